This is an optimization exercise on Yosys and OpenROAD, whose aim is small area, a short achievable clock period and few clock cycles, not a production implementation. Where RTL was checked, it was by simulation tests only, not by an equivalence proof against the original. Order is by start time. A run may have started before the one above it ended, and the first run may already hold edits. The series may have gaps, and a smaller design here may also do less where the tests do not look. No functional check of the RTL was part of runs 2 to 17, 22, 26 and 29.

==> design.v <==
package dehaze_pkg;
    localparam int img_dim = 8;
    localparam int num_pix = img_dim * img_dim;
    function automatic logic [6:0] gain_lut(input logic [7:0] d);
        case (d)
            8'd0: gain_lut = 7'd64;
            8'd1: gain_lut = 7'd64;
            8'd2: gain_lut = 7'd64;
            8'd3: gain_lut = 7'd64;
            8'd4: gain_lut = 7'd61;
            8'd5: gain_lut = 7'd61;
            8'd6: gain_lut = 7'd61;
            8'd7: gain_lut = 7'd59;
            8'd8: gain_lut = 7'd59;
            8'd9: gain_lut = 7'd59;
            8'd10: gain_lut = 7'd57;
            8'd11: gain_lut = 7'd57;
            8'd12: gain_lut = 7'd57;
            8'd13: gain_lut = 7'd57;
            8'd14: gain_lut = 7'd55;
            8'd15: gain_lut = 7'd55;
            8'd16: gain_lut = 7'd55;
            8'd17: gain_lut = 7'd53;
            8'd18: gain_lut = 7'd53;
            8'd19: gain_lut = 7'd53;
            8'd20: gain_lut = 7'd51;
            8'd21: gain_lut = 7'd51;
            8'd22: gain_lut = 7'd51;
            8'd23: gain_lut = 7'd51;
            8'd24: gain_lut = 7'd50;
            8'd25: gain_lut = 7'd50;
            8'd26: gain_lut = 7'd50;
            8'd27: gain_lut = 7'd48;
            8'd28: gain_lut = 7'd48;
            8'd29: gain_lut = 7'd48;
            8'd30: gain_lut = 7'd47;
            8'd31: gain_lut = 7'd47;
            8'd32: gain_lut = 7'd47;
            8'd33: gain_lut = 7'd47;
            8'd34: gain_lut = 7'd45;
            8'd35: gain_lut = 7'd45;
            8'd36: gain_lut = 7'd45;
            8'd37: gain_lut = 7'd44;
            8'd38: gain_lut = 7'd44;
            8'd39: gain_lut = 7'd44;
            8'd40: gain_lut = 7'd43;
            8'd41: gain_lut = 7'd43;
            8'd42: gain_lut = 7'd43;
            8'd43: gain_lut = 7'd43;
            8'd44: gain_lut = 7'd42;
            8'd45: gain_lut = 7'd42;
            8'd46: gain_lut = 7'd42;
            8'd47: gain_lut = 7'd41;
            8'd48: gain_lut = 7'd41;
            8'd49: gain_lut = 7'd41;
            8'd50: gain_lut = 7'd40;
            8'd51: gain_lut = 7'd40;
            8'd52: gain_lut = 7'd40;
            8'd53: gain_lut = 7'd40;
            8'd54: gain_lut = 7'd39;
            8'd55: gain_lut = 7'd39;
            8'd56: gain_lut = 7'd39;
            8'd57: gain_lut = 7'd38;
            8'd58: gain_lut = 7'd38;
            8'd59: gain_lut = 7'd38;
            8'd60: gain_lut = 7'd37;
            8'd61: gain_lut = 7'd37;
            8'd62: gain_lut = 7'd37;
            8'd63: gain_lut = 7'd37;
            8'd64: gain_lut = 7'd36;
            8'd65: gain_lut = 7'd36;
            8'd66: gain_lut = 7'd36;
            8'd67: gain_lut = 7'd35;
            8'd68: gain_lut = 7'd35;
            8'd69: gain_lut = 7'd35;
            8'd70: gain_lut = 7'd34;
            8'd71: gain_lut = 7'd34;
            8'd72: gain_lut = 7'd34;
            8'd73: gain_lut = 7'd34;
            8'd74: gain_lut = 7'd34;
            8'd75: gain_lut = 7'd34;
            8'd76: gain_lut = 7'd34;
            8'd77: gain_lut = 7'd33;
            8'd78: gain_lut = 7'd33;
            8'd79: gain_lut = 7'd33;
            8'd80: gain_lut = 7'd32;
            8'd81: gain_lut = 7'd32;
            8'd82: gain_lut = 7'd32;
            8'd83: gain_lut = 7'd32;
            8'd84: gain_lut = 7'd32;
            8'd85: gain_lut = 7'd32;
            8'd86: gain_lut = 7'd32;
            8'd87: gain_lut = 7'd31;
            8'd88: gain_lut = 7'd31;
            8'd89: gain_lut = 7'd31;
            8'd90: gain_lut = 7'd30;
            8'd91: gain_lut = 7'd30;
            8'd92: gain_lut = 7'd30;
            8'd93: gain_lut = 7'd30;
            8'd94: gain_lut = 7'd30;
            8'd95: gain_lut = 7'd30;
            8'd96: gain_lut = 7'd30;
            8'd97: gain_lut = 7'd29;
            8'd98: gain_lut = 7'd29;
            8'd99: gain_lut = 7'd29;
            8'd100: gain_lut = 7'd29;
            8'd101: gain_lut = 7'd29;
            8'd102: gain_lut = 7'd29;
            8'd103: gain_lut = 7'd29;
            8'd104: gain_lut = 7'd28;
            8'd105: gain_lut = 7'd28;
            8'd106: gain_lut = 7'd28;
            8'd107: gain_lut = 7'd28;
            8'd108: gain_lut = 7'd28;
            8'd109: gain_lut = 7'd28;
            8'd110: gain_lut = 7'd27;
            8'd111: gain_lut = 7'd27;
            8'd112: gain_lut = 7'd27;
            8'd113: gain_lut = 7'd27;
            8'd114: gain_lut = 7'd27;
            8'd115: gain_lut = 7'd27;
            8'd116: gain_lut = 7'd27;
            8'd117: gain_lut = 7'd26;
            8'd118: gain_lut = 7'd26;
            8'd119: gain_lut = 7'd26;
            8'd120: gain_lut = 7'd26;
            8'd121: gain_lut = 7'd26;
            8'd122: gain_lut = 7'd26;
            8'd123: gain_lut = 7'd26;
            8'd124: gain_lut = 7'd25;
            8'd125: gain_lut = 7'd25;
            8'd126: gain_lut = 7'd25;
            8'd127: gain_lut = 7'd25;
            8'd128: gain_lut = 7'd25;
            8'd129: gain_lut = 7'd25;
            8'd130: gain_lut = 7'd25;
            8'd131: gain_lut = 7'd25;
            8'd132: gain_lut = 7'd25;
            8'd133: gain_lut = 7'd25;
            8'd134: gain_lut = 7'd24;
            8'd135: gain_lut = 7'd24;
            8'd136: gain_lut = 7'd24;
            8'd137: gain_lut = 7'd24;
            8'd138: gain_lut = 7'd24;
            8'd139: gain_lut = 7'd24;
            8'd140: gain_lut = 7'd23;
            8'd141: gain_lut = 7'd23;
            8'd142: gain_lut = 7'd23;
            8'd143: gain_lut = 7'd23;
            8'd144: gain_lut = 7'd23;
            8'd145: gain_lut = 7'd23;
            8'd146: gain_lut = 7'd23;
            8'd147: gain_lut = 7'd23;
            8'd148: gain_lut = 7'd23;
            8'd149: gain_lut = 7'd23;
            8'd150: gain_lut = 7'd22;
            8'd151: gain_lut = 7'd22;
            8'd152: gain_lut = 7'd22;
            8'd153: gain_lut = 7'd22;
            8'd154: gain_lut = 7'd22;
            8'd155: gain_lut = 7'd22;
            8'd156: gain_lut = 7'd22;
            8'd157: gain_lut = 7'd22;
            8'd158: gain_lut = 7'd22;
            8'd159: gain_lut = 7'd22;
            8'd160: gain_lut = 7'd21;
            8'd161: gain_lut = 7'd21;
            8'd162: gain_lut = 7'd21;
            8'd163: gain_lut = 7'd21;
            8'd164: gain_lut = 7'd21;
            8'd165: gain_lut = 7'd21;
            8'd166: gain_lut = 7'd21;
            8'd167: gain_lut = 7'd21;
            8'd168: gain_lut = 7'd21;
            8'd169: gain_lut = 7'd21;
            8'd170: gain_lut = 7'd21;
            8'd171: gain_lut = 7'd21;
            8'd172: gain_lut = 7'd21;
            8'd173: gain_lut = 7'd21;
            8'd174: gain_lut = 7'd20;
            8'd175: gain_lut = 7'd20;
            8'd176: gain_lut = 7'd20;
            8'd177: gain_lut = 7'd20;
            8'd178: gain_lut = 7'd20;
            8'd179: gain_lut = 7'd20;
            8'd180: gain_lut = 7'd20;
            8'd181: gain_lut = 7'd20;
            8'd182: gain_lut = 7'd20;
            8'd183: gain_lut = 7'd20;
            8'd184: gain_lut = 7'd20;
            8'd185: gain_lut = 7'd20;
            8'd186: gain_lut = 7'd20;
            8'd187: gain_lut = 7'd19;
            8'd188: gain_lut = 7'd19;
            8'd189: gain_lut = 7'd19;
            8'd190: gain_lut = 7'd19;
            8'd191: gain_lut = 7'd19;
            8'd192: gain_lut = 7'd19;
            8'd193: gain_lut = 7'd19;
            8'd194: gain_lut = 7'd19;
            8'd195: gain_lut = 7'd19;
            8'd196: gain_lut = 7'd19;
            8'd197: gain_lut = 7'd19;
            8'd198: gain_lut = 7'd19;
            8'd199: gain_lut = 7'd19;
            8'd200: gain_lut = 7'd18;
            8'd201: gain_lut = 7'd18;
            8'd202: gain_lut = 7'd18;
            8'd203: gain_lut = 7'd18;
            8'd204: gain_lut = 7'd18;
            8'd205: gain_lut = 7'd18;
            8'd206: gain_lut = 7'd18;
            8'd207: gain_lut = 7'd18;
            8'd208: gain_lut = 7'd18;
            8'd209: gain_lut = 7'd18;
            8'd210: gain_lut = 7'd18;
            8'd211: gain_lut = 7'd18;
            8'd212: gain_lut = 7'd18;
            8'd213: gain_lut = 7'd18;
            8'd214: gain_lut = 7'd17;
            8'd215: gain_lut = 7'd17;
            8'd216: gain_lut = 7'd17;
            8'd217: gain_lut = 7'd17;
            8'd218: gain_lut = 7'd17;
            8'd219: gain_lut = 7'd17;
            8'd220: gain_lut = 7'd17;
            8'd221: gain_lut = 7'd17;
            8'd222: gain_lut = 7'd17;
            8'd223: gain_lut = 7'd17;
            8'd224: gain_lut = 7'd17;
            8'd225: gain_lut = 7'd17;
            8'd226: gain_lut = 7'd17;
            8'd227: gain_lut = 7'd17;
            8'd228: gain_lut = 7'd17;
            8'd229: gain_lut = 7'd17;
            8'd230: gain_lut = 7'd17;
            8'd231: gain_lut = 7'd17;
            8'd232: gain_lut = 7'd17;
            8'd233: gain_lut = 7'd17;
            8'd234: gain_lut = 7'd16;
            8'd235: gain_lut = 7'd16;
            8'd236: gain_lut = 7'd16;
            8'd237: gain_lut = 7'd16;
            8'd238: gain_lut = 7'd16;
            8'd239: gain_lut = 7'd16;
            8'd240: gain_lut = 7'd16;
            8'd241: gain_lut = 7'd16;
            8'd242: gain_lut = 7'd16;
            8'd243: gain_lut = 7'd16;
            8'd244: gain_lut = 7'd16;
            8'd245: gain_lut = 7'd16;
            8'd246: gain_lut = 7'd16;
            8'd247: gain_lut = 7'd16;
            8'd248: gain_lut = 7'd16;
            8'd249: gain_lut = 7'd16;
            8'd250: gain_lut = 7'd16;
            8'd251: gain_lut = 7'd16;
            8'd252: gain_lut = 7'd16;
            8'd253: gain_lut = 7'd16;
            8'd254: gain_lut = 7'd16;
            8'd255: gain_lut = 7'd16;
            default: gain_lut = 7'd16;
        endcase
    endfunction
endpackage
`timescale 1ns/1ps
module dehaze_top (
    input  logic        clk,
    input  logic        rst,
    input  logic        in_req,
    output logic        in_ack,
    input  logic [23:0] in_pix,      
    output logic        out_req,
    input  logic        out_ack,
    output logic [23:0] out_pix,     
    output logic        out_last
);
    logic        i_full;            
    logic [23:0] ipix;
    logic [23:0] ch [0:8];          
    logic [5:0]  cnt;               
    logic [3:0]  nold;              
    logic        oraw;              
    logic [6:0]  gain;
    logic [7:0]  vm [0:7];          
    logic [7:0]  v3p;               
    logic [7:0]  pmin;              
    function automatic logic [7:0] min2(input logic [7:0] a, input logic [7:0] b);
        min2 = (a < b) ? a : b;
    endfunction
    function automatic logic [7:0] min3(input logic [23:0] p);
        min3 = min2(p[23:16], min2(p[15:8], p[7:0]));
    endfunction
    function automatic logic [7:0] recover(input logic [7:0] c, input logic [6:0] g);
        logic [7:0]  inv;
        logic [14:0] prod;
        logic [10:0] scaled;
        inv     = 8'd255 - c;
        prod    = g * inv;
        scaled  = prod[14:4];
        recover = (scaled > 11'd255) ? 8'd0 : 8'd255 - scaled[7:0];
    endfunction
    logic [7:0] m_new, m_up, v3, dark, vm_new;
    logic [3:0] nnew;
    logic       out_free, do_in, do_drain, c8_valid, interior;
    assign m_new  = min3(ipix);
    assign m_up   = min3(ch[7]);
    assign v3     = min2(vm[7], m_new);
    assign dark   = min2(pmin, v3);
    assign vm_new = min2(m_up, m_new);
    assign nnew     = (cnt > 6'd8) ? 4'd9 : cnt[3:0];
    assign out_free = (!oraw && !out_req) || (out_req && out_ack);
    assign do_in    = i_full && out_free;
    assign do_drain = !i_full && (nold != 4'd0) && out_free;
    assign c8_valid = (nold != 4'd0) || (cnt > 6'd8);
    assign interior = (cnt[2:1] != 2'd0) && (cnt[5:4] != 2'd0);
    always_ff @(posedge clk or posedge rst) begin
        if (rst) begin
            i_full  <= 1'b0;
            in_ack  <= 1'b0;
            cnt     <= '0;
            nold    <= '0;
            oraw    <= 1'b0;
            out_req <= 1'b0;
        end else begin
            if (in_req && !in_ack && !i_full) begin
                i_full <= 1'b1;
                in_ack <= 1'b1;
            end else if (in_ack && !in_req) begin
                in_ack <= 1'b0;
            end
            if (out_req && out_ack) out_req <= 1'b0;
            if (oraw && !out_ack) begin
                oraw    <= 1'b0;
                out_req <= 1'b1;
            end
            if (do_in) begin
                i_full <= 1'b0;
                cnt    <= cnt + 1'b1;
                if (cnt == 6'd63) nold <= 4'd9;
                else if (nold != 4'd0) nold <= nold - 1'b1;
                if (c8_valid) oraw <= 1'b1;
            end else if (do_drain) begin
                nold <= nold - 1'b1;
                oraw <= 1'b1;
            end
        end
    end
    always_ff @(posedge clk) begin
        if (!i_full) ipix <= in_pix;
        if (do_in) begin
            ch[0] <= ipix;
            vm[0] <= vm_new;
            for (int k = 1; k < 8; k++) vm[k] <= vm[k-1];
            v3p  <= v3;
            pmin <= min2(v3p, v3);
        end
        for (int k = 1; k < 9; k++) begin
            if (do_in || (do_drain && nnew < 4'(k))) ch[k] <= ch[k-1];
        end
        if (do_in || do_drain) begin
            out_pix  <= ch[8];
            out_last <= (nold == 4'd1);
            gain     <= (do_in && interior) ? dehaze_pkg::gain_lut(dark) : 7'd16;
        end else if (oraw && !out_ack) begin
            out_pix[23:16] <= recover(out_pix[23:16], gain);
            out_pix[15:8]  <= recover(out_pix[15:8], gain);
            out_pix[7:0]   <= recover(out_pix[7:0], gain);
        end
    end
endmodule
==> run.sh <==
#!/bin/bash
# synth_recipe.tcl (not shown) runs the flow's synth.tcl, then flattens the netlist and writes it again
# the make line also repeats each setting of config.mk as NAME=value (left out here)
make -C /OpenROAD-flow-scripts/flow DESIGN_CONFIG=/design/flow/config.mk WORK_HOME=/design/flow/orfs CLKGATE_MAP_FILE= SYNTH_SCRIPT=/design/flow/synth_recipe.tcl finish
==> config.mk <==
export PLATFORM = sky130hd
export DESIGN_NAME = dehaze_top
export DESIGN_NICKNAME = dehaze_top
export VERILOG_FILES = /design/flow/design.v
export SDC_FILE = /design/flow/constraint.sdc
export NUM_CORES = 4
export LEC_CHECK = 0
export CAP_MARGIN = 20
export CORE_MARGIN = 2
export CORE_UTILIZATION = 30
export SLEW_MARGIN = 20
==> constraint.sdc <==
create_clock -name core_clock -period 25.0 [get_ports {clk}]
set_input_delay 5.0000 -clock core_clock [delete_from_list [all_inputs] [get_ports {clk}]]
set_output_delay 5.0000 -clock core_clock [all_outputs]
set_load 0.01 [all_outputs]
==> flow_summary.ini, run 1 <==
[setup_path]
crit_path_start_kind = flip-flop
ff2ff_setup_slack_ns = 14.91
slowest_stage = and2_1
r2r_end = gain[0]
cp_max_fo = 19
arrival_ns = 10.34
worstSetupEndpointType = flip-flop
r2r_start = ipix[1]
cp_data_required_time_ns = 25.25
critical_path.max_stage_delay_ns = 0.64
r2r_cells = 37
path_common_cell = a21oi_1
path_class = flip-flop to flip-flop

[grt]
grt_pass1_vias = 12100
grt-ovfl-total = 0
grt_pass1_wl_um = 66700
antenna_found_initial = 0
grtUsageTotal_pct = 12.2
grt_max_degree = 69

[die]
placementRows = 94
core_area_um2 = 65900
start_util_pct = 30.3
die_height_um = 262
die-area_um2 = 68700
dieWidth_um = 262
pin_count = 55

[worst_hold_path]
hp-class = flip-flop to flip-flop
holdPathEnd = ch[2][22]
min_path_cells = 0
hold_start = ch[1][22]

[clock_tree]
post_cts_resized = 0
clock-root-buffer = clkbuf_16
h-tree-depth = 2
post-cts-setup-buffer-count = 0
cts_tree = built
cts_sinks = 366
cts_buffers = 39
postCtsHoldBufs = 0
insertion_delay_ns = 0.54
clock_path_buffers = 3
clk_pin_slew_ns = 0.06

[route]
wirelength_um = 40500
wire_per_inst_um = 16.3
vias_per_cell = 4.71
antenna_left = 0
vias = 11700
drtIter0Drc = 767
drc = 0
first_pass_iters = 5

[yosys]
synth.ff_latch_count = 366
synth_area_um2 = 20000
yosysUniqueCellTypes = 81
synth_edf_count = 352
syn_inst = 1530
synth-seq-area-share_pct = 54.6
syn-num-nets = 1790
yosysWarnings = 3
ys_async_sr_fraction_pct = 3.83
ys.flop_type = edfxtp_1
syn_avg_cell_area_um2 = 13.1

[timing]
slew_violations = 0
fin_crit_sh_pct = 40.4
rsz0062_at_grt = no
min_period_ns = 10.09
fin_setup_tns_ns = 0
finalSetupViolCount = 0
fmax_mhz = 99.1
whs_ns = 0.398
clock_skew_ns = 0.0221
maxSlewHeadroom_pct = 32.0
hold_violations = 0
worst_slew_pin_slew_ns = 1.02

[layout]
nNetsFinal = 1857
register_area_um2 = 10900
antennaDiodeCount = 0
drive_above_1_share_pct = 7.27
multi_input_area_um2 = 8370
syn2layout_area_growth_pct = 14.2
fillerInstances = 6433
final_cells = 2487

[flow_run]
max_cap_viol_count = 0

[status]
run_status = no timing/DRC/antenna violations

[placement]
place_congestion = 0.880
io_buffers = 54
hpwl_um = 30100
post-place-cells = 2419
Yosys cell counts (19+ instances only):
library cell	number	area (um^2)
nor3_1	22	110
edfxtp_1	352	10600
nand2_1	48	180
xor2_1	19	166
nor2_1	76	285
nand3_1	21	105
a21oi_1	50	250
nor2b_1	70	438
inv_1	149	559
clkbuf_1	34	128
fa_1	84	1680
ha_1	148	1850
a21o_1	32	240
o21ai_0	48	240
nand2b_1	107	669
cell families (layout without fill, tap and decap cells):
group,Yosys count,after routing,share of synthesized area (%)
adder cells (fa/ha/maj),239,239,18.0
AO/OA/AOI/OAI,263,263,9.53
multiplexers,32,32,1.71
XOR/XNOR,29,29,1.27
AND/OR/NAND/NOR,407,407,11.1
flip-flops,366,366,54.6
buffers and inverters,194,287,3.74
registers in the layout, indices dropped and copies added (netlist names), 4 cells and up:
signal   cells
v3p          8
out_pix     24
ch         216
cnt          6
vm          64
ipix        24
nold         4
pmin         8
gain         7
metrics by stage:
stage	utilization, %	instance area (um^2)	setup slack, ns
6_report	34.6	22800	14.91
5_1_grt	34.6	22800	13.85
4_1_cts	34.6	22800	15.02
3_5_place_dp	32.7	21600	15.04
3_3_place_gp	32.7	21500	15.29
2_1_floorplan	-	20000	16.12
critical path, delay by kind of cell, from the launching register on:
family                   cells  cell delay [ns]
AO/OA/AOI/OAI               17             4.86
adder cells (fa/ha/maj)      5             1.35
buffers and inverters        3             0.32
flip-flops                   1             0.41
AND/OR/NAND/NOR             12             2.89
how the worst max path moves through the flow:
stage            start       end  slack [ns]  cells after the start
2_1_floorplan  out_ack  ch[3][0]       16.12                      4
3_3_place_gp   ipix[1]   gain[0]       15.29                     35
3_5_place_dp   ipix[1]   gain[0]       15.04                     40
4_1_cts        ipix[1]   gain[0]       15.02                     40
5_1_grt        ipix[1]   gain[0]       13.85                     40
6_report       ipix[1]   gain[0]       14.91                     37
per-layer routing:
layer  track usage (%)  vias to the layer above  routed length, um
met5                 0                        -                  0
met4              3.44                        0                787
met3              1.61                       56               1420
met2              19.5                      202              18500
met1              17.2                     5782              19700
li1                  -                     5681                  -
cells in the final DEF (no fill, tap or decap), types with 7 or more instances in the layout:
cell type / instances
nor4_1: 11
dfrtp_1: 14
mux2_2: 17
a211oi_1: 8
nand2b_1: 107
inv_1: 149
xor2_1: 19
a21o_1: 32
and2_1: 10
mux2i_1: 15
a221oi_1: 8
clkdlybuf4s50_1: 54
clkinv_1: 11
o21ai_0: 44
xnor2_1: 10
edfxtp_1: 352
clkbuf_16: 39
fa_1: 84
nand3_1: 21
o211ai_1: 9
o21a_1: 11
nand2_1: 47
a22o_1: 18
a21oi_1: 50
ha_1: 148
nor3_1: 22
nor2_1: 76
nand4_1: 10
nor2b_1: 70
maj3_1: 7
buf_4: 10
final cells by class:
type	instances	share of cell area [%]
clock buffers	42	4.33
multi-input cells	970	36.7
repair buffers	66	2.80
flip-flops and latches	366	47.9
inverters	154	2.54
clock inverters	25	1.03
well taps	864	4.74
Testbench counts, summed over its fixed seeds: cycles 8,352.
Power of run 1 is not shown: default switching activity piles up to over one toggle a cycle in this logic, so the estimate is an artifact.
==> run 2: changes to the inputs <==
--- a/design.v
+++ b/design.v
@@ -290,14 +290,26 @@
     endfunction
     function automatic logic [7:0] min3(input logic [23:0] p);
-        min3 = min2(p[23:16], min2(p[15:8], p[7:0]));
+        logic rg, rb, gb;
+        rg = p[23:16] < p[15:8];
+        rb = p[23:16] < p[7:0];
+        gb = p[15:8]  < p[7:0];
+        min3 = (rg && rb) ? p[23:16] : (!rg && gb) ? p[15:8] : p[7:0];
     endfunction
     function automatic logic [7:0] recover(input logic [7:0] c, input logic [6:0] g);
-        logic [7:0]  inv;
-        logic [14:0] prod;
-        logic [10:0] scaled;
-        inv     = 8'd255 - c;
-        prod    = g * inv;
-        scaled  = prod[14:4];
-        recover = (scaled > 11'd255) ? 8'd0 : 8'd255 - scaled[7:0];
+        logic [7:0]  u;
+        logic [13:0] s, k, pp, ns, nk;
+        logic [14:0] p;
+        u = ~c;
+        s = {6'b0, u & {8{g[0]}}};
+        k = 14'd0;
+        for (int j = 1; j < 6; j++) begin
+            pp = {6'b0, u & {8{g[j]}}} << j;
+            ns = s ^ k ^ pp;
+            nk = ((s & k) | (s & pp) | (k & pp)) << 1;
+            s  = ns;
+            k  = nk;
+        end
+        p = {1'b0, s + k} | (g[6] ? {1'b0, u, 6'b0} : 15'd0);
+        recover = (|p[14:12]) ? 8'd0 : ~p[11:4];
     endfunction
     logic [7:0] m_new, m_up, v3, dark, vm_new;
@@ -307,5 +319,5 @@
     assign m_up   = min3(ch[7]);
     assign v3     = min2(vm[7], m_new);
-    assign dark   = min2(pmin, v3);
+    assign dark   = min2(min2(pmin, vm[7]), m_new);
     assign vm_new = min2(m_up, m_new);
     assign nnew     = (cnt > 6'd8) ? 4'd9 : cnt[3:0];
--- a/config.mk
+++ b/config.mk
@@ -8,4 +8,4 @@
 export CAP_MARGIN = 20
 export CORE_MARGIN = 2
-export CORE_UTILIZATION = 30
+export CORE_UTILIZATION = 50
 export SLEW_MARGIN = 20
==> run 2 against run 1 <==
Via count is 5.7% lower. Still clean. Maximum frequency up 6.1%. Die area shrank 41%. Non-clock buffer count is 2 lower.
==> flow_summary.ini, run 2 <==
[timing]
clock_skew_ns = 0.0173
worst_slew_pin_slew_ns = 1.02
fin_setup_tns_ns = 0
maxSlewHeadroom_pct = 32.2
fin_crit_sh_pct = 38.0
rsz0062_at_grt = no
hold_violations = 0
slew_violations = 0
fmax_mhz = 105
finalSetupViolCount = 0
min_period_ns = 9.51

[die]
start_util_pct = 50.4
core_area_um2 = 38500
dieWidth_um = 201
die_height_um = 201
die-area_um2 = 40400
placementRows = 72
pin_count = 55

[setup_path]
path_class = input port to flip-flop
ff2ff_setup_slack_ns = 18.58
worstSetupEndpointType = flip-flop
critical_path.max_stage_delay_ns = 0.96
cp_data_required_time_ns = 25.14
slowest_stage = and3_1
cp_max_fo = 25
path_common_cell = inv_1
arrival_ns = 9.65
crit_chain = clkdlybuf4s50_1 -> inv_1 -> nand2_1 -> nand3_1 -> inv_4 -> o21ai_0 -> inv_1 -> nand2_1 -> inv_1 -> and3_1
critPathBufInv = 5
cpLargestDelayFamily = buffers and inverters
crit_path_start_kind = input port

[flow_run]
max_cap_viol_count = 0

[placement]
io_buffers = 54
place_congestion = 0.837
hpwl_um = 25700

[yosys]
syn-num-nets = 1690
syn_inst = 1459
yosysUniqueCellTypes = 75
synth_top_cell_area_share_pct = 54.5
synth.ff_latch_count = 366
ys_top_cells_by_area = edfxtp_1 (54%), fa_1 (8.4%), ha_1 (7.9%)
synth-seq-area-share_pct = 56.3
synth_commonest_cells = edfxtp_1 (352), inv_1 (175), ha_1 (122)
ys.flop_type = edfxtp_1
yosysWarnings = 3
ys_async_sr_fraction_pct = 3.83
synth_edf_count = 352
synth_area_um2 = 19400
yosys.area.top_type = edfxtp_1
syn_avg_cell_area_um2 = 13.3
yosysMostFrequentCell = edfxtp_1

[clock_tree]
cts_tree = built
postCtsHoldBufs = 0
clock-root-buffer = clkbuf_16
h-tree-depth = 2
cts_sinks = 366
insertion_delay_ns = 0.52
clk_pin_slew_ns = 0.06
post-cts-setup-buffer-count = 0
cts_buffers = 37
clock_path_buffers = 3
post_cts_resized = 0

[layout]
layout_commonest_cell = edfxtp_1
nNetsFinal = 1755
largest_reg_flops = 216
top_regs = ch: 216 flops, vm: 64 flops
regMostFlops = ch
drive_above_1_share_pct = 7.02
most-common-layout-cells = edfxtp_1 (352), inv_1 (175), ha_1 (122)
antennaDiodeCount = 0
syn2layout_area_growth_pct = 12.1

[worst_hold_path]
hp-class = flip-flop to flip-flop

[route]
vias = 11100
drc = 0
antenna_left = 0
wire_per_inst_um = 16.7
vias_per_cell = 5.34
first_pass_iters = 5
drtIter0Drc = 646
wirelength_um = 34700

[grt]
grt_pass1_vias = 11300
grtUsageTotal_pct = 18.1
grt_pass1_wl_um = 59200
grt_max_degree = 90
antenna_found_initial = 0
grt-ovfl-total = 0

[status]
run_status = no timing/DRC/antenna violations
## run 2: changes by cell type in the layout (fill, tap and decap cells not counted), moves of 11 or more
cell,change
nor2_1,-30
ha_1,-26
inv_1,+26
nand2_1,+23
nand2b_1,-21
a32o_1,+12
xor2_1,-11
## run 2: layout make-up
class                      count  area (um^2)
fill                        3217        16700
timing repair buffer          64          619
tap                          518          648
clock buffer                  46          981
multi-input combinational    876         7670
clock inverter                21          233
inverter                     179          674
sequential                   366        10900
## run 2: logic make-up (layout without fill, tap and decap cells)
| family | after synthesis | in the layout | share of synthesized area (%) |
|---|---|---|---|
| mux | 46 | 46 | 2.71 |
| xor+xnor | 20 | 20 | 0.903 |
| flops | 366 | 366 | 56.3 |
| buf+inv | 217 | 310 | 4.50 |
| compound gates | 249 | 249 | 9.41 |
| simple gates | 352 | 352 | 9.65 |
| fa+ha+maj | 209 | 209 | 16.5 |
## run 2: layer usage
layer	wire length (um)	global-route usage, %	share of wire [%]	vias to the layer above
li1	-	-	-	5356
met1	15700	24.7	45	5430
met2	17000	30.6	49	210
met3	1220	2.26	3.5	58
met4	779	5.56	2.2	0
met5	0	0	0	-
## run 2: through the flow
stage / instances / hold WS (ns) / worst slack (ns) / utilization, % / instance area [um^2]
after global routing: 2070 / 0.408 / 14.94 / 56.5 / 21700
after floorplan: 1459 / 0.400 / 14.71 / - / 19400
after global placement: 2003 / 0.400 / 15.20 / 53.3 / 20500
after CTS: 2070 / 0.396 / 15.47 / 56.5 / 21700
final: 2070 / 0.404 / 15.49 / 56.5 / 21700
after detailed placement: 2003 / 0.405 / 14.96 / 53.3 / 20500
## run 2: path summary, 6_finish.rpt
kind	cells after the start	startpoint	end
worst min-delay path	0	ch[5][21]	ch[6][21]
max in group asynchronous	2	rst	oraw
worst max-delay path	10	out_ack	ch[1][22]
worst max register to register	21	ipix[23]	pmin[3]
worst min register to register	0	ch[5][21]	ch[6][21]
min in group asynchronous	2	rst	cnt[0]
Power of run 2 is left out for the same reason.
==> run 3: changes to the inputs <==
--- a/config.mk
+++ b/config.mk
@@ -6,4 +6,5 @@
 export NUM_CORES = 4
 export LEC_CHECK = 0
+export ABC_CLOCK_PERIOD_IN_PS = 5000
 export CAP_MARGIN = 20
 export CORE_MARGIN = 2
==> run 3 against run 2 <==
Still clean. Critical path depth unchanged. Non-clock buffer count unchanged. Utilization stayed put. Wire length is the same. Sequential share of layout area is the same. Register-to-register slack is essentially flat.
==> flow_summary.ini, run 3 <==
[status]
run_status = no timing/DRC/antenna violations

[clock_tree]
postCtsHoldBufs = 0
post-cts-setup-buffer-count = 0
clock-root-buffer = clkbuf_16
cts_tree = built
cts_sinks = 366
post_cts_resized = 0
clock_path_buffers = 3
h-tree-depth = 2
cts_buffers = 37
clk_pin_slew_ns = 0.06
insertion_delay_ns = 0.52

[timing]
hold_violations = 0
fin_setup_tns_ns = 0
maxSlewHeadroom_pct = 32.2
finalSetupViolCount = 0
rsz0062_at_grt = no
slew_violations = 0
clock_skew_ns = 0.0173
fmax_mhz = 105
worst_slew_pin_slew_ns = 1.02
min_period_ns = 9.51
fin_crit_sh_pct = 38.0

[worst_hold_path]
hp-class = flip-flop to flip-flop
hold_start = ch[5][21]

[layout]
regMostFlops = ch
layout_commonest_cell = edfxtp_1
most-common-layout-cells = edfxtp_1 (352), inv_1 (175), ha_1 (122)
antennaDiodeCount = 0
drive_above_1_share_pct = 7.02
largest_reg_flops = 216
syn2layout_area_growth_pct = 12.1
top_regs = ch: 216 flops, vm: 64 flops
nNetsFinal = 1755

[setup_path]
cp_data_required_time_ns = 25.14
cpLargestDelayFamily = buffers and inverters
path_class = input port to flip-flop
critical_path.max_stage_delay_ns = 0.96
startpoint = out_ack
arrival_ns = 9.65
crit_chain = clkdlybuf4s50_1 -> inv_1 -> nand2_1 -> nand3_1 -> inv_4 -> o21ai_0 -> inv_1 -> nand2_1 -> inv_1 -> and3_1
crit_path_start_kind = input port
cp_max_fo = 25
critPathBufInv = 5
worstSetupEndpointType = flip-flop
path_common_cell = inv_1
slowest_stage = and3_1
r2r_start = ipix[23]

[yosys]
synth_comb_area_leader = adder cells
ys.flop_type = edfxtp_1
syn_avg_cell_area_um2 = 13.3
synth-compound-area-share_pct = 9.42
synth_area_um2 = 19400
syn_inst = 1459
synth-seq-area-share_pct = 56.3
ys_async_sr_fraction_pct = 3.83
syn-num-nets = 1690
ys_top_cells_by_area = edfxtp_1 (54%), fa_1 (8.4%), ha_1 (7.9%)
synth_edf_count = 352
synthMuxAreaShare_pct = 2.71
yosysUniqueCellTypes = 75
yosysWarnings = 3
synth_commonest_cells = edfxtp_1 (352), inv_1 (175), ha_1 (122)
yosys.area.top_type = edfxtp_1
synth-xor-area-share_pct = 0.903
synth_top_cell_area_share_pct = 54.5
synth_fa_ha_area_share_pct = 16.5
synth-simple-area-share_pct = 9.65
synth.ff_latch_count = 366
yosysMostFrequentCell = edfxtp_1

[placement]
io_buffers = 54
place_congestion = 0.837
hpwl_um = 25700

[route]
wirelength_um = 34700
vias_per_cell = 5.34
first_pass_iters = 5
drc = 0
vias = 11100
drtIter0Drc = 646
wire_per_inst_um = 16.7
antenna_left = 0

[die]
pin_count = 55
die_height_um = 201
placementRows = 72
start_util_pct = 50.4
dieWidth_um = 201
core_area_um2 = 38500
die-area_um2 = 40400

[grt]
grt-ovfl-total = 0
grt_pass1_vias = 11300
grtUsageTotal_pct = 18.1
grt_max_degree = 90
grt_pass1_wl_um = 59200
antenna_found_initial = 0

[flow_run]
max_cap_viol_count = 0
run 3: cell counts in the layout (fill, tap and decap cells not counted):
No cell type changed its count.
run 3: worst paths after layout:
path | to | slack, ns | cells past startpoint
min in group asynchronous | cnt[0] | 4.81 | 2
worst min-delay path | ch[6][21] | 0.40 | 0
worst max-delay path | ch[1][22] | 15.49 | 10
worst min register to register | ch[6][21] | 0.40 | 0
worst max register to register | pmin[3] | 18.58 | 21
max in group asynchronous | oraw | 19.85 | 2
run 3: cells by family (layout without fill, tap and decap cells):
| logic type | Yosys count | count (layout) |
|---|---|---|
| AOI/OAI and AO/OA | 249 | 249 |
| xor gates and xnor gates | 20 | 20 |
| and+or+nand+nor | 352 | 352 |
| adders and majority gates | 209 | 209 |
| muxes | 46 | 46 |
| buffers and inverters | 217 | 310 |
| DFF | 366 | 366 |
run 3: per-stage QoR:
step | cell area [um^2] | std cells | setup slack (ns) | hold slack, ns | utilization, %
global route | 21700 | 2070 | 14.94 | 0.408 | 56.5
global placement | 20500 | 2003 | 15.20 | 0.400 | 53.3
CTS | 21700 | 2070 | 15.47 | 0.396 | 56.5
finish | 21700 | 2070 | 15.49 | 0.404 | 56.5
detailed placement | 20500 | 2003 | 14.96 | 0.405 | 53.3
floorplan | 19400 | 1459 | 14.71 | 0.400 | -
run 3: final cells by class:
type | count | area [um^2]
Multi-Input combinational cell | 876 | 7670
Fill cell | 3217 | 16700
Inverter | 179 | 674
Tap cell | 518 | 648
Sequential cell | 366 | 10900
Clock buffer | 46 | 981
Clock inverter | 21 | 233
Timing Repair Buffer | 64 | 619
run 3: per-layer routing:
metal,up-vias,share of wire [%],global-route usage (%)
li1,5356,-,-
met1,5430,45,24.7
met2,210,49,30.6
met3,58,3.5,2.26
met4,0,2.2,5.56
met5,-,0,0
Power of run 3 is left out for the same reason.
==> run 4: changes to the inputs <==
--- a/config.mk
+++ b/config.mk
@@ -6,7 +6,6 @@
 export NUM_CORES = 4
 export LEC_CHECK = 0
-export ABC_CLOCK_PERIOD_IN_PS = 5000
-export CAP_MARGIN = 20
+export CAP_MARGIN = 50
 export CORE_MARGIN = 2
 export CORE_UTILIZATION = 50
-export SLEW_MARGIN = 20
+export SLEW_MARGIN = 90
==> run 4 against run 3 <==
Still clean on timing, DRC and antenna. Non-clock buffer count rose by 998. Register-to-register slack got worse by 18 ns. Global-route usage rose by 12 points. Critical endpoint is now gain[0]. Largest cell class is now multi-input gates. Highest routed layer is now met5.
==> flow_summary.ini, run 4 <==
[status]
run_status = no timing/DRC/antenna violations

[yosys]
ys_top_cells_by_area = edfxtp_1 (54%), fa_1 (8.4%), ha_1 (7.9%)
yosysUniqueCellTypes = 75
synth_commonest_cells = edfxtp_1 (352), inv_1 (175), ha_1 (122)
yosysMostFrequentCell = edfxtp_1
synth-seq-area-share_pct = 56.3
synth_top_cell_area_share_pct = 54.5
syn_inst = 1459
synth.ff_latch_count = 366
yosysWarnings = 3
syn_avg_cell_area_um2 = 13.3
synth_edf_count = 352
ys_async_sr_fraction_pct = 3.83
synth_area_um2 = 19400
syn-num-nets = 1690
yosys.area.top_type = edfxtp_1
ys.flop_type = edfxtp_1

[setup_path]
arrival_ns = 24.52
slowest_stage = clkdlybuf4s50_1
crit_path_start_kind = flip-flop
path_common_cell = clkdlybuf4s50_1
path_class = flip-flop to flip-flop
startpoint = vm[7][1]
cp_data_required_time_ns = 25.32
r2r_start = vm[7][1]
critPathBufInv = 63
r2r_cells = 78
cp_max_fo = 7
path_depth = 78
cpLargestDelayFamily = buffers and inverters
critical_path.max_stage_delay_ns = 0.53
ff2ff_setup_slack_ns = 0.80
r2r_end = gain[0]
worstSetupEndpointType = flip-flop

[die]
die-area_um2 = 40400
placementRows = 72
start_util_pct = 50.4
core_area_um2 = 38500
die_height_um = 201
dieWidth_um = 201
pin_count = 55

[layout]
most-common-layout-cells = clkdlybuf4s50_1 (416), edfxtp_1 (352), clkbuf_2 (271)
regMostFlops = ch
syn2layout_area_growth_pct = 69.0
largest_reg_flops = 216
nNetsFinal = 2753
fillerInstances = 1614
final_util_pct = 85.2
top_regs = ch: 216 flops, vm: 64 flops
layout_commonest_cell = clkdlybuf4s50_1
register_area_um2 = 11000
drive_above_1_share_pct = 38.2
multi_input_area_um2 = 11100
finalInstanceArea_um2 = 32800

[placement]
place_congestion = 0.837
hpwl_um = 43900
io_buffers = 54
placed_area_um2 = 28600

[route]
wirelength_um = 98500
vias_per_cell = 6.24
antenna_left = 0
drtIter0Drc = 2394
wire_per_inst_um = 32.1
drc = 0
vias = 19200
first_pass_iters = 12

[grt]
met2_usage_pct = 51.3
grt_pass1_vias = 17000
met3_usage_pct = 5.91
grtUsageTotal_pct = 29.9
top_usage_layer = met2
grt_pass1_wl_um = 92800
grt_max_degree = 18
grt-ovfl-total = 0
met1_usage_pct = 34.0
antenna_found_initial = 9

[flow_run]
max_cap_viol_count = 0

[timing]
fmax_mhz = 41.3
maxSlewHeadroom_pct = 60.0
fin_crit_sh_pct = 96.8
min_period_ns = 24.20
finalSetupViolCount = 0
worst_slew_pin_slew_ns = 0.597
hold_violations = 0
rsz0062_at_grt = no
clock_skew_ns = 0.0285
slew_violations = 0

[clock_tree]
clk_pin_slew_ns = 0.08
cts_tree = built
cts_buffers = 37
clock-root-buffer = clkbuf_16
insertion_delay_ns = 0.57
h-tree-depth = 2
clock_path_buffers = 3
cts_sinks = 366

[worst_hold_path]
min_path_cells = 0
hold_start = ch[2][6]
hp-class = flip-flop to flip-flop
holdPathEnd = ch[3][6]
-- run 4: cell counts after synthesis --
No cell type changed its count.
-- run 4: worst reg2reg max path, delay by kind of cell, from the launching register on --
kind / cells / cell delay, ns
mux: 1 / 0.37
buf+inv: 63 / 20.39
compound gates: 11 / 2.03
simple gates: 1 / 0.17
flops: 1 / 0.44
fa+ha+maj: 2 / 0.52
-- run 4: kinds of logic (layout without fill, tap and decap cells) --
group	after synthesis	in the layout	share of synthesized area [%]
other	0	5	0
AO/OA/AOI/OAI	249	249	9.41
AND/OR/NAND/NOR	352	352	9.65
buffers and inverters	217	1309	4.50
adder cells (fa/ha/maj)	209	209	16.5
flip-flops	366	366	56.3
multiplexers	46	46	2.71
XOR/XNOR	20	20	0.903
-- run 4: cell type report --
type	instances	share of cell area (%)
tap	518	1.98
clock buffer	40	2.92
inverter	179	2.41
antenna	5	0.0382
clock inverter	28	1.03
sequential	366	33.4
timing repair buffer	1062	24.5
multi-input combinational	876	33.7
-- run 4: layer usage --
layer,up-vias,share of wire [%]
met1,9188,31
met4,21,11
met2,1782,43
li1,7364,-
met5,-,0.61
met3,831,14
-- run 4: worst max-delay path by stage --
stage | end | slack (ns)
after floorplan | ch[1][0] | 14.71
after global placement | ch[1][14] | 15.20
after detailed placement | gain[0] | -3.80
after CTS | gain[0] | 0.20
after global routing | gain[0] | 0.57
final | gain[0] | 0.80
-- run 4: timing repair --
action / CTS / global route
hold buffers: 0 / 0
pin swaps: 1 / 7
setup buffers: 2 / 13
endpoints found under the setup margin: 5 / 20
endpoints found under the hold margin: 0 / 0
resized for setup: 11 / 50
-- run 4: metrics by stage --
step,hold slack [ns],setup slack (ns),setup TNS [ns],std cells
after global routing,0.423,0.570,0,3071
after CTS,0.406,0.205,0,2850
after global placement,0.400,15.20,0,2003
after detailed placement,0.405,-3.80,-7.77,2799
after floorplan,0.400,14.71,0,1459
final,0.411,0.795,0,3074
Power of run 4 is left out for the same reason.
==> run 5: changes to the inputs <==
--- a/config.mk
+++ b/config.mk
@@ -6,6 +6,6 @@
 export NUM_CORES = 4
 export LEC_CHECK = 0
-export CAP_MARGIN = 50
+export CAP_MARGIN = 80
 export CORE_MARGIN = 2
 export CORE_UTILIZATION = 50
-export SLEW_MARGIN = 90
+export SLEW_MARGIN = 80
==> run 5 against run 4 <==
Global-route usage decreased by 11 points. Cell area decreased by 30%. Setup slack improved by 16 ns. Critical path type is now input port to flip-flop.
==> flow_summary.ini, run 5 <==
[setup_path]
path_class = input port to flip-flop
arrival_ns = 8.47
cpLargestDelayFamily = buffers and inverters
crit_chain = clkdlybuf4s50_1 -> o211ai_1 -> clkdlybuf4s25_1 -> clkdlybuf4s50_1 -> clkdlybuf4s25_1 -> o21ai_4 -> o21ai_4 -> inv_6 -> nand2_2 -> a21oi_4 -> buf_2 -> buf_2 -> buf_2
r2r_start = ipix[22]
worstSetupEndpointType = flip-flop
critical_path.max_stage_delay_ns = 0.51
path_common_cell = buf_2
critPathBufInv = 8
slowest_stage = clkdlybuf4s50_1
startpoint = out_ack
crit_path_start_kind = input port
cp_max_fo = 25
cp_data_required_time_ns = 25.23

[yosys]
syn_avg_cell_area_um2 = 13.3
synth_top_cell_area_share_pct = 54.5
yosysMostFrequentCell = edfxtp_1
syn-num-nets = 1690
yosysUniqueCellTypes = 75
ys.flop_type = edfxtp_1
synth.ff_latch_count = 366
synth_commonest_cells = edfxtp_1 (352), inv_1 (175), ha_1 (122)
yosysWarnings = 3
synth_edf_count = 352
ys_top_cells_by_area = edfxtp_1 (54%), fa_1 (8.4%), ha_1 (7.9%)
yosys.area.top_type = edfxtp_1
synth_area_um2 = 19400
ys_async_sr_fraction_pct = 3.83
syn_inst = 1459
synth-seq-area-share_pct = 56.3

[layout]
top_regs = ch: 216 flops, vm: 64 flops
most-common-layout-cells = edfxtp_1 (352), inv_1 (168), ha_1 (121)
nNetsFinal = 1845
layout_commonest_cell = edfxtp_1
largest_reg_flops = 216
regMostFlops = ch
drive_above_1_share_pct = 16.8
fillerInstances = 3053
antennaDiodeCount = 0
syn2layout_area_growth_pct = 19.0

[worst_hold_path]
hold_start = ch[6][20]
hp-class = flip-flop to flip-flop

[timing]
clock_skew_ns = 0.0254
rsz0062_at_grt = no
min_period_ns = 8.24
finalSetupViolCount = 0
fin_setup_tns_ns = 0
hold_violations = 0
fmax_mhz = 121
fin_crit_sh_pct = 32.9
maxSlewHeadroom_pct = 80.6
slew_violations = 0
worst_slew_pin_slew_ns = 0.285

[clock_tree]
insertion_delay_ns = 0.53
cts_buffers = 37
clock-root-buffer = clkbuf_16
cts_tree = built
cts_sinks = 366
postCtsHoldBufs = 0
clock_path_buffers = 3
h-tree-depth = 2
post-cts-setup-buffer-count = 0
clk_pin_slew_ns = 0.06
post_cts_resized = 0

[die]
dieWidth_um = 201
core_area_um2 = 38500
die_height_um = 201
placementRows = 72
pin_count = 55
start_util_pct = 50.4
die-area_um2 = 40400

[route]
drtIter0Drc = 593
vias = 11400
first_pass_iters = 4
vias_per_cell = 5.27
wire_per_inst_um = 16.8
drc = 0
wirelength_um = 36300
antenna_left = 0

[flow_run]
max_cap_viol_count = 0

[grt]
grt-ovfl-total = 0
grt_max_degree = 37
grt_pass1_vias = 11600
grtUsageTotal_pct = 18.6
antenna_found_initial = 0
grt_pass1_wl_um = 60700

[status]
run_status = no timing/DRC/antenna violations

[placement]
hpwl_um = 27200
place_congestion = 0.837
io_buffers = 54
run 5: cell count changes in the layout (fill, tap and decap cells not counted), moves of 41 or more:
| cell | before | now |
|---|---|---|
| clkbuf_1 | 53 | 9 |
| clkbuf_2 | 271 | 13 |
| buf_4 | 54 | 9 |
| clkdlybuf4s50_1 | 416 | 57 |
| a21oi_1 | 4 | 45 |
| buf_1 | 109 | 6 |
run 5: final timing paths:
path                            cells past startpoint  slack (ns)   endpoint
worst max register to register                     25       18.67    gain[2]
worst min-delay path                                0        0.40  ch[7][20]
worst max-delay path                               13       16.76  ch[3][15]
worst min register to register                      0        0.40  ch[7][20]
max in group asynchronous                           2       20.08     i_full
min in group asynchronous                           2        4.73     cnt[0]
run 5: through the flow:
step | hold WS [ns] | cell area [um^2] | util (%) | instances | setup slack, ns
floorplan | 0.400 | 19400 | - | 1459 | 14.71
global placement | 0.400 | 20500 | 53.3 | 2003 | 15.20
detailed placement | 0.405 | 21700 | 56.3 | 2078 | 16.23
CTS | 0.403 | 22800 | 59.2 | 2144 | 16.76
global route | 0.413 | 23100 | 60.0 | 2159 | 16.59
finish | 0.402 | 23100 | 60.0 | 2159 | 16.76
run 5: final cells by class:
class | count | area [um^2] | share of cell area (%)
Multi-Input combinational cell | 876 | 8310 | 36.0
Sequential cell | 366 | 10900 | 47.3
Inverter | 179 | 699 | 3.03
Timing Repair Buffer | 154 | 1360 | 5.89
Clock buffer | 46 | 960 | 4.16
Tap cell | 518 | 648 | 2.81
Clock inverter | 20 | 178 | 0.770
run 5: layer usage:
layer  part of all wire [%]  GRT usage (%)
met5                      0              0
met4                    2.3           6.11
met3                    2.7           2.18
met2                     50           31.6
met1                     45           25.0
run 5: kinds of logic (layout without fill, tap and decap cells):
logic type / Yosys count / count (layout) / synth area share [%]
flops: 366 / 366 / 56.3
simple gates: 352 / 352 / 9.65
compound gates: 249 / 249 / 9.41
buf+inv: 217 / 399 / 4.50
fa+ha+maj: 209 / 209 / 16.5
mux: 46 / 46 / 2.71
xor+xnor: 20 / 20 / 0.903
Power of run 5 is left out for the same reason.
==> run 6: changes to the inputs <==
--- a/design.v
+++ b/design.v
@@ -321,8 +321,12 @@
     assign dark   = min2(min2(pmin, vm[7]), m_new);
     assign vm_new = min2(m_up, m_new);
+    logic [8:0] shift_ok;           
     assign nnew     = (cnt > 6'd8) ? 4'd9 : cnt[3:0];
     assign out_free = (!oraw && !out_req) || (out_req && out_ack);
     assign do_in    = i_full && out_free;
     assign do_drain = !i_full && (nold != 4'd0) && out_free;
+    for (genvar k = 0; k < 9; k++) begin : g_ok
+        assign shift_ok[k] = i_full || ((nold != 4'd0) && nnew < 4'(k));
+    end
     assign c8_valid = (nold != 4'd0) || (cnt > 6'd8);
     assign interior = (cnt[2:1] != 2'd0) && (cnt[5:4] != 2'd0);
@@ -369,5 +373,5 @@
         end
         for (int k = 1; k < 9; k++) begin
-            if (do_in || (do_drain && nnew < 4'(k))) ch[k] <= ch[k-1];
+            if (shift_ok[k] && out_free) ch[k] <= ch[k-1];
         end
         if (do_in || do_drain) begin
--- a/config.mk
+++ b/config.mk
@@ -8,4 +8,4 @@
 export CAP_MARGIN = 80
 export CORE_MARGIN = 2
-export CORE_UTILIZATION = 50
+export CORE_UTILIZATION = 70
 export SLEW_MARGIN = 80
==> run 6 against run 5 <==
Register-to-register slack worse by 1.7 ns. Clock-buffer cell count is 3 lower. Non-clock buffer count is 26 higher. Die area is 29% lower. Highest routed layer unchanged. Final cell count is 7.5% lower. First-iteration DRC count is 110% higher. Utilization is 25 points higher. Setup slack worse by 0.57 ns. Via count is 12% higher. Critical endpoint is now ch[3][12].
==> flow_summary.ini, run 6 <==
[flow_run]
max_cap_viol_count = 0

[clock_tree]
h-tree-depth = 2
postCtsHoldBufs = 0
post-cts-setup-buffer-count = 0
cts_sinks = 366
insertion_delay_ns = 0.55
cts_tree = built
cts_buffers = 35
post_cts_resized = 0
clock_path_buffers = 3
clock-root-buffer = clkbuf_16
clk_pin_slew_ns = 0.07

[route]
wire_per_inst_um = 23.1
vias_per_cell = 6.38
first_pass_iters = 6
wirelength_um = 46100
drtIter0Drc = 1244
vias = 12700
antenna_left = 0
drc = 0

[die]
placementRows = 60
core_area_um2 = 27000
die-area_um2 = 28700
pin_count = 55
start_util_pct = 71.1
die_height_um = 169
dieWidth_um = 169

[layout]
most-common-layout-cells = edfxtp_1 (352), inv_1 (170), ha_1 (122)
final_cells = 1996
fillerInstances = 1267
syn2layout_area_growth_pct = 20.0
layout_commonest_cell = edfxtp_1
regMostFlops = ch
drive_above_1_share_pct = 18.7
nNetsFinal = 1860
largest_reg_flops = 216
top_regs = ch: 216 flops, vm: 64 flops

[grt]
grt-ovfl-total = 0
grt_max_degree = 31
antenna_found_initial = 2
grt_pass1_vias = 13000
grtUsageTotal_pct = 32.5
grt_pass1_wl_um = 70900

[yosys]
yosys.area.top_type = edfxtp_1
ys.flop_type = edfxtp_1
synth-seq-area-share_pct = 57.0
ys_async_sr_fraction_pct = 3.83
synth.ff_latch_count = 366
synth_commonest_cells = edfxtp_1 (352), inv_1 (177), ha_1 (122)
yosysUniqueCellTypes = 67
syn-num-nets = 1683
yosysWarnings = 3
synth_edf_count = 352
syn_avg_cell_area_um2 = 13.2
synth_top_cell_area_share_pct = 55.1
ys_top_cells_by_area = edfxtp_1 (55%), fa_1 (8.5%), ha_1 (8.0%)
synth_area_um2 = 19200
yosysMostFrequentCell = edfxtp_1
syn_inst = 1452

[setup_path]
cp_max_fo = 5
crit_path_start_kind = input port
worstSetupEndpointType = flip-flop
cp_data_required_time_ns = 25.22
arrival_ns = 9.03
path_class = input port to flip-flop

[timing]
fmax_mhz = 113
fin_setup_tns_ns = 0
hold_violations = 0
maxSlewHeadroom_pct = 75.0
rsz0062_at_grt = no
whs_ns = 0.409
finalSetupViolCount = 0
min_period_ns = 8.81
worst_slack_ns = 16.19
slew_violations = 0
clock_skew_ns = 0.0254
fin_crit_sh_pct = 35.2
worst_slew_pin_slew_ns = 0.373

[worst_hold_path]
hp-class = flip-flop to flip-flop

[placement]
io_buffers = 54
hpwl_um = 30400
post-place-cells = 1914
place_congestion = 0.906
place_ws_ns = 15.87

[status]
run_status = no timing/DRC/antenna violations
## run 6: final cells by class
type                    instances  area, um^2  share of cell area, %
flip-flops and latches        366       10900                   47.5
multi-input cells             868        8380                   36.4
repair buffers                180        1490                   6.49
clock buffers                  43         937                   4.07
inverters                     178         691                   3.00
well taps                     341         427                   1.85
clock inverters                18         151                  0.658
diodes                          2        5.00                 0.0218
## run 6: through the flow
stage	utilization, %	instance area (um^2)
3_5_place_dp	80.0	21500
5_1_grt	85.4	23000
4_1_cts	84.0	22600
2_1_floorplan	-	19200
6_report	85.4	23000
3_3_place_gp	74.6	20100
## run 6: worst max-delay path, cell delays in order
cell             delay, ns
clkdlybuf4s50_1       0.52
o211ai_1              0.12
buf_1                 0.14
clkdlybuf4s25_1       0.29
clkdlybuf4s25_1       0.32
buf_1                 0.14
buf_1                 0.10
nor4_2                0.15
buf_1                 0.20
buf_1                 0.23
nor2_4                0.10
buf_4                 0.18
a211oi_4              0.23
buf_1                 0.24
clkdlybuf4s15_2       0.30
buf_2                 0.18
buf_2                 0.18
buf_2                 0.18
buf_1                 0.22
## run 6: path summary, 6_finish.rpt
| check | slack [ns] | cells after the start | start | to |
|---|---|---|---|---|
| max | 16.19 | 19 | out_ack | ch[3][12] |
| min | 0.41 | 0 | ch[6][1] | ch[7][1] |
| max reg2reg | 16.97 | 29 | ipix[17] | gain[0] |
| min reg2reg | 0.41 | 0 | ch[6][1] | ch[7][1] |
| max in group asynchronous | 20.05 | 2 | rst | cnt[4] |
| min in group asynchronous | 4.76 | 2 | rst | out_req |
## run 6: routing by layer
metal  wire [um]  track usage [%]  part of all wire (%)
met5           0                0                     0
met4        2760             18.7                   6.0
met3        3030             5.04                   6.6
met2       23400             56.0                    51
met1       17000             39.2                    37
## run 6: cell families after synthesis
kind of cell    count (synthesis)  share of synthesized area, %
compound gates                253                          9.29
flops                         366                          57.0
fa+ha+maj                     210                          16.8
simple gates                  351                          9.78
buf+inv                       218                          4.33
mux                            34                          1.91
xor+xnor                       20                         0.914
Power of run 6 is left out for the same reason.
==> run 7: changes to the inputs <==
--- a/design.v
+++ b/design.v
@@ -282,4 +282,6 @@
     logic [3:0]  nold;              
     logic        oraw;              
+    logic        pin;               
+    logic        pdr;               
     logic [6:0]  gain;
     logic [7:0]  vm [0:7];          
@@ -321,12 +323,8 @@
     assign dark   = min2(min2(pmin, vm[7]), m_new);
     assign vm_new = min2(m_up, m_new);
-    logic [8:0] shift_ok;           
     assign nnew     = (cnt > 6'd8) ? 4'd9 : cnt[3:0];
     assign out_free = (!oraw && !out_req) || (out_req && out_ack);
-    assign do_in    = i_full && out_free;
-    assign do_drain = !i_full && (nold != 4'd0) && out_free;
-    for (genvar k = 0; k < 9; k++) begin : g_ok
-        assign shift_ok[k] = i_full || ((nold != 4'd0) && nnew < 4'(k));
-    end
+    assign do_in    = i_full && !pin && out_free;
+    assign do_drain = !i_full && !pdr && (nold != 4'd0) && out_free;
     assign c8_valid = (nold != 4'd0) || (cnt > 6'd8);
     assign interior = (cnt[2:1] != 2'd0) && (cnt[5:4] != 2'd0);
@@ -339,10 +337,22 @@
             oraw    <= 1'b0;
             out_req <= 1'b0;
+            pin     <= 1'b0;
+            pdr     <= 1'b0;
         end else begin
-            if (in_req && !in_ack && !i_full) begin
+            if (in_req && !in_ack && (!i_full || pin)) begin
                 i_full <= 1'b1;
                 in_ack <= 1'b1;
-            end else if (in_ack && !in_req) begin
-                in_ack <= 1'b0;
+            end else begin
+                if (in_ack && !in_req) in_ack <= 1'b0;
+                if (pin) i_full <= 1'b0;
+            end
+            pin <= do_in;
+            pdr <= do_drain;
+            if (pin) begin
+                cnt <= cnt + 1'b1;
+                if (cnt == 6'd63) nold <= 4'd9;
+                else if (nold != 4'd0) nold <= nold - 1'b1;
+            end else if (pdr) begin
+                nold <= nold - 1'b1;
             end
             if (out_req && out_ack) out_req <= 1'b0;
@@ -351,19 +361,10 @@
                 out_req <= 1'b1;
             end
-            if (do_in) begin
-                i_full <= 1'b0;
-                cnt    <= cnt + 1'b1;
-                if (cnt == 6'd63) nold <= 4'd9;
-                else if (nold != 4'd0) nold <= nold - 1'b1;
-                if (c8_valid) oraw <= 1'b1;
-            end else if (do_drain) begin
-                nold <= nold - 1'b1;
-                oraw <= 1'b1;
-            end
+            if ((do_in && c8_valid) || do_drain) oraw <= 1'b1;
         end
     end
     always_ff @(posedge clk) begin
-        if (!i_full) ipix <= in_pix;
-        if (do_in) begin
+        if (!i_full || pin) ipix <= in_pix;
+        if (pin) begin
             ch[0] <= ipix;
             vm[0] <= vm_new;
@@ -373,5 +374,5 @@
         end
         for (int k = 1; k < 9; k++) begin
-            if (shift_ok[k] && out_free) ch[k] <= ch[k-1];
+            if (pin || (pdr && nnew < 4'(k))) ch[k] <= ch[k-1];
         end
         if (do_in || do_drain) begin
==> run 7 against run 6 <==
Critical endpoint is now pmin[6]. First-iteration DRC count fell by 31%. Die area rose by 1.6%. Critical path depth rose by 11.
==> flow_summary.ini, run 7 <==
[status]
run_status = no timing/DRC/antenna violations

[layout]
nNetsFinal = 1845
layout_commonest_cell = edfxtp_1
syn2layout_area_growth_pct = 18.5
finalInstanceArea_um2 = 23100
most-common-layout-cells = edfxtp_1 (352), inv_1 (169), ha_1 (119)
largest_reg_flops = 216
register_area_um2 = 11000
fillerInstances = 1377
drive_above_1_share_pct = 17.0
antennaDiodeCount = 0
multi_input_area_um2 = 8410
final_util_pct = 83.6
top_regs = ch: 216 flops, vm: 64 flops
regMostFlops = ch

[yosys]
synth.ff_latch_count = 368
ys_async_sr_fraction_pct = 4.35
yosysUniqueCellTypes = 83
synth-seq-area-share_pct = 56.3
yosysMostFrequentCell = edfxtp_1
synth_area_um2 = 19500
synth_edf_count = 352
syn-num-nets = 1697
ys_top_cells_by_area = edfxtp_1 (54%), fa_1 (8.3%), ha_1 (7.8%)
syn_inst = 1466
ys.flop_type = edfxtp_1
synth_top_cell_area_share_pct = 54.2
yosys.area.top_type = edfxtp_1
synth_commonest_cells = edfxtp_1 (352), inv_1 (174), ha_1 (122)
syn_avg_cell_area_um2 = 13.3
yosysWarnings = 3

[clock_tree]
cts_buffers = 35
clock-root-buffer = clkbuf_16
insertion_delay_ns = 0.54
cts_tree = built
postCtsHoldBufs = 0
post-cts-setup-buffer-count = 0
clock_path_buffers = 3
h-tree-depth = 2
cts_sinks = 368
clk_pin_slew_ns = 0.07
post_cts_resized = 0

[die]
pin_count = 55
die-area_um2 = 29200
dieWidth_um = 171
placementRows = 61
core_area_um2 = 27600
die_height_um = 171
start_util_pct = 70.5

[setup_path]
worstSetupEndpointType = flip-flop
arrival_ns = 7.45
critical_path.max_stage_delay_ns = 0.58
path_class = flip-flop to flip-flop
slowest_stage = clkdlybuf4s50_1
cp_data_required_time_ns = 25.28
crit_path_start_kind = flip-flop
cp_max_fo = 15

[placement]
place_congestion = 0.924
place_ws_ns = 17.45
hpwl_um = 29200
io_buffers = 54
placed_area_um2 = 21500

[grt]
grt_pass1_vias = 12600
grt_max_degree = 31
grtUsageTotal_pct = 30.4
grt_pass1_wl_um = 67600
grt-ovfl-total = 0
antenna_found_initial = 0

[timing]
finalSetupViolCount = 0
min_period_ns = 7.17
fin_crit_sh_pct = 28.7
clock_skew_ns = 0.0173
fmax_mhz = 140
hold_violations = 0
maxSlewHeadroom_pct = 78.6
worst_slack_ns = 17.83
slew_violations = 0
rsz0062_at_grt = no
worst_slew_pin_slew_ns = 0.321
fin_setup_tns_ns = 0

[route]
drtIter0Drc = 857
first_pass_iters = 5
vias = 12200
antenna_left = 0
wire_per_inst_um = 21.3
drc = 0
wirelength_um = 43000
vias_per_cell = 6.06

[flow_run]
max_cap_viol_count = 0

[worst_hold_path]
hp-class = flip-flop to flip-flop
## run 7: changes by cell type after synthesis, sizes merged, moves of 6 or more
| cell | change |
|---|---|
| a21oi | -8 |
| buf | +8 |
| clkbuf | -13 |
| mux2i | +9 |
| nand2 | +20 |
| nand3 | +7 |
| nand4 | -6 |
| nor2 | -19 |
| nor3 | -6 |
| nor4 | -9 |
| o211ai | -9 |
| o21ai | +20 |
| or3 | +8 |
## run 7: metal layers
layer	vias to the layer above	GRT usage (%)	routed length [um]
met5	-	0	0
met4	0	13.7	1950
met3	138	3.75	2150
met2	491	54.1	22600
met1	6051	37.4	16300
li1	5550	-	-
## run 7: worst paths after layout
check	endpoint	startpoint	slack, ns	cells after the start
min in group asynchronous	in_ack	rst	4.75	2
hold / removal	ch[7][1]	ch[6][1]	0.41	0
hold reg to reg	ch[7][1]	ch[6][1]	0.41	0
max in group asynchronous	pin	rst	20.05	2
setup / recovery	pmin[6]	ipix[5]	17.83	30
setup reg to reg	pmin[6]	ipix[5]	17.83	30
## run 7: layout make-up
cell class,instances,share of cell area (%)
Clock buffer,40,3.92
Sequential cell,368,47.5
Inverter,178,2.94
Multi-Input combinational cell,885,36.4
Clock inverter,22,1.34
Tap cell,378,2.05
Timing Repair Buffer,146,5.78
## run 7: cell families after synthesis
family | Yosys count | synth area share [%]
simple gates | 350 | 9.72
buf+inv | 213 | 4.32
flops | 368 | 56.3
fa+ha+maj | 211 | 16.6
mux | 46 | 2.75
compound gates | 259 | 9.48
xor+xnor | 19 | 0.854
## run 7: per-stage QoR
step	std cells	hold slack, ns
after floorplan	1466	0.400
after global placement	1871	0.400
after detailed placement	1935	0.405
after CTS	1997	0.412
after global routing	2017	0.419
final	2017	0.414
## run 7: critical path: cells and delay by family, from the launching register on
| kind | cells | cell delay, ns |
|---|---|---|
| AO/OA/AOI/OAI | 10 | 2.16 |
| adder cells (fa/ha/maj) | 3 | 0.75 |
| buffers and inverters | 9 | 2.33 |
| flip-flops | 1 | 0.52 |
| multiplexers | 1 | 0.31 |
| AND/OR/NAND/NOR | 7 | 0.81 |
Power of run 7 is left out for the same reason.
==> run 8: changes to the inputs <==
--- a/config.mk
+++ b/config.mk
@@ -6,6 +6,6 @@
 export NUM_CORES = 4
 export LEC_CHECK = 0
-export CAP_MARGIN = 80
+export CAP_MARGIN = 20
 export CORE_MARGIN = 2
 export CORE_UTILIZATION = 70
-export SLEW_MARGIN = 80
+export SLEW_MARGIN = 20
==> run 8 against run 7 <==
Clock skew is 0.0042 ns higher. Wire length is 7.0% lower. Maximum frequency is 1.1% lower. Via count is 4.1% lower. Critical path type is now input port to flip-flop. Global-route usage is 1.7 points lower. Register-to-register slack better by 0.42 ns. Final cell count is 4.2% lower. Synthesized area stayed put. Highest routed layer unchanged. Critical path depth is 25 lower.
==> flow_summary.ini, run 8 <==
[yosys]
syn_avg_cell_area_um2 = 13.3
synth-seq-area-share_pct = 56.3
syn-num-nets = 1697
yosysUniqueCellTypes = 83
synth_commonest_cells = edfxtp_1 (352), inv_1 (174), ha_1 (122)
ys.flop_type = edfxtp_1
synth.ff_latch_count = 368
synth_area_um2 = 19500
ys_top_cells_by_area = edfxtp_1 (54%), fa_1 (8.3%), ha_1 (7.8%)
synth_edf_count = 352
synth_top_cell_area_share_pct = 54.2
yosysWarnings = 3
syn_inst = 1466
ys_async_sr_fraction_pct = 4.35
yosys.area.top_type = edfxtp_1
yosysMostFrequentCell = edfxtp_1

[route]
vias_per_cell = 6.07
first_pass_iters = 6
wire_per_inst_um = 20.7
drc = 0
vias = 11700
wirelength_um = 40000
antenna_left = 0
drtIter0Drc = 887

[grt]
grt_pass1_vias = 12000
antenna_found_initial = 0
grtUsageTotal_pct = 28.6
grt_pass1_wl_um = 63900
grt-ovfl-total = 0
grt_max_degree = 76

[layout]
most-common-layout-cells = edfxtp_1 (352), inv_1 (174), ha_1 (122)
nNetsFinal = 1762
finalInstanceArea_um2 = 21600
drive_above_1_share_pct = 7.40
syn2layout_area_growth_pct = 10.9
regMostFlops = ch
fillerInstances = 1652
largest_reg_flops = 216
antennaDiodeCount = 0
top_regs = ch: 216 flops, vm: 64 flops
layout_commonest_cell = edfxtp_1

[placement]
io_buffers = 54
hpwl_um = 27300
place_congestion = 0.924
placed_area_um2 = 20400

[setup_path]
worstSetupEndpointType = flip-flop
crit_chain = clkdlybuf4s50_1 -> a21oi_1 -> nor4_1 -> or2_2 -> a21o_1
slowest_stage = a21o_1
cp_max_fo = 36
critical_path.max_stage_delay_ns = 0.78
path_class = input port to flip-flop
ff2ff_setup_slack_ns = 18.25
arrival_ns = 7.39
cp_data_required_time_ns = 25.14
r2r_cells = 23
r2r_start = ipix[15]
crit_path_start_kind = input port
r2r_end = pmin[5]

[worst_hold_path]
min_path_cells = 0
hold_start = ch[0][11]
holdPathEnd = ch[1][11]
hp-class = flip-flop to flip-flop

[timing]
hold_violations = 0
min_period_ns = 7.24
clock_skew_ns = 0.0215
maxSlewHeadroom_pct = 25.4
rsz0062_at_grt = no
worst_slew_pin_slew_ns = 1.11
fin_setup_tns_ns = 0
fmax_mhz = 138
slew_violations = 0
fin_crit_sh_pct = 29.0
finalSetupViolCount = 0

[clock_tree]
clock_path_buffers = 3
postCtsHoldBufs = 0
cts_buffers = 35
post-cts-setup-buffer-count = 0
clock-root-buffer = clkbuf_16
cts_sinks = 368
post_cts_resized = 0
clk_pin_slew_ns = 0.07
cts_tree = built
h-tree-depth = 2
insertion_delay_ns = 0.54

[status]
run_status = no timing/DRC/antenna violations

[flow_run]
max_cap_viol_count = 0

[die]
dieWidth_um = 171
core_area_um2 = 27600
die-area_um2 = 29200
placementRows = 61
start_util_pct = 70.5
die_height_um = 171
pin_count = 55
run 8: cell types whose count changed in the layout (fill, tap and decap cells not counted), sizes merged, moves of 2 or more:
cell           delta
clkbuf           -17
buf              -41
clkdlybuf4s18    -14
clkdlybuf4s15     -6
inv               +2
clkdlybuf4s50     -5
clkinvlp          -2
run 8: how the worst max path moves through the flow:
stage / start / slack (ns) / end
floorplan: out_ack / 17.79 / out_pix[0]
global placement: out_ack / 17.29 / out_pix[14]
detailed placement: out_ack / 17.22 / out_pix[12]
CTS: out_ack / 17.76 / out_pix[6]
global route: out_ack / 17.54 / out_pix[6]
finish: out_ack / 17.76 / out_pix[6]
run 8: cell families (layout without fill, tap and decap cells):
kind of cell / Yosys count / count (layout) / synth area share (%)
DFF: 368 / 368 / 56.3
and+or+nand+nor: 350 / 350 / 9.72
adders and majority gates: 211 / 211 / 16.6
muxes: 46 / 46 / 2.75
buffers and inverters: 213 / 302 / 4.32
AOI/OAI and AO/OA: 259 / 259 / 9.48
xor gates and xnor gates: 19 / 19 / 0.854
run 8: cell type report:
cell class              instances  area [um^2]  area share [%]
clock buffers                  39          901            4.17
flip-flops and latches        368        11000            50.8
clock inverters                22          279            1.29
well taps                     378          473            2.19
inverters                     178          668            3.09
repair buffers                 63          616            2.85
multi-input cells             885         7690            35.6
run 8: critical path: cells and delay by family:
kind | cells | cell delay (ns)
compound gates | 2 | 0.88
simple gates | 2 | 0.97
buf+inv | 1 | 0.52
run 8: per-stage QoR:
| stage | setup slack [ns] | utilization [%] | instances | hold WS [ns] |
|---|---|---|---|---|
| after detailed placement | 17.22 | 73.8 | 1871 | 0.405 |
| after global routing | 17.54 | 78.2 | 1933 | 0.422 |
| after global placement | 17.29 | 73.8 | 1871 | 0.400 |
| after floorplan | 17.79 | - | 1466 | 0.400 |
| after CTS | 17.76 | 78.1 | 1932 | 0.412 |
| final | 17.76 | 78.2 | 1933 | 0.414 |
run 8: per-layer routing:
metal	wire, um	track usage (%)
met2	20400	50.4
met5	0	0
met1	15400	35.5
met4	1950	12.8
met3	2260	4.00
Power of run 8 is left out for the same reason.
==> run 9: changes to the inputs <==
--- a/design.v
+++ b/design.v
@@ -315,5 +315,5 @@
         recover = (|p[14:12]) ? 8'd0 : ~p[11:4];
     endfunction
-    logic [7:0] m_new, m_up, v3, dark, vm_new;
+    logic [7:0] m_new, m_up, v3, dark, pm_new, vm_new;
     logic [3:0] nnew;
     logic       out_free, do_in, do_drain, c8_valid, interior;
@@ -322,4 +322,5 @@
     assign v3     = min2(vm[7], m_new);
     assign dark   = min2(min2(pmin, vm[7]), m_new);
+    assign pm_new = min2(min2(v3p, vm[7]), m_new);
     assign vm_new = min2(m_up, m_new);
     assign nnew     = (cnt > 6'd8) ? 4'd9 : cnt[3:0];
@@ -371,5 +372,5 @@
             for (int k = 1; k < 8; k++) vm[k] <= vm[k-1];
             v3p  <= v3;
-            pmin <= min2(v3p, v3);
+            pmin <= pm_new;
         end
         for (int k = 1; k < 9; k++) begin
--- a/config.mk
+++ b/config.mk
@@ -6,6 +6,6 @@
 export NUM_CORES = 4
 export LEC_CHECK = 0
-export CAP_MARGIN = 20
+export CAP_MARGIN = 80
 export CORE_MARGIN = 2
 export CORE_UTILIZATION = 70
-export SLEW_MARGIN = 20
+export SLEW_MARGIN = 80
==> run 9 against run 8 <==
Still clean. Global-route usage grew 1.7 points. Maximum frequency grew 4.0%. Clock skew shrank 0.0030 ns. Sequential share of layout area shrank 4.4 points. Synthesized cell count grew 2.4%. Cell area grew 9.5%. Setup slack gained 0.28 ns. Via count grew 9.9%. Wire length grew 14%. Final cell count grew 7.1%. First-iteration DRC count grew 25%. Non-clock buffer count grew 110. Critical endpoint is now out_pix[23]. Largest cell class unchanged. Highest routed layer unchanged.
==> flow_summary.ini, run 9 <==
[flow_run]
max_cap_viol_count = 0

[setup_path]
ff2ff_setup_slack_ns = 18.20
cp_data_required_time_ns = 25.40
arrival_ns = 7.37
critical_path.max_stage_delay_ns = 0.50
critPathBufInv = 3
slowest_stage = clkdlybuf4s50_1
path_common_cell = buf_6
path_class = input port to flip-flop
crit_path_start_kind = input port
crit_chain = clkdlybuf4s50_1 -> a21oi_4 -> nor2_2 -> or2_4 -> buf_6 -> buf_6 -> a2111oi_2 -> and2_2 -> a32o_1
cpLargestDelayFamily = buffers and inverters
cp_max_fo = 17
worstSetupEndpointType = flip-flop

[timing]
fin_crit_sh_pct = 27.9
slew_violations = 0
rsz0062_at_grt = no
clock_skew_ns = 0.0185
worst_slew_pin_slew_ns = 0.309
fin_setup_tns_ns = 0
maxSlewHeadroom_pct = 78.8
hold_violations = 0
finalSetupViolCount = 0
fmax_mhz = 144
min_period_ns = 6.97
worst_slack_ns = 18.03

[clock_tree]
h-tree-depth = 2
postCtsHoldBufs = 0
cts_sinks = 368
post-cts-setup-buffer-count = 0
post_cts_resized = 0
clock_path_buffers = 3
clock-root-buffer = clkbuf_16
clk_pin_slew_ns = 0.06
cts_buffers = 37
insertion_delay_ns = 0.55
cts_tree = built

[yosys]
synth_edf_count = 352
synth.ff_latch_count = 368
yosysWarnings = 3
syn_inst = 1501
ys_async_sr_fraction_pct = 4.35
ys.flop_type = edfxtp_1
syn_avg_cell_area_um2 = 13.1
yosys.area.top_type = edfxtp_1
yosysMostFrequentCell = edfxtp_1
synth_area_um2 = 19700
synth_top_cell_area_share_pct = 53.7
syn-num-nets = 1739
yosysUniqueCellTypes = 70
ys_top_cells_by_area = edfxtp_1 (54%), fa_1 (8.2%), ha_1 (8.2%)
synth-seq-area-share_pct = 55.8
synth_commonest_cells = edfxtp_1 (352), inv_1 (162), ha_1 (129)

[placement]
place_congestion = 0.887
place_ws_ns = 17.43
post-place-cells = 1985
hpwl_um = 29400
io_buffers = 54

[grt]
grt-ovfl-total = 0
antenna_found_initial = 0
grt_pass1_wl_um = 68000
grt_max_degree = 26
grtUsageTotal_pct = 30.4
grt_pass1_vias = 12700

[layout]
most-common-layout-cells = edfxtp_1 (352), inv_1 (155), ha_1 (128)
antennaDiodeCount = 0
multi_input_area_um2 = 8770
final_cells = 2071
register_area_um2 = 11000
largest_reg_flops = 216
layout_commonest_cell = edfxtp_1
nNetsFinal = 1904
top_regs = ch: 216 flops, vm: 64 flops
syn2layout_area_growth_pct = 20.2
drive_above_1_share_pct = 19.3
regMostFlops = ch
fillerInstances = 1324

[route]
vias_per_cell = 6.22
wirelength_um = 45600
antenna_left = 0
drc = 0
first_pass_iters = 6
vias = 12900
drtIter0Drc = 1106
wire_per_inst_um = 22.0

[die]
pin_count = 55
dieWidth_um = 172
core_area_um2 = 27700
die-area_um2 = 29500
placementRows = 61
die_height_um = 172
start_util_pct = 71.0

[worst_hold_path]
hp-class = flip-flop to flip-flop

[status]
run_status = no timing/DRC/antenna violations
[run 9: cell count changes after synthesis, moves of 7 or more]
cell,change
inv_1,-12
o21ai_0,-9
nand4_1,+8
or3_1,-11
clkbuf_1,+8
mux2_4,-8
nor2_1,+17
a21oi_1,+8
ha_1,+7
mux2_2,+9
[run 9: area by class of cell]
class	count	share of cell area (%)
inverters	167	2.72
flip-flops and latches	368	46.4
clock inverters	22	1.29
clock buffers	44	4.03
multi-input cells	919	37.1
repair buffers	173	6.45
well taps	378	2.00
[run 9: path summary, 6_finish.rpt]
kind | start | to | depth (start not counted)
max | out_ack | out_pix[23] | 9
min | ch[3][15] | ch[4][15] | 0
max reg2reg | vm[7][4] | gain[3] | 32
min reg2reg | ch[3][15] | ch[4][15] | 0
max in group asynchronous | rst | pin | 2
min in group asynchronous | rst | nold[0] | 2
[run 9: cell families after synthesis]
group,Yosys count,share of synthesized area [%]
AOI/OAI and AO/OA,265,9.41
muxes,50,2.83
and+or+nand+nor,368,9.96
xor gates and xnor gates,20,0.891
adders and majority gates,216,16.8
DFF,368,55.8
buffers and inverters,214,4.38
[run 9: metrics by stage]
step / hold WS [ns] / utilization (%) / area (um^2)
2_1_floorplan: 0.400 / - / 19700
3_3_place_gp: 0.400 / 74.1 / 20500
3_5_place_dp: 0.405 / 79.1 / 21900
4_1_cts: 0.394 / 83.7 / 23200
5_1_grt: 0.402 / 85.4 / 23600
6_report: 0.413 / 85.4 / 23600
[run 9: worst reg2reg max path: cells and delay by family, from the launching register on]
family | cells | cell delay, ns
DFF | 1 | 0.48
buffers and inverters | 13 | 2.56
and+or+nand+nor | 4 | 0.47
AOI/OAI and AO/OA | 11 | 2.30
muxes | 1 | 0.09
adders and majority gates | 3 | 0.70
[run 9: routing by layer]
layer	wire [um]	vias to the layer above	track usage (%)
li1	-	5730	-
met1	17200	6274	38.2
met2	23000	680	53.2
met3	3120	203	4.30
met4	2330	0	12.5
met5	0	-	0
Power of run 9 is left out for the same reason.
==> run 10: changes to the inputs <==
==> flow/run.sh (new file) <==
#!/bin/bash
# Own flow: the standard synthesis, then the standard ORFS layout with the
# platform's delay cells kept out of buffering and resizing (they otherwise end
# up as port and wire buffers). Each step's output goes to its own log here.
set -euo pipefail
PLATFORM_DONT_USE="sky130_fd_sc_hd__probe_p_8 sky130_fd_sc_hd__probec_p_8 sky130_fd_sc_hd__lpflow_bleeder_1 sky130_fd_sc_hd__lpflow_clkbufkapwr_1 sky130_fd_sc_hd__lpflow_clkbufkapwr_16 sky130_fd_sc_hd__lpflow_clkbufkapwr_2 sky130_fd_sc_hd__lpflow_clkbufkapwr_4 sky130_fd_sc_hd__lpflow_clkbufkapwr_8 sky130_fd_sc_hd__lpflow_clkinvkapwr_1 sky130_fd_sc_hd__lpflow_clkinvkapwr_16 sky130_fd_sc_hd__lpflow_clkinvkapwr_2 sky130_fd_sc_hd__lpflow_clkinvkapwr_4 sky130_fd_sc_hd__lpflow_clkinvkapwr_8 sky130_fd_sc_hd__lpflow_decapkapwr_12 sky130_fd_sc_hd__lpflow_decapkapwr_3 sky130_fd_sc_hd__lpflow_decapkapwr_4 sky130_fd_sc_hd__lpflow_decapkapwr_6 sky130_fd_sc_hd__lpflow_decapkapwr_8 sky130_fd_sc_hd__lpflow_inputiso0n_1 sky130_fd_sc_hd__lpflow_inputiso0p_1 sky130_fd_sc_hd__lpflow_inputiso1n_1 sky130_fd_sc_hd__lpflow_inputiso1p_1 sky130_fd_sc_hd__lpflow_inputisolatch_1 sky130_fd_sc_hd__lpflow_isobufsrc_1 sky130_fd_sc_hd__lpflow_isobufsrc_16 sky130_fd_sc_hd__lpflow_isobufsrc_2 sky130_fd_sc_hd__lpflow_isobufsrc_4 sky130_fd_sc_hd__lpflow_isobufsrc_8 sky130_fd_sc_hd__lpflow_isobufsrckapwr_16 sky130_fd_sc_hd__lpflow_lsbuf_lh_hl_isowell_tap_1 sky130_fd_sc_hd__lpflow_lsbuf_lh_hl_isowell_tap_2 sky130_fd_sc_hd__lpflow_lsbuf_lh_hl_isowell_tap_4 sky130_fd_sc_hd__lpflow_lsbuf_lh_isowell_4 sky130_fd_sc_hd__lpflow_lsbuf_lh_isowell_tap_1 sky130_fd_sc_hd__lpflow_lsbuf_lh_isowell_tap_2 sky130_fd_sc_hd__lpflow_lsbuf_lh_isowell_tap_4"
DELAY_CELLS="sky130_fd_sc_hd__clkdlybuf4s15_1 sky130_fd_sc_hd__clkdlybuf4s15_2 sky130_fd_sc_hd__clkdlybuf4s18_1 sky130_fd_sc_hd__clkdlybuf4s18_2 sky130_fd_sc_hd__clkdlybuf4s25_1 sky130_fd_sc_hd__clkdlybuf4s25_2 sky130_fd_sc_hd__clkdlybuf4s50_1 sky130_fd_sc_hd__clkdlybuf4s50_2 sky130_fd_sc_hd__dlygate4sd1_1 sky130_fd_sc_hd__dlygate4sd2_1 sky130_fd_sc_hd__dlygate4sd3_1 sky130_fd_sc_hd__dlymetal6s2s_1 sky130_fd_sc_hd__dlymetal6s4s_1 sky130_fd_sc_hd__dlymetal6s6s_1"
bash standard.sh synth > synth.log 2>&1
bash standard.sh "DONT_USE_CELLS=$PLATFORM_DONT_USE $DELAY_CELLS" finish > layout.log 2>&1
test -s out/final.def
==> standard.sh (new file) <==
#!/bin/bash
# synth_recipe.tcl (not shown) runs the flow's synth.tcl, then flattens the netlist and writes it again
# the make line also repeats each setting of config.mk as NAME=value (left out here)
make -C /OpenROAD-flow-scripts/flow DESIGN_CONFIG=/design/flow/config.mk WORK_HOME=/design/flow/orfs CLKGATE_MAP_FILE= SYNTH_SCRIPT=/design/flow/synth_recipe.tcl "${@:-finish}"
removed: run.sh
==> run 10 against run 9 <==
Register-to-register slack better by 0.31 ns. Sequential share of layout area is 0.98 points higher. Synthesized cell count stayed put. Critical path type unchanged. Critical endpoint is now out_pix[11]. Largest cell class unchanged. Highest routed layer is now met5.
==> flow_summary.ini, run 10 <==
[grt]
grt-ovfl-total = 0
grt_pass1_vias = 12800
grt_max_degree = 28
antenna_found_initial = 1
grt_pass1_wl_um = 67100
grtUsageTotal_pct = 29.7

[die]
core_area_um2 = 27700
die_height_um = 172
placementRows = 61
dieWidth_um = 172
die-area_um2 = 29500
pin_count = 55
start_util_pct = 71.0

[layout]
fillerInstances = 1407
syn2layout_area_growth_pct = 17.7
regMostFlops = ch
most-common-layout-cells = edfxtp_1 (352), inv_1 (155), ha_1 (128)
largest_reg_flops = 216
drive_above_1_share_pct = 19.8
top_regs = ch: 216 flops, vm: 64 flops
layout_commonest_cell = edfxtp_1
nNetsFinal = 1911

[timing]
fin_setup_tns_ns = 0
fmax_mhz = 152
hold_violations = 0
finalSetupViolCount = 0
worst_slew_pin_slew_ns = 0.394
slew_violations = 0
maxSlewHeadroom_pct = 73.6
min_period_ns = 6.57
fin_crit_sh_pct = 26.3
clock_skew_ns = 0.0351
rsz0062_at_grt = no

[setup_path]
path_class = input port to flip-flop
crit_path_start_kind = input port
cp_data_required_time_ns = 25.40
cpLargestDelayFamily = compound AO/OA/AOI/OAI gates
cp_max_fo = 17
slowest_stage = a2111oi_2
arrival_ns = 6.97
critPathBufInv = 3
critical_path.max_stage_delay_ns = 0.31
crit_chain = buf_1 -> a21oi_4 -> nor2_2 -> or2_4 -> buf_6 -> buf_8 -> a2111oi_2 -> and2_2 -> a32o_1
worstSetupEndpointType = flip-flop

[route]
antenna_left = 0
vias_per_cell = 6.17
wire_per_inst_um = 21.7
drc = 0
vias = 12800
wirelength_um = 45100
first_pass_iters = 5
drtIter0Drc = 975

[clock_tree]
insertion_delay_ns = 0.55
cts_buffers = 37
postCtsHoldBufs = 0
post-cts-setup-buffer-count = 0
post_cts_resized = 0
clock_path_buffers = 3
cts_tree = built
clk_pin_slew_ns = 0.06
clock-root-buffer = clkbuf_16
cts_sinks = 368
h-tree-depth = 2

[yosys]
synth_area_um2 = 19700
ys_async_sr_fraction_pct = 4.35
yosysMostFrequentCell = edfxtp_1
yosysUniqueCellTypes = 70
syn_avg_cell_area_um2 = 13.1
synth_top_cell_area_share_pct = 53.7
ys.flop_type = edfxtp_1
syn_inst = 1501
synth-seq-area-share_pct = 55.8
yosysWarnings = 3
synth.ff_latch_count = 368
yosys.area.top_type = edfxtp_1
synth_commonest_cells = edfxtp_1 (352), inv_1 (162), ha_1 (129)
syn-num-nets = 1739
synth_edf_count = 352
ys_top_cells_by_area = edfxtp_1 (54%), fa_1 (8.2%), ha_1 (8.2%)

[worst_hold_path]
hp-class = flip-flop to flip-flop

[placement]
io_buffers = 54
place_congestion = 0.901
hpwl_um = 29300

[status]
run_status = no timing/DRC/antenna violations

[flow_run]
max_cap_viol_count = 0
[run 10: cells by family after synthesis]
kind of cell	synth area share, %
AND/OR/NAND/NOR	9.96
buffers and inverters	4.38
AO/OA/AOI/OAI	9.41
flip-flops	55.8
multiplexers	2.83
adder cells (fa/ha/maj)	16.8
XOR/XNOR	0.891
[run 10: layout make-up]
cell class / instances / area, um^2 / area share (%)
Antenna cell: 1 / 2.50 / 0.0108
Sequential cell: 368 / 11000 / 47.4
Timing Repair Buffer: 180 / 1060 / 4.58
Tap cell: 378 / 473 / 2.04
Multi-Input combinational cell: 919 / 8770 / 37.9
Inverter: 167 / 644 / 2.78
Clock inverter: 26 / 287 / 1.24
Clock buffer: 41 / 941 / 4.06
[run 10: path summary, 6_finish.rpt]
check | endpoint | slack [ns] | from | cells past startpoint
max | out_pix[11] | 18.43 | out_ack | 9
min | ch[7][15] | 0.41 | ch[6][15] | 0
max reg2reg | gain[3] | 18.51 | vm[7][1] | 32
min reg2reg | ch[7][15] | 0.41 | ch[6][15] | 0
max in group asynchronous | cnt[1] | 20.43 | rst | 2
min in group asynchronous | nold[3] | 4.37 | rst | 2
[run 10: layer usage]
metal	track usage (%)	part of all wire, %	up-vias	routed length (um)
li1	-	-	5753	-
met1	37.2	38	6351	17000
met2	51.8	51	583	23100
met3	4.44	6.5	144	2920
met4	12.6	4.6	2	2070
met5	0	0.029	-	13
[run 10: through the flow]
| stage | util, % | cells | setup slack [ns] | hold WS, ns | instance area [um^2] |
|---|---|---|---|---|---|
| final | 83.6 | 2080 | 18.43 | 0.406 | 23200 |
| after global routing | 83.6 | 2079 | 18.07 | 0.413 | 23200 |
| after CTS | 82.1 | 2061 | 18.35 | 0.403 | 22700 |
| after detailed placement | 77.7 | 1994 | 17.84 | 0.405 | 21500 |
| after global placement | 72.8 | 1896 | 17.65 | 0.400 | 20200 |
| after floorplan | - | 1501 | 17.78 | 0.400 | 19700 |
Power of run 10 is left out for the same reason.
==> run 11: changes to the inputs <==
--- a/config.mk
+++ b/config.mk
@@ -6,6 +6,6 @@
 export NUM_CORES = 4
 export LEC_CHECK = 0
-export CAP_MARGIN = 80
+export CAP_MARGIN = 50
 export CORE_MARGIN = 2
 export CORE_UTILIZATION = 70
-export SLEW_MARGIN = 80
+export SLEW_MARGIN = 50
==> run 11 against run 10 <==
Still clean on timing, DRC and antenna. Non-clock buffer count is 109 lower. Setup slack worse by 0.32 ns. Final cell count decreased by 5.3%. Wire length fell by 15%. Worst hold slack better by 0.0059 ns. Via count shrank 7.9%. Maximum frequency shrank 4.6%. Utilization shrank 5.8 points. Clock-buffer cell count did not move. Clock skew down 0.011 ns. Synthesized cell count unchanged. Sequential share of layout area increased by 3.5 points. Critical path type is now flip-flop to flip-flop. Critical endpoint is now gain[3].
==> flow_summary.ini, run 11 <==
[die]
die-area_um2 = 29500
die_height_um = 172
start_util_pct = 71.0
placementRows = 61
pin_count = 55
dieWidth_um = 172
core_area_um2 = 27700

[setup_path]
r2r_cells = 24
cpLargestDelayFamily = compound AO/OA/AOI/OAI gates
path_class = flip-flop to flip-flop
crit_chain = inv_1 -> ha_1 -> a211o_1 -> a31oi_1 -> o21a_1 -> a211o_1 -> mux2i_1 -> a21oi_1 -> buf_1 -> inv_1 -> ha_1 -> a21o_1 -> a21oi_1 -> nor2b_1 -> nor3_1 -> o311a_4 -> nor2_1 -> a21oi_1 -> inv_1 -> ha_1 -> mux2i_1 -> o221ai_1 -> a311oi_1 -> a211oi_1
arrival_ns = 7.12
r2r_end = gain[3]
slowest_stage = o311a_4
worstSetupEndpointType = flip-flop
r2r_start = ipix[10]
crit_path_start_kind = flip-flop
critPathBufInv = 4
ff2ff_setup_slack_ns = 18.11
cp_max_fo = 52
cp_data_required_time_ns = 25.24
critical_path.max_stage_delay_ns = 0.63

[timing]
hold_violations = 0
worst_slew_pin_slew_ns = 0.792
maxSlewHeadroom_pct = 47.1
slew_violations = 0
fmax_mhz = 145
fin_setup_tns_ns = 0
min_period_ns = 6.89
rsz0062_at_grt = no
finalSetupViolCount = 0
fin_crit_sh_pct = 27.5
clock_skew_ns = 0.0242

[route]
drc = 0
drtIter0Drc = 820
antenna_left = 0
first_pass_iters = 5
wire_per_inst_um = 19.4
wirelength_um = 38200
vias_per_cell = 6.00
vias = 11800

[clock_tree]
clk_pin_slew_ns = 0.06
cts_tree = built
post-cts-setup-buffer-count = 0
postCtsHoldBufs = 0
clock_path_buffers = 3
cts_sinks = 368
cts_buffers = 36
post_cts_resized = 0
h-tree-depth = 2
clock-root-buffer = clkbuf_16
insertion_delay_ns = 0.54

[grt]
antenna_found_initial = 0
grt_pass1_vias = 11900
grt_pass1_wl_um = 61700
grtUsageTotal_pct = 27.0
grt-ovfl-total = 0
grt_max_degree = 53

[layout]
regMostFlops = ch
most-common-layout-cells = edfxtp_1 (352), inv_1 (160), ha_1 (129)
finalInstanceArea_um2 = 21600
syn2layout_area_growth_pct = 9.59
fillerInstances = 1665
nNetsFinal = 1801
layout_commonest_cell = edfxtp_1
top_regs = ch: 216 flops, vm: 64 flops
largest_reg_flops = 216
drive_above_1_share_pct = 8.11
final_util_pct = 77.8

[yosys]
syn-num-nets = 1739
synth_top_cell_area_share_pct = 53.7
synth-seq-area-share_pct = 55.8
yosysUniqueCellTypes = 70
syn_inst = 1501
synth_commonest_cells = edfxtp_1 (352), inv_1 (162), ha_1 (129)
synth_area_um2 = 19700
yosysMostFrequentCell = edfxtp_1
yosysWarnings = 3
syn_avg_cell_area_um2 = 13.1
yosys.area.top_type = edfxtp_1
ys_top_cells_by_area = edfxtp_1 (54%), fa_1 (8.2%), ha_1 (8.2%)
synth.ff_latch_count = 368
synth_edf_count = 352
ys.flop_type = edfxtp_1
ys_async_sr_fraction_pct = 4.35

[flow_run]
max_cap_viol_count = 0

[worst_hold_path]
min_path_cells = 0
hp-class = flip-flop to flip-flop
hold_start = vm[6][7]
holdPathEnd = vm[7][7]

[status]
run_status = no timing/DRC/antenna violations

[placement]
place_congestion = 0.901
placed_area_um2 = 20300
io_buffers = 54
hpwl_um = 26000
run 11: changes by cell type in the layout (fill, tap and decap cells not counted), sizes merged:
cell	delta
buf	-103
clkbuf	-6
clkinv	-3
inv	+2
clkinvlp	-1
run 11: routing by layer:
metal	global-route usage, %	routed length, um	vias to the layer above
li1	-	-	5517
met1	35.6	15800	5745
met2	45.4	18600	453
met3	3.68	2100	102
met4	11.5	1620	0
met5	0	0	-
run 11: worst reg2reg max path: cells and delay by family (launching register included):
kind                       cells  cell delay [ns]
muxes                          2             0.30
and+or+nand+nor                3             0.40
AOI/OAI and AO/OA             12             3.37
buffers and inverters          4             1.05
DFF                            1             0.44
adders and majority gates      3             1.02
run 11: cell type report:
type	instances	area [um^2]	share of cell area, %
flip-flops and latches	368	11000	50.9
clock buffers	41	920	4.27
inverters	167	627	2.91
multi-input cells	919	7940	36.8
diodes	1	2.50	0.0116
repair buffers	71	343	1.59
clock inverters	24	274	1.27
well taps	378	473	2.19
run 11: worst max path at each step:
stage / startpoint / endpoint / slack [ns] / depth (start not counted)
floorplan: out_ack / out_pix[0] / 17.78 / 6
global route: ipix[10] / gain[3] / 17.73 / 24
global placement: out_ack / out_pix[19] / 17.65 / 5
detailed placement: out_ack / out_pix[6] / 17.68 / 7
CTS: out_ack / out_pix[6] / 18.22 / 7
finish: ipix[10] / gain[3] / 18.11 / 24
run 11: cell families (layout without fill, tap and decap cells):
family          after synthesis  count (layout)  share of synthesized area, %
flops                       368             368                          55.8
fa+ha+maj                   216             216                          16.8
xor+xnor                     20              20                         0.891
buf+inv                     214             303                          4.38
other cells                   0               1                             0
simple gates                368             368                          9.96
compound gates              265             265                          9.41
mux                          50              50                          2.83
run 11: metrics by stage:
step / worst slack (ns) / hold WS [ns] / std cells
floorplan: 17.78 / 0.400 / 1501
global placement: 17.65 / 0.400 / 1896
detailed placement: 17.68 / 0.405 / 1901
CTS: 18.22 / 0.416 / 1966
global route: 17.73 / 0.419 / 1968
finish: 18.11 / 0.412 / 1969
Power of run 11 is left out for the same reason.
==> run 12: changes to the inputs <==
--- a/config.mk
+++ b/config.mk
@@ -6,6 +6,6 @@
 export NUM_CORES = 4
 export LEC_CHECK = 0
-export CAP_MARGIN = 50
+export CAP_MARGIN = 20
 export CORE_MARGIN = 2
 export CORE_UTILIZATION = 70
-export SLEW_MARGIN = 50
+export SLEW_MARGIN = 20
==> run 12 against run 11 <==
Still clean. Non-clock buffer count down 7. Flip-flop and latch count unchanged. Synthesized cell count unchanged. Clock skew up 0.0044 ns. Final cell count down 0.41%. Via count down 0.11%. First-iteration DRC count down 8.2%. Clock-buffer cell count unchanged.
==> flow_summary.ini, run 12 <==
[clock_tree]
clock_path_buffers = 3
post_cts_resized = 0
insertion_delay_ns = 0.54
cts_sinks = 368
clock-root-buffer = clkbuf_16
cts_buffers = 36
cts_tree = built
post-cts-setup-buffer-count = 0
clk_pin_slew_ns = 0.07
postCtsHoldBufs = 0
h-tree-depth = 2

[die]
pin_count = 55
dieWidth_um = 172
die_height_um = 172
core_area_um2 = 27700
placementRows = 61
die-area_um2 = 29500
start_util_pct = 71.0

[setup_path]
worstSetupEndpointType = flip-flop
arrival_ns = 7.71
cp_data_required_time_ns = 25.26
slowest_stage = mux2i_1
path_common_cell = ha_1
path_class = flip-flop to flip-flop
crit_path_start_kind = flip-flop
critical_path.max_stage_delay_ns = 0.94
ff2ff_setup_slack_ns = 17.56
crit_chain = ha_1 -> and2_1 -> a221oi_1 -> o21a_1 -> nand2_1 -> a311oi_2 -> buf_1 -> inv_1 -> ha_1 -> a21oi_1 -> nor2_1 -> nor3_1 -> o311a_2 -> mux2i_1 -> a311oi_1 -> a31oi_1 -> o211ai_1 -> a32o_1
crit_end = gain[0]
r2r_start = ipix[23]
r2r_cells = 18
r2r_end = gain[0]
cp_max_fo = 52
startpoint = ipix[23]

[yosys]
synth_area_um2 = 19700
syn_inst = 1501
synth-seq-area-share_pct = 55.8
ys_top_cells_by_area = edfxtp_1 (54%), fa_1 (8.2%), ha_1 (8.2%)
yosys.area.top_type = edfxtp_1
yosysUniqueCellTypes = 70
synth_top_cell_area_share_pct = 53.7
syn_avg_cell_area_um2 = 13.1
synth_edf_count = 352
synth.ff_latch_count = 368
yosysWarnings = 3
synth_commonest_cells = edfxtp_1 (352), inv_1 (162), ha_1 (129)
syn-num-nets = 1739
ys.flop_type = edfxtp_1
ys_async_sr_fraction_pct = 4.35
yosysMostFrequentCell = edfxtp_1

[layout]
most-common-layout-cells = edfxtp_1 (352), inv_1 (162), ha_1 (129)
top_regs = ch: 216 flops, vm: 64 flops
nNetsFinal = 1794
fillerInstances = 1730
regMostFlops = ch
layout_commonest_cell = edfxtp_1
drive_above_1_share_pct = 6.45
largest_reg_flops = 216
syn2layout_area_growth_pct = 8.72

[route]
first_pass_iters = 5
wirelength_um = 38500
drc = 0
vias = 11800
antenna_left = 0
vias_per_cell = 6.02
drtIter0Drc = 753
wire_per_inst_um = 19.6

[grt]
grt_pass1_wl_um = 62800
grtUsageTotal_pct = 27.6
grt_pass1_vias = 12000
antenna_found_initial = 0
grt-ovfl-total = 0
grt_max_degree = 75

[timing]
finalSetupViolCount = 0
slew_violations = 0
clock_skew_ns = 0.0286
fin_setup_tns_ns = 0
whs_ns = 0.398
hold_violations = 0
min_period_ns = 7.44
rsz0062_at_grt = no
fmax_mhz = 134
worst_slew_pin_slew_ns = 1.03
fin_crit_sh_pct = 29.8
maxSlewHeadroom_pct = 29.6

[flow_run]
max_cap_viol_count = 0

[worst_hold_path]
hp-class = flip-flop to flip-flop
hold_start = ch[5][12]

[placement]
io_buffers = 54
hpwl_um = 25800
place_congestion = 0.901

[status]
run_status = no timing/DRC/antenna violations
## run 12: cell types whose count changed in the layout (fill, tap and decap cells not counted), sizes merged
cell,before,now
buf,71,63
clkbuf,41,42
clkinv,18,20
clkinvlp,2,1
inv,167,165
## run 12: per-stage QoR
step | util (%) | worst slack [ns] | area [um^2] | cells
6_report | 77.2 | 17.56 | 21400 | 1961
5_1_grt | 77.2 | 17.25 | 21400 | 1960
4_1_cts | 77.1 | 17.81 | 21400 | 1960
3_5_place_dp | 72.8 | 17.52 | 20200 | 1896
3_3_place_gp | 72.8 | 17.65 | 20200 | 1896
2_1_floorplan | - | 17.78 | 19700 | 1501
## run 12: metal layers
| layer | vias to the layer above | track usage, % | wire (um) | part of all wire, % |
|---|---|---|---|---|
| li1 | 5515 | - | - | - |
| met4 | 0 | 10.5 | 1350 | 3.5 |
| met5 | - | 0 | 0 | 0 |
| met3 | 90 | 3.24 | 1650 | 4.3 |
| met2 | 372 | 46.5 | 19000 | 49 |
| met1 | 5827 | 37.2 | 16500 | 43 |
## run 12: worst max-delay path: cells and delay by family, from the launching register on
family	cells	cell delay [ns]
AOI/OAI and AO/OA	9	3.00
adders and majority gates	2	0.79
and+or+nand+nor	4	0.72
buffers and inverters	2	1.22
muxes	1	0.94
DFF	1	0.49
## run 12: worst min path at each step
stage	end	slack (ns)	cells after the start
2_1_floorplan	ch[1][0]	0.40	0
3_3_place_gp	vm[3][4]	0.40	0
3_5_place_dp	ch[1][3]	0.40	0
4_1_cts	ch[7][15]	0.40	0
5_1_grt	ch[5][20]	0.41	0
6_report	ch[6][12]	0.40	0
## run 12: logic make-up after synthesis
group / Yosys count / share of synthesized area (%)
buffers and inverters: 214 / 4.38
xor gates and xnor gates: 20 / 0.891
DFF: 368 / 55.8
adders and majority gates: 216 / 16.8
AOI/OAI and AO/OA: 265 / 9.41
and+or+nand+nor: 368 / 9.96
muxes: 50 / 2.83
## run 12: cell type report
type | instances | area, um^2 | area share [%]
Multi-Input combinational cell | 919 | 7870 | 36.8
Clock buffer | 41 | 941 | 4.40
Inverter | 167 | 627 | 2.93
Sequential cell | 368 | 11000 | 51.3
Tap cell | 378 | 473 | 2.21
Antenna cell | 1 | 2.50 | 0.0117
Timing Repair Buffer | 64 | 243 | 1.14
Clock inverter | 23 | 250 | 1.17
Power of run 12 is left out for the same reason.
==> run 13: changes to the inputs <==
--- a/design.v
+++ b/design.v
@@ -282,4 +282,5 @@
     logic [3:0]  nold;              
     logic        oraw;              
+    logic        ordy;              
     logic        pin;               
     logic        pdr;               
@@ -288,12 +289,16 @@
     logic [7:0]  v3p;               
     logic [7:0]  pmin;              
+    function automatic logic lt8(input logic [7:0] a, input logic [7:0] b);
+        lt8 = 1'b0;
+        for (int i = 0; i < 8; i++) lt8 = (~a[i] & b[i]) | (~(a[i] & ~b[i]) & lt8);
+    endfunction
     function automatic logic [7:0] min2(input logic [7:0] a, input logic [7:0] b);
-        min2 = (a < b) ? a : b;
+        min2 = lt8(a, b) ? a : b;
     endfunction
     function automatic logic [7:0] min3(input logic [23:0] p);
         logic rg, rb, gb;
-        rg = p[23:16] < p[15:8];
-        rb = p[23:16] < p[7:0];
-        gb = p[15:8]  < p[7:0];
+        rg = lt8(p[23:16], p[15:8]);
+        rb = lt8(p[23:16], p[7:0]);
+        gb = lt8(p[15:8], p[7:0]);
         min3 = (rg && rb) ? p[23:16] : (!rg && gb) ? p[15:8] : p[7:0];
     endfunction
@@ -325,5 +330,5 @@
     assign vm_new = min2(m_up, m_new);
     assign nnew     = (cnt > 6'd8) ? 4'd9 : cnt[3:0];
-    assign out_free = (!oraw && !out_req) || (out_req && out_ack);
+    assign out_free = (!oraw && !ordy && !out_req) || (out_req && out_ack);
     assign do_in    = i_full && !pin && out_free;
     assign do_drain = !i_full && !pdr && (nold != 4'd0) && out_free;
@@ -337,4 +342,5 @@
             nold    <= '0;
             oraw    <= 1'b0;
+            ordy    <= 1'b0;
             out_req <= 1'b0;
             pin     <= 1'b0;
@@ -358,9 +364,7 @@
             end
             if (out_req && out_ack) out_req <= 1'b0;
-            if (oraw && !out_ack) begin
-                oraw    <= 1'b0;
-                out_req <= 1'b1;
-            end
-            if ((do_in && c8_valid) || do_drain) oraw <= 1'b1;
+            if ((oraw || ordy) && !out_ack) out_req <= 1'b1;
+            ordy <= (oraw || ordy) && out_ack;
+            oraw <= (do_in && c8_valid) || do_drain;
         end
     end
@@ -377,12 +381,12 @@
             if (pin || (pdr && nnew < 4'(k))) ch[k] <= ch[k-1];
         end
-        if (do_in || do_drain) begin
-            out_pix  <= ch[8];
-            out_last <= (nold == 4'd1);
-            gain     <= (do_in && interior) ? dehaze_pkg::gain_lut(dark) : 7'd16;
-        end else if (oraw && !out_ack) begin
+        gain <= (i_full && interior) ? dehaze_pkg::gain_lut(dark) : 7'd16;
+        if (oraw) begin
             out_pix[23:16] <= recover(out_pix[23:16], gain);
             out_pix[15:8]  <= recover(out_pix[15:8], gain);
             out_pix[7:0]   <= recover(out_pix[7:0], gain);
+        end else if (do_in || do_drain) begin
+            out_pix  <= ch[8];
+            out_last <= (nold == 4'd1);
         end
     end
--- a/config.mk
+++ b/config.mk
@@ -6,6 +6,6 @@
 export NUM_CORES = 4
 export LEC_CHECK = 0
-export CAP_MARGIN = 20
+export CAP_MARGIN = 50
 export CORE_MARGIN = 2
 export CORE_UTILIZATION = 70
-export SLEW_MARGIN = 20
+export SLEW_MARGIN = 50
==> run 13 against run 12 <==
Synthesized area rose by 0.71%. Global-route usage grew 4.9 points. Non-clock buffer count grew 5. Via count is 13% higher. Synthesized cell count grew 5.1%. Sequential share of layout area is 0.97 points lower. Die area is 0.69% higher. Wire length up 21%. Cell area grew 1.5%. Utilization grew 0.76 points. Setup slack improved by 1.1 ns.
==> flow_summary.ini, run 13 <==
[die]
die_height_um = 172
die-area_um2 = 29700
placementRows = 61
pin_count = 55
start_util_pct = 71.1
core_area_um2 = 27900
dieWidth_um = 172

[yosys]
yosysWarnings = 3
synth-xor-area-share_pct = 0.752
synth_fa_ha_area_share_pct = 12.5
synth-seq-area-share_pct = 55.2
synthMuxAreaShare_pct = 2.37
syn_avg_cell_area_um2 = 12.6
synth_area_um2 = 19800
synth_comb_area_leader = compound AO/OA/AOI/OAI gates
syn_inst = 1577
synth_commonest_cells = edfxtp_1 (345), inv_1 (142), nor2b_1 (108)
synth.ff_latch_count = 369
yosys.area.top_type = edfxtp_1
ys_top_cells_by_area = edfxtp_1 (52%), fa_1 (8.2%), nor2b_1 (3.4%)
synth_edf_count = 345
yosysMostFrequentCell = edfxtp_1
syn-num-nets = 1732
yosysUniqueCellTypes = 102
ys_async_sr_fraction_pct = 4.61
synth_top_cell_area_share_pct = 52.3
ys.flop_type = edfxtp_1
synth-compound-area-share_pct = 13.1
synth-simple-area-share_pct = 12.3

[setup_path]
r2r_start = ipix[4]
crit_path_start_kind = flip-flop
path_class = flip-flop to primary output
critPathBufInv = 1
cpLargestDelayFamily = flip-flops
crit_chain = buf_1
startpoint = out_pix[18]
cp_max_fo = 8
r2r_cells = 20
slowest_stage = edfxtp_1
path_depth = 1
cp_data_required_time_ns = 20.00
critical_path.max_stage_delay_ns = 0.59
worstSetupEndpointType = primary output
arrival_ns = 1.32

[timing]
fin_setup_tns_ns = 0
slew_violations = 0
hold_violations = 0
fin_crit_sh_pct = 25.3
clock_skew_ns = 0.0396
finalSetupViolCount = 0
worst_slew_pin_slew_ns = 0.754
rsz0062_at_grt = no
fmax_mhz = 158
min_period_ns = 6.32
maxSlewHeadroom_pct = 49.7

[clock_tree]
cts_sinks = 369
cts_tree = built
insertion_delay_ns = 0.56
post_cts_resized = 0
clock_path_buffers = 3
clock-root-buffer = clkbuf_16
postCtsHoldBufs = 0
cts_buffers = 38
clk_pin_slew_ns = 0.06
post-cts-setup-buffer-count = 0
h-tree-depth = 2

[layout]
syn2layout_area_growth_pct = 9.63
layout_commonest_cell = edfxtp_1
drive_above_1_share_pct = 8.78
nNetsFinal = 1788
antennaDiodeCount = 0
largest_reg_flops = 216
final_util_pct = 77.9
top_regs = ch: 216 flops, vm: 64 flops
regMostFlops = ch
most-common-layout-cells = edfxtp_1 (345), inv_1 (140), nor2b_1 (108)
final_cells = 2041

[grt]
grt-ovfl-total = 0
grt_max_degree = 46
grtUsageTotal_pct = 32.5
antenna_found_initial = 1
grt_pass1_wl_um = 72600
grt_pass1_vias = 13600

[route]
vias_per_cell = 6.56
wire_per_inst_um = 22.8
wirelength_um = 46600
drc = 0
vias = 13400
first_pass_iters = 7
antenna_left = 0
drtIter0Drc = 1582

[placement]
place_congestion = 0.954
post-place-cells = 1970
io_buffers = 54
hpwl_um = 31000

[worst_hold_path]
hp-class = flip-flop to flip-flop
min_path_cells = 0
hold_start = ch[2][20]

[status]
run_status = no timing/DRC/antenna violations

[flow_run]
max_cap_viol_count = 0
==> run 13: layer usage <==
layer | global-route usage, % | routed length (um) | vias to the layer above
met5 | 0 | 0 | -
met4 | 15.7 | 2360 | 0
met3 | 6.16 | 3980 | 204
met2 | 54.0 | 22400 | 810
met1 | 41.4 | 17900 | 6486
li1 | - | - | 5880
==> run 13: path summary, 6_finish.rpt <==
path	endpoint	slack, ns
max reg2reg	gain[0]	18.89
max in group asynchronous	pin	20.24
max	out_pix[18]	18.68
min reg2reg	ch[3][20]	0.42
min	ch[3][20]	0.42
min in group asynchronous	in_ack	4.40
==> run 13: kinds of logic (layout without fill, tap and decap cells) <==
| kind of cell | Yosys count | after routing |
|---|---|---|
| AND/OR/NAND/NOR | 457 | 457 |
| adder cells (fa/ha/maj) | 154 | 154 |
| flip-flops | 369 | 369 |
| XOR/XNOR | 17 | 17 |
| multiplexers | 45 | 45 |
| AO/OA/AOI/OAI | 338 | 338 |
| buffers and inverters | 197 | 283 |
==> run 13: cell type report <==
type	instances	area [um^2]
Clock buffer	47	985
Inverter	144	541
Fill cell	1609	6140
Timing Repair Buffer	69	309
Clock inverter	23	263
Multi-Input combinational cell	1011	8210
Tap cell	378	473
Sequential cell	369	10900
==> run 13: through the flow <==
step                worst slack, ns  instance area (um^2)  hold slack (ns)
floorplan                     18.63                 19800            0.400
global placement              18.22                 20300            0.400
detailed placement            18.40                 20400            0.405
CTS                           18.73                 21700            0.417
global route                  18.64                 21700            0.420
finish                        18.68                 21700            0.416
Power of run 13 is left out for the same reason.
==> run 14: changes to the inputs <==
--- a/design.v
+++ b/design.v
@@ -282,5 +282,4 @@
     logic [3:0]  nold;              
     logic        oraw;              
-    logic        ordy;              
     logic        pin;               
     logic        pdr;               
@@ -330,5 +329,5 @@
     assign vm_new = min2(m_up, m_new);
     assign nnew     = (cnt > 6'd8) ? 4'd9 : cnt[3:0];
-    assign out_free = (!oraw && !ordy && !out_req) || (out_req && out_ack);
+    assign out_free = (!oraw && !out_req) || (out_req && out_ack);
     assign do_in    = i_full && !pin && out_free;
     assign do_drain = !i_full && !pdr && (nold != 4'd0) && out_free;
@@ -342,5 +341,4 @@
             nold    <= '0;
             oraw    <= 1'b0;
-            ordy    <= 1'b0;
             out_req <= 1'b0;
             pin     <= 1'b0;
@@ -364,7 +362,9 @@
             end
             if (out_req && out_ack) out_req <= 1'b0;
-            if ((oraw || ordy) && !out_ack) out_req <= 1'b1;
-            ordy <= (oraw || ordy) && out_ack;
-            oraw <= (do_in && c8_valid) || do_drain;
+            if (oraw && !out_ack) begin
+                oraw    <= 1'b0;
+                out_req <= 1'b1;
+            end
+            if ((do_in && c8_valid) || do_drain) oraw <= 1'b1;
         end
     end
@@ -381,12 +381,12 @@
             if (pin || (pdr && nnew < 4'(k))) ch[k] <= ch[k-1];
         end
-        gain <= (i_full && interior) ? dehaze_pkg::gain_lut(dark) : 7'd16;
-        if (oraw) begin
+        if (do_in || do_drain) begin
+            out_pix  <= ch[8];
+            out_last <= (nold == 4'd1);
+            gain     <= (do_in && interior) ? dehaze_pkg::gain_lut(dark) : 7'd16;
+        end else if (oraw && !out_ack) begin
             out_pix[23:16] <= recover(out_pix[23:16], gain);
             out_pix[15:8]  <= recover(out_pix[15:8], gain);
             out_pix[7:0]   <= recover(out_pix[7:0], gain);
-        end else if (do_in || do_drain) begin
-            out_pix  <= ch[8];
-            out_last <= (nold == 4'd1);
         end
     end
==> run 14 against run 13 <==
Wire length is 9.5% lower. Non-clock buffer count is 1 lower. Sequential share of layout area up 1.1 points. Global-route usage down 2.7 points. Still clean. Setup slack got worse by 0.24 ns. Cell area decreased by 1.9%. First-iteration DRC count down 20%. Via count down 4.8%.
==> flow_summary.ini, run 14 <==
[timing]
fmax_mhz = 152
fin_crit_sh_pct = 26.2
rsz0062_at_grt = no
slew_violations = 0
worst_slack_ns = 18.44
maxSlewHeadroom_pct = 51.6
worst_slew_pin_slew_ns = 0.722
finalSetupViolCount = 0
min_period_ns = 6.56
hold_violations = 0
fin_setup_tns_ns = 0
clock_skew_ns = 0.0178
whs_ns = 0.411

[layout]
regMostFlops = ch
most-common-layout-cells = edfxtp_1 (352), inv_1 (147), nor2b_1 (110)
drive_above_1_share_pct = 8.33
syn2layout_area_growth_pct = 9.14
largest_reg_flops = 216
finalInstanceArea_um2 = 21300
top_regs = ch: 216 flops, vm: 64 flops
layout_commonest_cell = edfxtp_1
antennaDiodeCount = 0
nNetsFinal = 1763

[placement]
place_congestion = 0.996
placed_area_um2 = 20100
place_ws_ns = 17.67
hpwl_um = 29200
io_buffers = 54

[setup_path]
slowest_stage = or2_4
worstSetupEndpointType = flip-flop
arrival_ns = 6.95
path_class = input port to flip-flop
r2r_cells = 15
cp_data_required_time_ns = 25.39
crit_path_start_kind = input port
cp_max_fo = 36
critical_path.max_stage_delay_ns = 0.43
crit_chain = buf_1 -> a21oi_1 -> nor2_1 -> or2_4 -> a2111oi_0 -> and2_1 -> a32o_1

[yosys]
yosys.area.top_type = edfxtp_1
yosysMostFrequentCell = edfxtp_1
yosysWarnings = 3
synth_area_um2 = 19500
ys_async_sr_fraction_pct = 4.35
synth.ff_latch_count = 368
synth_commonest_cells = edfxtp_1 (352), inv_1 (148), nor2b_1 (110)
ys_top_cells_by_area = edfxtp_1 (54%), fa_1 (8.3%), nor2b_1 (3.5%)
syn_avg_cell_area_um2 = 12.6
syn-num-nets = 1706
synth-seq-area-share_pct = 56.2
yosysUniqueCellTypes = 88
synth_top_cell_area_share_pct = 54.1
synth_edf_count = 352
ys.flop_type = edfxtp_1
syn_inst = 1551

[route]
vias = 12700
wire_per_inst_um = 21.0
drc = 0
drtIter0Drc = 1268
vias_per_cell = 6.34
first_pass_iters = 6
antenna_left = 0
wirelength_um = 42200

[die]
pin_count = 55
dieWidth_um = 171
core_area_um2 = 27600
die_height_um = 171
start_util_pct = 70.7
die-area_um2 = 29200
placementRows = 61

[clock_tree]
insertion_delay_ns = 0.53
clock_path_buffers = 3
h-tree-depth = 2
clock-root-buffer = clkbuf_16
cts_buffers = 35
clk_pin_slew_ns = 0.07
post-cts-setup-buffer-count = 0
postCtsHoldBufs = 0
cts_tree = built
cts_sinks = 368
post_cts_resized = 0

[grt]
grt_pass1_vias = 12600
grt_max_degree = 53
grt-ovfl-total = 0
antenna_found_initial = 1
grtUsageTotal_pct = 29.7
grt_pass1_wl_um = 67200

[worst_hold_path]
hp-class = flip-flop to flip-flop
min_path_cells = 0

[status]
run_status = no timing/DRC/antenna violations

[flow_run]
max_cap_viol_count = 0
run 14: cell types whose count changed after synthesis, moves of 8 or more:
cell       change
nand2_1       -11
a32o_1        +14
o2bb2ai_1     -26
a31oi_1       -12
nand2b_1      +11
a221oi_1      +13
a211oi_1      +12
o211ai_1       -8
nand3_1        -8
a21oi_1       +29
nor2_1        -12
clkbuf_1      -12
a22o_1        +14
run 14: worst paths after layout:
path	startpoint	endpoint	slack, ns
min	ch[2][8]	ch[3][8]	0.41
min in group asynchronous	rst	cnt[5]	4.42
max reg2reg	ipix[18]	gain[0]	18.97
min reg2reg	ch[2][8]	ch[3][8]	0.41
max	out_ack	out_pix[21]	18.44
max in group asynchronous	rst	pin	20.28
run 14: logic make-up (layout without fill, tap and decap cells):
group / after synthesis / count (layout) / synth area share [%]
AND/OR/NAND/NOR: 440 / 440 / 12.3
XOR/XNOR: 20 / 20 / 0.897
buffers and inverters: 197 / 279 / 3.95
AO/OA/AOI/OAI: 343 / 343 / 12.4
multiplexers: 35 / 35 / 1.92
flip-flops: 368 / 368 / 56.2
adder cells (fa/ha/maj): 148 / 148 / 12.4
run 14: final cells by class:
| cell class | instances | area, um^2 |
|---|---|---|
| multi-input combinational | 986 | 7850 |
| clock inverter | 25 | 254 |
| tap | 378 | 473 |
| timing repair buffer | 68 | 322 |
| clock buffer | 37 | 883 |
| inverter | 149 | 559 |
| sequential | 368 | 11000 |
| fill | 1738 | 6320 |
run 14: routing by layer:
metal | GRT usage [%] | vias to the layer above | wire (um)
li1 | - | 5774 | -
met1 | 38.8 | 6218 | 16600
met2 | 50.7 | 609 | 21100
met3 | 4.30 | 143 | 2920
met4 | 11.9 | 0 | 1610
met5 | 0 | - | 0
run 14: critical path: cells and delay by family:
family                 cells  cell delay (ns)
AO/OA/AOI/OAI              3             0.93
buffers and inverters      1             0.11
AND/OR/NAND/NOR            3             0.90
run 14: through the flow:
stage,util [%],cells
detailed placement,72.9,1948
floorplan,-,1551
finish,77.1,2011
CTS,77.0,2010
global route,77.1,2011
global placement,72.5,1942
Power of run 14 is left out for the same reason.
==> run 15: changes to the inputs <==
--- a/design.v
+++ b/design.v
@@ -282,4 +282,5 @@
     logic [3:0]  nold;              
     logic        oraw;              
+    logic        ordy;              
     logic        pin;               
     logic        pdr;               
@@ -329,5 +330,5 @@
     assign vm_new = min2(m_up, m_new);
     assign nnew     = (cnt > 6'd8) ? 4'd9 : cnt[3:0];
-    assign out_free = (!oraw && !out_req) || (out_req && out_ack);
+    assign out_free = (!oraw && !ordy && !out_req) || (out_req && out_ack);
     assign do_in    = i_full && !pin && out_free;
     assign do_drain = !i_full && !pdr && (nold != 4'd0) && out_free;
@@ -341,4 +342,5 @@
             nold    <= '0;
             oraw    <= 1'b0;
+            ordy    <= 1'b0;
             out_req <= 1'b0;
             pin     <= 1'b0;
@@ -362,9 +364,7 @@
             end
             if (out_req && out_ack) out_req <= 1'b0;
-            if (oraw && !out_ack) begin
-                oraw    <= 1'b0;
-                out_req <= 1'b1;
-            end
-            if ((do_in && c8_valid) || do_drain) oraw <= 1'b1;
+            if ((oraw || ordy) && !out_ack) out_req <= 1'b1;
+            ordy <= (oraw || ordy) && out_ack;
+            oraw <= (do_in && c8_valid) || do_drain;
         end
     end
@@ -381,12 +381,12 @@
             if (pin || (pdr && nnew < 4'(k))) ch[k] <= ch[k-1];
         end
-        if (do_in || do_drain) begin
-            out_pix  <= ch[8];
-            out_last <= (nold == 4'd1);
-            gain     <= (do_in && interior) ? dehaze_pkg::gain_lut(dark) : 7'd16;
-        end else if (oraw && !out_ack) begin
+        gain <= (i_full && interior) ? dehaze_pkg::gain_lut(dark) : 7'd16;
+        if (oraw) begin
             out_pix[23:16] <= recover(out_pix[23:16], gain);
             out_pix[15:8]  <= recover(out_pix[15:8], gain);
             out_pix[7:0]   <= recover(out_pix[7:0], gain);
+        end else if (do_in || do_drain) begin
+            out_pix  <= ch[8];
+            out_last <= (nold == 4'd1);
         end
     end
--- a/config.mk
+++ b/config.mk
@@ -9,3 +9,4 @@
 export CORE_MARGIN = 2
 export CORE_UTILIZATION = 70
+export CTS_BUF_LIST = sky130_fd_sc_hd__clkbuf_8
 export SLEW_MARGIN = 50
==> run 15 against run 14 <==
Synthesized area is 1.4% higher. Critical endpoint is now out_pix[19]. Synthesized cell count is 1.7% higher. Utilization is 0.43 points higher. Register-to-register slack hardly changed. Still clean.
==> flow_summary.ini, run 15 <==
[status]
run_status = no timing/DRC/antenna violations

[route]
drc = 0
antenna_left = 0
first_pass_iters = 8
drtIter0Drc = 1535
vias_per_cell = 6.36
wirelength_um = 43800
wire_per_inst_um = 21.1
vias = 13200

[grt]
grt_max_degree = 46
grt_pass1_vias = 13200
grt_pass1_wl_um = 68700
grtUsageTotal_pct = 30.4
grt-ovfl-total = 0
antenna_found_initial = 0

[setup_path]
cp_max_fo = 8
crit_path_start_kind = flip-flop
slowest_stage = edfxtp_1
critical_path.max_stage_delay_ns = 0.54
cpLargestDelayFamily = flip-flops
arrival_ns = 1.35
path_class = flip-flop to primary output
cp_data_required_time_ns = 20.00
critPathBufInv = 1
crit_chain = buf_1
worstSetupEndpointType = primary output

[clock_tree]
post-cts-setup-buffer-count = 0
cts_tree = built
postCtsHoldBufs = 0
clk_pin_slew_ns = 0.07
post_cts_resized = 0
insertion_delay_ns = 0.63
clock-root-buffer = clkbuf_8
cts_sinks = 369
clock_path_buffers = 3
cts_buffers = 57
h-tree-depth = 2

[yosys]
synth_commonest_cells = edfxtp_1 (345), inv_1 (142), nor2b_1 (108)
synth_edf_count = 345
synth-compound-area-share_pct = 13.1
syn_avg_cell_area_um2 = 12.6
ys_async_sr_fraction_pct = 4.61
ys_top_cells_by_area = edfxtp_1 (52%), fa_1 (8.2%), nor2b_1 (3.4%)
syn_inst = 1577
yosysWarnings = 3
synth_top_cell_area_share_pct = 52.3
synth-xor-area-share_pct = 0.752
synth_area_um2 = 19800
synth-seq-area-share_pct = 55.2
synthMuxAreaShare_pct = 2.37
synth-simple-area-share_pct = 12.3
yosys.area.top_type = edfxtp_1
ys.flop_type = edfxtp_1
synth_fa_ha_area_share_pct = 12.5
syn-num-nets = 1732
yosysUniqueCellTypes = 102
synth_comb_area_leader = compound AO/OA/AOI/OAI gates
synth.ff_latch_count = 369
yosysMostFrequentCell = edfxtp_1

[layout]
syn2layout_area_growth_pct = 9.09
largest_reg_flops = 216
drive_above_1_share_pct = 9.78
layout_commonest_cell = edfxtp_1
top_regs = ch: 216 flops, vm: 64 flops
final_cells = 2077
regMostFlops = ch
fillerInstances = 1655
nNetsFinal = 1807
most-common-layout-cells = edfxtp_1 (345), inv_1 (156), nor2b_1 (108)

[timing]
worst_slew_pin_slew_ns = 0.739
fin_crit_sh_pct = 25.4
min_period_ns = 6.35
rsz0062_at_grt = no
finalSetupViolCount = 0
fin_setup_tns_ns = 0
fmax_mhz = 157
clock_skew_ns = 0.0534
slew_violations = 0
hold_violations = 0
maxSlewHeadroom_pct = 50.7
whs_ns = 0.398

[placement]
hpwl_um = 31000
post-place-cells = 1970
io_buffers = 54
place_congestion = 0.954

[flow_run]
max_cap_viol_count = 0

[die]
placementRows = 61
start_util_pct = 71.1
pin_count = 55
dieWidth_um = 172
die-area_um2 = 29700
die_height_um = 172
core_area_um2 = 27900

[worst_hold_path]
hp-class = flip-flop to flip-flop
run 15: cell types whose count changed after synthesis, moves of 8 or more:
cell	before	now
a211oi_1	23	11
nand2b_1	97	86
nand2_1	63	74
a21oi_1	82	53
o2bb2ai_1	2	28
a22o_1	14	0
clkbuf_1	31	43
nor2_1	66	78
a31oi_1	8	20
a32o_1	16	2
a221oi_1	13	0
nand3_1	19	27
o211ai_1	6	14
run 15: routing by layer:
| layer | global-route usage [%] | wire (um) | up-vias |
|---|---|---|---|
| li1 | - | - | 5933 |
| met1 | 39.9 | 17100 | 6374 |
| met2 | 50.3 | 21000 | 739 |
| met3 | 5.42 | 3840 | 170 |
| met4 | 13.6 | 1820 | 0 |
| met5 | 0 | 0 | - |
run 15: logic make-up (layout without fill, tap and decap cells):
logic type                 Yosys count  in the layout
DFF                                369            369
AOI/OAI and AO/OA                  338            338
buffers and inverters              197            318
and+or+nand+nor                    457            457
xor gates and xnor gates            17             17
muxes                               45             45
other                                0              1
adders and majority gates          154            154
run 15: final cells by class:
type	instances	area, um^2	share of cell area [%]
sequential	369	10900	50.6
multi-input combinational	1011	8210	38.0
clock buffer	61	840	3.89
inverter	144	541	2.50
tap	378	473	2.19
timing repair buffer	69	309	1.43
clock inverter	44	299	1.38
antenna	1	2.50	0.0116
run 15: through the flow:
stage | utilization [%] | worst slack [ns] | cell area, um^2
finish | 77.6 | 18.65 | 21600
CTS | 77.4 | 18.62 | 21600
detailed placement | 73.3 | 18.40 | 20400
global placement | 73.0 | 18.22 | 20300
global route | 77.6 | 18.57 | 21600
floorplan | - | 18.63 | 19800
run 15: path summary, 6_finish.rpt:
path                             start          end  slack [ns]  depth (start not counted)
max in group asynchronous          rst          pin       20.28                          2
min in group asynchronous          rst       cnt[4]        4.34                          2
setup / recovery           out_pix[19]  out_pix[19]       18.65                          1
hold reg to reg               ch[2][3]     ch[3][3]        0.40                          0
setup reg to reg              vm[7][7]      gain[0]       18.98                         19
hold / removal                ch[2][3]     ch[3][3]        0.40                          0
Power of run 15 is left out for the same reason.
==> run 16: changes to the inputs <==
--- a/config.mk
+++ b/config.mk
@@ -6,7 +6,7 @@
 export NUM_CORES = 4
 export LEC_CHECK = 0
+export ABC_AREA = 1
 export CAP_MARGIN = 50
 export CORE_MARGIN = 2
 export CORE_UTILIZATION = 70
-export CTS_BUF_LIST = sky130_fd_sc_hd__clkbuf_8
 export SLEW_MARGIN = 50
==> run 16 against run 15 <==
Cell area is 6.2% lower. Utilization is 0.47 points higher. Maximum frequency is 2.1% higher. First-iteration DRC count is 39% lower. Flip-flop and latch count stayed put. Synthesized cell count is 6.3% higher. Critical path depth stayed put. Wire length is 16% lower. Via count is 8.7% lower. Die area is 6.5% lower. Highest routed layer unchanged.
==> flow_summary.ini, run 16 <==
[setup_path]
critPathBufInv = 1
critical_path.max_stage_delay_ns = 0.48
worstSetupEndpointType = primary output
cp_max_fo = 6
crit_path_start_kind = flip-flop
cp_data_required_time_ns = 20.00
r2r_start = gain[0]
arrival_ns = 1.22
ff2ff_setup_slack_ns = 19.32
r2r_end = out_pix[6]
crit_end = out_pix[22]
crit_chain = buf_1
cpLargestDelayFamily = flip-flops
slowest_stage = edfxtp_1
path_depth = 1
r2r_cells = 20
path_class = flip-flop to primary output
startpoint = out_pix[22]

[grt]
antenna_found_initial = 0
grt_pass1_wl_um = 60500
grtUsageTotal_pct = 27.5
grt-ovfl-total = 0
grt_pass1_vias = 12000
grt_max_degree = 81

[yosys]
synth_edf_count = 345
ys_top_cells_by_area = edfxtp_1 (56%), fa_1 (8.8%), nand2_1 (7.6%)
ys.flop_type = edfxtp_1
synth_top_cell_area_share_pct = 56.1
synth_commonest_cells = nand2_1 (374), edfxtp_1 (345), inv_1 (265)
synth.ff_latch_count = 369
yosysUniqueCellTypes = 51
syn-num-nets = 1831
syn_avg_cell_area_um2 = 11.0
yosysWarnings = 3
yosys.area.top_type = edfxtp_1
yosysMostFrequentCell = nand2_1
syn_inst = 1676
synth_area_um2 = 18500
ys_async_sr_fraction_pct = 4.61
synth-seq-area-share_pct = 59.1

[placement]
io_buffers = 54
hpwl_um = 25300
place_congestion = 0.905

[layout]
syn2layout_area_growth_pct = 9.72
most-common-layout-cells = nand2_1 (373), edfxtp_1 (345), inv_1 (260)
regMostFlops = ch
top_regs = ch: 216 flops, vm: 64 flops
largest_reg_flops = 216
antennaDiodeCount = 0
nNetsFinal = 1905
drive_above_1_share_pct = 8.06
layout_commonest_cell = nand2_1

[clock_tree]
insertion_delay_ns = 0.54
cts_tree = built
post-cts-setup-buffer-count = 0
cts_buffers = 36
cts_sinks = 369
clock_path_buffers = 3
clk_pin_slew_ns = 0.06
h-tree-depth = 2
clock-root-buffer = clkbuf_16
post_cts_resized = 0
postCtsHoldBufs = 0

[die]
placementRows = 59
core_area_um2 = 26000
die-area_um2 = 27700
dieWidth_um = 166
die_height_um = 166
start_util_pct = 71.1
pin_count = 55

[timing]
rsz0062_at_grt = no
fin_crit_sh_pct = 24.9
clock_skew_ns = 0.0343
fmax_mhz = 161
slew_violations = 0
whs_ns = 0.409
min_period_ns = 6.22
maxSlewHeadroom_pct = 55.3
hold_violations = 0
fin_setup_tns_ns = 0
worst_slew_pin_slew_ns = 0.670
finalSetupViolCount = 0

[route]
vias = 12100
wire_per_inst_um = 17.4
vias_per_cell = 5.72
wirelength_um = 36800
antenna_left = 0
drc = 0
first_pass_iters = 5
drtIter0Drc = 938

[status]
run_status = no timing/DRC/antenna violations

[flow_run]
max_cap_viol_count = 0

[worst_hold_path]
hold_start = ch[0][21]
hp-class = flip-flop to flip-flop
==> run 16: worst min-delay path by stage <==
stage,to,slack (ns),depth (start not counted)
global route,ch[1][21],0.42,0
global placement,ch[4][12],0.40,0
finish,ch[1][21],0.41,0
floorplan,ch[1][0],0.40,0
detailed placement,ch[1][0],0.40,0
CTS,ch[5][5],0.41,0
==> run 16: cells by family after synthesis <==
logic type	count (synthesis)	share of synthesized area [%]
flops	369	59.1
xor+xnor	8	0.379
fa+ha+maj	127	11.9
simple gates	650	14.7
buf+inv	308	6.57
compound gates	214	7.31
==> run 16: area by class of cell <==
cell class	instances	area, um^2
fill	1600	5710
inverter	278	1050
tap	335	419
timing repair buffer	66	287
clock inverter	18	277
multi-input combinational	999	6380
sequential	369	10900
clock buffer	45	935
==> run 16: stage by stage <==
| stage | cells | util, % | setup WS (ns) | cell area (um^2) |
|---|---|---|---|---|
| after global routing | 2110 | 78.0 | 18.72 | 20300 |
| after floorplan | 1676 | - | 18.56 | 18500 |
| after CTS | 2108 | 77.9 | 18.77 | 20200 |
| after global placement | 2045 | 73.2 | 18.09 | 19000 |
| after detailed placement | 2045 | 73.3 | 18.36 | 19000 |
| final | 2110 | 78.0 | 18.78 | 20300 |
==> run 16: layer usage <==
layer | global-route usage, % | wire length [um]
met5 | 0 | 0
met4 | 9.18 | 1230
met3 | 3.45 | 2050
met2 | 48.3 | 18700
met1 | 36.0 | 14800
Power of run 16 is left out for the same reason.
==> run 17: changes to the inputs <==
--- a/config.mk
+++ b/config.mk
@@ -6,7 +6,8 @@
 export NUM_CORES = 4
 export LEC_CHECK = 0
-export ABC_AREA = 1
 export CAP_MARGIN = 50
 export CORE_MARGIN = 2
 export CORE_UTILIZATION = 70
+export CTS_CLUSTER_DIAMETER = 60
+export CTS_CLUSTER_SIZE = 25
 export SLEW_MARGIN = 50
==> run 17 against run 16 <==
First-iteration DRC count up 58%. Critical path depth unchanged. Critical endpoint unchanged. Wire length up 21%. Worst hold slack worse by 0.0057 ns.
==> flow_summary.ini, run 17 <==
[yosys]
yosysUniqueCellTypes = 102
synth_fa_ha_area_share_pct = 12.5
yosysWarnings = 3
synth-simple-area-share_pct = 12.3
syn_inst = 1577
synth_top_cell_area_share_pct = 52.3
synth-xor-area-share_pct = 0.752
syn_avg_cell_area_um2 = 12.6
ys_async_sr_fraction_pct = 4.61
synth-compound-area-share_pct = 13.1
yosysMostFrequentCell = edfxtp_1
yosys.area.top_type = edfxtp_1
synth_comb_area_leader = compound AO/OA/AOI/OAI gates
ys.flop_type = edfxtp_1
synth_area_um2 = 19800
syn-num-nets = 1732
synth.ff_latch_count = 369
synthMuxAreaShare_pct = 2.37
synth_edf_count = 345
synth-seq-area-share_pct = 55.2
ys_top_cells_by_area = edfxtp_1 (52%), fa_1 (8.2%), nor2b_1 (3.4%)
synth_commonest_cells = edfxtp_1 (345), inv_1 (142), nor2b_1 (108)

[clock_tree]
post_cts_resized = 0
h-tree-depth = 1
cts_tree = built
clock_path_buffers = 3
clock-root-buffer = clkbuf_16
clk_pin_slew_ns = 0.10
insertion_delay_ns = 0.57
cts_buffers = 26
post-cts-setup-buffer-count = 0
postCtsHoldBufs = 0
cts_sinks = 369

[grt]
grt_pass1_vias = 13200
met3_usage_pct = 6.68
grt_max_degree = 46
met1_usage_pct = 40.1
grt_pass1_wl_um = 69600
antenna_found_initial = 2
grtUsageTotal_pct = 30.9
met2_usage_pct = 50.7
grt-ovfl-total = 0
top_usage_layer = met2

[placement]
hpwl_um = 31000
placed_area_um2 = 20400
post-place-cells = 1970
place_congestion = 0.954
place_ws_ns = 18.40
io_buffers = 54

[layout]
top_regs = ch: 216 flops, vm: 64 flops
layout_commonest_cell = edfxtp_1
antennaDiodeCount = 0
drive_above_1_share_pct = 8.10
syn2layout_area_growth_pct = 8.24
most-common-layout-cells = edfxtp_1 (345), inv_1 (140), nor2b_1 (108)
fillerInstances = 1667
regMostFlops = ch
multi_input_area_um2 = 8210
finalInstanceArea_um2 = 21400
largest_reg_flops = 216
nNetsFinal = 1776
final_cells = 2019
register_area_um2 = 10900

[setup_path]
crit_path_start_kind = flip-flop
cpLargestDelayFamily = flip-flops
cp_max_fo = 8
path_class = flip-flop to primary output
arrival_ns = 1.28
cp_data_required_time_ns = 20.00
slowest_stage = edfxtp_1
critPathBufInv = 1
critical_path.max_stage_delay_ns = 0.52
crit_chain = buf_1
worstSetupEndpointType = primary output

[flow_run]
max_cap_viol_count = 0

[timing]
fmax_mhz = 159
hold_violations = 0
clock_skew_ns = 0.0260
maxSlewHeadroom_pct = 47.3
min_period_ns = 6.28
finalSetupViolCount = 0
worst_slack_ns = 18.72
fin_setup_tns_ns = 0
slew_violations = 0
worst_slew_pin_slew_ns = 0.791
fin_crit_sh_pct = 25.1
rsz0062_at_grt = no

[route]
wire_per_inst_um = 22.1
antenna_left = 0
vias = 13100
wirelength_um = 44700
vias_per_cell = 6.48
drc = 0
first_pass_iters = 6
drtIter0Drc = 1479

[worst_hold_path]
hp-class = flip-flop to flip-flop

[die]
die-area_um2 = 29700
pin_count = 55
die_height_um = 172
start_util_pct = 71.1
placementRows = 61
dieWidth_um = 172
core_area_um2 = 27900

[status]
run_status = no timing/DRC/antenna violations
==> run 17: kinds of logic (layout without fill, tap and decap cells) <==
group / after synthesis / in the layout
multiplexers: 45 / 45
AND/OR/NAND/NOR: 457 / 457
AO/OA/AOI/OAI: 338 / 338
adder cells (fa/ha/maj): 154 / 154
XOR/XNOR: 17 / 17
buffers and inverters: 197 / 261
flip-flops: 369 / 369
==> run 17: final timing paths <==
path	cells after the start	from	to	slack (ns)
max	1	out_pix[22]	out_pix[22]	18.72
min	0	ch[1][18]	ch[2][18]	0.40
max reg2reg	19	vm[7][7]	gain[0]	18.88
min reg2reg	0	ch[1][18]	ch[2][18]	0.40
max in group asynchronous	2	rst	pin	20.25
min in group asynchronous	2	rst	cnt[0]	4.39
==> run 17: layout make-up <==
cell class                 instances  share of cell area [%]
sequential                       369                    51.0
multi-input combinational       1011                    38.3
clock buffer                      32                    3.19
inverter                         144                    2.52
tap                              378                    2.21
timing repair buffer              69                    1.44
clock inverter                    16                    1.35
==> run 17: per-stage QoR <==
step,utilization (%),hold slack [ns]
2_1_floorplan,-,0.400
3_3_place_gp,73.0,0.400
3_5_place_dp,73.3,0.405
4_1_cts,76.8,0.406
5_1_grt,77.0,0.409
6_report,77.0,0.404
==> run 17: per-layer routing <==
layer / share of wire (%) / wire length (um)
met1: 40 / 17700
met2: 48 / 21300
met5: 0.036 / 16
met3: 8.5 / 3780
met4: 4.2 / 1870
Power of run 17 is left out for the same reason.
==> run 18: changes to the inputs <==
--- a/design.v
+++ b/design.v
@@ -327,5 +327,5 @@
     assign v3     = min2(vm[7], m_new);
     assign dark   = min2(min2(pmin, vm[7]), m_new);
-    assign pm_new = min2(min2(v3p, vm[7]), m_new);
+    assign pm_new = min2(v3p, v3);
     assign vm_new = min2(m_up, m_new);
     assign nnew     = (cnt > 6'd8) ? 4'd9 : cnt[3:0];
@@ -383,10 +383,8 @@
         gain <= (i_full && interior) ? dehaze_pkg::gain_lut(dark) : 7'd16;
         if (oraw) begin
-            out_pix[23:16] <= recover(out_pix[23:16], gain);
-            out_pix[15:8]  <= recover(out_pix[15:8], gain);
-            out_pix[7:0]   <= recover(out_pix[7:0], gain);
-        end else if (do_in || do_drain) begin
-            out_pix  <= ch[8];
-            out_last <= (nold == 4'd1);
+            out_pix[23:16] <= recover(ch[8][23:16], gain);
+            out_pix[15:8]  <= recover(ch[8][15:8], gain);
+            out_pix[7:0]   <= recover(ch[8][7:0], gain);
+            out_last       <= (nold == 4'd1);
         end
     end
--- a/config.mk
+++ b/config.mk
@@ -6,8 +6,7 @@
 export NUM_CORES = 4
 export LEC_CHECK = 0
+export ABC_AREA = 1
 export CAP_MARGIN = 50
 export CORE_MARGIN = 2
 export CORE_UTILIZATION = 70
-export CTS_CLUSTER_DIAMETER = 60
-export CTS_CLUSTER_SIZE = 25
 export SLEW_MARGIN = 50
==> run 18 against run 17 <==
Clock skew shrank 0.0030 ns. Non-clock buffer count shrank 4. Synthesized cell count grew 0.51%. Global-route usage shrank 2.8 points. Clock-buffer cell count grew 11. Flip-flop and latch count is the same. Wire length shrank 19%. Via count shrank 11%. First-iteration DRC count shrank 30%. Worst hold slack gained 0.0047 ns. Critical path depth is the same. Register-to-register slack gained 0.25 ns. Largest cell class unchanged. Highest routed layer is now met4.
==> flow_summary.ini, run 18 <==
[grt]
grt_pass1_vias = 11800
antenna_found_initial = 0
grtUsageTotal_pct = 28.0
grt_max_degree = 49
grt_pass1_wl_um = 58500
grt-ovfl-total = 0
met3_usage_pct = 4.60
met2_usage_pct = 49.4
top_usage_layer = met2
met1_usage_pct = 33.2

[timing]
finalSetupViolCount = 0
clock_skew_ns = 0.0230
hold_violations = 0
min_period_ns = 6.05
slew_violations = 0
fin_setup_tns_ns = 0
rsz0062_at_grt = no
worst_slew_pin_slew_ns = 0.660
maxSlewHeadroom_pct = 56.0
fin_crit_sh_pct = 24.2
fmax_mhz = 165

[route]
drtIter0Drc = 1037
wire_per_inst_um = 17.9
drc = 0
antenna_left = 0
vias = 11700
wirelength_um = 36200
vias_per_cell = 5.78
first_pass_iters = 5

[setup_path]
crit_path_start_kind = flip-flop
cp_max_fo = 3
crit_chain = buf_1
r2r_cells = 17
path_class = flip-flop to primary output
slowest_stage = dfrtp_1
arrival_ns = 1.05
cp_data_required_time_ns = 20.00
critical_path.max_stage_delay_ns = 0.39
critPathBufInv = 1
r2r_end = out_pix[22]
r2r_start = gain[0]
ff2ff_setup_slack_ns = 19.13
cpLargestDelayFamily = flip-flops
worstSetupEndpointType = primary output

[worst_hold_path]
hold_start = ch[1][3]
min_path_cells = 0
hp-class = flip-flop to flip-flop
holdPathEnd = ch[2][3]

[clock_tree]
cts_buffers = 37
clk_pin_slew_ns = 0.07
post-cts-setup-buffer-count = 0
post_cts_resized = 0
cts_sinks = 369
clock_path_buffers = 3
insertion_delay_ns = 0.53
clock-root-buffer = clkbuf_16
postCtsHoldBufs = 0
h-tree-depth = 2
cts_tree = built

[yosys]
yosysMostFrequentCell = edfxtp_1
ys_top_cells_by_area = edfxtp_1 (57%), fa_1 (9.0%), nand2_1 (6.8%)
yosysUniqueCellTypes = 59
yosysWarnings = 3
synth-seq-area-share_pct = 60.4
synth_edf_count = 345
syn_avg_cell_area_um2 = 11.4
yosys.area.top_type = edfxtp_1
syn-num-nets = 1740
synth_commonest_cells = edfxtp_1 (345), nand2_1 (327), inv_1 (248)
ys.flop_type = edfxtp_1
syn_inst = 1585
ys_async_sr_fraction_pct = 4.61
synth.ff_latch_count = 369
synth_top_cell_area_share_pct = 57.3
synth_area_um2 = 18100

[status]
run_status = no timing/DRC/antenna violations

[layout]
regMostFlops = ch
most-common-layout-cells = edfxtp_1 (345), nand2_1 (327), inv_1 (244)
nNetsFinal = 1820
syn2layout_area_growth_pct = 10.8
drive_above_1_share_pct = 9.04
fillerInstances = 1463
top_regs = ch: 216 flops, vm: 64 flops
antennaDiodeCount = 0
largest_reg_flops = 216
layout_commonest_cell = edfxtp_1

[die]
placementRows = 58
pin_count = 55
start_util_pct = 71.6
die-area_um2 = 27100
dieWidth_um = 165
die_height_um = 165
core_area_um2 = 25300

[flow_run]
max_cap_viol_count = 0

[placement]
hpwl_um = 24100
place_congestion = 0.908
io_buffers = 54
-- run 18: through the flow --
stage	std cells	setup slack [ns]	hold slack, ns	util, %	cell area, um^2
after floorplan	1585	18.83	0.400	-	18100
after global placement	1953	19.26	0.400	73.9	18700
after detailed placement	1954	19.19	0.405	74.1	18700
after CTS	2021	18.93	0.406	79.1	20000
after global routing	2023	18.81	0.416	79.4	20000
final	2023	18.95	0.408	79.4	20000
-- run 18: logic make-up after synthesis --
logic type      after synthesis  share of synthesized area, %
compound gates              172                          6.07
xor+xnor                     14                         0.678
fa+ha+maj                   127                          12.1
buf+inv                     292                          6.21
flops                       369                          60.4
simple gates                611                          14.5
-- run 18: final cells by class --
class,instances,area (um^2),area share [%]
multi-input combinational,924,6110,30.5
clock buffer,43,948,4.73
sequential,369,10900,54.6
inverter,268,1010,5.03
clock inverter,24,322,1.60
tap,330,413,2.06
timing repair buffer,65,307,1.53
-- run 18: per-layer routing --
| metal | vias to the layer above | share of wire [%] |
|---|---|---|
| met2 | 518 | 50 |
| met4 | 0 | 5.8 |
| met5 | - | 0 |
| met1 | 5577 | 38 |
| met3 | 163 | 5.9 |
| li1 | 5436 | - |
-- run 18: how the worst max path moves through the flow --
stage	startpoint	end	slack (ns)	cells past startpoint
after floorplan	pin	ch[1][0]	18.83	6
after global placement	out_ack	oraw	19.26	6
after detailed placement	gain[0]	out_pix[22]	19.19	17
after CTS	out_pix[17]	out_pix[17]	18.93	1
after global routing	gain[0]	out_pix[22]	18.81	17
final	in_ack	in_ack	18.95	1
Testbench counts for the RTL of run 18, summed over its fixed seeds: cycles 8,352.
Power of run 18 is left out for the same reason.
==> run 19: changes to the inputs <==
--- a/config.mk
+++ b/config.mk
@@ -10,3 +10,5 @@
 export CORE_MARGIN = 2
 export CORE_UTILIZATION = 70
+export CTS_CLUSTER_DIAMETER = 60
+export CTS_CLUSTER_SIZE = 25
 export SLEW_MARGIN = 50
==> run 19 against run 18 <==
Still clean. Synthesized cell count unchanged. First-iteration DRC count down 13%. Via count down 3.8%. Final cell count down 1.0%. Maximum frequency down 0.65%. Clock-buffer cell count down 12. Global-route usage down 2.3 points. Cell area down 2.3%. Register-to-register slack worse by 0.09 ns. Critical endpoint unchanged. Largest cell class unchanged.
==> flow_summary.ini, run 19 <==
[yosys]
synth_edf_count = 345
synth.ff_latch_count = 369
yosysWarnings = 3
synth_area_um2 = 18100
yosys.area.top_type = edfxtp_1
ys_async_sr_fraction_pct = 4.61
ys.flop_type = edfxtp_1
synth-seq-area-share_pct = 60.4
yosysMostFrequentCell = edfxtp_1
syn-num-nets = 1740
syn_inst = 1585
yosysUniqueCellTypes = 59
ys_top_cells_by_area = edfxtp_1 (57%), fa_1 (9.0%), nand2_1 (6.8%)
synth_top_cell_area_share_pct = 57.3
syn_avg_cell_area_um2 = 11.4
synth_commonest_cells = edfxtp_1 (345), nand2_1 (327), inv_1 (248)

[timing]
fin_setup_tns_ns = 0
fmax_mhz = 164
clock_skew_ns = 0.0294
finalSetupViolCount = 0
slew_violations = 0
rsz0062_at_grt = no
min_period_ns = 6.09
maxSlewHeadroom_pct = 53.7
hold_violations = 0
fin_crit_sh_pct = 24.3
worst_slew_pin_slew_ns = 0.695

[clock_tree]
clk_pin_slew_ns = 0.09
clock_path_buffers = 3
cts_tree = built
post-cts-setup-buffer-count = 0
postCtsHoldBufs = 0
h-tree-depth = 1
post_cts_resized = 0
cts_sinks = 369
insertion_delay_ns = 0.55
cts_buffers = 25
clock-root-buffer = clkbuf_16

[layout]
multi_input_area_um2 = 6100
largest_reg_flops = 216
fillerInstances = 1567
syn2layout_area_growth_pct = 8.17
most-common-layout-cells = edfxtp_1 (345), nand2_1 (327), inv_1 (244)
top_regs = ch: 216 flops, vm: 64 flops
layout_commonest_cell = edfxtp_1
drive_above_1_share_pct = 7.95
antennaDiodeCount = 0
nNetsFinal = 1808
regMostFlops = ch
register_area_um2 = 10900

[setup_path]
worstSetupEndpointType = primary output
critical_path.max_stage_delay_ns = 0.40
arrival_ns = 1.09
cp_max_fo = 3
slowest_stage = dfrtp_1
crit_chain = buf_1
cpLargestDelayFamily = flip-flops
cp_data_required_time_ns = 20.00
crit_path_start_kind = flip-flop
critPathBufInv = 1
path_class = flip-flop to primary output

[placement]
io_buffers = 54
place_congestion = 0.908
hpwl_um = 24100

[status]
run_status = no timing/DRC/antenna violations

[die]
die_height_um = 165
start_util_pct = 71.6
die-area_um2 = 27100
pin_count = 55
core_area_um2 = 25300
dieWidth_um = 165
placementRows = 58

[route]
antenna_left = 0
wire_per_inst_um = 16.5
vias_per_cell = 5.62
wirelength_um = 33000
drc = 0
drtIter0Drc = 900
vias = 11200
first_pass_iters = 5

[worst_hold_path]
hp-class = flip-flop to flip-flop

[grt]
grt_max_degree = 49
antenna_found_initial = 0
grtUsageTotal_pct = 25.7
grt_pass1_wl_um = 54400
grt_pass1_vias = 11300
grt-ovfl-total = 0

[flow_run]
max_cap_viol_count = 0
[run 19: cell counts after synthesis]
No cell type changed its count.
[run 19: area by class of cell]
| class | count | area share (%) |
|---|---|---|
| Clock buffer | 31 | 3.31 |
| Clock inverter | 15 | 0.825 |
| Timing Repair Buffer | 65 | 1.56 |
| Sequential cell | 369 | 55.9 |
| Tap cell | 330 | 2.11 |
| Multi-Input combinational cell | 924 | 31.2 |
| Inverter | 268 | 5.15 |
[run 19: worst reg2reg max path, cell delays in order, from the launching register on]
cell	delay [ns]
dfxtp_1	0.40
clkinv_1	0.47
nor2_1	0.25
ha_1	0.26
inv_1	0.08
fa_1	0.42
fa_1	0.56
inv_1	0.06
fa_1	0.51
fa_1	0.55
ha_1	0.27
fa_1	0.43
a31oi_1	0.24
nor2_1	0.08
o21ai_0	0.22
a21oi_1	0.09
or4_1	0.57
a221oi_1	0.31
[run 19: cells by family (layout without fill, tap and decap cells)]
family / after synthesis / in the layout / share of synthesized area [%]
and+or+nand+nor: 611 / 611 / 14.5
adders and majority gates: 127 / 127 / 12.1
AOI/OAI and AO/OA: 172 / 172 / 6.07
xor gates and xnor gates: 14 / 14 / 0.678
DFF: 369 / 369 / 60.4
buffers and inverters: 292 / 379 / 6.21
[run 19: final timing paths]
| path | startpoint | end | slack [ns] | depth (start not counted) |
|---|---|---|---|---|
| hold / removal | ch[5][13] | ch[6][13] | 0.42 | 0 |
| setup reg to reg | gain[0] | out_pix[22] | 19.04 | 17 |
| max in group asynchronous | rst | pin | 20.33 | 2 |
| hold reg to reg | ch[5][13] | ch[6][13] | 0.42 | 0 |
| min in group asynchronous | rst | cnt[3] | 4.38 | 2 |
| setup / recovery | in_ack | in_ack | 18.91 | 1 |
[run 19: metrics by stage]
step / worst slack, ns / instance area (um^2) / cells / hold WS, ns / util (%)
5_1_grt: 18.71 / 19600 / 2002 / 0.425 / 77.5
2_1_floorplan: 18.83 / 18100 / 1585 / 0.400 / -
4_1_cts: 18.89 / 19500 / 2000 / 0.409 / 77.3
3_3_place_gp: 19.26 / 18700 / 1953 / 0.400 / 73.9
6_report: 18.91 / 19600 / 2002 / 0.416 / 77.5
3_5_place_dp: 19.19 / 18700 / 1954 / 0.405 / 74.1
[run 19: metal layers]
metal	wire length (um)	global-route usage (%)	share of wire (%)
met1	13200	31.9	40
met2	16800	45.7	51
met3	1750	3.62	5.3
met4	1330	10.7	4.0
met5	0	0	0
Power of run 19 is left out for the same reason.
==> run 20: changes to the inputs <==
--- a/config.mk
+++ b/config.mk
@@ -10,5 +10,5 @@
 export CORE_MARGIN = 2
 export CORE_UTILIZATION = 70
-export CTS_CLUSTER_DIAMETER = 60
-export CTS_CLUSTER_SIZE = 25
+export CTS_CLUSTER_DIAMETER = 70
+export CTS_CLUSTER_SIZE = 32
 export SLEW_MARGIN = 50
==> run 20 against run 19 <==
Register-to-register slack worse by 0.03 ns. Flip-flop and latch count stayed put. Die area stayed put. Synthesized area stayed put. Still clean on timing, DRC and antenna. Clock-buffer cell count is 10 lower. Cell area is 0.76% lower. Critical path type unchanged. Non-clock buffer count stayed put. Critical path depth stayed put. Wire length hardly changed.
==> flow_summary.ini, run 20 <==
[timing]
hold_violations = 0
fin_setup_tns_ns = 0
rsz0062_at_grt = no
worst_slew_pin_slew_ns = 0.721
slew_violations = 0
clock_skew_ns = 0.0131
maxSlewHeadroom_pct = 52.0
min_period_ns = 6.07
fin_crit_sh_pct = 24.3
finalSetupViolCount = 0
fmax_mhz = 165

[clock_tree]
clock-root-buffer = clkbuf_16
postCtsHoldBufs = 0
post-cts-setup-buffer-count = 0
clk_pin_slew_ns = 0.11
cts_sinks = 369
clock_path_buffers = 3
cts_buffers = 19
post_cts_resized = 0
h-tree-depth = 1
cts_tree = built
insertion_delay_ns = 0.54

[yosys]
synth-seq-area-share_pct = 60.4
yosysWarnings = 3
yosysUniqueCellTypes = 59
syn-num-nets = 1740
ys_async_sr_fraction_pct = 4.61
synth_top_cell_area_share_pct = 57.3
yosysMostFrequentCell = edfxtp_1
synth_edf_count = 345
ys_top_cells_by_area = edfxtp_1 (57%), fa_1 (9.0%), nand2_1 (6.8%)
synth_area_um2 = 18100
synth.ff_latch_count = 369
syn_inst = 1585
yosys.area.top_type = edfxtp_1
synth_commonest_cells = edfxtp_1 (345), nand2_1 (327), inv_1 (248)
ys.flop_type = edfxtp_1
syn_avg_cell_area_um2 = 11.4

[layout]
regMostFlops = ch
drive_above_1_share_pct = 7.48
nNetsFinal = 1802
antennaDiodeCount = 0
most-common-layout-cells = edfxtp_1 (345), nand2_1 (327), inv_1 (244)
fillerInstances = 1598
layout_commonest_cell = edfxtp_1
largest_reg_flops = 216
syn2layout_area_growth_pct = 7.35
top_regs = ch: 216 flops, vm: 64 flops

[grt]
grt_pass1_wl_um = 54400
grt_max_degree = 49
met1_usage_pct = 31.4
antenna_found_initial = 0
grt_pass1_vias = 11300
met2_usage_pct = 47.1
grt-ovfl-total = 0
top_usage_layer = met2
grtUsageTotal_pct = 25.8
met3_usage_pct = 3.21

[setup_path]
critPathBufInv = 1
crit_path_start_kind = flip-flop
cp_max_fo = 3
crit_chain = buf_1
r2r_cells = 17
worstSetupEndpointType = primary output
slowest_stage = dfrtp_1
cpLargestDelayFamily = flip-flops
arrival_ns = 1.07
path_class = flip-flop to primary output
cp_data_required_time_ns = 20.00
critical_path.max_stage_delay_ns = 0.41
path_depth = 1

[placement]
place_congestion = 0.908
io_buffers = 54
hpwl_um = 24100

[route]
drtIter0Drc = 809
vias_per_cell = 5.63
vias = 11200
drc = 0
first_pass_iters = 5
wirelength_um = 33000
wire_per_inst_um = 16.6
antenna_left = 0

[die]
dieWidth_um = 165
pin_count = 55
die-area_um2 = 27100
die_height_um = 165
core_area_um2 = 25300
start_util_pct = 71.6
placementRows = 58

[worst_hold_path]
min_path_cells = 0
hp-class = flip-flop to flip-flop

[flow_run]
max_cap_viol_count = 0

[status]
run_status = no timing/DRC/antenna violations
run 20: cell types whose count changed in the layout (fill, tap and decap cells not counted), moves of 2 or more:
cell       previous run  this run
inv_12                4         0
clkbuf_1              6         2
inv_16                0         4
clkinv_4              3         0
clkinv_16             0         2
clkinv_1              5         3
clkbuf_16            25        19
run 20: metal layers:
layer,share of wire (%),vias to the layer above
li1,-,5365
met3,4.8,86
met5,0,-
met2,52,329
met4,3.7,0
met1,40,5408
run 20: path summary, 6_finish.rpt:
path                           start          end  slack (ns)
setup / recovery              in_ack       in_ack       18.93
hold / removal             ch[6][14]    ch[7][14]        0.42
setup reg to reg             gain[0]  out_pix[22]       19.01
hold reg to reg            ch[6][14]    ch[7][14]        0.42
max in group asynchronous        rst          pin       20.33
min in group asynchronous        rst      out_req        4.39
run 20: logic make-up (layout without fill, tap and decap cells):
| family | count (synthesis) | after routing | synth area share, % |
|---|---|---|---|
| simple gates | 611 | 611 | 14.5 |
| flops | 369 | 369 | 60.4 |
| fa+ha+maj | 127 | 127 | 12.1 |
| buf+inv | 292 | 364 | 6.21 |
| xor+xnor | 14 | 14 | 0.678 |
| compound gates | 172 | 172 | 6.07 |
run 20: final cells by class:
type / count / area (um^2) / area share, %
well taps: 330 / 413 / 2.13
clock inverters: 10 / 178 / 0.915
clock buffers: 21 / 483 / 2.49
inverters: 268 / 1010 / 5.19
multi-input cells: 924 / 6100 / 31.4
repair buffers: 65 / 305 / 1.57
flip-flops and latches: 369 / 10900 / 56.3
run 20: through the flow:
step / utilization, % / worst slack [ns] / std cells / hold slack (ns) / area, um^2
finish: 76.9 / 18.93 / 1987 / 0.421 / 19400
global route: 76.9 / 18.72 / 1987 / 0.425 / 19400
CTS: 76.7 / 18.90 / 1985 / 0.426 / 19400
detailed placement: 74.1 / 19.19 / 1954 / 0.405 / 18700
global placement: 73.9 / 19.26 / 1953 / 0.400 / 18700
floorplan: - / 18.83 / 1585 / 0.400 / 18100
Power of run 20 is left out for the same reason.
==> run 21: changes to the inputs <==
--- a/config.mk
+++ b/config.mk
@@ -7,8 +7,8 @@
 export LEC_CHECK = 0
 export ABC_AREA = 1
-export CAP_MARGIN = 50
+export CAP_MARGIN = 30
 export CORE_MARGIN = 2
 export CORE_UTILIZATION = 70
-export CTS_CLUSTER_DIAMETER = 70
-export CTS_CLUSTER_SIZE = 32
-export SLEW_MARGIN = 50
+export CTS_CLUSTER_DIAMETER = 60
+export CTS_CLUSTER_SIZE = 25
+export SLEW_MARGIN = 30
==> run 21 against run 20 <==
Non-clock buffer count is 3 lower. Largest cell class unchanged. Highest routed layer is now met5. Critical endpoint unchanged. Cell area increased by 1.1%. First-iteration DRC count grew 22%. Still clean on timing, DRC and antenna. Sequential share of layout area is 0.64 points lower.
==> flow_summary.ini, run 21 <==
[yosys]
synth_edf_count = 345
synth_commonest_cells = edfxtp_1 (345), nand2_1 (327), inv_1 (248)
synth-seq-area-share_pct = 60.4
yosysMostFrequentCell = edfxtp_1
ys.flop_type = edfxtp_1
syn_avg_cell_area_um2 = 11.4
yosys.area.top_type = edfxtp_1
synth_top_cell_area_share_pct = 57.3
yosysWarnings = 3
syn_inst = 1585
synth.ff_latch_count = 369
ys_top_cells_by_area = edfxtp_1 (57%), fa_1 (9.0%), nand2_1 (6.8%)
synth_area_um2 = 18100
syn-num-nets = 1740
ys_async_sr_fraction_pct = 4.61
yosysUniqueCellTypes = 59

[setup_path]
crit_path_start_kind = flip-flop
r2r_end = out_pix[22]
cp_max_fo = 3
slowest_stage = dfrtp_1
worstSetupEndpointType = primary output
path_class = flip-flop to primary output
startpoint = in_ack
cp_data_required_time_ns = 20.00
crit_end = in_ack
crit_chain = buf_1
critical_path.max_stage_delay_ns = 0.40
critPathBufInv = 1
ff2ff_setup_slack_ns = 19.09
path_depth = 1
r2r_start = gain[0]
arrival_ns = 1.09
r2r_cells = 17
cpLargestDelayFamily = flip-flops

[timing]
hold_violations = 0
clock_skew_ns = 0.0183
maxSlewHeadroom_pct = 36.5
finalSetupViolCount = 0
fin_crit_sh_pct = 24.4
fin_setup_tns_ns = 0
slew_violations = 0
fmax_mhz = 164
worst_slew_pin_slew_ns = 0.946
min_period_ns = 6.09
rsz0062_at_grt = no

[grt]
grtUsageTotal_pct = 25.9
antenna_found_initial = 1
grt_pass1_wl_um = 54500
grt_pass1_vias = 11200
grt_max_degree = 65
grt-ovfl-total = 0

[layout]
drive_above_1_share_pct = 7.85
regMostFlops = ch
syn2layout_area_growth_pct = 8.56
fillerInstances = 1537
largest_reg_flops = 216
most-common-layout-cells = edfxtp_1 (345), nand2_1 (327), inv_1 (247)
layout_commonest_cell = edfxtp_1
nNetsFinal = 1807
antennaDiodeCount = 0
final_cells = 1999
top_regs = ch: 216 flops, vm: 64 flops

[die]
dieWidth_um = 165
core_area_um2 = 25300
placementRows = 58
pin_count = 55
die-area_um2 = 27100
start_util_pct = 71.6
die_height_um = 165

[route]
wire_per_inst_um = 16.8
wirelength_um = 33600
first_pass_iters = 7
drtIter0Drc = 991
drc = 0
antenna_left = 0
vias = 11400
vias_per_cell = 5.70

[clock_tree]
cts_sinks = 369
cts_tree = built
insertion_delay_ns = 0.57
cts_buffers = 27
postCtsHoldBufs = 0
clock-root-buffer = clkbuf_16
h-tree-depth = 1
clock_path_buffers = 3
post_cts_resized = 0
clk_pin_slew_ns = 0.09
post-cts-setup-buffer-count = 0

[placement]
place_congestion = 0.908
hpwl_um = 24100
io_buffers = 54
post-place-cells = 1953

[worst_hold_path]
hp-class = flip-flop to flip-flop
hold_start = ch[1][23]

[status]
run_status = no timing/DRC/antenna violations

[flow_run]
max_cap_viol_count = 0
-- run 21: cell counts after synthesis --
No cell type changed its count.
-- run 21: cells by family (layout without fill, tap and decap cells) --
group	count (synthesis)	after routing	synth area share, %
buf+inv	292	376	6.21
flops	369	369	60.4
fa+ha+maj	127	127	12.1
compound gates	172	172	6.07
xor+xnor	14	14	0.678
simple gates	611	611	14.5
-- run 21: how the worst min path moves through the flow --
stage,endpoint,slack [ns],cells past startpoint
detailed placement,ch[2][10],0.40,0
floorplan,ch[1][0],0.40,0
global route,ch[2][9],0.41,0
global placement,vm[4][5],0.40,0
CTS,ch[3][19],0.41,0
finish,ch[2][23],0.41,0
-- run 21: layout make-up --
| class | instances | area, um^2 | area share [%] |
|---|---|---|---|
| inverter | 268 | 1010 | 5.13 |
| clock inverter | 19 | 284 | 1.45 |
| tap | 330 | 413 | 2.10 |
| clock buffer | 27 | 676 | 3.44 |
| sequential | 369 | 10900 | 55.7 |
| multi-input combinational | 924 | 6090 | 31.0 |
| timing repair buffer | 62 | 243 | 1.24 |
-- run 21: per-stage QoR --
stage / cell area, um^2 / hold slack [ns] / worst slack, ns / utilization, %
after floorplan: 18100 / 0.400 / 18.83 / -
after global placement: 18700 / 0.400 / 19.26 / 73.9
after detailed placement: 18700 / 0.405 / 19.19 / 73.9
after CTS: 19600 / 0.413 / 18.88 / 77.7
after global routing: 19600 / 0.413 / 18.78 / 77.8
final: 19600 / 0.412 / 18.91 / 77.8
-- run 21: per-layer routing --
metal	up-vias	wire length [um]	global-route usage, %	share of wire (%)
met3	121	1840	3.37	5.5
met5	-	13	0	0.039
li1	5397	-	-	-
met4	2	1540	10.8	4.6
met1	5441	12900	31.4	38
met2	431	17300	46.9	51
Power of run 21 is left out for the same reason.
==> run 22: changes to the inputs <==
--- a/design.v
+++ b/design.v
@@ -307,4 +307,6 @@
         logic [13:0] s, k, pp, ns, nk;
         logic [14:0] p;
+        logic [5:0]  hi;
+        logic        cy;
         u = ~c;
         s = {6'b0, u & {8{g[0]}}};
@@ -317,5 +319,11 @@
             k  = nk;
         end
-        p = {1'b0, s + k} | (g[6] ? {1'b0, u, 6'b0} : 15'd0);
+        cy = 1'b0;
+        for (int i = 0; i < 8; i++) begin
+            ns[i] = s[i] ^ k[i] ^ cy;
+            cy    = (s[i] & k[i]) | (s[i] & cy) | (k[i] & cy);
+        end
+        hi = s[13:8] + k[13:8] + {5'b0, cy};
+        p  = {1'b0, hi, ns[7:0]} | (g[6] ? {1'b0, u, 6'b0} : 15'd0);
         recover = (|p[14:12]) ? 8'd0 : ~p[11:4];
     endfunction
--- a/config.mk
+++ b/config.mk
@@ -7,8 +7,8 @@
 export LEC_CHECK = 0
 export ABC_AREA = 1
-export CAP_MARGIN = 30
+export CAP_MARGIN = 50
 export CORE_MARGIN = 2
 export CORE_UTILIZATION = 70
 export CTS_CLUSTER_DIAMETER = 60
 export CTS_CLUSTER_SIZE = 25
-export SLEW_MARGIN = 30
+export SLEW_MARGIN = 50
==> run 22 against run 21 <==
Non-clock buffer count is 2 higher. First-iteration DRC count is 6.7% higher. Maximum frequency is 0.25% lower. Via count is 0.64% lower. Global-route usage hardly changed. Worst hold slack better by 0.0028 ns. Clock-buffer cell count is 2 higher. Clock skew hardly changed. Setup slack worse by 0.015 ns. Final cell count is 1.6% higher. Still clean on timing, DRC and antenna. Largest cell class unchanged. Synthesized cell count is 1.6% higher.
==> flow_summary.ini, run 22 <==
[route]
drc = 0
routed.top_layer = met4
wl_met2_um = 16700
route.met3.wl_um = 1670
vias_per_cell = 5.58
wirelength_um = 33400
drtIter0Drc = 1057
vias = 11300
antenna_left = 0
first_pass_iters = 7
wire_per_inst_um = 16.4
m1WireLength_um = 13500

[timing]
rsz0062_at_grt = no
worst_slew_pin_slew_ns = 0.635
maxSlewHeadroom_pct = 57.6
finalSetupViolCount = 0
fin_setup_tns_ns = 0
hold_violations = 0
slew_violations = 0
fmax_mhz = 164
worst_slack_ns = 18.89
min_period_ns = 6.11
clock_skew_ns = 0.0179
whs_ns = 0.415
fin_crit_sh_pct = 24.4

[status]
run_status = no timing/DRC/antenna violations

[setup_path]
path_class = flip-flop to primary output
worstSetupEndpointType = primary output
cpLargestDelayFamily = flip-flops
cp_data_required_time_ns = 20.00
crit_chain = buf_1
cp_max_fo = 3
critical_path.max_stage_delay_ns = 0.40
arrival_ns = 1.11
critPathBufInv = 1
crit_path_start_kind = flip-flop
slowest_stage = dfrtp_1

[clock_tree]
h-tree-depth = 1
insertion_delay_ns = 0.58
post_cts_resized = 0
clock_path_buffers = 3
cts_sinks = 369
clk_pin_slew_ns = 0.09
cts_buffers = 28
cts_tree = built
postCtsHoldBufs = 0
post-cts-setup-buffer-count = 0
clock-root-buffer = clkbuf_16

[die]
placementRows = 58
dieWidth_um = 165
core_area_um2 = 25300
die-area_um2 = 27200
start_util_pct = 71.6
pin_count = 55
die_height_um = 165

[layout]
nNetsFinal = 1836
top_regs = ch: 216 flops, vm: 64 flops
layout_commonest_cell = nand2_1
finalInstanceArea_um2 = 19800
antennaDiodeCount = 0
syn2layout_area_growth_pct = 9.21
drive_above_1_share_pct = 7.88
most-common-layout-cells = nand2_1 (361), edfxtp_1 (345), inv_1 (266)
regMostFlops = ch
largest_reg_flops = 216
fillerInstances = 1582

[grt]
grt_pass1_wl_um = 54300
grt_pass1_vias = 11000
grtUsageTotal_pct = 25.9
grt-ovfl-total = 0
grt_max_degree = 83
antenna_found_initial = 0

[yosys]
yosysWarnings = 3
yosys.area.top_type = edfxtp_1
synth_area_um2 = 18100
yosysUniqueCellTypes = 53
syn_inst = 1611
synth_commonest_cells = nand2_1 (363), edfxtp_1 (345), inv_1 (269)
syn-num-nets = 1766
synth.ff_latch_count = 369
synth_top_cell_area_share_pct = 57.1
syn_avg_cell_area_um2 = 11.3
synth_edf_count = 345
yosysMostFrequentCell = nand2_1
ys.flop_type = edfxtp_1
ys_async_sr_fraction_pct = 4.61
synth-seq-area-share_pct = 60.3
ys_top_cells_by_area = edfxtp_1 (57%), fa_1 (9.6%), nand2_1 (7.5%)

[placement]
place_ws_ns = 19.10
place_congestion = 0.927
hpwl_um = 24000
io_buffers = 54
placed_area_um2 = 18700

[flow_run]
max_cap_viol_count = 0

[worst_hold_path]
hp-class = flip-flop to flip-flop
## run 22: cell count changes after synthesis, moves of 4 or more
cell / previous run / this run
xnor2_1: 8 / 4
nand3_1: 66 / 78
nand2_1: 327 / 363
a211oi_1: 6 / 10
nand4_1: 5 / 1
ha_1: 46 / 40
o21ai_1: 12 / 6
fa_1: 81 / 87
a21oi_1: 33 / 20
inv_2: 17 / 13
inv_1: 248 / 269
## run 22: routing by layer
layer | track usage, % | vias up
met4 | 10.9 | 0
met5 | 0 | -
met1 | 33.4 | 5426
met3 | 2.79 | 95
met2 | 45.4 | 361
li1 | - | 5437
## run 22: cell families (layout without fill, tap and decap cells)
logic type | after synthesis | in the layout | share of synthesized area [%]
DFF | 369 | 369 | 60.3
xor gates and xnor gates | 8 | 8 | 0.386
adders and majority gates | 127 | 127 | 12.4
buffers and inverters | 309 | 398 | 6.58
AOI/OAI and AO/OA | 151 | 151 | 5.42
and+or+nand+nor | 647 | 647 | 15.0
## run 22: cell type report
class	instances	area [um^2]	area share [%]
clock buffer	29	704	3.56
clock inverter	20	320	1.62
timing repair buffer	64	279	1.41
tap	330	413	2.09
multi-input combinational	933	6080	30.7
sequential	369	10900	55.2
inverter	285	1070	5.42
## run 22: final timing paths
path                               start           to  slack [ns]  cells past startpoint
worst max-delay path              in_ack       in_ack       18.89                      1
worst min-delay path            ch[1][6]     ch[2][6]        0.41                      0
worst max register to register   gain[0]  out_pix[19]       19.04                     18
worst min register to register  ch[1][6]     ch[2][6]        0.41                      0
max in group asynchronous            rst          pin       20.29                      2
min in group asynchronous            rst       cnt[0]        4.38                      2
## run 22: stage by stage
| step | util, % | cells |
|---|---|---|
| global route | 78.2 | 2030 |
| CTS | 78.1 | 2029 |
| finish | 78.2 | 2030 |
| detailed placement | 74.0 | 1980 |
| global placement | 73.8 | 1979 |
| floorplan | - | 1611 |
Power of run 22 is left out for the same reason.
==> run 23: changes to the inputs <==
--- a/design.v
+++ b/design.v
@@ -307,6 +307,4 @@
         logic [13:0] s, k, pp, ns, nk;
         logic [14:0] p;
-        logic [5:0]  hi;
-        logic        cy;
         u = ~c;
         s = {6'b0, u & {8{g[0]}}};
@@ -319,11 +317,5 @@
             k  = nk;
         end
-        cy = 1'b0;
-        for (int i = 0; i < 8; i++) begin
-            ns[i] = s[i] ^ k[i] ^ cy;
-            cy    = (s[i] & k[i]) | (s[i] & cy) | (k[i] & cy);
-        end
-        hi = s[13:8] + k[13:8] + {5'b0, cy};
-        p  = {1'b0, hi, ns[7:0]} | (g[6] ? {1'b0, u, 6'b0} : 15'd0);
+        p = {1'b0, s + k} | (g[6] ? {1'b0, u, 6'b0} : 15'd0);
         recover = (|p[14:12]) ? 8'd0 : ~p[11:4];
     endfunction
--- a/config.mk
+++ b/config.mk
@@ -10,5 +10,5 @@
 export CORE_MARGIN = 2
 export CORE_UTILIZATION = 70
-export CTS_CLUSTER_DIAMETER = 60
-export CTS_CLUSTER_SIZE = 25
+export CTS_CLUSTER_DIAMETER = 100
+export CTS_CLUSTER_SIZE = 30
 export SLEW_MARGIN = 50
==> run 23 against run 22 <==
Still clean. Die area down 0.22%. Non-clock buffer count up 2. Flip-flop and latch count unchanged. Cell area down 2.7%. First-iteration DRC count down 20%. Maximum frequency up 0.92%. Clock-buffer cell count down 10. Via count down 2.2%.
==> flow_summary.ini, run 23 <==
[timing]
fmax_mhz = 165
fin_crit_sh_pct = 24.2
hold_violations = 0
fin_setup_tns_ns = 0
min_period_ns = 6.05
finalSetupViolCount = 0
maxSlewHeadroom_pct = 56.0
worst_slew_pin_slew_ns = 0.660
rsz0062_at_grt = no
clock_skew_ns = 0.0215
whs_ns = 0.419
slew_violations = 0

[setup_path]
crit_path_start_kind = flip-flop
crit_end = in_ack
path_depth = 1
critPathBufInv = 1
r2r_end = out_pix[22]
slowest_stage = dfrtp_1
cpLargestDelayFamily = flip-flops
startpoint = in_ack
worstSetupEndpointType = primary output
cp_data_required_time_ns = 20.00
ff2ff_setup_slack_ns = 19.11
arrival_ns = 1.05
critical_path.max_stage_delay_ns = 0.41
path_class = flip-flop to primary output
crit_chain = buf_1
r2r_cells = 17
r2r_start = gain[0]
cp_max_fo = 3

[yosys]
syn_inst = 1585
synth_area_um2 = 18100
synth_commonest_cells = edfxtp_1 (345), nand2_1 (327), inv_1 (248)
synth.ff_latch_count = 369
yosysUniqueCellTypes = 59
synth_edf_count = 345
ys_top_cells_by_area = edfxtp_1 (57%), fa_1 (9.0%), nand2_1 (6.8%)
yosysMostFrequentCell = edfxtp_1
ys.flop_type = edfxtp_1
yosys.area.top_type = edfxtp_1
syn-num-nets = 1740
ys_async_sr_fraction_pct = 4.61
syn_avg_cell_area_um2 = 11.4
yosysWarnings = 3
synth-seq-area-share_pct = 60.4
synth_top_cell_area_share_pct = 57.3

[grt]
grt-ovfl-total = 0
grt_max_degree = 49
grtUsageTotal_pct = 25.2
antenna_found_initial = 0
grt_pass1_wl_um = 53400
grt_pass1_vias = 11000

[clock_tree]
insertion_delay_ns = 0.53
h-tree-depth = 1
post-cts-setup-buffer-count = 0
cts_tree = built
clock-root-buffer = clkbuf_16
cts_sinks = 369
clk_pin_slew_ns = 0.11
post_cts_resized = 0
clock_path_buffers = 3
cts_buffers = 17
postCtsHoldBufs = 0

[worst_hold_path]
hp-class = flip-flop to flip-flop

[layout]
antennaDiodeCount = 0
syn2layout_area_growth_pct = 6.54
most-common-layout-cells = edfxtp_1 (345), nand2_1 (327), inv_1 (244)
layout_commonest_cell = edfxtp_1
regMostFlops = ch
final_cells = 1981
top_regs = ch: 216 flops, vm: 64 flops
nNetsFinal = 1801
finalInstanceArea_um2 = 19300
drive_above_1_share_pct = 7.21
largest_reg_flops = 216

[placement]
placed_area_um2 = 18700
io_buffers = 54
place_congestion = 0.908
hpwl_um = 24100
post-place-cells = 1954

[route]
drtIter0Drc = 843
vias_per_cell = 5.59
drc = 0
wirelength_um = 32600
wire_per_inst_um = 16.4
first_pass_iters = 5
vias = 11100
antenna_left = 0

[die]
pin_count = 55
die_height_um = 165
dieWidth_um = 165
die-area_um2 = 27100
placementRows = 58
start_util_pct = 71.6
core_area_um2 = 25300

[status]
run_status = no timing/DRC/antenna violations

[flow_run]
max_cap_viol_count = 0
[run 23: routing by layer]
layer	GRT usage, %	up-vias	wire length [um]
met5	0	-	0
met4	9.84	0	1180
met3	3.09	87	1550
met2	45.5	331	16800
met1	31.0	5285	13100
li1	-	5367	-
[run 23: how the worst min path moves through the flow]
| stage | cells past startpoint | slack, ns | to | from |
|---|---|---|---|---|
| after floorplan | 0 | 0.40 | ch[1][0] | ch[0][0] |
| after global placement | 0 | 0.40 | vm[4][5] | vm[3][5] |
| after detailed placement | 0 | 0.40 | ch[1][0] | ch[0][0] |
| after CTS | 0 | 0.43 | ch[2][21] | ch[1][21] |
| after global routing | 0 | 0.42 | ch[1][8] | ch[0][8] |
| final | 0 | 0.42 | ch[1][10] | ch[0][10] |
[run 23: layout make-up]
class / instances / area (um^2)
flip-flops and latches: 369 / 10900
multi-input cells: 924 / 6100
fillers: 1617 / 5980
inverters: 268 / 1010
clock buffers: 19 / 433
well taps: 330 / 413
repair buffers: 66 / 319
clock inverters: 5 / 66.3
[run 23: per-stage QoR]
stage                     worst slack (ns)  utilization (%)
after floorplan                      18.83                -
after global placement               19.26             73.9
after detailed placement             19.19             74.1
after CTS                            18.93             76.1
after global routing                 18.82             76.3
final                                18.95             76.3
[run 23: kinds of logic after synthesis]
logic type / count (synthesis) / share of synthesized area [%]
xor+xnor: 14 / 0.678
simple gates: 611 / 14.5
compound gates: 172 / 6.07
flops: 369 / 60.4
buf+inv: 292 / 6.21
fa+ha+maj: 127 / 12.1
Testbench counts for the RTL of run 23, summed over its fixed seeds: cycles 8,352.
Power of run 23 is not shown: the default activity estimate is doubtful for this run.
==> run 24: changes to the inputs <==
--- a/config.mk
+++ b/config.mk
@@ -11,4 +11,4 @@
 export CORE_UTILIZATION = 70
 export CTS_CLUSTER_DIAMETER = 100
-export CTS_CLUSTER_SIZE = 30
+export CTS_CLUSTER_SIZE = 28
 export SLEW_MARGIN = 50
==> run 24 against run 23 <==
Clock skew about the same. Sequential share of layout area decreased by 0.059 points. Highest routed layer unchanged. Largest cell class unchanged. Global-route usage increased by 0.35 points. Still clean. Synthesized area unchanged. Worst hold slack got worse by 0.0092 ns. Cell area increased by 0.10%. Utilization increased by 0.079 points. First-iteration DRC count increased by 18%. Final cell count unchanged. Die area unchanged.
==> flow_summary.ini, run 24 <==
[yosys]
synth_area_um2 = 18100
yosys.area.top_type = edfxtp_1
syn-num-nets = 1740
synth_commonest_cells = edfxtp_1 (345), nand2_1 (327), inv_1 (248)
synth_edf_count = 345
ys_async_sr_fraction_pct = 4.61
yosysMostFrequentCell = edfxtp_1
ys_top_cells_by_area = edfxtp_1 (57%), fa_1 (9.0%), nand2_1 (6.8%)
yosysWarnings = 3
syn_inst = 1585
synth.ff_latch_count = 369
synth-seq-area-share_pct = 60.4
yosysUniqueCellTypes = 59
ys.flop_type = edfxtp_1
synth_top_cell_area_share_pct = 57.3
syn_avg_cell_area_um2 = 11.4

[route]
drc = 0
wl_met2_um = 16800
routed.top_layer = met4
wire_per_inst_um = 16.7
route.met3.wl_um = 1640
m1WireLength_um = 13300
drtIter0Drc = 991
first_pass_iters = 5
vias = 11200
vias_per_cell = 5.65
wirelength_um = 33200
antenna_left = 0

[setup_path]
crit_chain = buf_1
arrival_ns = 1.05
path_class = flip-flop to primary output
slowest_stage = dfrtp_1
critPathBufInv = 1
worstSetupEndpointType = primary output
cp_data_required_time_ns = 20.00
cp_max_fo = 3
critical_path.max_stage_delay_ns = 0.40
cpLargestDelayFamily = flip-flops
crit_path_start_kind = flip-flop

[timing]
min_period_ns = 6.05
fin_setup_tns_ns = 0
maxSlewHeadroom_pct = 56.4
worst_slew_pin_slew_ns = 0.654
fmax_mhz = 165
hold_violations = 0
slew_violations = 0
fin_crit_sh_pct = 24.2
finalSetupViolCount = 0
worst_slack_ns = 18.95
clock_skew_ns = 0.0215
whs_ns = 0.409
rsz0062_at_grt = no

[grt]
grt_max_degree = 49
grt_pass1_vias = 11100
grt_pass1_wl_um = 53900
grtUsageTotal_pct = 25.5
antenna_found_initial = 0
grt-ovfl-total = 0

[layout]
regMostFlops = ch
fillerInstances = 1602
most-common-layout-cells = edfxtp_1 (345), nand2_1 (327), inv_1 (244)
syn2layout_area_growth_pct = 6.65
nNetsFinal = 1801
drive_above_1_share_pct = 7.21
antennaDiodeCount = 0
finalInstanceArea_um2 = 19300
largest_reg_flops = 216
layout_commonest_cell = edfxtp_1
top_regs = ch: 216 flops, vm: 64 flops

[die]
die_height_um = 165
core_area_um2 = 25300
pin_count = 55
dieWidth_um = 165
start_util_pct = 71.6
placementRows = 58
die-area_um2 = 27100

[placement]
place_congestion = 0.908
hpwl_um = 24100
place_ws_ns = 19.19
io_buffers = 54
placed_area_um2 = 18700

[clock_tree]
h-tree-depth = 1
cts_buffers = 18
postCtsHoldBufs = 0
post-cts-setup-buffer-count = 0
cts_sinks = 369
clock-root-buffer = clkbuf_16
clock_path_buffers = 3
insertion_delay_ns = 0.53
post_cts_resized = 0
cts_tree = built
clk_pin_slew_ns = 0.10

[flow_run]
max_cap_viol_count = 0

[status]
run_status = no timing/DRC/antenna violations

[worst_hold_path]
hp-class = flip-flop to flip-flop
-- run 24: path summary, 6_finish.rpt --
kind,startpoint,to,slack [ns],cells past startpoint
max,in_ack,in_ack,18.95,1
min,ch[0][8],ch[1][8],0.41,0
max reg2reg,gain[0],out_pix[22],19.12,17
min reg2reg,ch[0][8],ch[1][8],0.41,0
max in group asynchronous,rst,pin,20.32,2
min in group asynchronous,rst,out_req,4.40,2
-- run 24: routing by layer --
layer  global-route usage (%)  up-vias
met5                        0        -
met1                     31.9     5375
met2                     45.7      373
li1                         -     5356
met3                     2.91       88
met4                     10.2        0
-- run 24: per-stage QoR --
step	utilization [%]	std cells
after global routing	76.4	1981
after floorplan	-	1585
after detailed placement	74.1	1954
final	76.4	1981
after CTS	76.2	1979
after global placement	73.9	1953
-- run 24: cell families after synthesis --
kind of cell | share of synthesized area [%]
adders and majority gates | 12.1
xor gates and xnor gates | 0.678
buffers and inverters | 6.21
AOI/OAI and AO/OA | 6.07
DFF | 60.4
and+or+nand+nor | 14.5
-- run 24: area by class of cell --
type / count / area [um^2] / area share [%]
clock buffer: 21 / 462 / 2.39
clock inverter: 4 / 72.6 / 0.376
tap: 330 / 413 / 2.14
sequential: 369 / 10900 / 56.7
timing repair buffer: 65 / 304 / 1.58
multi-input combinational: 924 / 6100 / 31.6
inverter: 268 / 1010 / 5.23
Power of run 24 is not shown: the default activity estimate is doubtful for this run.
==> run 25: changes to the inputs <==
--- a/config.mk
+++ b/config.mk
@@ -9,6 +9,6 @@
 export CAP_MARGIN = 50
 export CORE_MARGIN = 2
-export CORE_UTILIZATION = 70
+export CORE_UTILIZATION = 80
 export CTS_CLUSTER_DIAMETER = 100
-export CTS_CLUSTER_SIZE = 28
+export CTS_CLUSTER_SIZE = 30
 export SLEW_MARGIN = 50
==> run 25 against run 24 <==
Synthesized area did not move. Worst hold slack got worse by 0.0077 ns. Die area fell by 12%. Sequential share of layout area rose by 0.37 points. Clock-buffer cell count did not move. Still clean on timing, DRC and antenna. Via count rose by 11%. Flip-flop and latch count did not move. Global-route usage rose by 9.2 points. Critical path depth did not move. Critical endpoint unchanged. Setup slack got worse by 0.041 ns. Register-to-register slack improved by 0.08 ns. Highest routed layer is now met5.
==> flow_summary.ini, run 25 <==
[status]
run_status = no timing/DRC/antenna violations

[setup_path]
ff2ff_setup_slack_ns = 19.20
cp_max_fo = 3
path_class = flip-flop to primary output
slowest_stage = dfrtp_1
arrival_ns = 1.09
cp_data_required_time_ns = 20.00
critPathBufInv = 1
crit_path_start_kind = flip-flop
critical_path.max_stage_delay_ns = 0.39
crit_chain = buf_1
cpLargestDelayFamily = flip-flops
worstSetupEndpointType = primary output

[timing]
fmax_mhz = 164
clock_skew_ns = 0.0280
min_period_ns = 6.09
slew_violations = 0
rsz0062_at_grt = no
finalSetupViolCount = 0
fin_setup_tns_ns = 0
maxSlewHeadroom_pct = 52.6
hold_violations = 0
worst_slew_pin_slew_ns = 0.711
fin_crit_sh_pct = 24.4

[yosys]
ys.flop_type = edfxtp_1
synth_commonest_cells = edfxtp_1 (345), nand2_1 (327), inv_1 (248)
ys_async_sr_fraction_pct = 4.61
ys_top_cells_by_area = edfxtp_1 (57%), fa_1 (9.0%), nand2_1 (6.8%)
synth_edf_count = 345
yosysMostFrequentCell = edfxtp_1
synth_top_cell_area_share_pct = 57.3
synth_area_um2 = 18100
yosysUniqueCellTypes = 59
syn-num-nets = 1740
syn_avg_cell_area_um2 = 11.4
yosysWarnings = 3
synth.ff_latch_count = 369
syn_inst = 1585
yosys.area.top_type = edfxtp_1
synth-seq-area-share_pct = 60.4

[flow_run]
max_cap_viol_count = 0

[route]
wire_per_inst_um = 21.2
wirelength_um = 41100
drtIter0Drc = 1729
vias_per_cell = 6.39
first_pass_iters = 9
antenna_left = 0
drc = 0
vias = 12400

[layout]
syn2layout_area_growth_pct = 5.93
top_regs = ch: 216 flops, vm: 64 flops
most-common-layout-cells = edfxtp_1 (345), nand2_1 (327), inv_1 (244)
drive_above_1_share_pct = 6.91
nNetsFinal = 1798
regMostFlops = ch
layout_commonest_cell = edfxtp_1
largest_reg_flops = 216
finalInstanceArea_um2 = 19200
fillerInstances = 1036
antennaDiodeCount = 0

[placement]
io_buffers = 54
place_congestion = 0.944
placed_area_um2 = 18700
hpwl_um = 26900

[die]
core_area_um2 = 22400
pin_count = 55
die-area_um2 = 23800
die_height_um = 154
start_util_pct = 80.6
dieWidth_um = 154
placementRows = 55

[clock_tree]
insertion_delay_ns = 0.54
cts_buffers = 16
clock-root-buffer = clkbuf_16
cts_tree = built
post_cts_resized = 0
post-cts-setup-buffer-count = 0
clk_pin_slew_ns = 0.12
postCtsHoldBufs = 0
clock_path_buffers = 3
cts_sinks = 369
h-tree-depth = 1

[worst_hold_path]
hp-class = flip-flop to flip-flop

[grt]
grt_max_degree = 86
grt-ovfl-total = 0
antenna_found_initial = 1
grt_pass1_vias = 12300
grt_pass1_wl_um = 63500
grtUsageTotal_pct = 34.7
[run 25: cell counts after synthesis]
Identical to the previous run, type by type.
[run 25: cell families (layout without fill, tap and decap cells)]
kind of cell / count (synthesis) / after routing / synth area share (%)
compound gates: 172 / 172 / 6.07
buf+inv: 292 / 357 / 6.21
flops: 369 / 369 / 60.4
simple gates: 611 / 611 / 14.5
fa+ha+maj: 127 / 127 / 12.1
xor+xnor: 14 / 14 / 0.678
[run 25: metrics by stage]
stage	worst slack [ns]	utilization (%)	hold slack, ns	std cells
2_1_floorplan	18.83	-	0.400	1585
3_3_place_gp	19.26	82.9	0.400	1906
3_5_place_dp	19.19	83.2	0.405	1907
4_1_cts	18.90	85.2	0.403	1932
5_1_grt	18.85	85.4	0.410	1935
6_report	18.91	85.4	0.402	1935
[run 25: area by class of cell]
cell class | instances | area [um^2] | area share, %
Tap cell | 285 | 357 | 1.86
Clock inverter | 4 | 42.5 | 0.222
Sequential cell | 369 | 10900 | 57.0
Timing Repair Buffer | 64 | 293 | 1.53
Inverter | 268 | 1010 | 5.26
Clock buffer | 21 | 419 | 2.19
Multi-Input combinational cell | 924 | 6110 | 31.9
[run 25: layer usage]
metal	wire length (um)	share of wire, %	up-vias	GRT usage (%)
met4	2900	7.1	2	20.0
met5	13	0.032	-	0
met2	20900	51	902	62.2
met3	3510	8.5	265	4.93
li1	-	-	5367	-
met1	13700	33	5834	40.4
[run 25: worst paths after layout]
| kind | to | cells after the start | from |
|---|---|---|---|
| setup / recovery | in_ack | 1 | in_ack |
| hold / removal | ch[3][18] | 0 | ch[2][18] |
| setup reg to reg | out_pix[6] | 17 | gain[0] |
| hold reg to reg | ch[3][18] | 0 | ch[2][18] |
| max in group asynchronous | pin | 2 | rst |
| min in group asynchronous | pin | 2 | rst |
Power of run 25 is left out: the tool's default activity adds up to more than one toggle a clock period on the data nets, which glitch-free logic cannot reach.
==> run 26: changes to the inputs <==
--- a/design.v
+++ b/design.v
@@ -303,4 +303,7 @@
         min3 = (rg && rb) ? p[23:16] : (!rg && gb) ? p[15:8] : p[7:0];
     endfunction
+    function automatic logic [7:0] min3s(input logic [23:0] p);
+        min3s = min2(min2(p[23:16], p[15:8]), p[7:0]);
+    endfunction
     function automatic logic [7:0] recover(input logic [7:0] c, input logic [6:0] g);
         logic [7:0]  u;
@@ -323,8 +326,8 @@
     logic [3:0] nnew;
     logic       out_free, do_in, do_drain, c8_valid, interior;
-    assign m_new  = min3(ipix);
-    assign m_up   = min3(ch[7]);
+    assign m_new  = min3s(ipix);
+    assign m_up   = min3s(ch[7]);
     assign v3     = min2(vm[7], m_new);
-    assign dark   = min2(min2(pmin, vm[7]), m_new);
+    assign dark   = min2(pmin, v3);
     assign pm_new = min2(v3p, v3);
     assign vm_new = min2(m_up, m_new);
--- a/config.mk
+++ b/config.mk
@@ -9,5 +9,5 @@
 export CAP_MARGIN = 50
 export CORE_MARGIN = 2
-export CORE_UTILIZATION = 80
+export CORE_UTILIZATION = 70
 export CTS_CLUSTER_DIAMETER = 100
 export CTS_CLUSTER_SIZE = 30
==> run 26 against run 25 <==
Sequential share of layout area grew 1.0 points. Highest routed layer is now met4. Global-route usage shrank 11 points. Wire length fell by 24%.
==> flow_summary.ini, run 26 <==
[flow_run]
max_cap_viol_count = 0

[yosys]
ys.flop_type = edfxtp_1
syn-num-nets = 1687
synth.ff_latch_count = 369
yosysWarnings = 3
yosysUniqueCellTypes = 48
synth_edf_count = 345
yosysMostFrequentCell = edfxtp_1
ys_async_sr_fraction_pct = 4.61
synth_top_cell_area_share_pct = 58.4
synth_commonest_cells = edfxtp_1 (345), nand2_1 (309), inv_1 (253)
ys_top_cells_by_area = edfxtp_1 (58%), fa_1 (9.1%), nand2_1 (6.5%)
syn_avg_cell_area_um2 = 11.6
synth-seq-area-share_pct = 61.6
syn_inst = 1532
synth_area_um2 = 17700
yosys.area.top_type = edfxtp_1

[timing]
finalSetupViolCount = 0
whs_ns = 0.422
clock_skew_ns = 0.0237
fmax_mhz = 165
fin_setup_tns_ns = 0
min_period_ns = 6.07
maxSlewHeadroom_pct = 55.2
fin_crit_sh_pct = 24.3
worst_slew_pin_slew_ns = 0.665
slew_violations = 0
rsz0062_at_grt = no
hold_violations = 0

[grt]
grtUsageTotal_pct = 24.0
grt_max_degree = 48
grt_pass1_wl_um = 50200
antenna_found_initial = 0
grt_pass1_vias = 10600
grt-ovfl-total = 0

[setup_path]
cpLargestDelayFamily = flip-flops
critical_path.max_stage_delay_ns = 0.41
crit_path_start_kind = flip-flop
critPathBufInv = 1
worstSetupEndpointType = primary output
path_class = flip-flop to primary output
arrival_ns = 1.07
cp_data_required_time_ns = 20.00
crit_chain = buf_1
slowest_stage = dfrtp_1
cp_max_fo = 3

[placement]
placed_area_um2 = 18300
place_congestion = 0.890
hpwl_um = 22500
io_buffers = 54

[clock_tree]
clk_pin_slew_ns = 0.11
insertion_delay_ns = 0.53
post-cts-setup-buffer-count = 0
cts_sinks = 369
cts_buffers = 16
clock_path_buffers = 3
cts_tree = built
post_cts_resized = 0
postCtsHoldBufs = 0
clock-root-buffer = clkbuf_16
h-tree-depth = 1

[die]
die_height_um = 163
core_area_um2 = 25000
die-area_um2 = 26600
dieWidth_um = 163
placementRows = 58
start_util_pct = 70.8
pin_count = 55

[layout]
layout_commonest_cell = edfxtp_1
nNetsFinal = 1742
regMostFlops = ch
final_util_pct = 75.2
drive_above_1_share_pct = 5.40
antennaDiodeCount = 0
most-common-layout-cells = edfxtp_1 (345), nand2_1 (308), inv_1 (248)
syn2layout_area_growth_pct = 6.21
largest_reg_flops = 216
top_regs = ch: 216 flops, vm: 64 flops
finalInstanceArea_um2 = 18800

[route]
first_pass_iters = 5
vias_per_cell = 5.54
vias = 10700
drtIter0Drc = 805
wirelength_um = 31200
wire_per_inst_um = 16.2
antenna_left = 0
drc = 0

[worst_hold_path]
hp-class = flip-flop to flip-flop

[status]
run_status = no timing/DRC/antenna violations
## run 26: final cells by class
class                   instances  area [um^2]
flip-flops and latches        369        10900
fillers                      1662         6200
multi-input cells             874         5720
inverters                     262          983
clock buffers                  22          423
well taps                     330          413
repair buffers                 64          300
clock inverters                 3         66.3
## run 26: worst paths after layout
path,startpoint,endpoint,slack (ns),cells after the start
worst max-delay path,in_ack,in_ack,18.93,1
worst min-delay path,ch[5][4],ch[6][4],0.42,0
worst max register to register,ipix[9],gain[0],19.06,51
worst min register to register,ch[5][4],ch[6][4],0.42,0
max in group asynchronous,rst,pin,20.30,2
min in group asynchronous,rst,nold[1],4.40,2
## run 26: routing by layer
layer / part of all wire [%] / wire, um / GRT usage [%] / vias to the layer above
li1: - / - / - / 5155
met1: 41 / 12700 / 30.3 / 5147
met2: 52 / 16200 / 44.0 / 290
met3: 4.2 / 1330 / 2.64 / 66
met4: 2.9 / 910 / 7.28 / 0
met5: 0 / 0 / 0 / -
## run 26: kinds of logic (layout without fill, tap and decap cells)
logic type               after synthesis  after routing  synth area share [%]
flip-flops                           369            369                  61.6
buffers and inverters                289            351                  6.39
adder cells (fa/ha/maj)              128            128                  12.4
AO/OA/AOI/OAI                        152            152                  5.02
AND/OR/NAND/NOR                      580            580                  13.9
XOR/XNOR                              14             14                 0.691
## run 26: per-stage QoR
step / instances / worst slack (ns)
CTS: 1923 / 18.91
finish: 1924 / 18.93
global route: 1924 / 18.35
floorplan: 1532 / 19.40
global placement: 1896 / 19.25
detailed placement: 1898 / 19.18
Power of run 26 is left out for the same reason.
==> run 27: changes to the inputs <==
--- a/design.v
+++ b/design.v
@@ -326,5 +326,5 @@
     logic [3:0] nnew;
     logic       out_free, do_in, do_drain, c8_valid, interior;
-    assign m_new  = min3s(ipix);
+    assign m_new  = min3(ipix);
     assign m_up   = min3s(ch[7]);
     assign v3     = min2(vm[7], m_new);
==> run 27 against run 26 <==
Critical path depth unchanged. Setup slack improved by 0.011 ns. Register-to-register slack better by 0.10 ns. Wire length grew 2.2%. Die area rose by 0.95%. Final cell count increased by 1.6%. Clock skew up 0.0013 ns. Synthesized cell count rose by 1.7%. Clock-buffer cell count increased by 2. First-iteration DRC count up 14%. Non-clock buffer count is the same.
==> flow_summary.ini, run 27 <==
[placement]
io_buffers = 54
place_ws_ns = 19.18
post-place-cells = 1925
place_congestion = 0.936
hpwl_um = 23300

[yosys]
synth.ff_latch_count = 369
synth_top_cell_area_share_pct = 57.8
synth_edf_count = 345
syn_avg_cell_area_um2 = 11.5
yosysUniqueCellTypes = 50
ys.flop_type = edfxtp_1
syn_inst = 1558
synth-seq-area-share_pct = 61.0
syn-num-nets = 1713
yosysMostFrequentCell = edfxtp_1
synth_area_um2 = 17900
synth_commonest_cells = edfxtp_1 (345), nand2_1 (321), inv_1 (252)
ys_top_cells_by_area = edfxtp_1 (58%), fa_1 (9.1%), nand2_1 (6.7%)
ys_async_sr_fraction_pct = 4.61
yosysWarnings = 3
yosys.area.top_type = edfxtp_1

[layout]
register_area_um2 = 10900
regMostFlops = ch
multi_input_area_um2 = 5910
drive_above_1_share_pct = 6.47
fillerInstances = 1622
syn2layout_area_growth_pct = 6.18
top_regs = ch: 216 flops, vm: 64 flops
largest_reg_flops = 216
antennaDiodeCount = 0
final_cells = 1954
layout_commonest_cell = edfxtp_1
nNetsFinal = 1769
most-common-layout-cells = edfxtp_1 (345), nand2_1 (321), inv_1 (246)

[worst_hold_path]
min_path_cells = 0
hp-class = flip-flop to flip-flop

[clock_tree]
h-tree-depth = 1
cts_sinks = 369
cts_tree = built
clock_path_buffers = 3
clock-root-buffer = clkbuf_16
post-cts-setup-buffer-count = 0
postCtsHoldBufs = 0
cts_buffers = 16
insertion_delay_ns = 0.52
post_cts_resized = 0
clk_pin_slew_ns = 0.11

[timing]
slew_violations = 0
maxSlewHeadroom_pct = 51.0
min_period_ns = 6.06
fmax_mhz = 165
hold_violations = 0
clock_skew_ns = 0.0250
finalSetupViolCount = 0
fin_crit_sh_pct = 24.2
rsz0062_at_grt = no
worst_slew_pin_slew_ns = 0.735
fin_setup_tns_ns = 0
worst_slack_ns = 18.94

[route]
wirelength_um = 31900
vias = 10900
antenna_left = 0
drtIter0Drc = 918
wire_per_inst_um = 16.3
first_pass_iters = 5
vias_per_cell = 5.59
drc = 0

[grt]
grt_pass1_vias = 10900
antenna_found_initial = 0
grtUsageTotal_pct = 24.5
grt-ovfl-total = 0
grt_max_degree = 52
grt_pass1_wl_um = 51700

[setup_path]
worstSetupEndpointType = primary output
ff2ff_setup_slack_ns = 19.16
cpLargestDelayFamily = flip-flops
critPathBufInv = 1
slowest_stage = dfrtp_1
critical_path.max_stage_delay_ns = 0.41
path_class = flip-flop to primary output
arrival_ns = 1.06
crit_chain = buf_1
path_depth = 1
cp_max_fo = 3
r2r_cells = 17
cp_data_required_time_ns = 20.00
crit_path_start_kind = flip-flop

[die]
die_height_um = 164
dieWidth_um = 164
pin_count = 55
placementRows = 58
core_area_um2 = 25200
start_util_pct = 71.1
die-area_um2 = 26900

[status]
run_status = no timing/DRC/antenna violations

[flow_run]
max_cap_viol_count = 0
-- run 27: metal layers --
metal / track usage (%) / share of wire [%] / wire length (um) / vias up
met4: 8.13 / 3.4 / 1090 / 0
met1: 30.9 / 41 / 13000 / 5236
li1: - / - / - / 5250
met3: 2.22 / 4.7 / 1490 / 81
met2: 44.8 / 51 / 16300 / 362
met5: 0 / 0 / 0 / -
-- run 27: kinds of logic after synthesis --
family	after synthesis	share of synthesized area (%)
and+or+nand+nor	603	14.6
buffers and inverters	293	6.36
xor gates and xnor gates	14	0.685
AOI/OAI and AO/OA	152	5.11
adders and majority gates	127	12.3
DFF	369	61.0
-- run 27: worst paths after layout --
path                           start           to
max                          out_req      out_req
min                        ch[5][19]    ch[6][19]
max reg2reg                  gain[0]  out_pix[14]
min reg2reg                ch[5][19]    ch[6][19]
max in group asynchronous        rst          pin
min in group asynchronous        rst      nold[1]
-- run 27: final cells by class --
type,instances,area share (%)
repair buffers,64,1.51
inverters,267,5.28
clock inverters,4,0.224
multi-input cells,896,31.1
clock buffers,24,2.26
well taps,330,2.17
flip-flops and latches,369,57.5
-- run 27: stage by stage --
| step | cell area [um^2] | hold WS (ns) | util (%) |
|---|---|---|---|
| floorplan | 17900 | 0.400 | - |
| global placement | 18400 | 0.401 | 73.3 |
| detailed placement | 18500 | 0.405 | 73.4 |
| CTS | 19000 | 0.415 | 75.3 |
| global route | 19000 | 0.427 | 75.5 |
| finish | 19000 | 0.419 | 75.5 |
Testbench counts for the RTL of run 27, summed over its fixed seeds: cycles 8,352.
Power of run 27 is left out for the same reason.
==> run 28: changes to the inputs <==
--- a/config.mk
+++ b/config.mk
@@ -7,8 +7,8 @@
 export LEC_CHECK = 0
 export ABC_AREA = 1
-export CAP_MARGIN = 50
+export CAP_MARGIN = 40
 export CORE_MARGIN = 2
 export CORE_UTILIZATION = 70
 export CTS_CLUSTER_DIAMETER = 100
 export CTS_CLUSTER_SIZE = 30
-export SLEW_MARGIN = 50
+export SLEW_MARGIN = 40
==> run 28 against run 27 <==
Setup slack gained 0.0047 ns. Non-clock buffer count shrank 1. Utilization shrank 0.18 points. Die area is the same. Sequential share of layout area grew 0.14 points. Critical path depth is the same. Flip-flop and latch count is the same. Via count shrank 0.41%. Maximum frequency is essentially flat. Still clean. Global-route usage grew 0.10 points. Register-to-register slack gained 0.07 ns. Wire length shrank 0.27%.
==> flow_summary.ini, run 28 <==
[layout]
nNetsFinal = 1768
drive_above_1_share_pct = 6.04
largest_reg_flops = 216
top_regs = ch: 216 flops, vm: 64 flops
layout_commonest_cell = edfxtp_1
syn2layout_area_growth_pct = 5.92
antennaDiodeCount = 0
regMostFlops = ch
most-common-layout-cells = edfxtp_1 (345), nand2_1 (321), inv_1 (249)

[setup_path]
slowest_stage = dfrtp_1
path_class = flip-flop to primary output
cpLargestDelayFamily = flip-flops
ff2ff_setup_slack_ns = 19.23
critical_path.max_stage_delay_ns = 0.41
arrival_ns = 1.06
cp_data_required_time_ns = 20.00
crit_path_start_kind = flip-flop
worstSetupEndpointType = primary output
cp_max_fo = 3
critPathBufInv = 1
crit_chain = buf_1

[die]
die_height_um = 164
pin_count = 55
placementRows = 58
core_area_um2 = 25200
dieWidth_um = 164
die-area_um2 = 26900
start_util_pct = 71.1

[clock_tree]
clk_pin_slew_ns = 0.11
postCtsHoldBufs = 0
insertion_delay_ns = 0.52
clock_path_buffers = 3
cts_tree = built
post_cts_resized = 0
cts_sinks = 369
h-tree-depth = 1
clock-root-buffer = clkbuf_16
cts_buffers = 16
post-cts-setup-buffer-count = 0

[route]
wire_per_inst_um = 16.3
wirelength_um = 31800
vias = 10900
first_pass_iters = 7
vias_per_cell = 5.57
drc = 0
drtIter0Drc = 827
antenna_left = 0

[grt]
met3_usage_pct = 2.58
met1_usage_pct = 31.2
met2_usage_pct = 44.4
antenna_found_initial = 0
top_usage_layer = met2
grt_pass1_wl_um = 51800
grt_max_degree = 64
grt-ovfl-total = 0
grtUsageTotal_pct = 24.6
grt_pass1_vias = 10800

[yosys]
yosysUniqueCellTypes = 50
syn-num-nets = 1713
synth.ff_latch_count = 369
yosys.area.top_type = edfxtp_1
ys_top_cells_by_area = edfxtp_1 (58%), fa_1 (9.1%), nand2_1 (6.7%)
synth_commonest_cells = edfxtp_1 (345), nand2_1 (321), inv_1 (252)
yosysMostFrequentCell = edfxtp_1
syn_inst = 1558
yosysWarnings = 3
synth_area_um2 = 17900
ys.flop_type = edfxtp_1
syn_avg_cell_area_um2 = 11.5
synth_top_cell_area_share_pct = 57.8
ys_async_sr_fraction_pct = 4.61
synth-seq-area-share_pct = 61.0
synth_edf_count = 345

[timing]
fin_setup_tns_ns = 0
maxSlewHeadroom_pct = 47.1
finalSetupViolCount = 0
worst_slew_pin_slew_ns = 0.787
slew_violations = 0
hold_violations = 0
min_period_ns = 6.06
fmax_mhz = 165
rsz0062_at_grt = no
clock_skew_ns = 0.0204
fin_crit_sh_pct = 24.2

[placement]
place_congestion = 0.936
io_buffers = 54
hpwl_um = 23200

[worst_hold_path]
hp-class = flip-flop to flip-flop

[status]
run_status = no timing/DRC/antenna violations

[flow_run]
max_cap_viol_count = 0
-- run 28: cell types whose count changed in the layout (fill, tap and decap cells not counted), sizes merged --
cell / before / now
clkinv: 6 / 5
clkbuf: 25 / 24
inv: 263 / 264
-- run 28: area by class of cell --
type	count	area (um^2)
Sequential cell	369	10900
Fill cell	1635	6210
Multi-Input combinational cell	896	5880
Inverter	267	1000
Clock buffer	24	430
Tap cell	330	413
Timing Repair Buffer	63	270
Clock inverter	4	42.5
-- run 28: cells by family (layout without fill, tap and decap cells) --
group                      count (synthesis)  count (layout)  share of synthesized area, %
and+or+nand+nor                          603             603                          14.6
xor gates and xnor gates                  14              14                         0.685
AOI/OAI and AO/OA                        152             152                          5.11
DFF                                      369             369                          61.0
adders and majority gates                127             127                          12.3
buffers and inverters                    293             358                          6.36
-- run 28: worst register-to-register path, stage by stage (launching register included) --
cell,delay [ns]
dfxtp_1,0.43
clkinv_1,0.47
nor2_1,0.26
ha_1,0.27
inv_1,0.08
fa_1,0.44
fa_1,0.55
inv_1,0.06
fa_1,0.51
fa_1,0.44
ha_1,0.22
fa_1,0.41
a31oi_1,0.22
nor2_1,0.08
o21ai_0,0.22
a21oi_1,0.09
or4_1,0.55
a221oi_1,0.29
-- run 28: final timing paths --
path | endpoint | from | cells after the start
setup reg to reg | out_pix[14] | gain[0] | 17
min in group asynchronous | nold[3] | rst | 2
hold reg to reg | ch[4][22] | ch[3][22] | 0
max in group asynchronous | pin | rst | 2
hold / removal | ch[4][22] | ch[3][22] | 0
setup / recovery | out_req | out_req | 1
-- run 28: layer usage --
layer | wire length (um) | part of all wire, % | vias up
met5 | 0 | 0 | -
met4 | 974 | 3.1 | 0
met3 | 1460 | 4.6 | 59
met2 | 16400 | 52 | 337
met1 | 13000 | 41 | 5238
li1 | - | - | 5250
-- run 28: per-stage QoR --
step	std cells	utilization, %	cell area, um^2	worst slack (ns)	hold slack, ns
after floorplan	1558	-	17900	19.40	0.400
after global placement	1924	73.3	18400	19.26	0.401
after detailed placement	1924	73.3	18500	19.15	0.405
after CTS	1952	75.2	18900	18.91	0.417
after global routing	1953	75.3	19000	18.89	0.434
final	1953	75.3	19000	18.94	0.420
Power of run 28 is left out for the same reason.
==> run 29: changes to the inputs <==
--- a/design.v
+++ b/design.v
@@ -290,6 +290,18 @@
     logic [7:0]  pmin;              
     function automatic logic lt8(input logic [7:0] a, input logic [7:0] b);
-        lt8 = 1'b0;
-        for (int i = 0; i < 8; i++) lt8 = (~a[i] & b[i]) | (~(a[i] & ~b[i]) & lt8);
+        logic [7:0] l, e;
+        logic [3:0] l2, e2;
+        logic [1:0] l4, e4;
+        l = ~a & b;
+        e = ~(a ^ b);
+        for (int i = 0; i < 4; i++) begin
+            l2[i] = l[2*i+1] | (e[2*i+1] & l[2*i]);
+            e2[i] = e[2*i+1] & e[2*i];
+        end
+        for (int i = 0; i < 2; i++) begin
+            l4[i] = l2[2*i+1] | (e2[2*i+1] & l2[2*i]);
+            e4[i] = e2[2*i+1] & e2[2*i];
+        end
+        lt8 = l4[1] | (e4[1] & l4[0]);
     endfunction
     function automatic logic [7:0] min2(input logic [7:0] a, input logic [7:0] b);
--- a/config.mk
+++ b/config.mk
@@ -7,8 +7,8 @@
 export LEC_CHECK = 0
 export ABC_AREA = 1
-export CAP_MARGIN = 40
+export CAP_MARGIN = 50
 export CORE_MARGIN = 2
 export CORE_UTILIZATION = 70
 export CTS_CLUSTER_DIAMETER = 100
 export CTS_CLUSTER_SIZE = 30
-export SLEW_MARGIN = 40
+export SLEW_MARGIN = 50
==> run 29 against run 28 <==
Still clean on timing, DRC and antenna. Register-to-register slack worse by 0.42 ns. Die area increased by 1.6%. Critical path depth rose by 33. Synthesized cell count fell by 1.9%. Clock-buffer cell count increased by 1. Wire length up 1.6%. Flip-flop and latch count stayed put. Non-clock buffer count is 4 higher. Via count is 0.27% lower. Critical endpoint is now gain[0].
==> flow_summary.ini, run 29 <==
[route]
wirelength_um = 32300
vias_per_cell = 5.61
drtIter0Drc = 722
drc = 0
wire_per_inst_um = 16.7
vias = 10900
first_pass_iters = 5
antenna_left = 0

[setup_path]
worstSetupEndpointType = flip-flop
crit_path_start_kind = flip-flop
critical_path.max_stage_delay_ns = 0.55
cp_max_fo = 17
slowest_stage = o21ai_0
path_common_cell = nand2_1
path_class = flip-flop to flip-flop
cp_data_required_time_ns = 25.42
arrival_ns = 6.62

[timing]
maxSlewHeadroom_pct = 49.6
slew_violations = 0
worst_slew_pin_slew_ns = 0.748
finalSetupViolCount = 0
clock_skew_ns = 0.0222
min_period_ns = 6.19
fmax_mhz = 161
fin_crit_sh_pct = 24.8
hold_violations = 0
rsz0062_at_grt = no
fin_setup_tns_ns = 0

[status]
run_status = no timing/DRC/antenna violations

[flow_run]
max_cap_viol_count = 0

[layout]
most-common-layout-cells = edfxtp_1 (345), nand2_1 (262), inv_1 (235)
fillerInstances = 1639
largest_reg_flops = 216
multi_input_area_um2 = 6290
top_regs = ch: 216 flops, vm: 64 flops
layout_commonest_cell = edfxtp_1
regMostFlops = ch
syn2layout_area_growth_pct = 6.60
register_area_um2 = 10900
antennaDiodeCount = 0
nNetsFinal = 1807
drive_above_1_share_pct = 5.19

[yosys]
yosysUniqueCellTypes = 49
yosysWarnings = 3
synth_edf_count = 345
ys_async_sr_fraction_pct = 4.61
synth_commonest_cells = edfxtp_1 (345), nand2_1 (262), inv_1 (238)
synth.ff_latch_count = 369
synth_area_um2 = 18200
syn_inst = 1529
yosysMostFrequentCell = edfxtp_1
syn_avg_cell_area_um2 = 11.9
synth-seq-area-share_pct = 60.0
yosys.area.top_type = edfxtp_1
synth_top_cell_area_share_pct = 56.9
ys_top_cells_by_area = edfxtp_1 (57%), fa_1 (8.9%), ha_1 (7.5%)
ys.flop_type = edfxtp_1
syn-num-nets = 1747

[worst_hold_path]
hp-class = flip-flop to flip-flop

[grt]
grt-ovfl-total = 0
grtUsageTotal_pct = 24.2
antenna_found_initial = 0
grt_pass1_vias = 10700
grt_pass1_wl_um = 51100
grt_max_degree = 45

[clock_tree]
insertion_delay_ns = 0.53
post-cts-setup-buffer-count = 0
clock_path_buffers = 3
clk_pin_slew_ns = 0.11
clock-root-buffer = clkbuf_16
h-tree-depth = 1
cts_buffers = 17
post_cts_resized = 0
postCtsHoldBufs = 0
cts_tree = built
cts_sinks = 369

[placement]
place_congestion = 0.861
hpwl_um = 23700
io_buffers = 54

[die]
dieWidth_um = 165
die_height_um = 165
placementRows = 59
pin_count = 55
die-area_um2 = 27300
start_util_pct = 70.7
core_area_um2 = 25800
-- run 29: final timing paths --
path,startpoint,endpoint,cells after the start,slack (ns)
worst max register to register,ipix[15],gain[0],34,18.81
worst max-delay path,ipix[15],gain[0],34,18.81
worst min-delay path,ch[0][2],ch[1][2],0,0.40
worst min register to register,ch[0][2],ch[1][2],0,0.40
max in group asynchronous,rst,pin,3,20.38
min in group asynchronous,rst,ordy,2,4.30
-- run 29: final cells by class --
cell class	count	share of cell area (%)
clock inverter	5	0.342
sequential	369	56.3
timing repair buffer	67	1.62
multi-input combinational	885	32.4
tap	335	2.16
clock buffer	25	2.35
inverter	249	4.82
-- run 29: critical path: cells and delay by family, from the launching register on --
family,cells,cell delay [ns]
AO/OA/AOI/OAI,8,2.03
adder cells (fa/ha/maj),3,1.09
buffers and inverters,4,0.33
flip-flops,1,0.44
AND/OR/NAND/NOR,19,2.17
-- run 29: through the flow --
stage               area [um^2]  hold WS, ns  setup slack, ns  utilization, %  instances
floorplan                 18200        0.400            17.50               -       1529
global placement          18800        0.401            19.01            72.9       1900
detailed placement        18800        0.405            18.72            73.1       1902
CTS                       19400        0.413            18.67            75.1       1932
global route              19400        0.412            18.25            75.3       1935
finish                    19400        0.402            18.81            75.3       1935
-- run 29: kinds of logic after synthesis --
logic type	share of synthesized area, %
buf+inv	5.83
xor+xnor	0.529
compound gates	5.33
fa+ha+maj	16.4
simple gates	11.9
flops	60.0
-- run 29: routing by layer --
| layer | track usage, % | share of wire, % | vias to the layer above |
|---|---|---|---|
| met5 | 0 | 0 | - |
| met4 | 10.8 | 4.6 | 0 |
| met3 | 2.30 | 3.4 | 89 |
| met2 | 44.6 | 52 | 294 |
| met1 | 29.0 | 40 | 5237 |
| li1 | - | - | 5235 |
Power of run 29 is left out for the same reason.
==> run 30: changes to the inputs <==
--- a/design.v
+++ b/design.v
@@ -290,18 +290,6 @@
     logic [7:0]  pmin;              
     function automatic logic lt8(input logic [7:0] a, input logic [7:0] b);
-        logic [7:0] l, e;
-        logic [3:0] l2, e2;
-        logic [1:0] l4, e4;
-        l = ~a & b;
-        e = ~(a ^ b);
-        for (int i = 0; i < 4; i++) begin
-            l2[i] = l[2*i+1] | (e[2*i+1] & l[2*i]);
-            e2[i] = e[2*i+1] & e[2*i];
-        end
-        for (int i = 0; i < 2; i++) begin
-            l4[i] = l2[2*i+1] | (e2[2*i+1] & l2[2*i]);
-            e4[i] = e2[2*i+1] & e2[2*i];
-        end
-        lt8 = l4[1] | (e4[1] & l4[0]);
+        lt8 = 1'b0;
+        for (int i = 0; i < 8; i++) lt8 = (~a[i] & b[i]) | (~(a[i] & ~b[i]) & lt8);
     endfunction
     function automatic logic [7:0] min2(input logic [7:0] a, input logic [7:0] b);
@@ -396,5 +384,5 @@
             if (pin || (pdr && nnew < 4'(k))) ch[k] <= ch[k-1];
         end
-        gain <= (i_full && interior) ? dehaze_pkg::gain_lut(dark) : 7'd16;
+        gain <= interior ? dehaze_pkg::gain_lut(dark) : 7'd16;
         if (oraw) begin
             out_pix[23:16] <= recover(ch[8][23:16], gain);
--- a/config.mk
+++ b/config.mk
@@ -9,5 +9,5 @@
 export CAP_MARGIN = 50
 export CORE_MARGIN = 2
-export CORE_UTILIZATION = 70
+export CORE_UTILIZATION = 75
 export CTS_CLUSTER_DIAMETER = 100
 export CTS_CLUSTER_SIZE = 30
==> run 30 against run 29 <==
Still clean on timing, DRC and antenna. Register-to-register slack better by 0.38 ns. Flip-flop and latch count unchanged. Wire length increased by 6.7%. Setup slack better by 0.12 ns. Highest routed layer unchanged.
==> flow_summary.ini, run 30 <==
[status]
run_status = no timing/DRC/antenna violations

[setup_path]
arrival_ns = 1.08
r2r_end = out_pix[22]
crit_path_start_kind = flip-flop
ff2ff_setup_slack_ns = 19.19
path_depth = 1
critical_path.max_stage_delay_ns = 0.39
path_class = flip-flop to primary output
crit_chain = buf_1
critPathBufInv = 1
worstSetupEndpointType = primary output
cp_data_required_time_ns = 20.00
r2r_cells = 17
cp_max_fo = 3
cpLargestDelayFamily = flip-flops
r2r_start = gain[0]
slowest_stage = dfrtp_1

[placement]
io_buffers = 54
place_congestion = 0.960
hpwl_um = 23800

[timing]
worst_slew_pin_slew_ns = 0.694
fmax_mhz = 165
rsz0062_at_grt = no
fin_setup_tns_ns = 0
min_period_ns = 6.07
clock_skew_ns = 0.0209
slew_violations = 0
fin_crit_sh_pct = 24.3
maxSlewHeadroom_pct = 53.2
hold_violations = 0
finalSetupViolCount = 0

[layout]
multi_input_area_um2 = 5840
layout_commonest_cell = edfxtp_1
drive_above_1_share_pct = 5.17
register_area_um2 = 10900
nNetsFinal = 1771
top_regs = ch: 216 flops, vm: 64 flops
syn2layout_area_growth_pct = 6.14
fillerInstances = 1349
most-common-layout-cells = edfxtp_1 (345), nand2_1 (341), inv_1 (245)
antennaDiodeCount = 0
regMostFlops = ch
largest_reg_flops = 216

[yosys]
yosysWarnings = 3
synth_top_cell_area_share_pct = 58.1
synth_edf_count = 345
yosys.area.top_type = edfxtp_1
syn-num-nets = 1715
synth-seq-area-share_pct = 61.2
syn_inst = 1560
yosysUniqueCellTypes = 51
synth_area_um2 = 17800
synth_commonest_cells = edfxtp_1 (345), nand2_1 (343), inv_1 (250)
ys_top_cells_by_area = edfxtp_1 (58%), fa_1 (9.1%), nand2_1 (7.2%)
syn_avg_cell_area_um2 = 11.4
synth.ff_latch_count = 369
yosysMostFrequentCell = edfxtp_1
ys.flop_type = edfxtp_1
ys_async_sr_fraction_pct = 4.61

[clock_tree]
cts_buffers = 16
cts_sinks = 369
clock-root-buffer = clkbuf_16
h-tree-depth = 1
insertion_delay_ns = 0.53
postCtsHoldBufs = 0
post_cts_resized = 0
cts_tree = built
clk_pin_slew_ns = 0.11
post-cts-setup-buffer-count = 0
clock_path_buffers = 3

[grt]
grtUsageTotal_pct = 28.5
grt-ovfl-total = 0
grt_pass1_wl_um = 54900
grt_pass1_vias = 11200
grt_max_degree = 62
antenna_found_initial = 0

[die]
pin_count = 55
core_area_um2 = 23400
die-area_um2 = 25000
dieWidth_um = 158
start_util_pct = 76.3
placementRows = 56
die_height_um = 158

[flow_run]
max_cap_viol_count = 0

[route]
wire_per_inst_um = 17.7
first_pass_iters = 6
drtIter0Drc = 1122
vias_per_cell = 5.86
antenna_left = 0
vias = 11400
drc = 0
wirelength_um = 34500

[worst_hold_path]
holdPathEnd = ch[4][2]
min_path_cells = 0
hold_start = ch[3][2]
hp-class = flip-flop to flip-flop
==> run 30: metrics by stage <==
step	cell area, um^2	hold WS (ns)	cells	utilization (%)	setup WS, ns
6_report	18900	0.419	1945	80.9	18.93
5_1_grt	18900	0.424	1945	80.9	18.86
3_3_place_gp	18400	0.401	1915	78.5	19.25
3_5_place_dp	18400	0.405	1915	78.6	19.17
2_1_floorplan	17800	0.400	1560	-	19.35
4_1_cts	18900	0.424	1943	80.7	18.91
==> run 30: kinds of logic (layout without fill, tap and decap cells) <==
group	Yosys count	count (layout)	share of synthesized area, %
and+or+nand+nor	607	607	14.3
adders and majority gates	127	127	12.3
DFF	369	369	61.2
buffers and inverters	291	357	6.28
AOI/OAI and AO/OA	152	152	5.20
xor gates and xnor gates	14	14	0.687
==> run 30: final cells by class <==
| class | count | area share, % |
|---|---|---|
| timing repair buffer | 64 | 1.57 |
| tap | 319 | 2.11 |
| sequential | 369 | 57.7 |
| inverter | 265 | 5.25 |
| clock inverter | 3 | 0.231 |
| multi-input combinational | 900 | 30.8 |
| clock buffer | 25 | 2.29 |
==> run 30: per-layer routing <==
layer  vias up  wire (um)  track usage, %
li1       5267          -               -
met3       149       2510            4.03
met1      5399      12500            35.0
met5         -          0               0
met4         0       1760            12.5
met2       592      17800            50.7
==> run 30: worst max-delay path by stage <==
stage,from,to,slack [ns]
finish,in_ack,in_ack,18.93
global route,gain[0],out_pix[19],18.86
CTS,in_ack,in_ack,18.91
detailed placement,out_ack,oraw,19.17
global placement,out_ack,oraw,19.25
floorplan,pin,ch[1][0],19.35
Testbench counts for the RTL of run 30, summed over its fixed seeds: cycles 8,352.
Power of run 30 is left out for the same reason.
==> run 31: changes to the inputs <==
--- a/config.mk
+++ b/config.mk
@@ -9,5 +9,5 @@
 export CAP_MARGIN = 50
 export CORE_MARGIN = 2
-export CORE_UTILIZATION = 75
+export CORE_UTILIZATION = 60
 export CTS_CLUSTER_DIAMETER = 100
 export CTS_CLUSTER_SIZE = 30
==> run 31 against run 30 <==
First-iteration DRC count decreased by 39%. Worst hold slack got worse by 0.0070 ns. Synthesized cell count unchanged. Maximum frequency increased by 0.28%. Register-to-register slack improved by 0.05 ns. Non-clock buffer count unchanged. Cell area increased by 0.39%. Critical endpoint is now out_req. Setup slack improved by 0.017 ns. Utilization decreased by 16 points. Synthesized area unchanged.
==> flow_summary.ini, run 31 <==
[status]
run_status = no timing/DRC/antenna violations

[layout]
drive_above_1_share_pct = 5.30
multi_input_area_um2 = 5840
top_regs = ch: 216 flops, vm: 64 flops
syn2layout_area_growth_pct = 6.56
antennaDiodeCount = 0
layout_commonest_cell = edfxtp_1
fillerInstances = 2368
largest_reg_flops = 216
most-common-layout-cells = edfxtp_1 (345), nand2_1 (342), inv_1 (245)
register_area_um2 = 10900
nNetsFinal = 1772
regMostFlops = ch

[setup_path]
arrival_ns = 1.06
cpLargestDelayFamily = flip-flops
cp_max_fo = 3
critPathBufInv = 1
crit_path_start_kind = flip-flop
crit_chain = buf_1
r2r_cells = 17
startpoint = out_req
worstSetupEndpointType = primary output
cp_data_required_time_ns = 20.00
r2r_end = out_pix[22]
critical_path.max_stage_delay_ns = 0.41
path_class = flip-flop to primary output
r2r_start = gain[0]
slowest_stage = dfrtp_1
ff2ff_setup_slack_ns = 19.24

[timing]
worst_slew_pin_slew_ns = 0.672
min_period_ns = 6.06
finalSetupViolCount = 0
fin_crit_sh_pct = 24.2
hold_violations = 0
fmax_mhz = 165
maxSlewHeadroom_pct = 55.1
rsz0062_at_grt = no
fin_setup_tns_ns = 0
clock_skew_ns = 0.0245
slew_violations = 0
whs_ns = 0.412

[clock_tree]
h-tree-depth = 1
clock-root-buffer = clkbuf_16
post_cts_resized = 0
cts_sinks = 369
cts_tree = built
postCtsHoldBufs = 0
clock_path_buffers = 3
post-cts-setup-buffer-count = 0
cts_buffers = 17
insertion_delay_ns = 0.52
clk_pin_slew_ns = 0.10

[worst_hold_path]
min_path_cells = 0
hold_start = ch[0][10]
hp-class = flip-flop to flip-flop
holdPathEnd = ch[1][10]

[grt]
grt_pass1_vias = 10200
grt-ovfl-total = 0
grt_pass1_wl_um = 50300
grt_max_degree = 81
grtUsageTotal_pct = 20.4
antenna_found_initial = 0

[die]
start_util_pct = 60.5
core_area_um2 = 29500
pin_count = 55
die-area_um2 = 31100
die_height_um = 176
placementRows = 63
dieWidth_um = 176

[yosys]
synth_top_cell_area_share_pct = 58.1
ys.flop_type = edfxtp_1
synth_commonest_cells = edfxtp_1 (345), nand2_1 (343), inv_1 (250)
yosysMostFrequentCell = edfxtp_1
yosysUniqueCellTypes = 51
yosys.area.top_type = edfxtp_1
ys_async_sr_fraction_pct = 4.61
syn_avg_cell_area_um2 = 11.4
yosysWarnings = 3
synth.ff_latch_count = 369
synth-seq-area-share_pct = 61.2
synth_area_um2 = 17800
ys_top_cells_by_area = edfxtp_1 (58%), fa_1 (9.1%), nand2_1 (7.2%)
syn_inst = 1560
synth_edf_count = 345
syn-num-nets = 1715

[route]
vias_per_cell = 5.22
drtIter0Drc = 686
antenna_left = 0
drc = 0
vias = 10500
wirelength_um = 30600
wire_per_inst_um = 15.2
first_pass_iters = 5

[flow_run]
max_cap_viol_count = 0

[placement]
place_congestion = 0.840
hpwl_um = 22900
io_buffers = 54
run 31: worst max path at each step:
stage	end	cells after the start	slack (ns)
3_5_place_dp	oraw	5	19.14
6_report	out_req	1	18.94
2_1_floorplan	ch[1][0]	5	19.35
3_3_place_gp	oraw	6	19.24
4_1_cts	out_pix[22]	1	18.91
5_1_grt	in_ack	1	18.88
run 31: final cells by class:
type | count | area share [%]
clock buffer | 19 | 2.28
clock inverter | 5 | 0.349
inverter | 265 | 5.23
multi-input combinational | 900 | 30.7
sequential | 369 | 57.5
tap | 390 | 2.57
timing repair buffer | 64 | 1.36
run 31: metal layers:
metal  global-route usage (%)  routed length, um
met1                     27.2              13600
met2                     36.2              15200
met3                     2.07               1020
met4                     5.13                758
met5                        0                  0
run 31: cell families after synthesis:
kind of cell    after synthesis  share of synthesized area [%]
xor+xnor                     14                          0.687
fa+ha+maj                   127                           12.3
flops                       369                           61.2
buf+inv                     291                           6.28
compound gates              152                           5.20
simple gates                607                           14.3
run 31: metrics by stage:
step | instance area [um^2] | instances | setup slack, ns | utilization (%)
6_report | 19000 | 2012 | 18.94 | 64.5
5_1_grt | 19000 | 2012 | 18.88 | 64.5
4_1_cts | 19000 | 2012 | 18.91 | 64.4
3_5_place_dp | 18500 | 1988 | 19.14 | 62.7
3_3_place_gp | 18500 | 1988 | 19.24 | 62.7
2_1_floorplan | 17800 | 1560 | 19.35 | -
Power of run 31 is left out for the same reason.
==> run 32: changes to the inputs <==
==> flow/run.sh (replaced) <==
#!/bin/bash
# Own flow: the standard synthesis, then the standard ORFS layout with the
# platform's delay cells kept out of buffering and resizing (they otherwise end
# up as port and wire buffers). Each step's output goes to its own log here.
set -euo pipefail
PLATFORM_DONT_USE="sky130_fd_sc_hd__probe_p_8 sky130_fd_sc_hd__probec_p_8 sky130_fd_sc_hd__lpflow_bleeder_1 sky130_fd_sc_hd__lpflow_clkbufkapwr_1 sky130_fd_sc_hd__lpflow_clkbufkapwr_16 sky130_fd_sc_hd__lpflow_clkbufkapwr_2 sky130_fd_sc_hd__lpflow_clkbufkapwr_4 sky130_fd_sc_hd__lpflow_clkbufkapwr_8 sky130_fd_sc_hd__lpflow_clkinvkapwr_1 sky130_fd_sc_hd__lpflow_clkinvkapwr_16 sky130_fd_sc_hd__lpflow_clkinvkapwr_2 sky130_fd_sc_hd__lpflow_clkinvkapwr_4 sky130_fd_sc_hd__lpflow_clkinvkapwr_8 sky130_fd_sc_hd__lpflow_decapkapwr_12 sky130_fd_sc_hd__lpflow_decapkapwr_3 sky130_fd_sc_hd__lpflow_decapkapwr_4 sky130_fd_sc_hd__lpflow_decapkapwr_6 sky130_fd_sc_hd__lpflow_decapkapwr_8 sky130_fd_sc_hd__lpflow_inputiso0n_1 sky130_fd_sc_hd__lpflow_inputiso0p_1 sky130_fd_sc_hd__lpflow_inputiso1n_1 sky130_fd_sc_hd__lpflow_inputiso1p_1 sky130_fd_sc_hd__lpflow_inputisolatch_1 sky130_fd_sc_hd__lpflow_isobufsrc_1 sky130_fd_sc_hd__lpflow_isobufsrc_16 sky130_fd_sc_hd__lpflow_isobufsrc_2 sky130_fd_sc_hd__lpflow_isobufsrc_4 sky130_fd_sc_hd__lpflow_isobufsrc_8 sky130_fd_sc_hd__lpflow_isobufsrckapwr_16 sky130_fd_sc_hd__lpflow_lsbuf_lh_hl_isowell_tap_1 sky130_fd_sc_hd__lpflow_lsbuf_lh_hl_isowell_tap_2 sky130_fd_sc_hd__lpflow_lsbuf_lh_hl_isowell_tap_4 sky130_fd_sc_hd__lpflow_lsbuf_lh_isowell_4 sky130_fd_sc_hd__lpflow_lsbuf_lh_isowell_tap_1 sky130_fd_sc_hd__lpflow_lsbuf_lh_isowell_tap_2 sky130_fd_sc_hd__lpflow_lsbuf_lh_isowell_tap_4"
DELAY_CELLS="sky130_fd_sc_hd__clkdlybuf4s15_1 sky130_fd_sc_hd__clkdlybuf4s15_2 sky130_fd_sc_hd__clkdlybuf4s18_1 sky130_fd_sc_hd__clkdlybuf4s18_2 sky130_fd_sc_hd__clkdlybuf4s25_1 sky130_fd_sc_hd__clkdlybuf4s25_2 sky130_fd_sc_hd__clkdlybuf4s50_1 sky130_fd_sc_hd__clkdlybuf4s50_2 sky130_fd_sc_hd__dlygate4sd1_1 sky130_fd_sc_hd__dlygate4sd2_1 sky130_fd_sc_hd__dlygate4sd3_1 sky130_fd_sc_hd__dlymetal6s2s_1 sky130_fd_sc_hd__dlymetal6s4s_1 sky130_fd_sc_hd__dlymetal6s6s_1 sky130_fd_sc_hd__buf_1 sky130_fd_sc_hd__clkbuf_1"
bash standard.sh synth > synth.log 2>&1
bash standard.sh "DONT_USE_CELLS=$PLATFORM_DONT_USE $DELAY_CELLS" finish > layout.log 2>&1
test -s out/final.def
--- a/config.mk
+++ b/config.mk
@@ -9,5 +9,5 @@
 export CAP_MARGIN = 50
 export CORE_MARGIN = 2
-export CORE_UTILIZATION = 60
+export CORE_UTILIZATION = 70
 export CTS_CLUSTER_DIAMETER = 100
 export CTS_CLUSTER_SIZE = 30
==> run 32 against run 31 <==
Cell area grew 0.22%. Synthesized cell count is the same. Maximum frequency shrank 0.32%. Worst hold slack gained 0.0025 ns. Highest routed layer unchanged. Clock skew shrank 0.0036 ns. Sequential share of layout area shrank 0.12 points. Critical path depth is the same. Wire length grew 5.5%. Largest cell class unchanged. Flip-flop and latch count is the same. Via count grew 4.6%. Register-to-register slack gained 0.05 ns. Setup slack lost 0.020 ns.
==> flow_summary.ini, run 32 <==
[layout]
top_regs = ch: 216 flops, vm: 64 flops
syn2layout_area_growth_pct = 6.79
drive_above_1_share_pct = 9.23
nNetsFinal = 1773
antennaDiodeCount = 0
final_cells = 1956
regMostFlops = ch
largest_reg_flops = 216
most-common-layout-cells = edfxtp_1 (345), nand2_1 (341), inv_1 (245)
finalInstanceArea_um2 = 19100
fillerInstances = 1654
layout_commonest_cell = edfxtp_1

[placement]
post-place-cells = 1928
io_buffers = 54
place_congestion = 0.890
hpwl_um = 23200
placed_area_um2 = 18500
place_ws_ns = 19.19

[die]
die-area_um2 = 26800
core_area_um2 = 25100
start_util_pct = 71.1
die_height_um = 164
pin_count = 55
dieWidth_um = 164
placementRows = 58

[route]
antenna_left = 0
first_pass_iters = 6
drtIter0Drc = 935
vias = 11000
drc = 0
wirelength_um = 32300
wire_per_inst_um = 16.5
vias_per_cell = 5.61

[setup_path]
path_class = flip-flop to primary output
cpLargestDelayFamily = flip-flops
crit_chain = buf_2
critPathBufInv = 1
critical_path.max_stage_delay_ns = 0.41
crit_path_start_kind = flip-flop
arrival_ns = 1.08
cp_data_required_time_ns = 20.00
slowest_stage = dfrtp_1
worstSetupEndpointType = primary output
cp_max_fo = 3

[timing]
clock_skew_ns = 0.0209
worst_slack_ns = 18.92
worst_slew_pin_slew_ns = 0.659
fin_crit_sh_pct = 24.3
finalSetupViolCount = 0
maxSlewHeadroom_pct = 55.9
rsz0062_at_grt = no
fin_setup_tns_ns = 0
hold_violations = 0
fmax_mhz = 165
slew_violations = 0
min_period_ns = 6.08

[clock_tree]
h-tree-depth = 1
cts_buffers = 17
insertion_delay_ns = 0.52
post-cts-setup-buffer-count = 0
post_cts_resized = 0
postCtsHoldBufs = 0
clk_pin_slew_ns = 0.11
cts_sinks = 369
cts_tree = built
clock-root-buffer = clkbuf_16
clock_path_buffers = 3

[yosys]
yosys.area.top_type = edfxtp_1
yosysWarnings = 3
synth_area_um2 = 17800
yosysMostFrequentCell = edfxtp_1
synth_commonest_cells = edfxtp_1 (345), nand2_1 (343), inv_1 (250)
synth_edf_count = 345
synth_top_cell_area_share_pct = 58.1
syn_avg_cell_area_um2 = 11.4
ys_top_cells_by_area = edfxtp_1 (58%), fa_1 (9.1%), nand2_1 (7.2%)
synth-seq-area-share_pct = 61.2
syn_inst = 1560
ys_async_sr_fraction_pct = 4.61
synth.ff_latch_count = 369
syn-num-nets = 1715
ys.flop_type = edfxtp_1
yosysUniqueCellTypes = 51

[grt]
grt_pass1_vias = 10700
grt_max_degree = 49
grtUsageTotal_pct = 24.7
grt-ovfl-total = 0
antenna_found_initial = 0
grt_pass1_wl_um = 51900

[flow_run]
max_cap_viol_count = 0

[status]
run_status = no timing/DRC/antenna violations

[worst_hold_path]
hp-class = flip-flop to flip-flop
run 32: worst paths after layout:
path                            slack, ns  cells past startpoint      from     endpoint
worst max-delay path                18.92                      1   out_req      out_req
worst min-delay path                 0.41                      0  ch[0][8]     ch[1][8]
worst max register to register      19.29                     17   gain[0]  out_pix[22]
worst min register to register       0.41                      0  ch[0][8]     ch[1][8]
max in group asynchronous           20.27                      2       rst          pin
min in group asynchronous            4.44                      2       rst       i_full
run 32: routing by layer:
metal	global-route usage (%)	wire length [um]	share of wire [%]
met3	2.87	1600	5.0
met2	44.6	16600	51
met5	0	0	0
met4	7.66	993	3.1
met1	31.7	13100	41
run 32: area by class of cell:
cell class / count / area, um^2 / share of cell area (%)
Clock inverter: 6 / 72.6 / 0.381
Tap cell: 330 / 413 / 2.17
Inverter: 265 / 995 / 5.22
Clock buffer: 21 / 455 / 2.39
Sequential cell: 369 / 10900 / 57.4
Timing Repair Buffer: 65 / 343 / 1.80
Multi-Input combinational cell: 900 / 5850 / 30.7
run 32: logic make-up (layout without fill, tap and decap cells):
family                     Yosys count  in the layout  synth area share (%)
adders and majority gates          127            127                  12.3
AOI/OAI and AO/OA                  152            152                  5.20
xor gates and xnor gates            14             14                 0.687
DFF                                369            369                  61.2
buffers and inverters              291            357                  6.28
and+or+nand+nor                    607            607                  14.3
run 32: stage by stage:
step / hold slack (ns) / util, %
global placement: 0.401 / 73.6
finish: 0.414 / 75.9
detailed placement: 0.405 / 73.7
floorplan: 0.400 / -
CTS: 0.411 / 75.8
global route: 0.413 / 75.9
Power of run 32 is left out for the same reason.
==> run 33: changes to the inputs <==
==> flow/run.sh (replaced) <==
#!/bin/bash
# Own flow: the standard synthesis, then the standard ORFS layout with the
# platform's delay cells kept out of buffering and resizing (they otherwise end
# up as port and wire buffers). Each step's output goes to its own log here.
set -euo pipefail
PLATFORM_DONT_USE="sky130_fd_sc_hd__probe_p_8 sky130_fd_sc_hd__probec_p_8 sky130_fd_sc_hd__lpflow_bleeder_1 sky130_fd_sc_hd__lpflow_clkbufkapwr_1 sky130_fd_sc_hd__lpflow_clkbufkapwr_16 sky130_fd_sc_hd__lpflow_clkbufkapwr_2 sky130_fd_sc_hd__lpflow_clkbufkapwr_4 sky130_fd_sc_hd__lpflow_clkbufkapwr_8 sky130_fd_sc_hd__lpflow_clkinvkapwr_1 sky130_fd_sc_hd__lpflow_clkinvkapwr_16 sky130_fd_sc_hd__lpflow_clkinvkapwr_2 sky130_fd_sc_hd__lpflow_clkinvkapwr_4 sky130_fd_sc_hd__lpflow_clkinvkapwr_8 sky130_fd_sc_hd__lpflow_decapkapwr_12 sky130_fd_sc_hd__lpflow_decapkapwr_3 sky130_fd_sc_hd__lpflow_decapkapwr_4 sky130_fd_sc_hd__lpflow_decapkapwr_6 sky130_fd_sc_hd__lpflow_decapkapwr_8 sky130_fd_sc_hd__lpflow_inputiso0n_1 sky130_fd_sc_hd__lpflow_inputiso0p_1 sky130_fd_sc_hd__lpflow_inputiso1n_1 sky130_fd_sc_hd__lpflow_inputiso1p_1 sky130_fd_sc_hd__lpflow_inputisolatch_1 sky130_fd_sc_hd__lpflow_isobufsrc_1 sky130_fd_sc_hd__lpflow_isobufsrc_16 sky130_fd_sc_hd__lpflow_isobufsrc_2 sky130_fd_sc_hd__lpflow_isobufsrc_4 sky130_fd_sc_hd__lpflow_isobufsrc_8 sky130_fd_sc_hd__lpflow_isobufsrckapwr_16 sky130_fd_sc_hd__lpflow_lsbuf_lh_hl_isowell_tap_1 sky130_fd_sc_hd__lpflow_lsbuf_lh_hl_isowell_tap_2 sky130_fd_sc_hd__lpflow_lsbuf_lh_hl_isowell_tap_4 sky130_fd_sc_hd__lpflow_lsbuf_lh_isowell_4 sky130_fd_sc_hd__lpflow_lsbuf_lh_isowell_tap_1 sky130_fd_sc_hd__lpflow_lsbuf_lh_isowell_tap_2 sky130_fd_sc_hd__lpflow_lsbuf_lh_isowell_tap_4"
DELAY_CELLS="sky130_fd_sc_hd__clkdlybuf4s15_1 sky130_fd_sc_hd__clkdlybuf4s15_2 sky130_fd_sc_hd__clkdlybuf4s18_1 sky130_fd_sc_hd__clkdlybuf4s18_2 sky130_fd_sc_hd__clkdlybuf4s25_1 sky130_fd_sc_hd__clkdlybuf4s25_2 sky130_fd_sc_hd__clkdlybuf4s50_1 sky130_fd_sc_hd__clkdlybuf4s50_2 sky130_fd_sc_hd__dlygate4sd1_1 sky130_fd_sc_hd__dlygate4sd2_1 sky130_fd_sc_hd__dlygate4sd3_1 sky130_fd_sc_hd__dlymetal6s2s_1 sky130_fd_sc_hd__dlymetal6s4s_1 sky130_fd_sc_hd__dlymetal6s6s_1"
bash standard.sh synth > synth.log 2>&1
bash standard.sh "DONT_USE_CELLS=$PLATFORM_DONT_USE $DELAY_CELLS" finish > layout.log 2>&1
test -s out/final.def
==> run 33 against run 32 <==
Synthesized cell count is the same. Worst hold slack lost 0.0083 ns. Flip-flop and latch count is the same. Still clean on timing, DRC and antenna. Die area is the same. Setup slack gained 0.013 ns. Sequential share of layout area grew 0.34 points. Non-clock buffer count shrank 2.
==> flow_summary.ini, run 33 <==
[grt]
grt_pass1_wl_um = 51600
grt_pass1_vias = 10700
grtUsageTotal_pct = 24.5
antenna_found_initial = 0
grt_max_degree = 57
grt-ovfl-total = 0

[yosys]
synth_commonest_cells = edfxtp_1 (345), nand2_1 (343), inv_1 (250)
synth_top_cell_area_share_pct = 58.1
ys.flop_type = edfxtp_1
yosysMostFrequentCell = edfxtp_1
ys_async_sr_fraction_pct = 4.61
synth_edf_count = 345
synth.ff_latch_count = 369
synth_area_um2 = 17800
syn_avg_cell_area_um2 = 11.4
yosysWarnings = 3
yosys.area.top_type = edfxtp_1
synth-seq-area-share_pct = 61.2
syn-num-nets = 1715
yosysUniqueCellTypes = 51
syn_inst = 1560
ys_top_cells_by_area = edfxtp_1 (58%), fa_1 (9.1%), nand2_1 (7.2%)

[clock_tree]
clock-root-buffer = clkbuf_16
postCtsHoldBufs = 0
cts_tree = built
post_cts_resized = 0
clock_path_buffers = 3
h-tree-depth = 1
post-cts-setup-buffer-count = 0
clk_pin_slew_ns = 0.11
cts_buffers = 16
cts_sinks = 369
insertion_delay_ns = 0.53

[layout]
syn2layout_area_growth_pct = 6.17
largest_reg_flops = 216
regMostFlops = ch
final_util_pct = 75.5
antennaDiodeCount = 0
register_area_um2 = 10900
multi_input_area_um2 = 5840
drive_above_1_share_pct = 5.23
nNetsFinal = 1770
layout_commonest_cell = edfxtp_1
top_regs = ch: 216 flops, vm: 64 flops
fillerInstances = 1665
most-common-layout-cells = edfxtp_1 (345), nand2_1 (341), inv_1 (245)

[timing]
fin_crit_sh_pct = 24.3
clock_skew_ns = 0.0422
maxSlewHeadroom_pct = 55.5
slew_violations = 0
hold_violations = 0
min_period_ns = 6.06
finalSetupViolCount = 0
fmax_mhz = 165
rsz0062_at_grt = no
worst_slew_pin_slew_ns = 0.661
fin_setup_tns_ns = 0

[route]
drc = 0
drtIter0Drc = 786
vias_per_cell = 5.56
wirelength_um = 32300
wire_per_inst_um = 16.5
first_pass_iters = 5
antenna_left = 0
vias = 10900

[flow_run]
max_cap_viol_count = 0

[setup_path]
crit_path_start_kind = flip-flop
path_class = flip-flop to primary output
slowest_stage = dfrtp_1
critPathBufInv = 1
arrival_ns = 1.06
critical_path.max_stage_delay_ns = 0.41
worstSetupEndpointType = primary output
cp_max_fo = 3
crit_chain = buf_1
cp_data_required_time_ns = 20.00
ff2ff_setup_slack_ns = 19.25
cpLargestDelayFamily = flip-flops

[die]
core_area_um2 = 25100
die-area_um2 = 26800
placementRows = 58
start_util_pct = 71.1
dieWidth_um = 164
pin_count = 55
die_height_um = 164

[placement]
place_congestion = 0.913
io_buffers = 54
hpwl_um = 23100

[worst_hold_path]
hp-class = flip-flop to flip-flop

[status]
run_status = no timing/DRC/antenna violations
## run 33: final timing paths
kind	start	end	cells after the start
setup / recovery	out_req	out_req	1
hold / removal	ch[4][5]	ch[5][5]	0
setup reg to reg	gain[0]	out_pix[22]	17
hold reg to reg	ch[4][5]	ch[5][5]	0
max in group asynchronous	rst	pin	2
min in group asynchronous	rst	cnt[2]	2
## run 33: logic make-up after synthesis
kind of cell    Yosys count  synth area share [%]
fa+ha+maj               127                  12.3
buf+inv                 291                  6.28
simple gates            607                  14.3
compound gates          152                  5.20
flops                   369                  61.2
xor+xnor                 14                 0.687
## run 33: worst register-to-register path, cell delays in order (launching register included)
cell and delay [ns]:
dfxtp_1 0.42, clkinv_1 0.46, nor2_1 0.25, ha_1 0.26, inv_1 0.08, fa_1 0.41
fa_1 0.54, inv_1 0.05, fa_1 0.52, fa_1 0.49, ha_1 0.24, fa_1 0.41
a31oi_1 0.23, nor2_1 0.08, o21ai_0 0.24, a21oi_1 0.10, or4_1 0.56, a221oi_1 0.27
## run 33: area by class of cell
| cell class | instances | share of cell area, % |
|---|---|---|
| Sequential cell | 369 | 57.7 |
| Multi-Input combinational cell | 900 | 30.8 |
| Inverter | 265 | 5.25 |
| Clock buffer | 25 | 2.29 |
| Tap cell | 330 | 2.18 |
| Timing Repair Buffer | 63 | 1.53 |
| Clock inverter | 3 | 0.218 |
## run 33: layer usage
| metal | up-vias | wire [um] | global-route usage (%) |
|---|---|---|---|
| li1 | 5243 | - | - |
| met1 | 5215 | 13100 | 31.3 |
| met2 | 336 | 16600 | 43.8 |
| met3 | 80 | 1490 | 2.62 |
| met4 | 0 | 1140 | 9.09 |
| met5 | - | 0 | 0 |
## run 33: per-stage QoR
step	area, um^2	hold WS [ns]	setup slack [ns]	instances
final	18900	0.406	18.94	1955
after global placement	18400	0.400	19.25	1925
after CTS	18900	0.392	18.92	1954
after floorplan	17800	0.400	19.35	1560
after detailed placement	18400	0.405	19.09	1926
after global routing	18900	0.413	18.86	1955
Power of run 33 is left out for the same reason.
==> run 34: changes to the inputs <==
--- a/flow/run.sh
+++ b/flow/run.sh
@@ -7,4 +7,4 @@
 DELAY_CELLS="sky130_fd_sc_hd__clkdlybuf4s15_1 sky130_fd_sc_hd__clkdlybuf4s15_2 sky130_fd_sc_hd__clkdlybuf4s18_1 sky130_fd_sc_hd__clkdlybuf4s18_2 sky130_fd_sc_hd__clkdlybuf4s25_1 sky130_fd_sc_hd__clkdlybuf4s25_2 sky130_fd_sc_hd__clkdlybuf4s50_1 sky130_fd_sc_hd__clkdlybuf4s50_2 sky130_fd_sc_hd__dlygate4sd1_1 sky130_fd_sc_hd__dlygate4sd2_1 sky130_fd_sc_hd__dlygate4sd3_1 sky130_fd_sc_hd__dlymetal6s2s_1 sky130_fd_sc_hd__dlymetal6s4s_1 sky130_fd_sc_hd__dlymetal6s6s_1"
 bash standard.sh synth > synth.log 2>&1
-bash standard.sh "DONT_USE_CELLS=$PLATFORM_DONT_USE $DELAY_CELLS" finish > layout.log 2>&1
+bash standard.sh "DONT_USE_CELLS=$PLATFORM_DONT_USE $DELAY_CELLS" "CTS_ARGS=-sink_clustering_enable -repair_clock_nets -sink_clustering_size 30 -sink_clustering_max_diameter 100 -num_static_layers 1" finish > layout.log 2>&1
 test -s out/final.def
==> run 34 against run 33 <==
Still clean on timing, DRC and antenna. Cell area did not move. Final cell count stayed put. Die area did not move. Register-to-register slack about the same. Global-route usage decreased by 0.11 points. Non-clock buffer count unchanged. Clock-buffer cell count did not move. Clock skew shrank 0.011 ns. Largest cell class unchanged.
==> flow_summary.ini, run 34 <==
[die]
pin_count = 55
die_height_um = 164
placementRows = 58
core_area_um2 = 25100
die-area_um2 = 26800
dieWidth_um = 164
start_util_pct = 71.1

[layout]
drive_above_1_share_pct = 5.23
layout_commonest_cell = edfxtp_1
antennaDiodeCount = 0
most-common-layout-cells = edfxtp_1 (345), nand2_1 (341), inv_1 (245)
regMostFlops = ch
nNetsFinal = 1770
largest_reg_flops = 216
top_regs = ch: 216 flops, vm: 64 flops
syn2layout_area_growth_pct = 6.17

[timing]
fmax_mhz = 165
fin_crit_sh_pct = 24.3
worst_slack_ns = 18.94
maxSlewHeadroom_pct = 53.7
clock_skew_ns = 0.0314
min_period_ns = 6.06
fin_setup_tns_ns = 0
worst_slew_pin_slew_ns = 0.687
rsz0062_at_grt = no
whs_ns = 0.410
slew_violations = 0
hold_violations = 0
finalSetupViolCount = 0

[setup_path]
r2r_start = gain[0]
critical_path.max_stage_delay_ns = 0.41
path_class = flip-flop to primary output
slowest_stage = dfrtp_1
r2r_end = out_pix[22]
critPathBufInv = 1
ff2ff_setup_slack_ns = 19.24
arrival_ns = 1.06
cp_max_fo = 3
cp_data_required_time_ns = 20.00
worstSetupEndpointType = primary output
cpLargestDelayFamily = flip-flops
crit_path_start_kind = flip-flop
r2r_cells = 17
crit_chain = buf_1

[grt]
grt_max_degree = 57
antenna_found_initial = 0
grt_pass1_wl_um = 51400
grt_pass1_vias = 10700
grtUsageTotal_pct = 24.4
grt-ovfl-total = 0

[clock_tree]
cts_sinks = 369
post-cts-setup-buffer-count = 0
h-tree-depth = 1
clk_pin_slew_ns = 0.11
postCtsHoldBufs = 0
clock_path_buffers = 3
insertion_delay_ns = 0.52
cts_buffers = 16
clock-root-buffer = clkbuf_16
post_cts_resized = 0
cts_tree = built

[worst_hold_path]
min_path_cells = 0
hp-class = flip-flop to flip-flop
hold_start = ch[4][5]
holdPathEnd = ch[5][5]

[yosys]
synth.ff_latch_count = 369
yosysUniqueCellTypes = 51
ys.flop_type = edfxtp_1
ys_top_cells_by_area = edfxtp_1 (58%), fa_1 (9.1%), nand2_1 (7.2%)
syn_inst = 1560
ys_async_sr_fraction_pct = 4.61
synth_area_um2 = 17800
syn_avg_cell_area_um2 = 11.4
yosys.area.top_type = edfxtp_1
synth-seq-area-share_pct = 61.2
yosysMostFrequentCell = edfxtp_1
synth_commonest_cells = edfxtp_1 (345), nand2_1 (343), inv_1 (250)
synth_top_cell_area_share_pct = 58.1
yosysWarnings = 3
synth_edf_count = 345
syn-num-nets = 1715

[route]
first_pass_iters = 5
wire_per_inst_um = 16.0
drc = 0
vias = 10900
drtIter0Drc = 784
vias_per_cell = 5.57
wirelength_um = 31200
antenna_left = 0

[placement]
io_buffers = 54
place_ws_ns = 19.09
place_congestion = 0.913
hpwl_um = 23100

[status]
run_status = no timing/DRC/antenna violations

[flow_run]
max_cap_viol_count = 0
==> run 34: per-stage QoR <==
stage | instances | utilization [%] | instance area, um^2
6_report | 1955 | 75.5 | 18900
5_1_grt | 1955 | 75.5 | 18900
4_1_cts | 1954 | 75.3 | 18900
3_5_place_dp | 1926 | 73.4 | 18400
3_3_place_gp | 1925 | 73.2 | 18400
2_1_floorplan | 1560 | - | 17800
==> run 34: layout make-up <==
type	count	area, um^2
inverter	265	995
fill	1663	6160
tap	330	413
multi-input combinational	900	5840
sequential	369	10900
clock inverter	3	41.3
timing repair buffer	63	289
clock buffer	25	434
==> run 34: kinds of logic (layout without fill, tap and decap cells) <==
family	count (synthesis)	after routing	share of synthesized area (%)
DFF	369	369	61.2
adders and majority gates	127	127	12.3
buffers and inverters	291	356	6.28
AOI/OAI and AO/OA	152	152	5.20
and+or+nand+nor	607	607	14.3
xor gates and xnor gates	14	14	0.687
==> run 34: worst max-delay path by stage <==
stage	depth (start not counted)	end	from	slack, ns
after CTS	1	out_req	out_req	18.91
after global placement	5	oraw	out_ack	19.25
final	1	out_req	out_req	18.94
after global routing	1	out_req	out_req	18.86
after detailed placement	5	oraw	out_ack	19.09
after floorplan	5	ch[1][0]	pin	19.35
==> run 34: routing by layer <==
metal | wire [um] | track usage, % | up-vias
li1 | - | - | 5245
met1 | 12900 | 31.3 | 5249
met2 | 15900 | 43.4 | 318
met3 | 1430 | 2.64 | 71
met4 | 1030 | 9.05 | 0
met5 | 0 | 0 | -
Power of run 34 is left out for the same reason.
==> run 35: changes to the inputs <==
--- a/flow/run.sh
+++ b/flow/run.sh
@@ -7,4 +7,4 @@
 DELAY_CELLS="sky130_fd_sc_hd__clkdlybuf4s15_1 sky130_fd_sc_hd__clkdlybuf4s15_2 sky130_fd_sc_hd__clkdlybuf4s18_1 sky130_fd_sc_hd__clkdlybuf4s18_2 sky130_fd_sc_hd__clkdlybuf4s25_1 sky130_fd_sc_hd__clkdlybuf4s25_2 sky130_fd_sc_hd__clkdlybuf4s50_1 sky130_fd_sc_hd__clkdlybuf4s50_2 sky130_fd_sc_hd__dlygate4sd1_1 sky130_fd_sc_hd__dlygate4sd2_1 sky130_fd_sc_hd__dlygate4sd3_1 sky130_fd_sc_hd__dlymetal6s2s_1 sky130_fd_sc_hd__dlymetal6s4s_1 sky130_fd_sc_hd__dlymetal6s6s_1"
 bash standard.sh synth > synth.log 2>&1
-bash standard.sh "DONT_USE_CELLS=$PLATFORM_DONT_USE $DELAY_CELLS" "CTS_ARGS=-sink_clustering_enable -repair_clock_nets -sink_clustering_size 30 -sink_clustering_max_diameter 100 -num_static_layers 1" finish > layout.log 2>&1
+bash standard.sh "DONT_USE_CELLS=$PLATFORM_DONT_USE $DELAY_CELLS" "CTS_ARGS=-sink_clustering_enable -repair_clock_nets -sink_clustering_size 30 -sink_clustering_max_diameter 100 -sink_clustering_levels 1" finish > layout.log 2>&1
 test -s out/final.def
==> run 35 against run 34 <==
Global-route usage grew 0.11 points. Non-clock buffer count is the same. Final cell count is the same. Synthesized cell count is the same. Register-to-register slack is essentially flat. Synthesized area is the same.
==> flow_summary.ini, run 35 <==
[yosys]
ys.flop_type = edfxtp_1
ys_top_cells_by_area = edfxtp_1 (58%), fa_1 (9.1%), nand2_1 (7.2%)
yosysUniqueCellTypes = 51
syn_avg_cell_area_um2 = 11.4
ys_async_sr_fraction_pct = 4.61
synth_edf_count = 345
syn-num-nets = 1715
syn_inst = 1560
yosysWarnings = 3
yosys.area.top_type = edfxtp_1
synth-seq-area-share_pct = 61.2
yosysMostFrequentCell = edfxtp_1
synth.ff_latch_count = 369
synth_commonest_cells = edfxtp_1 (345), nand2_1 (343), inv_1 (250)
synth_area_um2 = 17800
synth_top_cell_area_share_pct = 58.1

[setup_path]
path_class = flip-flop to primary output
crit_chain = buf_1
r2r_start = gain[0]
crit_path_start_kind = flip-flop
cp_max_fo = 3
path_depth = 1
startpoint = out_req
critical_path.max_stage_delay_ns = 0.41
worstSetupEndpointType = primary output
arrival_ns = 1.06
cpLargestDelayFamily = flip-flops
r2r_end = out_pix[22]
critPathBufInv = 1
r2r_cells = 17
cp_data_required_time_ns = 20.00
ff2ff_setup_slack_ns = 19.25
crit_end = out_req
slowest_stage = dfrtp_1

[timing]
fin_crit_sh_pct = 24.3
clock_skew_ns = 0.0422
finalSetupViolCount = 0
fmax_mhz = 165
worst_slew_pin_slew_ns = 0.661
rsz0062_at_grt = no
hold_violations = 0
min_period_ns = 6.06
maxSlewHeadroom_pct = 55.5
fin_setup_tns_ns = 0
slew_violations = 0

[grt]
met1_usage_pct = 31.3
top_usage_layer = met2
met3_usage_pct = 2.62
grt_pass1_vias = 10700
antenna_found_initial = 0
grt_pass1_wl_um = 51600
grt_max_degree = 57
met2_usage_pct = 43.8
grtUsageTotal_pct = 24.5
grt-ovfl-total = 0

[status]
run_status = no timing/DRC/antenna violations

[route]
drc = 0
first_pass_iters = 5
antenna_left = 0
vias = 10900
vias_per_cell = 5.56
wirelength_um = 32300
drtIter0Drc = 786
wire_per_inst_um = 16.5

[clock_tree]
post-cts-setup-buffer-count = 0
postCtsHoldBufs = 0
clock-root-buffer = clkbuf_16
cts_buffers = 16
h-tree-depth = 1
insertion_delay_ns = 0.53
clk_pin_slew_ns = 0.11
post_cts_resized = 0
cts_sinks = 369
cts_tree = built
clock_path_buffers = 3

[layout]
largest_reg_flops = 216
layout_commonest_cell = edfxtp_1
antennaDiodeCount = 0
syn2layout_area_growth_pct = 6.17
nNetsFinal = 1770
most-common-layout-cells = edfxtp_1 (345), nand2_1 (341), inv_1 (245)
regMostFlops = ch
drive_above_1_share_pct = 5.23
top_regs = ch: 216 flops, vm: 64 flops
finalInstanceArea_um2 = 18900

[flow_run]
max_cap_viol_count = 0

[die]
die_height_um = 164
die-area_um2 = 26800
start_util_pct = 71.1
core_area_um2 = 25100
pin_count = 55
dieWidth_um = 164
placementRows = 58

[worst_hold_path]
hold_start = ch[4][5]
hp-class = flip-flop to flip-flop

[placement]
hpwl_um = 23100
placed_area_um2 = 18400
place_congestion = 0.913
io_buffers = 54
run 35: cell counts in the layout (fill, tap and decap cells not counted):
Identical to the previous run, type by type.
run 35: kinds of logic (layout without fill, tap and decap cells):
kind of cell,Yosys count,in the layout,synth area share [%]
AO/OA/AOI/OAI,152,152,5.20
XOR/XNOR,14,14,0.687
adder cells (fa/ha/maj),127,127,12.3
buffers and inverters,291,356,6.28
flip-flops,369,369,61.2
AND/OR/NAND/NOR,607,607,14.3
run 35: layer usage:
metal,part of all wire (%),vias to the layer above
li1,-,5243
met1,41,5215
met2,51,336
met3,4.6,80
met4,3.5,0
met5,0,-
run 35: layout make-up:
class,instances,area [um^2]
clock inverter,3,41.3
tap,330,413
timing repair buffer,63,289
sequential,369,10900
clock buffer,25,434
multi-input combinational,900,5840
fill,1665,6160
inverter,265,995
run 35: stage by stage:
step / util (%) / hold slack [ns] / instances / setup slack (ns)
2_1_floorplan: - / 0.400 / 1560 / 19.35
3_5_place_dp: 73.4 / 0.405 / 1926 / 19.09
5_1_grt: 75.5 / 0.413 / 1955 / 18.86
4_1_cts: 75.3 / 0.392 / 1954 / 18.92
3_3_place_gp: 73.2 / 0.400 / 1925 / 19.25
6_report: 75.5 / 0.406 / 1955 / 18.94
run 35: how the worst min path moves through the flow:
stage / endpoint / slack, ns / depth (start not counted)
3_3_place_gp: ch[3][5] / 0.40 / 0
5_1_grt: ch[4][3] / 0.41 / 0
4_1_cts: ch[5][5] / 0.39 / 0
6_report: ch[5][5] / 0.41 / 0
2_1_floorplan: ch[1][0] / 0.40 / 0
3_5_place_dp: ch[2][2] / 0.40 / 0
Power of run 35 is left out for the same reason.

==> what the ideal ports hide <==
No port has a modelled driver above. Below, the same layouts with a new extraction and two added sets of constraints. Step 1: set_driving_cell puts a clkbuf_16 on clk and a buf_2 on each other input, an assumption about the parent block. Step 2 moves the port delays by t, midway between the first and last clock arrival at a register: inputs arrive t later, outputs are due t later. That takes back most of the time a late clock gives input paths. a / b / c = no drivers / after step 1 / after step 2; a / b = the first two.
run	shift t [ns]	setup WS [ns]	worst setup path at the end
run 1	0.579	14.912 / 14.912 / 14.912	register to register
run 2	0.565	15.490 / 15.516 / 14.952	input to register
run 3	0.565	15.490 / 15.516 / 14.952	input to register
run 4	0.607	0.795 / 0.795 / 0.795	register to register
run 5	0.569	16.764 / 16.794 / 16.225	input to register
run 6	0.581	16.189 / 16.197 / 15.616	input to register
run 7	0.579	17.832 / 17.832 / 17.533	input to register
run 8	0.572	17.755 / 17.768 / 17.197	input to register
run 9	0.592	18.032 / 18.058 / 17.466	input to register
run 10	0.581	18.430 / 18.445 / 17.865	input to register
run 11	0.576	18.115 / 18.115 / 17.864	input to register
run 12	0.571	17.560 / 17.560 / 17.498	input to register
run 13	0.594	18.676 / 18.624 / 18.288	input to register
run 14	0.571	18.441 / 18.458 / 17.887	input to register
run 15	0.649	18.650 / 18.604 / 18.285	input to register
run 16	0.576	18.780 / 18.730 / 18.353	input to register
run 17	0.616	18.720 / 18.666 / 18.312	input to register
run 18	0.572	18.953 / 18.904 / 19.133	register to register
run 19	0.588	18.914 / 18.866 / 19.043	register to register
run 20	0.581	18.925 / 18.876 / 19.006	register to register
run 21	0.605	18.907 / 18.859 / 19.088	register to register
run 22	0.619	18.892 / 18.839 / 19.045	register to register
run 23	0.564	18.948 / 18.899 / 19.112	register to register
run 24	0.571	18.948 / 18.900 / 19.119	register to register
run 25	0.570	18.907 / 18.861 / 19.165	input to register
run 26	0.568	18.927 / 18.876 / 19.064	register to register
run 27	0.550	18.938 / 18.890 / 19.158	register to register
run 28	0.555	18.943 / 18.894 / 19.150	input to register
run 29	0.567	18.806 / 18.806 / 18.806	register to register
run 30	0.563	18.925 / 18.878 / 19.177	input to register
run 31	0.558	18.942 / 18.892 / 19.153	input to register
run 32	0.560	18.922 / 18.875 / 19.216	input to register
run 33	0.557	18.936 / 18.886 / 19.051	input to register
run 34	0.553	18.935 / 18.887 / 19.047	input to register
run 35	0.557	18.936 / 18.886 / 19.051	input to register
After both steps every run listed still meets setup and hold. For run 6, which loses most, drivers alone change the setup slack by +0.008 ns; drivers and shift together by -0.573 ns.
